What follows belongs to an exercise in optimizing a design on an open flow for small area, a short achievable clock period and few clock cycles; a production flow would make more cautious choices.
RTL that was checked went through simulation tests only; none was proved equivalent to the original.
The runs stand in the order in which they began. Some may have run side by side, so a run need not build on the results above it, and the first need not be the original design.
Some runs may be left out. An edit can pass the tests and still lose a function that they never use.
No functional check of the RTL was part of runs 2 to 6, 12, 13 and 19 to 21.

==> flow/design.v <==
`timescale 1ns / 1ps
`default_nettype none
package udm_pkg;
  localparam int unsigned WORD_W  = 32;
  localparam int unsigned SHIFT_W = 6;
endpackage
`default_nettype wire
`timescale 1ns / 1ps
`default_nettype none
import udm_pkg::*;
module unsigned_division_magic_number_core
(
  input  wire logic               clk_i,
  input  wire logic               rst_ni,
  input  wire logic               in_valid_i,
  output      logic               in_ready_o,
  input  wire logic [WORD_W-1:0]  in_divisor_i,
  output      logic               out_valid_o,
  input  wire logic               out_ready_i,
  output      logic [WORD_W-1:0]  out_magic_o,
  output      logic               out_add_needed_o,
  output      logic [SHIFT_W-1:0] out_shift_o,
  output      logic               out_is_power_of_two_o,
  output      logic               out_invalid_o
);
  logic st_idle_q, st_init_q, st_runa_q, st_trans_q, st_runb_q, st_done_q, st_donef_q;
  logic [31:0] d_q;       
  logic [31:0] u_q;       
  logic [33:0] q2_q;      
  logic [6:0]  k_q;       
  logic [31:0] nc_q;      
  logic [31:0] r1_q;      
  logic [30:0] q1_q;      
  logic        pow2_q;
  logic        inv_q;
  logic [31:0] sm;         
  logic [31:0] u_init;     
  logic [4:0]  msb;
  logic        d_small, d_pow2, spec;
  always_comb begin
    sm[31] = d_q[31];
    for (int i = 30; i >= 0; i--) sm[i] = sm[i+1] | d_q[i];
    u_init = d_q & {1'b0, sm[31:1]};
    msb = '0;
    for (int i = 1; i < 32; i++) if (d_q[i]) msb = 5'(i);
  end
  assign d_small = (d_q[31:1] == '0);
  assign d_pow2  = (u_init == '0);
  assign spec    = (d_q == 32'h8000_0001);
  logic [33:0] du;         
  logic        b;          
  logic [31:0] u_step;
  logic [33:0] d1;         
  logic        b1;
  logic [31:0] r1_step;
  logic        lt_hi, eq_hi, lt, eq, cont;
  assign du     = {1'b0, u_q, 1'b0} - {2'b00, d_q};
  assign b      = du[33];
  assign u_step = b ? {u_q[30:0], 1'b0} : du[31:0];
  assign d1      = {1'b0, r1_q, st_trans_q & u_q[0]} - {2'b00, nc_q} - {33'd0, st_trans_q};
  assign b1      = ~d1[33];
  assign r1_step = b1 ? d1[31:0] : {r1_q[30:0], 1'b0};
  assign lt_hi = (q1_q < u_q[31:1]);
  assign eq_hi = (q1_q == u_q[31:1]);
  assign lt    = lt_hi | (eq_hi & ~b1 & u_q[0]);
  assign eq    = eq_hi & (b1 == u_q[0]);
  assign cont  = (k_q < 7'd63) & (lt | (eq & spec));
  logic accept;
  assign accept = in_valid_i & (st_idle_q | st_done_q);
  always_ff @(posedge clk_i or negedge rst_ni) begin
    if (!rst_ni) begin
      st_idle_q  <= 1'b1;
      st_init_q  <= 1'b0;
      st_runa_q  <= 1'b0;
      st_trans_q <= 1'b0;
      st_runb_q  <= 1'b0;
      st_done_q  <= 1'b0;
      st_donef_q <= 1'b0;
    end else begin
      st_init_q  <= 1'b0;
      st_runa_q  <= 1'b0;
      st_trans_q <= 1'b0;
      st_runb_q  <= 1'b0;
      st_done_q  <= 1'b0;
      st_donef_q <= 1'b0;
      st_idle_q  <= 1'b0;
      if (st_idle_q) begin
        if (in_valid_i) st_init_q <= 1'b1;
        else            st_idle_q <= 1'b1;
      end
      if (st_init_q) begin
        if (d_small || d_pow2) st_done_q <= 1'b1;
        else                   st_runa_q <= 1'b1;
      end
      if (st_runa_q) begin
        if (k_q == 7'd31) st_trans_q <= 1'b1;
        else              st_runa_q  <= 1'b1;
      end
      if (st_trans_q) st_runb_q <= 1'b1;
      if (st_runb_q) begin
        if (cont) st_runb_q <= 1'b1;
        else      st_done_q <= 1'b1;
      end
      if (st_done_q) begin
        case ({in_valid_i, out_ready_i})
          2'b11:   st_init_q  <= 1'b1;
          2'b10:   st_donef_q <= 1'b1;
          2'b01:   st_idle_q  <= 1'b1;
          default: st_done_q  <= 1'b1;
        endcase
      end
      if (st_donef_q) begin
        if (out_ready_i) st_init_q  <= 1'b1;
        else             st_donef_q <= 1'b1;
      end
    end
  end
  always_ff @(posedge clk_i) begin
    if (accept) d_q <= in_divisor_i;
    if (st_init_q)       u_q <= u_init;
    else if (!st_trans_q) u_q <= u_step;
    if (st_init_q)                               q2_q <= (d_small || d_pow2) ? '1 : '0;
    else if (st_runa_q || st_runb_q)             q2_q <= {q2_q[32:0], b};
    if (st_init_q) begin
      if (d_small)     k_q <= 7'd32;
      else if (d_pow2) k_q <= {2'b01, msb};
      else             k_q <= {2'b00, msb};
    end else if (st_trans_q) begin
      k_q <= 7'd31;
    end else if (st_runa_q || st_runb_q) begin
      k_q <= k_q + 7'd1;
    end
    if (st_init_q)       nc_q <= d_q;
    else if (st_trans_q) nc_q <= d1[31:0];
    if (st_runa_q)       r1_q <= {1'b0, u_step[31:1]};
    else if (st_trans_q) r1_q <= {~spec, 31'd0};
    else                 r1_q <= r1_step;
    if (st_trans_q) q1_q <= {30'd0, spec};
    else            q1_q <= {q1_q[29:0], b1};
    if (st_init_q) begin
      inv_q  <= d_small;
      pow2_q <= !d_small && d_pow2;
    end
  end
  logic [33:0] inc;
  assign inc = {1'b0, q2_q[33:1]} + 34'd1;
  assign in_ready_o            = st_idle_q | st_done_q;
  assign out_valid_o           = st_done_q | st_donef_q;
  assign out_magic_o           = inc[31:0];
  assign out_add_needed_o      = (inc[33] | inc[32]) & ~pow2_q & ~inv_q;
  assign out_shift_o           = {k_q[6], k_q[4:0]};
  assign out_is_power_of_two_o = pow2_q;
  assign out_invalid_o         = inv_q;
endmodule
`default_nettype wire
==> flow/run.sh <==
#!/bin/bash
# synth_recipe.tcl (not shown) runs the flow's synth.tcl, then flattens the netlist and writes it again
# the make line also repeats each setting of config.mk as NAME=value (left out here)
make -C /OpenROAD-flow-scripts/flow DESIGN_CONFIG=/design/flow/config.mk WORK_HOME=/design/flow/orfs CLKGATE_MAP_FILE= SYNTH_SCRIPT=/design/flow/synth_recipe.tcl finish
==> flow/config.mk <==
export PLATFORM = sky130hd
export DESIGN_NAME = unsigned_division_magic_number_core
export DESIGN_NICKNAME = unsigned_division_magic_number_core
export VERILOG_FILES = /design/flow/design.v
export SDC_FILE = /design/flow/constraint.sdc
export NUM_CORES = 4
export LEC_CHECK = 0
export CAP_MARGIN = 20
export CORE_MARGIN = 2
export CORE_UTILIZATION = 40
export PLACE_DENSITY = 0.6
export SLEW_MARGIN = 20
==> flow/constraint.sdc <==
create_clock -name core_clock -period 8.0 [get_ports {clk_i}]
set_input_delay 1.6000 -clock core_clock [delete_from_list [all_inputs] [get_ports {clk_i}]]
set_output_delay 1.6000 -clock core_clock [all_outputs]
set_load 0.01 [all_outputs]
==> results_dict.tcl, run 1 <==
set metrics [dict create \
    run_status "finished clean" \
    cts-root-buf "clkbuf_16" \
    hp-start "q1_q[16]$_SDFF_PP0_" \
    grt_pass1_wl_mm 57.5 \
    grt_max_degree 63 \
    rrSetupSlack_ps 3190 \
    clk_path_buf_depth 3 \
    critical_path.max_stage_delay_ps 560 \
    report.final.hold_viol_count 0 \
    drc 0 \
    synth-seq-area-share 0.399 \
    cts_buffers 26 \
    hold_class "flip-flop to flip-flop" \
    synth-compound-area-share 0.191 \
    critPathRequiredTime_ps 6400 \
    max_cap_viol_count 0 \
    grt.overflow.total 0 \
    yosys.area_share.xor_xnor 0.0504 \
    period_needed_ps 5420 \
    grt_use_total 0.198 \
    arrival_ps 3820 \
    ys_types 78 \
    endpoint_kind "primary output" \
    slew_violations 0 \
    antenna_found_initial 0 \
    slowest_stage "clkdlybuf4s50_1" \
    dieArea_sq_um 36700 \
    postRouteAntennaNets 0 \
    die_y_microns 192 \
    drt_iter0_drc 888 \
    synth.area.mux_share 0.0323 \
    rr_endpoint "st_done_q$_DFF_PN0_" \
    yosysTopAreaCellShare 0.297 \
    via_per_inst 5.42 \
    start_util 0.406 \
    fin_area_sq_um 16100 \
    rsz0062_at_grt "no" \
    relSlewSlack 0.338 \
    clk_pin_slew_worst_paths_ps 60 \
    synthesis.nets 1697 \
    die_x_microns 192 \
    syn_inst 1531 \
    hold_buffers 0 \
    ys.flop_type "edfxtp_1" \
    detail_route.first_pass.iterations 5 \
    layout_commonest_cell "inv_1" \
    finalClockSkew_ps 17.9 \
    vias 11227 \
    clkLatencyLatePin_ps 540 \
    setup_tns_ps 0 \
    rr_startpoint "st_trans_q$_DFF_PN0_" \
    rows 68 \
    worst-setup-path-type "flip-flop to primary output" \
    placed_area_sq_um 15300 \
    fmax_ghz 0.184 \
    holdPathStages 1 \
    clock-sinks 209 \
    synth_warnings 1 \
    hpwl_mm 27.5 \
    synth_comb_area_leader "compound AO/OA/AOI/OAI gates" \
    cts_tree "built" \
    worst_slew_pin_slew_ps 994 \
    htree_num_levels 1 \
    finalNetCount 1763 \
    syn_area_sq_um 14100 \
    pin_count 79 \
    ys_ff_latch 209 \
    nFillCells 3351 \
    core_area_sq_um 34600 \
    layout-drive-gt1-share 0.0680 \
    crit_path_start_kind "flip-flop" \
    cts_resized 0 \
    period_share 0.678 \
    drt-total-wl_mm 36.1 \
    synth_fa_ha_area_frac 0.119 \
    reg2reg_depth 14 \
    final_cell_mix "inv_1 (208), edfxtp_1 (139), o21ai_0 (129), ha_1 (127), nand2_1 (116)" \
    diodes 0 \
    finalSetupViolCount 0 \
    wl_per_cell_microns 17.4 \
    synthSimpleGateAreaFrac 0.135 \
    hold-path-endpoint "q1_q[17]$_SDFF_PP0_" \
    ys_top_cells_by_area "edfxtp_1 (30%), ha_1 (11%), dfxtp_1 (9.0%)" \
    syn2layout_area_growth_pct 14.7 \
    grt_pass1_vias 10720 \
    crit_chain "ha_1 -> nand3_1 -> nor4_1 -> nor2b_1 -> nand3_1 -> nor3_1 -> nor3b_1 -> o21ai_0 -> nor3_1 -> clkdlybuf4s50_1" \
    synth_edf_count 139 \
    crit_fanout 5 \
    yosysTopAreaCell "edfxtp_1" \
    gp_congestion 0.931 \
    async_flop_share 0.0335 \
    numPortBuffers 78 \
    cts_setup_buffers 0 \
    synth.avg_cell_area_sq_um 9.19 \
]
==> metal layers <==
layer,vias to the layer above,GRT usage,routed length [microns]
li1,5568,-,-
met1,5310,0.272,16500
met4,0,0.0530,815
met3,53,0.0272,2100
met5,-,0,0
met2,296,0.325,16700
==> cells by family after synthesis <==
kind of cell,after synthesis
AO/OA/AOI/OAI,425
AND/OR/NAND/NOR,380
buffers and inverters,259
flip-flops,209
adder cells (fa/ha/maj),132
XOR/XNOR,81
multiplexers,45
==> worst max path at each step <==
stage                     slack, ps          endpoint         startpoint
after global routing           2170  out_add_needed_o  q2_q[2]$_DFFE_PP_
after global placement         3150  out_add_needed_o  q2_q[1]$_DFFE_PP_
after CTS                      2530  out_add_needed_o  q2_q[1]$_DFFE_PP_
after floorplan                4020  out_add_needed_o  q2_q[1]$_DFFE_PP_
final                          2580  out_add_needed_o  q2_q[1]$_DFFE_PP_
after detailed placement       3110  out_add_needed_o  q2_q[1]$_DFFE_PP_
==> Yosys cell counts, types with 4 or more instances <==
master     instances
o21bai_1          10
mux2i_1           42
o21a_1            20
a31oi_1            9
or3_1             10
nor2b_1           42
o21ai_0          129
o211ai_1           4
edfxtp_1         139
nand2_1          116
o21ai_2           30
nor4_1             8
or2_2              4
buf_6              4
dfrtp_1            6
a21oi_1          110
a22o_1             4
xor2_1            26
nor2_1            78
nand3_1           32
nand4_1           23
a21boi_0           5
and3_1            12
ha_1             127
inv_1            208
o2bb2ai_1          4
o22ai_1           10
xnor2_1           55
a211oi_1           5
clkbuf_1          34
a21o_1            33
nor3_1            25
o31ai_1            6
dfxtp_1           63
o2111ai_1          4
nand2b_1           8
buf_4              6
buf_1              4
==> critical path, delay by kind of cell (launching register included) <==
kind	cells	cell delay, ps
and+or+nand+nor	7	2000
AOI/OAI and AO/OA	1	140
DFF	1	380
adders and majority gates	1	200
buffers and inverters	1	560
==> sequential cells by signal, indices dropped and copies added, names as in the netlist, 7 cells and up <==
signal / flops
q2_q: 34
d_q: 32
nc_q: 32
r1_q: 32
u_q: 32
q1_q: 31
k_q: 7
==> stage by stage <==
stage | setup WS [ps] | std cells | hold slack (ps) | utilization
2_1_floorplan | 4020 | 1531 | 414 | -
3_3_place_gp | 3150 | 2024 | 452 | 0.441
3_5_place_dp | 3110 | 2024 | 460 | 0.441
4_1_cts | 2530 | 2072 | 469 | 0.466
5_1_grt | 2170 | 2072 | 474 | 0.466
6_report | 2580 | 2072 | 466 | 0.466
==> area by class of cell <==
type | instances | area, sq um | area share
sequential | 209 | 5620 | 0.348
clock inverter | 12 | 120 | 0.00744
inverter | 208 | 781 | 0.0484
tap | 455 | 569 | 0.0353
clock buffer | 36 | 751 | 0.0465
multi-input combinational | 1063 | 7440 | 0.461
timing repair buffer | 89 | 863 | 0.0535
Testbench counts, summed over its fixed seeds: cycles 39,531.
Power of run 1 is not shown: the default activity estimate is doubtful for this run.
==> run 2, diff against run 1 <==
==> flow/design.v (replaced) <==
`timescale 1ns / 1ps
`default_nettype none
package udm_pkg;
  localparam int unsigned WORD_W  = 32;
  localparam int unsigned SHIFT_W = 6;
endpackage
`default_nettype wire
`timescale 1ns / 1ps
`default_nettype none
import udm_pkg::*;
module unsigned_division_magic_number_core
(
  input  wire logic               clk_i,
  input  wire logic               rst_ni,
  input  wire logic               in_valid_i,
  output      logic               in_ready_o,
  input  wire logic [WORD_W-1:0]  in_divisor_i,
  output      logic               out_valid_o,
  input  wire logic               out_ready_i,
  output      logic [WORD_W-1:0]  out_magic_o,
  output      logic               out_add_needed_o,
  output      logic [SHIFT_W-1:0] out_shift_o,
  output      logic               out_is_power_of_two_o,
  output      logic               out_invalid_o
);
  logic st_idle_q, st_init_q, st_runa_q, st_trans_q, st_runb_q, st_fin_q, st_done_q, st_donef_q;
  logic [31:0] d_q;       
  logic [31:0] u_q;       
  logic [33:0] q2_q;      
  logic [6:0]  k_q;       
  logic [31:0] nc_q;      
  logic [31:0] r1_q;      
  logic [30:0] q1_q;      
  logic        pow2_q;
  logic        inv_q;
  logic        accept, start_in, start;
  logic [31:0] src;
  logic [31:0] sm;         
  logic [31:0] u_init;     
  logic [4:0]  msb;
  logic        s_small, s_pow2, s_gen;
  assign accept   = in_valid_i & (st_idle_q | st_done_q);
  assign start_in = in_valid_i & (st_idle_q | (st_done_q & out_ready_i));
  assign start    = start_in | st_init_q;
  assign src      = st_init_q ? d_q : in_divisor_i;
  always_comb begin
    sm[31] = src[31];
    for (int i = 30; i >= 0; i--) sm[i] = sm[i+1] | src[i];
    u_init = src & {1'b0, sm[31:1]};
    msb = '0;
    for (int i = 1; i < 32; i++) if (src[i]) msb = 5'(i);
  end
  assign s_small = (src[31:1] == '0);
  assign s_pow2  = (u_init == '0);
  assign s_gen   = ~s_small & ~s_pow2;
  logic spec;
  assign spec = (d_q == 32'h8000_0001);
  logic [33:0] du;         
  logic        b;          
  logic [31:0] u_step;
  logic [34:0] d1x;        
  logic [33:0] d1;
  logic        b1;
  logic [31:0] r1_step;
  logic        lt_hi, eq_hi, lt, eq, cont;
  logic [33:0] inc;
  assign du     = {1'b0, u_q, 1'b0} - {2'b00, d_q};
  assign b      = du[33];
  assign u_step = b ? {u_q[30:0], 1'b0} : du[31:0];
  assign d1x     = {1'b0, r1_q, st_trans_q & u_q[0], ~st_trans_q} - {2'b00, nc_q, 1'b1};
  assign d1      = d1x[34:1];
  assign b1      = ~d1[33];
  assign r1_step = b1 ? d1[31:0] : {r1_q[30:0], 1'b0};
  assign lt_hi = (q1_q < u_q[31:1]);
  assign eq_hi = (q1_q == u_q[31:1]);
  assign lt    = lt_hi | (eq_hi & ~b1 & u_q[0]);
  assign eq    = eq_hi & (b1 == u_q[0]);
  assign cont  = (k_q < 7'd63) & (lt | (eq & spec));
  assign inc = {1'b0, q2_q[33:1]} + 34'd1;
  always_ff @(posedge clk_i or negedge rst_ni) begin
    if (!rst_ni) begin
      st_idle_q  <= 1'b1;
      st_init_q  <= 1'b0;
      st_runa_q  <= 1'b0;
      st_trans_q <= 1'b0;
      st_runb_q  <= 1'b0;
      st_fin_q   <= 1'b0;
      st_done_q  <= 1'b0;
      st_donef_q <= 1'b0;
    end else begin
      st_idle_q  <= (st_idle_q & ~in_valid_i) | (st_done_q & out_ready_i & ~in_valid_i);
      st_init_q  <= st_donef_q & out_ready_i;
      st_runa_q  <= (start & s_gen) | (st_runa_q & (k_q != 7'd31));
      st_trans_q <= st_runa_q & (k_q == 7'd31);
      st_runb_q  <= st_trans_q | (st_runb_q & cont);
      st_fin_q   <= st_runb_q & ~cont;
      st_done_q  <= (start & ~s_gen) | st_fin_q | (st_done_q & ~out_ready_i & ~in_valid_i);
      st_donef_q <= (st_done_q & ~out_ready_i & in_valid_i) | (st_donef_q & ~out_ready_i);
    end
  end
  always_ff @(posedge clk_i) begin
    if (accept) d_q <= in_divisor_i;
    if (start)            u_q <= u_init;
    else if (!st_trans_q) u_q <= u_step;
    if (start)                         q2_q <= '0;
    else if (st_fin_q)                 q2_q <= inc;
    else if (st_runa_q || st_runb_q)   q2_q <= {q2_q[32:0], b};
    if (start) begin
      if (s_small)     k_q <= 7'd32;
      else if (s_pow2) k_q <= {2'b01, msb};
      else             k_q <= {2'b00, msb};
    end else if (st_trans_q) begin
      k_q <= 7'd31;
    end else if (st_runa_q || st_runb_q) begin
      k_q <= k_q + 7'd1;
    end
    if (start)           nc_q <= src;
    else if (st_trans_q) nc_q <= d1[31:0];
    if (st_runa_q)       r1_q <= {1'b0, u_step[31:1]};
    else if (st_trans_q) r1_q <= {~spec, 31'd0};
    else                 r1_q <= r1_step;
    if (st_trans_q) q1_q <= {30'd0, spec};
    else            q1_q <= {q1_q[29:0], b1};
    if (start) begin
      inv_q  <= s_small;
      pow2_q <= ~s_small & s_pow2;
    end
  end
  assign in_ready_o            = st_idle_q | st_done_q;
  assign out_valid_o           = st_done_q | st_donef_q;
  assign out_magic_o           = q2_q[31:0];
  assign out_add_needed_o      = q2_q[33] | q2_q[32];
  assign out_shift_o           = {k_q[6], k_q[4:0]};
  assign out_is_power_of_two_o = pow2_q;
  assign out_invalid_o         = inv_q;
endmodule
`default_nettype wire
==> run 2 against run 1 <==
Against the previous run:
- still clean on timing, DRC and antenna
- sequential share of layout area fell by 3.1 points
- die area rose by 5.9%
- cell count rose by 7.3%
- non-clock buffer count rose by 7
- design area rose by 3.7%
- fmax rose by 15%
- flip-flop and latch count rose by 1
- synthesized cell count rose by 13%
- critical endpoint is now r1_q[14]$_DFF_P_
==> results_dict.tcl, run 2 <==
set metrics [dict create \
    run_status "finished clean" \
    hold_class "flip-flop to flip-flop" \
    htree_num_levels 1 \
    dp_cells 2174 \
    pin_count 79 \
    core_area_sq_um 36700 \
    vias 13131 \
    cts-root-buf "clkbuf_16" \
    grt-busiest-layer "met2" \
    finalNetCount 1869 \
    endpoint_kind "flip-flop" \
    die_y_microns 197 \
    cts_buffers 27 \
    grtUsageMet3 0.0458 \
    grt_max_degree 72 \
    synth.area.mux_share 0.0439 \
    worst-setup-path-type "flip-flop to flip-flop" \
    crit_path_start_kind "flip-flop" \
    hpwl_mm 34.1 \
    report.final.hold_viol_count 0 \
    wl_per_cell_microns 20.9 \
    use_met2 0.386 \
    hold_buffers 0 \
    yosys.area_share.xor_xnor 0.0387 \
    drt-total-wl_mm 46.5 \
    synth-compound-area-share 0.229 \
    synth.most_common_cell "a21oi_1" \
    synth_comb_area_leader "compound AO/OA/AOI/OAI gates" \
    ys_ff_latch 210 \
    start_util 0.407 \
    cts_setup_buffers 0 \
    grt_use_total 0.239 \
    clk_pin_slew_worst_paths_ps 60 \
    max_cap_viol_count 0 \
    gp_congestion 0.924 \
    synth-seq-area-share 0.355 \
    finalSetupViolCount 0 \
    via_per_inst 5.90 \
    rsz0062_at_grt "no" \
    period_share 0.588 \
    synthesis.nets 1858 \
    synthSimpleGateAreaFrac 0.177 \
    yosysTopAreaCellShare 0.211 \
    detail_route.first_pass.iterations 5 \
    arrival_ps 5200 \
    top_register "q2_q" \
    numPortBuffers 78 \
    grt_pass1_wl_mm 72.3 \
    met1_usage 0.321 \
    layout_commonest_cell "a21oi_1" \
    fin_cells 2224 \
    dieArea_sq_um 38900 \
    layout-drive-gt1-share 0.0678 \
    cts_resized 0 \
    ys.flop_type "edfxtp_1" \
    synth_fa_ha_area_frac 0.0845 \
    clkLatencyLatePin_ps 570 \
    async_flop_share 0.0381 \
    grt_pass1_vias 12642 \
    drc 0 \
    period_needed_ps 4700 \
    synth.avg_cell_area_sq_um 8.65 \
    ys_types 86 \
    final_cell_mix "a21oi_1 (144), nor2_1 (140), inv_1 (124), edfxtp_1 (105)" \
    rows 70 \
    drt_iter0_drc 1011 \
    yosysTopAreaCell "edfxtp_1" \
    cts_tree "built" \
    postRouteAntennaNets 0 \
    grt.overflow.total 0 \
    synth_warnings 1 \
    clock-sinks 210 \
    ys_top_cells_by_area "edfxtp_1 (21%), dfxtp_1 (13%), ha_1 (8.1%)" \
    worst_slew_pin_slew_ps 1070 \
    syn_area_sq_um 14900 \
    largest_register_ffs 34 \
    slew_violations 0 \
    syn_inst 1724 \
    diodes 0 \
    crit_fanout 53 \
    synth_common_cells "a21oi_1 (145), nor2_1 (141), inv_1 (125)" \
    antenna_found_initial 1 \
    relSlewSlack 0.284 \
    fmax_ghz 0.213 \
    setup_tns_ps 0 \
    clk_path_buf_depth 3 \
    synth_edf_count 105 \
    finalClockSkew_ps 11.9 \
    die_x_microns 197 \
    syn2layout_area_growth_pct 12.2 \
    critPathRequiredTime_ps 8490 \
]
## run 2: cell count changes after synthesis, sizes merged, moves of 28 or more
cell,change
a211oi,+42
buf,+38
ha,-31
nor3,+28
o21ai,-63
dfxtp,+34
a21oi,+35
nor2,+63
edfxtp,-34
inv,-83
## run 2: layout make-up
cell class / instances / area (sq um)
clock buffer: 39 / 762
clock inverter: 11 / 130
fill: 3597 / 20000
inverter: 125 / 469
multi-input combinational: 1275 / 8580
sequential: 210 / 5300
tap: 468 / 586
timing repair buffer: 96 / 916
## run 2: routing by layer
layer | vias up | routed length (microns)
met5 | - | 13
met4 | 2 | 1710
met3 | 80 | 3120
met2 | 401 | 20900
met1 | 6301 | 20700
li1 | 6347 | -
## run 2: final timing paths
check | from | slack (ps) | depth (start not counted) | endpoint
worst max-delay path | st_trans_q$_DFF_PN0_ | 3300 | 13 | r1_q[14]$_DFF_P_
worst min-delay path | q1_q[20]$_SDFF_PP0_ | 470 | 1 | q1_q[21]$_SDFF_PP0_
worst max register to register | st_trans_q$_DFF_PN0_ | 3300 | 13 | r1_q[14]$_DFF_P_
worst min register to register | q1_q[20]$_SDFF_PP0_ | 470 | 1 | q1_q[21]$_SDFF_PP0_
max in group asynchronous | rst_ni | 6280 | 1 | st_fin_q$_DFF_PN0_
min in group asynchronous | rst_ni | 1360 | 1 | st_donef_q$_DFF_PN0_
## run 2: kinds of logic after synthesis
kind of cell               after synthesis
AOI/OAI and AO/OA                      526
and+or+nand+nor                        521
xor gates and xnor gates                66
DFF                                    210
buffers and inverters                  239
adders and majority gates              100
muxes                                   62
## run 2: per-stage QoR
step	util	area [sq um]	hold slack (ps)	worst slack, ps
2_1_floorplan	-	14900	414	4080
3_3_place_gp	0.432	15900	452	3220
3_5_place_dp	0.432	15900	462	3200
4_1_cts	0.456	16700	470	3410
5_1_grt	0.456	16700	478	3010
6_report	0.456	16700	465	3300
## run 2: critical path, stage by stage, from the launching register on
cell and delay [ps]:
dfrtp_1 660, buf_4 460, nand2_1 150, fa_1 430, nor2b_1 210, o31ai_1 110, a21oi_1 330, a31oi_1 280
o21ai_0 670, a41oi_4 210, buf_4 360, mux2_2 340, or3_1 290, o21ai_0 70
Power of run 2 is not shown: the default activity estimate is doubtful for this run.
==> run 3, diff against run 2 <==
--- a/flow/design.v
+++ b/flow/design.v
@@ -51,6 +51,17 @@
     for (int i = 1; i < 32; i++) if (src[i]) msb = 5'(i);
   end
+  logic [31:0] t_any, t_sev;
+  always_comb begin
+    t_any = src;
+    t_sev = '0;
+    for (int w = 16; w >= 1; w = w / 2) begin
+      for (int i = 0; i < w; i++) begin
+        t_sev[i] = t_sev[2*i] | t_sev[2*i+1] | (t_any[2*i] & t_any[2*i+1]);
+        t_any[i] = t_any[2*i] | t_any[2*i+1];
+      end
+    end
+  end
   assign s_small = (src[31:1] == '0);
-  assign s_pow2  = (u_init == '0);
+  assign s_pow2  = ~t_sev[0];
   assign s_gen   = ~s_small & ~s_pow2;
   logic spec;
--- a/flow/config.mk
+++ b/flow/config.mk
@@ -6,4 +6,5 @@
 export NUM_CORES = 4
 export LEC_CHECK = 0
+export ABC_AREA = 1
 export CAP_MARGIN = 20
 export CORE_MARGIN = 2
==> run 3 against run 2 <==
Against the previous run:
- still clean on timing, DRC and antenna
- synthesized cell count up 10%
- die area down 4.3%
- cell count is 8.2% higher
- worst setup slack worse by 130 ps
==> results_dict.tcl, run 3 <==
set metrics [dict create \
    cts_setup_buffers 0 \
    detail_route.first_pass.iterations 5 \
    fmax_ghz 0.207 \
    grt_max_degree 69 \
    slowest_stage "o21ai_0" \
    reg2reg_depth 14 \
    rr_startpoint "st_init_q$_DFF_PN0_" \
    run_status "finished clean" \
    synthesis.nets 2032 \
    critical_path.most_common_cell "inv_1" \
    pin_count 79 \
    syn2layout_area_growth_pct 12.9 \
    fin_ws_ps 3170 \
    top_register "q2_q" \
    cts_buffers 26 \
    ys_top_cells_by_area "edfxtp_1 (22%), dfxtp_1 (14%), nand2_1 (10%)" \
    wl_per_cell_microns 17.4 \
    relSlewSlack 0.309 \
    drc 0 \
    rsz0062_at_grt "no" \
    grt_use_total 0.227 \
    vias 12780 \
    report.final.hold_viol_count 0 \
    critical_path.max_stage_delay_ps 820 \
    final_cell_mix "nand2_1 (392), inv_1 (304), o21ai_0 (170), nor2_1 (142), a21oi_1 (109)" \
    grt.overflow.total 0 \
    grt_pass1_wl_mm 66.1 \
    place_ws_ps 2810 \
    synth_common_cells "nand2_1 (392), inv_1 (305), o21ai_0 (170)" \
    rrSetupSlack_ps 3740 \
    endpoint_kind "flip-flop" \
    cts_tree "built" \
    hp-start "q1_q[20]$_SDFF_PP0_" \
    synth-seq-area-share 0.371 \
    crit_path_start_kind "input port" \
    max_cap_viol_count 0 \
    via_per_inst 5.31 \
    syn_inst 1898 \
    postRouteAntennaNets 0 \
    start_util 0.404 \
    hold-path-endpoint "q1_q[21]$_SDFF_PP0_" \
    rr_endpoint "u_q[0]$_DFFE_PP_" \
    worst_slew_pin_slew_ps 1030 \
    grt_pass1_vias 12265 \
    ys_types 58 \
    cts_resized 0 \
    largest_register_ffs 34 \
    die_x_microns 193 \
    synth_edf_count 105 \
    htree_num_levels 1 \
    critPathRequiredTime_ps 8300 \
    arrival_ps 5140 \
    drt_iter0_drc 1124 \
    syn_area_sq_um 14300 \
    layout_commonest_cell "nand2_1" \
    hpwl_mm 32.0 \
    hold_buffers 0 \
    drt-total-wl_mm 41.9 \
    diodes 0 \
    worst-setup-path-type "input port to flip-flop" \
    holdPathStages 2 \
    finalClockSkew_ps 29.7 \
    rows 69 \
    hold_class "flip-flop to flip-flop" \
    clk_path_buf_depth 3 \
    numPortBuffers 78 \
    gp_congestion 0.915 \
    crit_fanout 7 \
    crit_chain "clkdlybuf4s50_1 -> o21ai_0 -> inv_1 -> nor2_1 -> inv_1 -> nor2_1 -> nand2_1 -> nor2_2 -> inv_2 -> nor2_2 -> inv_1 -> nor2_2 -> inv_1 -> nor3_2 -> o21ai_1" \
    ys.flop_type "edfxtp_1" \
    clock-sinks 210 \
    synth_warnings 1 \
    dieArea_sq_um 37200 \
    core_area_sq_um 35300 \
    finalNetCount 2059 \
    die_y_microns 193 \
    antenna_found_initial 0 \
    whs_ps 423 \
    cts-root-buf "clkbuf_16" \
    finalSetupViolCount 0 \
    yosysTopAreaCellShare 0.221 \
    setup_tns_ps 0 \
    async_flop_share 0.0381 \
    period_needed_ps 4830 \
    ys_ff_latch 210 \
    clk_pin_slew_worst_paths_ps 60 \
    period_share 0.604 \
    layout-drive-gt1-share 0.0504 \
    synth.most_common_cell "nand2_1" \
    synth.avg_cell_area_sq_um 7.52 \
    clkLatencyLatePin_ps 550 \
    slew_violations 0 \
    yosysTopAreaCell "edfxtp_1" \
]
-- run 3: worst max-delay path: cells and delay by family --
family                 cells  cell delay (ps)
AOI/OAI and AO/OA          2              930
buffers and inverters      6              980
and+or+nand+nor            7             1610
-- run 3: logic make-up after synthesis --
logic type,Yosys count,synth area share
flip-flops,210,0.371
AND/OR/NAND/NOR,675,0.202
adder cells (fa/ha/maj),98,0.0870
buffers and inverters,398,0.117
AO/OA/AOI/OAI,453,0.183
XOR/XNOR,64,0.0393
-- run 3: final cells by class --
| type | count | area [sq um] |
|---|---|---|
| Clock buffer | 32 | 693 |
| Clock inverter | 16 | 166 |
| Fill cell | 3586 | 19200 |
| Tap cell | 461 | 577 |
| Multi-Input combinational cell | 1290 | 7330 |
| Sequential cell | 210 | 5300 |
| Timing Repair Buffer | 90 | 891 |
| Inverter | 307 | 1150 |
-- run 3: metal layers --
metal  global-route usage  part of all wire  vias to the layer above
li1                     -                 -                     6391
met1                0.308              0.46                     5929
met2                0.369              0.45                      372
met3               0.0307             0.055                       88
met4               0.0813             0.037                        0
met5                    0                 0                        -
-- run 3: stage by stage --
step	cells	util	area (sq um)
after CTS	2405	0.455	16100
after global placement	2357	0.431	15200
after global routing	2406	0.456	16100
final	2406	0.456	16100
after detailed placement	2357	0.431	15200
after floorplan	1898	-	14300
-- run 3: how the worst max path moves through the flow --
| stage | start | endpoint | slack (ps) |
|---|---|---|---|
| 3_3_place_gp | in_divisor_i[28] | u_q[0]$_DFFE_PP_ | 2860 |
| 4_1_cts | in_divisor_i[28] | u_q[0]$_DFFE_PP_ | 3350 |
| 6_report | in_divisor_i[28] | u_q[0]$_DFFE_PP_ | 3170 |
| 5_1_grt | in_divisor_i[28] | u_q[0]$_DFFE_PP_ | 2950 |
| 2_1_floorplan | in_valid_i | d_q[0]$_DFFE_PP_ | 4350 |
| 3_5_place_dp | in_divisor_i[28] | u_q[0]$_DFFE_PP_ | 2810 |
Power of run 3 is not shown: the default activity estimate is doubtful for this run.
==> run 4, diff against run 3 <==
--- a/flow/config.mk
+++ b/flow/config.mk
@@ -11,3 +11,4 @@
 export CORE_UTILIZATION = 40
 export PLACE_DENSITY = 0.6
+export SETUP_SLACK_MARGIN = 4.0
 export SLEW_MARGIN = 20
==> run 4 against run 3 <==
Against the previous run:
- still clean
- non-clock buffer count is 8 higher
- design area is 2.0% higher
- sequential share of layout area is 0.63 points lower
- critical endpoint unchanged
==> results_dict.tcl, run 4 <==
set metrics [dict create \
    period_share 0.475 \
    ys.flop_type "edfxtp_1" \
    top_register "q2_q" \
    grtUsageMet3 0.0320 \
    rsz0062_at_grt "yes" \
    cts_tree "built" \
    dieArea_sq_um 37200 \
    postRouteAntennaNets 0 \
    clock-sinks 210 \
    clkLatencyLatePin_ps 550 \
    finalNetCount 2067 \
    start_util 0.404 \
    layout_commonest_cell "nand2_1" \
    synthSimpleGateAreaFrac 0.202 \
    drt-total-wl_mm 42.6 \
    critPathRequiredTime_ps 8310 \
    ys_top_cells_by_area "edfxtp_1 (22%), dfxtp_1 (14%), nand2_1 (10%)" \
    syn2layout_area_growth_pct 15.2 \
    finalSetupViolCount 0 \
    met1_usage 0.308 \
    synth_fa_ha_area_frac 0.0870 \
    clk_pin_slew_worst_paths_ps 60 \
    finalClockSkew_ps 28.2 \
    crit_path_end "u_q[0]$_DFFE_PP_" \
    gp_congestion 0.915 \
    reg2reg_depth 22 \
    largest_register_ffs 34 \
    hpwl_mm 32.0 \
    yosysTopAreaCellShare 0.221 \
    synth.most_common_cell "nand2_1" \
    drc 0 \
    hp-start "q1_q[20]$_SDFF_PP0_" \
    wl_per_cell_microns 17.7 \
    rows 69 \
    slew_violations 0 \
    max_cap_viol_count 0 \
    setup_tns_ps 0 \
    synth_comb_area_leader "simple AND/OR/NAND/NOR gates" \
    rr_startpoint "u_q[1]$_DFFE_PP_" \
    via_per_inst 5.35 \
    grt_max_degree 69 \
    yosys.area_share.xor_xnor 0.0393 \
    synthesis.nets 2032 \
    ys_types 58 \
    crit_fanout 7 \
    grt_pass1_vias 12255 \
    rr_endpoint "u_q[8]$_DFFE_PP_" \
    final_cell_mix "nand2_1 (383), inv_1 (303), o21ai_0 (144), nor2_1 (137), a21oi_1 (107)" \
    rrSetupSlack_ps 4220 \
    die_x_microns 193 \
    synth-compound-area-share 0.183 \
    synth_edf_count 105 \
    hold_buffers 0 \
    cts_buffers 26 \
    grt_pass1_wl_mm 66.1 \
    die_y_microns 193 \
    use_met2 0.371 \
    relSlewSlack 0.405 \
    antenna_found_initial 0 \
    grt-busiest-layer "met2" \
    synth.area.mux_share 0 \
    yosysTopAreaCell "edfxtp_1" \
    crit_start "in_divisor_i[31]" \
    async_flop_share 0.0381 \
    period_needed_ps 3800 \
    syn_inst 1898 \
    worst-setup-path-type "input port to flip-flop" \
    worst_slew_pin_slew_ps 885 \
    cts-root-buf "clkbuf_16" \
    synth_common_cells "nand2_1 (392), inv_1 (305), o21ai_0 (170)" \
    hold_class "flip-flop to flip-flop" \
    pin_count 79 \
    htree_num_levels 1 \
    detail_route.first_pass.iterations 5 \
    synth.avg_cell_area_sq_um 7.52 \
    fmax_ghz 0.263 \
    arrival_ps 4110 \
    vias 12919 \
    clk_path_buf_depth 3 \
    core_area_sq_um 35300 \
    crit_path_start_kind "input port" \
    diodes 0 \
    run_status "finished clean" \
    synth-seq-area-share 0.371 \
    grt.overflow.total 0 \
    synth_warnings 1 \
    ys_ff_latch 210 \
    endpoint_kind "flip-flop" \
    syn_area_sq_um 14300 \
    drt_iter0_drc 1087 \
    report.final.hold_viol_count 0 \
    numPortBuffers 78 \
    layout-drive-gt1-share 0.0717 \
    grt_use_total 0.228 \
]
==> run 4: kinds of logic after synthesis <==
logic type,Yosys count
AND/OR/NAND/NOR,675
AO/OA/AOI/OAI,453
buffers and inverters,398
flip-flops,210
adder cells (fa/ha/maj),98
XOR/XNOR,64
==> run 4: cell type report <==
type,instances,area (sq um)
Clock inverter,16,166
Clock buffer,32,693
Sequential cell,210,5300
Tap cell,461,577
Multi-Input combinational cell,1290,7500
Fill cell,3559,18900
Inverter,307,1160
Timing Repair Buffer,98,1030
==> run 4: worst min path at each step <==
| stage | endpoint | slack, ps | cells after the start |
|---|---|---|---|
| floorplan | q1_q[10]$_SDFF_PP0_ | 410 | 2 |
| global placement | q1_q[22]$_SDFF_PP0_ | 410 | 2 |
| detailed placement | q1_q[20]$_SDFF_PP0_ | 420 | 2 |
| CTS | q1_q[8]$_SDFF_PP0_ | 420 | 2 |
| global route | q1_q[8]$_SDFF_PP0_ | 430 | 2 |
| finish | q1_q[21]$_SDFF_PP0_ | 420 | 2 |
==> run 4: repair_timing <==
| item | 4_1_cts | 5_1_grt |
|---|---|---|
| setup buffers | 0 | 6 |
| resized for setup | 25 | 64 |
| pin swaps | 0 | 6 |
| endpoints found under the setup margin | 85 | 109 |
| gates cloned | 0 | 2 |
==> run 4: metrics by stage <==
| stage | cell area [sq um] | std cells | worst slack, ps | hold slack (ps) | util |
|---|---|---|---|---|---|
| floorplan | 14300 | 1898 | 4350 | 407 | - |
| global placement | 15200 | 2357 | 2860 | 409 | 0.431 |
| detailed placement | 15200 | 2357 | 2810 | 417 | 0.431 |
| CTS | 16100 | 2405 | 3980 | 425 | 0.457 |
| global route | 16400 | 2414 | 3970 | 434 | 0.465 |
| finish | 16400 | 2414 | 4200 | 422 | 0.465 |
==> run 4: per-layer routing <==
metal | vias to the layer above | part of all wire | routed length (microns)
met4 | 0 | 0.037 | 1580
met3 | 84 | 0.059 | 2500
met1 | 6012 | 0.45 | 19400
li1 | 6421 | - | -
met5 | - | 0 | 0
met2 | 402 | 0.45 | 19200
==> run 4: critical path, cell delays in order <==
cell             delay [ps]
clkdlybuf4s50_1         500
o21ai_2                 270
inv_1                   130
nor2_4                  190
inv_1                   110
nor2_4                  170
nand2_4                 120
nor2_4                  170
inv_2                   100
nor2_2                  120
inv_1                   100
nor2_2                  130
inv_1                   110
nor3_4                  190
o21ai_1                  90
Power of run 4 is not shown: the default activity estimate is doubtful for this run.
==> run 5, diff against run 4 <==
--- a/flow/design.v
+++ b/flow/design.v
@@ -24,5 +24,5 @@
   output      logic               out_invalid_o
 );
-  logic st_idle_q, st_init_q, st_runa_q, st_trans_q, st_runb_q, st_fin_q, st_done_q, st_donef_q;
+  logic st_idle_q, st_init_q, st_runa_q, st_runb_q, st_fin_q, st_done_q, st_donef_q;
   logic [31:0] d_q;       
   logic [31:0] u_q;       
@@ -38,4 +38,5 @@
   logic [31:0] sm;         
   logic [31:0] u_init;     
+  logic [31:0] r_init;     
   logic [4:0]  msb;
   logic        s_small, s_pow2, s_gen;
@@ -45,7 +46,14 @@
   assign src      = st_init_q ? d_q : in_divisor_i;
   always_comb begin
-    sm[31] = src[31];
-    for (int i = 30; i >= 0; i--) sm[i] = sm[i+1] | src[i];
-    u_init = src & {1'b0, sm[31:1]};
+    sm = src;
+    for (int s = 1; s < 32; s = s * 2) begin
+      for (int i = 0; i < 32; i++) begin
+        if (i + s < 32) sm[i] = sm[i] | sm[i+s];
+      end
+    end
+  end
+  assign u_init = src & {1'b0, sm[31:1]};
+  assign r_init = src & ~{1'b0, sm[31:1]};
+  always_comb begin
     msb = '0;
     for (int i = 1; i < 32; i++) if (src[i]) msb = 5'(i);
@@ -70,15 +78,14 @@
   logic        b;          
   logic [31:0] u_step;
-  logic [34:0] d1x;        
-  logic [33:0] d1;
+  logic [33:0] d1;         
   logic        b1;
   logic [31:0] r1_step;
   logic        lt_hi, eq_hi, lt, eq, cont;
+  logic        last_a;
   logic [33:0] inc;
   assign du     = {1'b0, u_q, 1'b0} - {2'b00, d_q};
   assign b      = du[33];
   assign u_step = b ? {u_q[30:0], 1'b0} : du[31:0];
-  assign d1x     = {1'b0, r1_q, st_trans_q & u_q[0], ~st_trans_q} - {2'b00, nc_q, 1'b1};
-  assign d1      = d1x[34:1];
+  assign d1      = {1'b0, r1_q, 1'b0} - {2'b00, nc_q};
   assign b1      = ~d1[33];
   assign r1_step = b1 ? d1[31:0] : {r1_q[30:0], 1'b0};
@@ -88,4 +95,5 @@
   assign eq    = eq_hi & (b1 == u_q[0]);
   assign cont  = (k_q < 7'd63) & (lt | (eq & spec));
+  assign last_a = st_runa_q & (k_q == 7'd31);
   assign inc = {1'b0, q2_q[33:1]} + 34'd1;
   always_ff @(posedge clk_i or negedge rst_ni) begin
@@ -94,5 +102,4 @@
       st_init_q  <= 1'b0;
       st_runa_q  <= 1'b0;
-      st_trans_q <= 1'b0;
       st_runb_q  <= 1'b0;
       st_fin_q   <= 1'b0;
@@ -103,6 +110,5 @@
       st_init_q  <= st_donef_q & out_ready_i;
       st_runa_q  <= (start & s_gen) | (st_runa_q & (k_q != 7'd31));
-      st_trans_q <= st_runa_q & (k_q == 7'd31);
-      st_runb_q  <= st_trans_q | (st_runb_q & cont);
+      st_runb_q  <= last_a | (st_runb_q & cont);
       st_fin_q   <= st_runb_q & ~cont;
       st_done_q  <= (start & ~s_gen) | st_fin_q | (st_done_q & ~out_ready_i & ~in_valid_i);
@@ -112,6 +118,6 @@
   always_ff @(posedge clk_i) begin
     if (accept) d_q <= in_divisor_i;
-    if (start)            u_q <= u_init;
-    else if (!st_trans_q) u_q <= u_step;
+    if (start) u_q <= u_init;
+    else       u_q <= u_step;
     if (start)                         q2_q <= '0;
     else if (st_fin_q)                 q2_q <= inc;
@@ -121,16 +127,14 @@
       else if (s_pow2) k_q <= {2'b01, msb};
       else             k_q <= {2'b00, msb};
-    end else if (st_trans_q) begin
-      k_q <= 7'd31;
-    end else if (st_runa_q || st_runb_q) begin
+    end else if ((st_runa_q && k_q != 7'd31) || st_runb_q) begin
       k_q <= k_q + 7'd1;
     end
-    if (start)           nc_q <= src;
-    else if (st_trans_q) nc_q <= d1[31:0];
-    if (st_runa_q)       r1_q <= {1'b0, u_step[31:1]};
-    else if (st_trans_q) r1_q <= {~spec, 31'd0};
-    else                 r1_q <= r1_step;
-    if (st_trans_q) q1_q <= {30'd0, spec};
-    else            q1_q <= {q1_q[29:0], b1};
+    if (start)       nc_q <= src;
+    else if (last_a) nc_q <= ~r1_step;
+    if (start)       r1_q <= r_init;
+    else if (last_a) r1_q <= {~spec, 31'd0};
+    else             r1_q <= r1_step;
+    if (last_a) q1_q <= {30'd0, spec};
+    else        q1_q <= {q1_q[29:0], b1};
     if (start) begin
       inv_q  <= s_small;
--- a/flow/config.mk
+++ b/flow/config.mk
@@ -11,4 +11,4 @@
 export CORE_UTILIZATION = 40
 export PLACE_DENSITY = 0.6
-export SETUP_SLACK_MARGIN = 4.0
+export SETUP_SLACK_MARGIN = 5.0
 export SLEW_MARGIN = 20
==> run 5 against run 4 <==
Against the previous run:
- still clean
- critical path depth rose by 4
- non-clock buffer count increased by 176
- flip-flop and latch count fell by 1
- worst setup slack better by 180 ps
- sequential share of layout area decreased by 5.8 points
- hold slack better by 12 ps
- synthesized cell count is 1.1% higher
- fmax is 4.9% higher
- clock skew grew 6.7 ps
- cell count grew 8.1%
- clock-buffer cell count increased by 2
- design area is 14% higher
- highest routed layer unchanged
==> results_dict.tcl, run 5 <==
set metrics [dict create \
    antenna_found_initial 0 \
    layout_commonest_cell "nand2_1" \
    die_y_microns 191 \
    endpoint_kind "flip-flop" \
    hold_buffers 0 \
    fmax_ghz 0.276 \
    drt_iter0_drc 874 \
    relSlewSlack 0.415 \
    synth_common_cells "nand2_1 (428), inv_1 (281), o21ai_0 (196)" \
    finalNetCount 2269 \
    rows 68 \
    worst_slew_pin_slew_ps 878 \
    layout-drive-gt1-share 0.279 \
    cts_tree "built" \
    synthesis.nets 2052 \
    synth-compound-area-share 0.191 \
    yosysTopAreaCell "dfxtp_1" \
    dieArea_sq_um 36500 \
    vias 13729 \
    cts_buffers 24 \
    yosysTopAreaCellShare 0.184 \
    period_share 0.453 \
    reg2reg_depth 26 \
    slew_violations 0 \
    syn2layout_area_growth_pct 34.3 \
    hold_class "flip-flop to flip-flop" \
    grt.overflow.total 0 \
    cts-root-buf "clkbuf_16" \
    wl_per_cell_microns 17.0 \
    syn_inst 1919 \
    diodes 0 \
    die_x_microns 191 \
    ys_top_cells_by_area "dfxtp_1 (18%), edfxtp_1 (16%), nand2_1 (11%)" \
    synth.area.mux_share 0 \
    synth.most_common_cell "nand2_1" \
    clock-sinks 209 \
    run_status "finished clean" \
    finalClockSkew_ps 34.9 \
    async_flop_share 0.0335 \
    max_cap_viol_count 0 \
    pin_count 79 \
    crit_path_start_kind "input port" \
    drt-total-wl_mm 44.3 \
    top_register "q2_q" \
    synth-seq-area-share 0.354 \
    gp_congestion 0.858 \
    htree_num_levels 1 \
    grt_pass1_wl_mm 68.3 \
    critPathRequiredTime_ps 8440 \
    final_cell_mix "nand2_1 (377), inv_1 (242), buf_4 (161), a21oi_1 (144), dfxtp_1 (108)" \
    fin_cells 2609 \
    synthSimpleGateAreaFrac 0.204 \
    ys_types 59 \
    clkLatencyLatePin_ps 550 \
    holdPathStages 2 \
    arrival_ps 4070 \
    core_area_sq_um 34500 \
    worst-setup-path-type "input port to flip-flop" \
    start_util 0.405 \
    grt_pass1_vias 12936 \
    rsz0062_at_grt "yes" \
    report.final.hold_viol_count 0 \
    via_per_inst 5.26 \
    finalSetupViolCount 0 \
    ys.flop_type "dfxtp_1" \
    crit_fanout 3 \
    setup_tns_ps 0 \
    period_needed_ps 3620 \
    clk_pin_slew_worst_paths_ps 60 \
    drc 0 \
    synth.avg_cell_area_sq_um 7.30 \
    detail_route.first_pass.iterations 5 \
    postRouteAntennaNets 0 \
    dp_cells 2368 \
    grt_use_total 0.234 \
    clk_path_buf_depth 3 \
    synth_fa_ha_area_frac 0.0878 \
    numPortBuffers 78 \
    synth_warnings 1 \
    synth_comb_area_leader "simple AND/OR/NAND/NOR gates" \
    ys_ff_latch 209 \
    largest_register_ffs 34 \
    synth_edf_count 73 \
    hpwl_mm 27.4 \
    yosys.area_share.xor_xnor 0.0425 \
    syn_area_sq_um 14000 \
    grt_max_degree 65 \
]
run 5: cell types whose count changed in the layout (fill, tap and decap cells not counted), sizes merged, moves of 23 or more:
cell and delta:
buf +184, clkdlybuf4s50 -68, a21oi +67, dlygate4sd2 +49
nand2 +38, dfxtp +32, edfxtp -32, o22ai -31
o21ai +27, nor2 -23
run 5: layer usage:
layer,vias to the layer above,wire [microns],GRT usage
met3,102,2080,0.0252
met1,6416,19700,0.306
met2,399,20700,0.395
li1,6812,-,-
met5,-,0,0
met4,0,1910,0.0914
run 5: final timing paths:
path	startpoint	end	slack (ps)
max in group asynchronous	rst_ni	st_idle_q$_DFF_PN1_	6350
hold reg to reg	q1_q[29]$_SDFF_PP0_	q1_q[30]$_SDFF_PP0_	430
setup / recovery	in_divisor_i[26]	r1_q[11]$_DFF_P_	4380
min in group asynchronous	rst_ni	st_done_q$_DFF_PN0_	1340
hold / removal	q1_q[29]$_SDFF_PP0_	q1_q[30]$_SDFF_PP0_	430
setup reg to reg	st_init_q$_DFF_PN0_	r1_q[11]$_DFF_P_	4600
run 5: timing repair:
action	in CTS	in global routing
pin swaps	97	129
gates resized for setup	380	222
hold endpoints to repair	0	0
endpoints found under the setup margin	236	162
cloned	16	0
setup buffers	121	60
run 5: kinds of logic after synthesis:
| kind of cell | Yosys count |
|---|---|
| flops | 209 |
| xor+xnor | 68 |
| buf+inv | 398 |
| compound gates | 482 |
| fa+ha+maj | 97 |
| simple gates | 665 |
run 5: area by class of cell:
| cell class | count | area, sq um |
|---|---|---|
| clock buffers | 34 | 679 |
| clock inverters | 10 | 126 |
| fillers | 3249 | 15700 |
| inverters | 305 | 1190 |
| multi-input cells | 1321 | 8740 |
| flip-flops and latches | 209 | 4980 |
| well taps | 455 | 569 |
| repair buffers | 274 | 2520 |
| repair inverters | 1 | 7.51 |
run 5: stage by stage:
step | util | setup slack, ps | hold WS [ps] | cell area, sq um
after global placement | 0.433 | 3250 | 429 | 15000
after floorplan | - | 4210 | 413 | 14100
after CTS | 0.511 | 4320 | 440 | 17600
final | 0.544 | 4380 | 434 | 18800
after global routing | 0.544 | 4300 | 461 | 18800
after detailed placement | 0.433 | 3190 | 432 | 15000
run 5: worst max-delay path, stage by stage:
cell	delay [ps]
clkdlybuf4s50_1	470
o21ai_4	230
inv_2	80
nor2_4	140
inv_4	60
nor2_8	100
clkinv_4	80
nor2_8	100
inv_4	40
nor2_4	90
inv_2	60
buf_4	130
buf_4	130
buf_4	130
buf_4	130
buf_4	130
buf_4	120
buf_4	120
o22ai_2	120
Power of run 5 is not shown: the default activity estimate is doubtful for this run.
==> run 6, diff against run 5 <==
--- a/flow/config.mk
+++ b/flow/config.mk
@@ -11,4 +11,4 @@
 export CORE_UTILIZATION = 40
 export PLACE_DENSITY = 0.6
-export SETUP_SLACK_MARGIN = 5.0
+export SETUP_SLACK_MARGIN = 4.0
 export SLEW_MARGIN = 20
==> run 6 against run 5 <==
Against the previous run:
- still clean
- core utilization is 8.3 points lower
- hold slack better by 4.9 ps
- global-route usage decreased by 3.6 points
- non-clock buffer count decreased by 173
- flip-flop and latch count is the same
- clock skew down 21 ps
- die area stayed put
- critical path type unchanged
- critical endpoint is now pow2_q$_DFFE_PN_
- highest routed layer unchanged
==> results_dict.tcl, run 6 <==
set metrics [dict create \
    run_status "finished clean" \
    ys_types 59 \
    ys_ff_latch 209 \
    synth_common_cells "nand2_1 (428), inv_1 (281), o21ai_0 (196)" \
    grt_use_total 0.198 \
    layout_commonest_cell "nand2_1" \
    ys.flop_type "dfxtp_1" \
    setup_tns_ps 0 \
    critical_path.most_common_cell "inv_2" \
    syn_inst 1919 \
    grt_pass1_wl_mm 58.8 \
    layout-drive-gt1-share 0.0755 \
    arrival_ps 4190 \
    report.final.hold_viol_count 0 \
    syn2layout_area_growth_pct 13.9 \
    crit_chain "clkdlybuf4s50_1 -> o21ai_1 -> inv_1 -> nor2_1 -> inv_1 -> nor2_1 -> nand2_2 -> nor2_8 -> inv_2 -> nor2_4 -> inv_2 -> nor2_4 -> inv_2 -> nor2_4 -> inv_2 -> nor2_4 -> nand2_2 -> inv_2 -> nand2_2 -> inv_2 -> nand2_2 -> clkinv_4 -> nor2_1" \
    endpoint_kind "flip-flop" \
    detail_route.first_pass.iterations 6 \
    worst-setup-path-type "input port to flip-flop" \
    clk_pin_slew_worst_paths_ps 60 \
    yosysTopAreaCell "dfxtp_1" \
    wl_per_cell_microns 14.9 \
    dieArea_sq_um 36500 \
    vias 12217 \
    ys_top_cells_by_area "dfxtp_1 (18%), edfxtp_1 (16%), nand2_1 (11%)" \
    max_cap_viol_count 0 \
    slowest_stage "clkdlybuf4s50_1" \
    final_cell_mix "nand2_1 (424), inv_1 (277), o21ai_0 (183), a21oi_1 (177), dfxtp_1 (129)" \
    grt_max_degree 107 \
    top_register "q2_q" \
    synth_edf_count 73 \
    slew_violations 0 \
    diodes 0 \
    rrSetupSlack_ps 4350 \
    yosysTopAreaCellShare 0.184 \
    period_needed_ps 3920 \
    grt_pass1_vias 11544 \
    crit_path_start_kind "input port" \
    clock-sinks 209 \
    antenna_found_initial 0 \
    hpwl_mm 27.1 \
    pin_count 79 \
    synthesis.nets 2052 \
    crit_fanout 5 \
    synth_warnings 1 \
    critical_path.max_stage_delay_ps 440 \
    hold_class "flip-flop to flip-flop" \
    worst_slew_pin_slew_ps 709 \
    clk_path_buf_depth 3 \
    period_share 0.490 \
    postRouteAntennaNets 0 \
    cts_buffers 24 \
    rows 68 \
    synth-seq-area-share 0.354 \
    die_y_microns 191 \
    drt-total-wl_mm 36.3 \
    fmax_ghz 0.255 \
    clkLatencyLatePin_ps 530 \
    largest_register_ffs 34 \
    synth.most_common_cell "nand2_1" \
    drc 0 \
    rsz0062_at_grt "yes" \
    finalClockSkew_ps 14.2 \
    die_x_microns 191 \
    relSlewSlack 0.527 \
    hold_buffers 0 \
    gp_congestion 0.868 \
    utilization 0.462 \
    critPathRequiredTime_ps 8280 \
    via_per_inst 5.03 \
    start_util 0.405 \
    finalNetCount 2088 \
    htree_num_levels 1 \
    drt_iter0_drc 950 \
    synth.avg_cell_area_sq_um 7.30 \
    finalSetupViolCount 0 \
    cts-root-buf "clkbuf_16" \
    whs_ps 439 \
    numPortBuffers 78 \
    async_flop_share 0.0335 \
    core_area_sq_um 34500 \
    grt.overflow.total 0 \
    cts_tree "built" \
    syn_area_sq_um 14000 \
]
[run 6: cell counts after synthesis]
Identical to the previous run, type by type.
[run 6: kinds of logic after synthesis]
| group | Yosys count | share of synthesized area |
|---|---|---|
| AO/OA/AOI/OAI | 482 | 0.191 |
| XOR/XNOR | 68 | 0.0425 |
| adder cells (fa/ha/maj) | 97 | 0.0878 |
| buffers and inverters | 398 | 0.121 |
| flip-flops | 209 | 0.354 |
| AND/OR/NAND/NOR | 665 | 0.204 |
[run 6: critical path: cells and delay by family]
family,cells,cell delay [ps]
AOI/OAI and AO/OA,1,250
buffers and inverters,10,1150
and+or+nand+nor,12,1210
[run 6: final timing paths]
check                                         start                   to  cells after the start
worst max-delay path               in_divisor_i[17]     pow2_q$_DFFE_PN_                     23
worst min-delay path            q1_q[23]$_SDFF_PP0_  q1_q[24]$_SDFF_PP0_                      2
worst max register to register     d_q[0]$_DFFE_PP_      u_q[26]$_DFF_P_                     18
worst min register to register  q1_q[23]$_SDFF_PP0_  q1_q[24]$_SDFF_PP0_                      2
max in group asynchronous                    rst_ni  st_idle_q$_DFF_PN1_                      1
min in group asynchronous                    rst_ni  st_done_q$_DFF_PN0_                      1
[run 6: layer usage]
| metal | share of wire | GRT usage | vias to the layer above | routed length [microns] |
|---|---|---|---|---|
| met5 | 0 | 0 | - | 0 |
| met4 | 0.031 | 0.0630 | 0 | 1120 |
| met3 | 0.038 | 0.0211 | 55 | 1390 |
| met2 | 0.43 | 0.313 | 261 | 15600 |
| met1 | 0.50 | 0.282 | 5526 | 18200 |
| li1 | - | - | 6375 | - |
[run 6: area by class of cell]
type / count / area [sq um]
timing repair buffer: 101 / 998
clock inverter: 10 / 83.8
inverter: 305 / 1170
fill: 3509 / 18600
tap: 455 / 569
multi-input combinational: 1312 / 7470
timing repair inverter: 2 / 15.0
clock buffer: 34 / 691
sequential: 209 / 4950
[run 6: what timing repair did]
| action | in CTS | in global routing |
|---|---|---|
| cloned | 0 | 2 |
| pin swaps | 4 | 13 |
| gates resized for setup | 7 | 54 |
| endpoints found under the setup margin | 67 | 104 |
| setup buffers | 3 | 10 |
[run 6: per-stage QoR]
step                worst slack [ps]  cells  cell area (sq um)
floorplan                       4180   1919              14000
finish                          4080   2428              15900
detailed placement              3160   2368              14900
CTS                             3870   2415              15700
global placement                3250   2368              14900
global route                    3910   2428              15900
Power of run 6 is not shown: the default activity estimate is doubtful for this run.
==> run 7, diff against run 6 <==
--- a/flow/design.v
+++ b/flow/design.v
@@ -40,5 +40,4 @@
   logic [31:0] r_init;     
   logic [4:0]  msb;
-  logic        s_small, s_pow2, s_gen;
   assign accept   = in_valid_i & (st_idle_q | st_done_q);
   assign start_in = in_valid_i & (st_idle_q | (st_done_q & out_ready_i));
@@ -60,6 +59,7 @@
   end
   logic [31:0] t_any, t_sev;
+  logic        s_small, s_pow2, s_spec;
   always_comb begin
-    t_any = src;
+    t_any = d_q;
     t_sev = '0;
     for (int w = 16; w >= 1; w = w / 2) begin
@@ -70,7 +70,7 @@
     end
   end
-  assign s_small = (src[31:1] == '0);
+  assign s_small = (d_q[31:1] == '0);
   assign s_pow2  = ~t_sev[0];
-  assign s_gen   = ~s_small & ~s_pow2;
+  assign s_spec  = s_small | s_pow2;
   logic spec;
   assign spec = (d_q == 32'h8000_0001);
@@ -95,5 +95,5 @@
   assign eq    = eq_hi & (b1 == u_q[0]);
   assign cont  = (k_q < 7'd63) & (lt | (eq & spec));
-  assign last_a = st_runa_q & (k_q == 7'd31);
+  assign last_a = st_runa_q & (k_q == 7'd31) & ~s_spec;
   assign inc = {1'b0, q2_q[33:1]} + 34'd1;
   always_ff @(posedge clk_i or negedge rst_ni) begin
@@ -109,8 +109,8 @@
       st_idle_q  <= (st_idle_q & ~in_valid_i) | (st_done_q & out_ready_i & ~in_valid_i);
       st_init_q  <= st_donef_q & out_ready_i;
-      st_runa_q  <= (start & s_gen) | (st_runa_q & (k_q != 7'd31));
+      st_runa_q  <= start | (st_runa_q & (k_q != 7'd31) & ~s_spec);
       st_runb_q  <= last_a | (st_runb_q & cont);
       st_fin_q   <= st_runb_q & ~cont;
-      st_done_q  <= (start & ~s_gen) | st_fin_q | (st_done_q & ~out_ready_i & ~in_valid_i);
+      st_done_q  <= (st_runa_q & s_spec) | st_fin_q | (st_done_q & ~out_ready_i & ~in_valid_i);
       st_donef_q <= (st_done_q & ~out_ready_i & in_valid_i) | (st_donef_q & ~out_ready_i);
     end
@@ -122,10 +122,8 @@
     if (start)                         q2_q <= '0;
     else if (st_fin_q)                 q2_q <= inc;
-    else if (st_runa_q || st_runb_q)   q2_q <= {q2_q[32:0], b};
+    else if ((st_runa_q && !s_spec) || st_runb_q) q2_q <= {q2_q[32:0], b};
     if (start) begin
-      if (s_small)     k_q <= 7'd32;
-      else if (s_pow2) k_q <= {2'b01, msb};
-      else             k_q <= {2'b00, msb};
-    end else if ((st_runa_q && k_q != 7'd31) || st_runb_q) begin
+      k_q <= {2'b00, msb};
+    end else if ((st_runa_q && k_q != 7'd31 && !s_spec) || st_runb_q) begin
       k_q <= k_q + 7'd1;
     end
@@ -137,5 +135,5 @@
     if (last_a) q1_q <= {30'd0, spec};
     else        q1_q <= {q1_q[29:0], b1};
-    if (start) begin
+    if (st_runa_q) begin
       inv_q  <= s_small;
       pow2_q <= ~s_small & s_pow2;
==> run 7 against run 6 <==
Against the previous run:
- hold slack got worse by 18 ps
- design area rose by 0.82%
- register-to-register slack barely moved
- first-iteration DRC count fell by 0.63%
- via count rose by 4.1%
- critical path depth fell by 10
- global-route usage rose by 1.9 points
- flip-flop and latch count did not move
==> results_dict.tcl, run 7 <==
set metrics [dict create \
    run_status "finished clean" \
    diodes 0 \
    clk_pin_slew_worst_paths_ps 70 \
    ys_types 61 \
    hp-start "q1_q[12]$_SDFF_PP0_" \
    numPortBuffers 78 \
    synth.avg_cell_area_sq_um 7.28 \
    synthesis.nets 2091 \
    clk_path_buf_depth 3 \
    syn2layout_area_growth_pct 12.8 \
    synth.most_common_cell "nand2_1" \
    syn_area_sq_um 14300 \
    grt_pass1_vias 12423 \
    hpwl_mm 30.9 \
    setup_tns_ps 0 \
    rows 69 \
    synth_common_cells "nand2_1 (370), inv_1 (297), nor2_1 (172)" \
    finalNetCount 2122 \
    vias 12713 \
    layout-drive-gt1-share 0.0768 \
    clkLatencyLatePin_ps 540 \
    worst_slew_pin_slew_ps 716 \
    grt_pass1_wl_mm 64.2 \
    die_x_microns 193 \
    antenna_found_initial 0 \
    rr_endpoint "u_q[23]$_DFF_P_" \
    rrSetupSlack_ps 4360 \
    drc 0 \
    arrival_ps 4120 \
    ys_top_cells_by_area "dfxtp_1 (18%), edfxtp_1 (15%), nand2_1 (9.7%)" \
    final_cell_mix "nand2_1 (365), inv_1 (295), nor2_1 (172), a21oi_1 (155), o21ai_0 (136)" \
    met1_usage 0.293 \
    largest_register_ffs 34 \
    drt-total-wl_mm 40.0 \
    fmax_ghz 0.259 \
    finalSetupViolCount 0 \
    ys.flop_type "dfxtp_1" \
    top_register "q2_q" \
    layout_commonest_cell "nand2_1" \
    report.final.hold_viol_count 0 \
    crit_fanout 4 \
    cts_buffers 23 \
    placed_area_sq_um 15200 \
    yosysTopAreaCell "dfxtp_1" \
    grt_max_degree 89 \
    grt_use_total 0.217 \
    async_flop_share 0.0335 \
    syn_inst 1958 \
    holdPathStages 2 \
    critPathRequiredTime_ps 8270 \
    synth_warnings 1 \
    use_met2 0.367 \
    fin_area_sq_um 16100 \
    ys_ff_latch 209 \
    drt_iter0_drc 944 \
    core_area_sq_um 35300 \
    clock-sinks 209 \
    dieArea_sq_um 37200 \
    period_share 0.482 \
    grtUsageMet3 0.0249 \
    detail_route.first_pass.iterations 5 \
    postRouteAntennaNets 0 \
    via_per_inst 5.15 \
    worst-setup-path-type "input port to flip-flop" \
    period_needed_ps 3860 \
    hold-path-endpoint "q1_q[13]$_SDFF_PP0_" \
    rsz0062_at_grt "no" \
    nFillCells 3572 \
    cts_tree "built" \
    finalClockSkew_ps 27.6 \
    htree_num_levels 1 \
    rr_startpoint "d_q[1]$_DFFE_PP_" \
    max_cap_viol_count 0 \
    pin_count 79 \
    start_util 0.404 \
    hold_class "flip-flop to flip-flop" \
    reg2reg_depth 20 \
    synth_edf_count 71 \
    hold_buffers 0 \
    yosysTopAreaCellShare 0.184 \
    slew_violations 0 \
    gp_congestion 0.888 \
    synth-seq-area-share 0.346 \
    cts-root-buf "clkbuf_16" \
    crit_path_start_kind "input port" \
    die_y_microns 193 \
    endpoint_kind "flip-flop" \
    relSlewSlack 0.523 \
    grt-busiest-layer "met2" \
    grt.overflow.total 0 \
    wl_per_cell_microns 16.2 \
]
==> run 7: cell count changes in the layout (fill, tap and decap cells not counted), sizes merged, moves of 12 or more <==
| cell | before | now |
|---|---|---|
| a21oi | 179 | 165 |
| inv | 301 | 322 |
| nand2 | 433 | 376 |
| nor2 | 127 | 190 |
| o21ai | 216 | 204 |
| xor2 | 38 | 25 |
==> run 7: worst max path at each step <==
stage | start | to | slack [ps] | cells after the start
after detailed placement | in_divisor_i[31] | u_q[0]$_DFF_P_ | 3490 | 29
after global routing | in_divisor_i[4] | k_q[0]$_DFFE_PP_ | 4000 | 30
after CTS | in_divisor_i[31] | u_q[0]$_DFF_P_ | 4050 | 29
after floorplan | out_ready_i | nc_q[0]$_DFFE_PP_ | 4170 | 7
after global placement | in_divisor_i[31] | u_q[0]$_DFF_P_ | 3540 | 29
final | in_divisor_i[6] | k_q[1]$_DFFE_PP_ | 4140 | 13
==> run 7: layout make-up <==
type / instances / area, sq um / area share
flip-flops and latches: 209 / 4930 / 0.307
inverters: 322 / 1220 / 0.0760
clock inverters: 15 / 168 / 0.0104
repair buffers: 99 / 957 / 0.0595
clock buffers: 27 / 611 / 0.0380
well taps: 461 / 577 / 0.0359
multi-input cells: 1334 / 7610 / 0.473
==> run 7: routing by layer <==
layer  part of all wire  vias up
met5                  0        -
met4              0.023        0
met3              0.042       61
met2               0.46      272
met1               0.48     5821
li1                   -     6559
==> run 7: cells by family (layout without fill, tap and decap cells) <==
family,after synthesis,count (layout),share of synthesized area
DFF,209,209,0.346
and+or+nand+nor,681,681,0.205
buffers and inverters,415,463,0.124
AOI/OAI and AO/OA,499,499,0.204
adders and majority gates,97,97,0.0862
xor gates and xnor gates,57,57,0.0350
==> run 7: worst max-delay path, stage by stage <==
cell             delay, ps
clkdlybuf4s50_1        420
o21ai_0                310
inv_1                  130
nor2_1                 140
inv_1                  100
a21oi_1                170
o31ai_1                110
a21oi_1                360
o21ai_0                130
a21oi_1                240
o21ai_0                210
nand3_1                130
a31oi_1                 80
==> run 7: timing repair <==
action / 4_1_cts / 5_1_grt
pin swaps: 0 / 12
setup buffers: 0 / 9
resized for setup: 1 / 30
setup endpoints to repair: 23 / 105
==> run 7: metrics by stage <==
step	utilization	cells	setup WS (ps)	hold slack, ps
after CTS	0.452	2458	4050	422
after floorplan	-	1958	4170	412
after global placement	0.430	2416	3540	420
after global routing	0.455	2467	4000	438
final	0.455	2467	4140	421
after detailed placement	0.430	2416	3490	422
Testbench counts for the RTL of run 7, summed over its fixed seeds: cycles 38,431.
Power of run 7 is not shown: the default activity estimate is doubtful for this run.
==> run 8, diff against run 7 <==
--- a/flow/config.mk
+++ b/flow/config.mk
@@ -6,5 +6,4 @@
 export NUM_CORES = 4
 export LEC_CHECK = 0
-export ABC_AREA = 1
 export CAP_MARGIN = 20
 export CORE_MARGIN = 2
==> run 8 against run 7 <==
Against the previous run:
- still clean on timing, DRC and antenna
- sequential share of layout area down 0.44 points
- via count up 1.1%
- wire length up 4.5%
- critical endpoint is now r1_q[28]$_DFF_P_
- synthesized cell count down 14%
- fmax about the same
- area after synthesis up 2.2%
- cell count down 12%
- first-iteration DRC count up 21%
- highest routed layer unchanged
- flip-flop and latch count unchanged
==> results_dict.tcl, run 8 <==
set metrics [dict create \
    slowest_stage "clkdlybuf4s50_1" \
    critPathRequiredTime_ps 8420 \
    grt_use_total 0.215 \
    core_area_sq_um 35700 \
    rr_startpoint "d_q[1]$_DFFE_PP_" \
    hp-start "q1_q[9]$_SDFF_PP0_" \
    holdPathStages 1 \
    gp_congestion 0.871 \
    crit_chain "clkdlybuf4s50_1 -> a21o_1 -> a21oi_4 -> buf_12 -> and2_1 -> buf_4 -> inv_1 -> buf_6 -> o21ai_0 -> and3_1" \
    ys_types 92 \
    yosysTopAreaCell "dfxtp_1" \
    critPathBufInv 5 \
    synth.avg_cell_area_sq_um 8.66 \
    synth.most_common_cell "dfxtp_1" \
    drt_iter0_drc 1140 \
    cts_tree "built" \
    hold_buffers 0 \
    clkLatencyLatePin_ps 530 \
    worst-setup-path-type "input port to flip-flop" \
    arrival_ps 4280 \
    syn_inst 1682 \
    finalNetCount 1828 \
    hpwl_mm 31.0 \
    run_status "finished clean" \
    grt_max_degree 75 \
    postRouteAntennaNets 0 \
    antenna_found_initial 0 \
    crit_path_start_kind "input port" \
    syn_area_sq_um 14600 \
    endpoint_kind "flip-flop" \
    start_util 0.408 \
    whs_ps 458 \
    max_cap_viol_count 0 \
    die_x_microns 195 \
    layout_commonest_cell "dfxtp_1" \
    cts_buffers 24 \
    via_per_inst 5.91 \
    finalSetupViolCount 0 \
    ys_top_cells_by_area "dfxtp_1 (18%), edfxtp_1 (15%), ha_1 (8.2%)" \
    synth_edf_count 71 \
    layout-drive-gt1-share 0.0724 \
    drt-total-wl_mm 41.8 \
    critical_path.max_stage_delay_ps 510 \
    grt_pass1_wl_mm 66.0 \
    syn2layout_area_growth_pct 11.9 \
    rr_endpoint "u_q[30]$_DFF_P_" \
    vias 12858 \
    async_flop_share 0.0335 \
    clock-sinks 209 \
    yosysTopAreaCellShare 0.180 \
    fmax_ghz 0.259 \
    ys.flop_type "dfxtp_1" \
    synth-seq-area-share 0.338 \
    crit_family "buffers and inverters" \
    pin_count 79 \
    grt.overflow.total 0 \
    hold-path-endpoint "q1_q[10]$_SDFF_PP0_" \
    grt_pass1_vias 12391 \
    cts-root-buf "clkbuf_16" \
    finalClockSkew_ps 9.67 \
    ys_ff_latch 209 \
    setup_tns_ps 0 \
    synth_warnings 1 \
    wl_per_cell_microns 19.2 \
    largest_register_ffs 34 \
    hold_class "flip-flop to flip-flop" \
    worst_slew_pin_slew_ps 941 \
    numPortBuffers 78 \
    clk_pin_slew_worst_paths_ps 60 \
    htree_num_levels 1 \
    period_share 0.482 \
    top_register "q2_q" \
    reg2reg_depth 12 \
    drc 0 \
    final_cell_mix "dfxtp_1 (131), a21oi_1 (127), inv_1 (125), nor2_1 (118), nand2_1 (107)" \
    placed_area_sq_um 15400 \
    dieArea_sq_um 38000 \
    synth_common_cells "dfxtp_1 (131), a21oi_1 (128), inv_1 (125)" \
    relSlewSlack 0.373 \
    synthesis.nets 1815 \
    clk_path_buf_depth 3 \
    period_needed_ps 3860 \
    fin_ws_ps 4140 \
    crit_fanout 73 \
    diodes 0 \
    place_ws_ps 3290 \
    die_y_microns 195 \
    report.final.hold_viol_count 0 \
    fin_area_sq_um 16300 \
    slew_violations 0 \
    rows 69 \
    rsz0062_at_grt "no" \
    detail_route.first_pass.iterations 7 \
    rrSetupSlack_ps 4180 \
]
==> run 8: cell count changes after synthesis, moves of 21 or more <==
cell      before  now
a21o_1         6   45
inv_2         25    0
mux2i_1        0   62
o21ai_0      143   92
nand2b_1       0   21
a211oi_1      12   39
o21ai_1       58    2
nor2_1       172  119
mux2_2         0   32
a21oi_1      157  128
nand2_1      370  107
and2_1         0   38
inv_1        297  125
==> run 8: metrics by stage <==
stage / std cells / utilization
after floorplan: 1682 / -
after global placement: 2126 / 0.432
after detailed placement: 2126 / 0.432
after CTS: 2171 / 0.455
after global routing: 2174 / 0.456
final: 2174 / 0.456
==> run 8: final cells by class <==
type,instances,area (sq um)
multi-input cells,1243,8640
fillers,3480,19400
inverters,125,469
repair buffers,92,910
clock buffers,38,724
well taps,461,577
flip-flops and latches,209,4930
clock inverters,6,61.3
==> run 8: worst max path at each step <==
stage                          start                to  slack (ps)  cells past startpoint
floorplan           in_divisor_i[28]    u_q[0]$_DFF_P_        4280                      9
global placement    in_divisor_i[28]    u_q[0]$_DFF_P_        3350                      9
detailed placement  in_divisor_i[28]    u_q[0]$_DFF_P_        3290                      9
CTS                      out_ready_i  r1_q[28]$_DFF_P_        3980                     10
global route        in_divisor_i[28]   r1_q[1]$_DFF_P_        3970                     11
finish                   out_ready_i  r1_q[28]$_DFF_P_        4140                     10
==> run 8: repair_timing <==
action	in CTS	in global routing
resized for setup	3	10
cloned	1	0
setup buffers	0	3
pin swaps	0	2
endpoints found under the hold margin	0	0
setup endpoints to repair	8	54
==> run 8: cell families (layout without fill, tap and decap cells) <==
| logic type | count (synthesis) | after routing | synth area share |
|---|---|---|---|
| adder cells (fa/ha/maj) | 98 | 98 | 0.0850 |
| AND/OR/NAND/NOR | 492 | 492 | 0.171 |
| flip-flops | 209 | 209 | 0.338 |
| XOR/XNOR | 65 | 65 | 0.0391 |
| buffers and inverters | 231 | 261 | 0.0739 |
| multiplexers | 95 | 95 | 0.0683 |
| AO/OA/AOI/OAI | 492 | 493 | 0.224 |
==> run 8: metal layers <==
metal,up-vias,routed length [microns],global-route usage
met2,402,20100,0.374
met3,70,2400,0.0243
met4,0,1030,0.0560
met5,-,0,0
met1,6198,18300,0.283
li1,6188,-,-
Power of run 8 is not shown: the default activity estimate is doubtful for this run.
==> run 9, diff against run 8 <==
--- a/flow/config.mk
+++ b/flow/config.mk
@@ -6,7 +6,10 @@
 export NUM_CORES = 4
 export LEC_CHECK = 0
+export ABC_AREA = 1
 export CAP_MARGIN = 20
 export CORE_MARGIN = 2
 export CORE_UTILIZATION = 40
+export CTS_BUF_LIST = sky130_fd_sc_hd__clkbuf_4 sky130_fd_sc_hd__clkbuf_8
+export CTS_CLUSTER_SIZE = 30
 export PLACE_DENSITY = 0.6
 export SETUP_SLACK_MARGIN = 4.0
==> run 9 against run 8 <==
Against the previous run:
- non-clock buffer count increased by 7
- flip-flop and latch count unchanged
- core utilization is 0.13 points lower
- clock-buffer cell count up 17
- still clean
- critical path type unchanged
- clock skew up 21 ps
==> results_dict.tcl, run 9 <==
set metrics [dict create \
    layout-drive-gt1-share 0.0896 \
    ys_top_cells_by_area "dfxtp_1 (18%), edfxtp_1 (15%), nand2_1 (9.7%)" \
    largest_register_ffs 34 \
    final_cell_mix "nand2_1 (365), inv_1 (295), nor2_1 (172), a21oi_1 (155), o21ai_0 (136)" \
    synth.most_common_cell "nand2_1" \
    crit_family "compound AO/OA/AOI/OAI gates" \
    synthSimpleGateAreaFrac 0.205 \
    critPathBufInv 3 \
    synth.avg_cell_area_sq_um 7.28 \
    start_util 0.404 \
    slowest_stage "clkdlybuf4s50_1" \
    gp_congestion 0.888 \
    rr_startpoint "d_q[1]$_DFFE_PP_" \
    syn_area_sq_um 14300 \
    core_area_sq_um 35300 \
    postRouteAntennaNets 0 \
    numPortBuffers 78 \
    grt_pass1_vias 12586 \
    yosysTopAreaCellShare 0.184 \
    grt_use_total 0.219 \
    finalSetupViolCount 0 \
    clock-sinks 209 \
    report.final.hold_viol_count 0 \
    die_x_microns 193 \
    grt.overflow.total 0 \
    top_register "q2_q" \
    ys_types 61 \
    diodes 0 \
    hold_class "flip-flop to flip-flop" \
    dp_cells 2416 \
    synth.area.mux_share 0 \
    cts-root-buf "clkbuf_8" \
    drc 0 \
    yosys.area_share.xor_xnor 0.0350 \
    ys_ff_latch 209 \
    async_flop_share 0.0335 \
    synth-compound-area-share 0.204 \
    nFillCells 3574 \
    die_y_microns 193 \
    whs_ps 421 \
    utilization 0.455 \
    period_share 0.483 \
    grt_pass1_wl_mm 64.7 \
    synthesis.nets 2091 \
    htree_num_levels 2 \
    syn2layout_area_growth_pct 12.7 \
    rsz0062_at_grt "no" \
    clkLatencyLatePin_ps 550 \
    clk_pin_slew_worst_paths_ps 60 \
    hpwl_mm 30.9 \
    pin_count 79 \
    antenna_found_initial 0 \
    worst_slew_pin_slew_ps 726 \
    crit_start "in_divisor_i[6]" \
    via_per_inst 5.15 \
    fin_cells 2492 \
    setup_tns_ps 0 \
    ys.flop_type "dfxtp_1" \
    drt-total-wl_mm 40.3 \
    cts_buffers 37 \
    critical_path.max_stage_delay_ps 430 \
    synth_comb_area_leader "simple AND/OR/NAND/NOR gates" \
    rows 69 \
    worst-setup-path-type "input port to flip-flop" \
    crit_fanout 4 \
    arrival_ps 4140 \
    grt_max_degree 89 \
    synth_edf_count 71 \
    run_status "finished clean" \
    hold_buffers 0 \
    synth_warnings 1 \
    hp-start "q1_q[28]$_SDFF_PP0_" \
    crit_path_start_kind "input port" \
    finalClockSkew_ps 30.5 \
    finalNetCount 2136 \
    layout_commonest_cell "nand2_1" \
    synth_fa_ha_area_frac 0.0862 \
    detail_route.first_pass.iterations 5 \
    endpoint_kind "flip-flop" \
    synth-seq-area-share 0.346 \
    drt_iter0_drc 819 \
    period_needed_ps 3860 \
    fmax_ghz 0.259 \
    wl_per_cell_microns 16.2 \
    crit_chain "clkdlybuf4s50_1 -> o21ai_0 -> inv_1 -> nor2_1 -> inv_1 -> a21oi_1 -> o31ai_1 -> a21oi_1 -> o21ai_0 -> a21oi_1 -> o21ai_0 -> nand3_1 -> a31oi_1" \
    syn_inst 1958 \
    max_cap_viol_count 0 \
    clk_path_buf_depth 3 \
    slew_violations 0 \
    yosysTopAreaCell "dfxtp_1" \
    cts_tree "built" \
    critPathRequiredTime_ps 8280 \
    dieArea_sq_um 37200 \
    synth_common_cells "nand2_1 (370), inv_1 (297), nor2_1 (172)" \
    vias 12845 \
    relSlewSlack 0.516 \
]
## run 9: cell types whose count changed after synthesis, moves of 29 or more
| cell | change |
|---|---|
| inv_1 | +172 |
| and2_1 | -38 |
| a21o_1 | -39 |
| o21ai_1 | +56 |
| nor2_1 | +53 |
| nand2_1 | +263 |
| o21ai_0 | +51 |
| mux2i_1 | -62 |
| a21oi_1 | +29 |
| mux2_2 | -32 |
## run 9: cell families (layout without fill, tap and decap cells)
family	count (synthesis)	count (layout)
buffers and inverters	415	488
adders and majority gates	97	97
DFF	209	209
xor gates and xnor gates	57	57
and+or+nand+nor	681	681
AOI/OAI and AO/OA	499	499
## run 9: repair_timing
action | 4_1_cts | 5_1_grt
setup endpoints to repair | 29 | 102
setup buffers | 0 | 9
pin swaps | 0 | 11
gates resized for setup | 1 | 30
endpoints found under the hold margin | 0 | 0
## run 9: tightest hold or removal path, stage by stage, from the launching register on
cell,delay [ps]
dfxtp_1,310
inv_1,50
nor2_1,30
## run 9: routing by layer
layer  GRT usage  vias up  wire length, microns
met5           0        -                     0
met4      0.0708        0                  1180
li1            -     6590                     -
met1       0.293     5915                 19200
met3      0.0287       68                  1640
met2       0.365      272                 18200
## run 9: area by class of cell
| class | count | area [sq um] | area share |
|---|---|---|---|
| Multi-Input combinational cell | 1334 | 7610 | 0.473 |
| Sequential cell | 209 | 4930 | 0.307 |
| Inverter | 322 | 1220 | 0.0761 |
| Timing Repair Buffer | 99 | 957 | 0.0596 |
| Clock buffer | 55 | 682 | 0.0424 |
| Tap cell | 461 | 577 | 0.0359 |
| Clock inverter | 12 | 91.3 | 0.00568 |
## run 9: stage by stage
step | area (sq um) | setup slack, ps
detailed placement | 15200 | 3490
global route | 16100 | 4000
floorplan | 14300 | 4170
finish | 16100 | 4140
CTS | 15900 | 4060
global placement | 15200 | 3540
## run 9: path summary, 6_finish.rpt
path / slack (ps) / to / depth (start not counted)
max reg2reg: 4400 / u_q[23]$_DFF_P_ / 20
min in group asynchronous: 1340 / st_runa_q$_DFF_PN0_ / 1
min: 420 / q1_q[29]$_SDFF_PP0_ / 2
max in group asynchronous: 6350 / st_idle_q$_DFF_PN1_ / 1
max: 4140 / k_q[1]$_DFFE_PP_ / 13
min reg2reg: 420 / q1_q[29]$_SDFF_PP0_ / 2
Power of run 9 is not shown: the default activity estimate is doubtful for this run.
==> run 10, diff against run 9 <==
--- a/flow/config.mk
+++ b/flow/config.mk
@@ -9,8 +9,6 @@
 export CAP_MARGIN = 20
 export CORE_MARGIN = 2
-export CORE_UTILIZATION = 40
-export CTS_BUF_LIST = sky130_fd_sc_hd__clkbuf_4 sky130_fd_sc_hd__clkbuf_8
-export CTS_CLUSTER_SIZE = 30
-export PLACE_DENSITY = 0.6
-export SETUP_SLACK_MARGIN = 4.0
+export CORE_UTILIZATION = 60
+export PLACE_DENSITY = 0.75
+export SETUP_SLACK_MARGIN = 4.3
 export SLEW_MARGIN = 20
==> run 10 against run 9 <==
Against the previous run:
- area after synthesis unchanged
- design area is 1.1% higher
- critical path type unchanged
- register-to-register slack better by 110 ps
==> results_dict.tcl, run 10 <==
set metrics [dict create \
    grt_pass1_vias 12522 \
    layout-drive-gt1-share 0.102 \
    finalSetupViolCount 0 \
    yosysTopAreaCell "dfxtp_1" \
    numPortBuffers 78 \
    async_flop_share 0.0335 \
    cts-root-buf "clkbuf_16" \
    arrival_ps 4120 \
    crit_fanout 6 \
    setup_tns_ps 0 \
    ys_types 61 \
    report.final.hold_viol_count 0 \
    grt_max_degree 89 \
    detail_route.first_pass.iterations 6 \
    postRouteAntennaNets 0 \
    grt_use_total 0.314 \
    fmax_ghz 0.272 \
    rows 56 \
    drc 0 \
    start_util 0.609 \
    synth-seq-area-share 0.346 \
    ys_top_cells_by_area "dfxtp_1 (18%), edfxtp_1 (15%), nand2_1 (9.7%)" \
    cts_buffers 22 \
    wl_per_cell_microns 16.8 \
    finalNetCount 2156 \
    grt_pass1_wl_mm 62.8 \
    drt_iter0_drc 1335 \
    grt.overflow.total 0 \
    period_share 0.459 \
    critPathRequiredTime_ps 8450 \
    synth_common_cells "nand2_1 (370), inv_1 (297), nor2_1 (172)" \
    run_status "finished clean" \
    htree_num_levels 1 \
    relSlewSlack 0.497 \
    yosysTopAreaCellShare 0.184 \
    largest_register_ffs 34 \
    nFillCells 2024 \
    via_per_inst 5.67 \
    syn_area_sq_um 14300 \
    dieArea_sq_um 25000 \
    top_register "q2_q" \
    final_cell_mix "nand2_1 (364), inv_1 (295), nor2_1 (168), a21oi_1 (155), dfxtp_1 (131)" \
    core_area_sq_um 23400 \
    hpwl_mm 29.2 \
    worst_slew_pin_slew_ps 755 \
    hold_class "flip-flop to flip-flop" \
    drt-total-wl_mm 39.6 \
    die_y_microns 158 \
    finalClockSkew_ps 11.1 \
    syn_inst 1958 \
    hold_buffers 0 \
    clk_path_buf_depth 3 \
    layout_commonest_cell "nand2_1" \
    ys.flop_type "dfxtp_1" \
    synthesis.nets 2091 \
    antenna_found_initial 2 \
    crit_path_start_kind "input port" \
    vias 13371 \
    multi_input_area_sq_um 7730 \
    ys_ff_latch 209 \
    synth.most_common_cell "nand2_1" \
    endpoint_kind "flip-flop" \
    period_needed_ps 3670 \
    synth_edf_count 71 \
    clock-sinks 209 \
    syn2layout_area_growth_pct 13.9 \
    cts_tree "built" \
    die_x_microns 158 \
    rsz0062_at_grt "yes" \
    clkLatencyLatePin_ps 510 \
    pin_count 79 \
    synth.avg_cell_area_sq_um 7.28 \
    slew_violations 0 \
    synth_warnings 1 \
    gp_congestion 0.983 \
    worst-setup-path-type "input port to flip-flop" \
    max_cap_viol_count 0 \
    final-seq-area_sq_um 4930 \
    clk_pin_slew_worst_paths_ps 60 \
]
run 10: cell counts after synthesis:
Identical to the previous run, type by type.
run 10: timing repair:
action | 4_1_cts | 5_1_grt
setup buffers | 23 | 23
pin swaps | 7 | 22
setup endpoints to repair | 81 | 107
resized for setup | 23 | 61
run 10: metrics by stage:
stage / worst slack (ps) / utilization / hold slack (ps) / area [sq um] / instances
floorplan: 4350 / - / 412 / 14300 / 1958
global placement: 3520 / 0.640 / 420 / 15000 / 2272
detailed placement: 3470 / 0.640 / 422 / 15000 / 2272
CTS: 4300 / 0.680 / 432 / 15900 / 2335
global route: 4030 / 0.694 / 447 / 16200 / 2358
finish: 4330 / 0.694 / 432 / 16200 / 2359
run 10: final cells by class:
cell class / count / area share
well taps: 319 / 0.0246
inverters: 322 / 0.0757
diodes: 1 / 0.000154
clock inverters: 7 / 0.00285
flip-flops and latches: 209 / 0.304
clock buffers: 33 / 0.0415
multi-input cells: 1334 / 0.476
repair buffers: 134 / 0.0754
run 10: layer usage:
metal / up-vias / routed length, microns / global-route usage
li1: 6639 / - / -
met1: 6082 / 17600 / 0.453
met2: 565 / 17400 / 0.496
met3: 83 / 3460 / 0.0375
met4: 2 / 1140 / 0.0944
met5: - / 13 / 0
run 10: final timing paths:
kind	cells past startpoint	endpoint	slack (ps)	startpoint
min	2	q1_q[9]$_SDFF_PP0_	430	q1_q[8]$_SDFF_PP0_
max	25	r1_q[1]$_DFF_P_	4330	in_divisor_i[31]
max in group asynchronous	1	st_idle_q$_DFF_PN1_	6370	rst_ni
min reg2reg	2	q1_q[9]$_SDFF_PP0_	430	q1_q[8]$_SDFF_PP0_
max reg2reg	26	r1_q[1]$_DFF_P_	4510	st_init_q$_DFF_PN0_
min in group asynchronous	1	st_runa_q$_DFF_PN0_	1350	rst_ni
run 10: cell families (layout without fill, tap and decap cells):
logic type                 count (synthesis)  count (layout)  share of synthesized area
and+or+nand+nor                          681             681                      0.205
AOI/OAI and AO/OA                        499             499                      0.204
buffers and inverters                    415             496                      0.124
DFF                                      209             209                      0.346
adders and majority gates                 97              97                     0.0862
xor gates and xnor gates                  57              57                     0.0350
other                                      0               1                          0
run 10: critical path: stages:
cell     delay [ps]
buf_6           100
o21ai_4         140
inv_2            80
nor2_2          100
inv_2            70
nor2_4          110
inv_2            60
nor2_4           80
inv_2            50
nor2_4          110
inv_2            60
nor2_4          110
inv_2            60
nor2_4          130
inv_4            70
nor2_4          180
inv_4            60
nor2_4          150
inv_4            60
nor2_4          130
inv_4            60
nor3_4          200
inv_2            70
nor2_4          110
a32o_1          160
Power of run 10 is not shown: the default activity estimate is doubtful for this run.
==> run 11, diff against run 10 <==
==> flow/flow/run.sh (new file) <==
#!/bin/bash
# Standard layout, with a plain buffer (buf_2) on every input and output port
# instead of the default port buffer cell.
export BUFFER_PORTS_ARGS="-buffer_cell sky130_fd_sc_hd__buf_2"
bash standard.sh > standard.log 2>&1
==> flow/standard.sh (new file) <==
#!/bin/bash
# synth_recipe.tcl (not shown) runs the flow's synth.tcl, then flattens the netlist and writes it again
# the make line also repeats each setting of config.mk as NAME=value (left out here)
make -C /OpenROAD-flow-scripts/flow DESIGN_CONFIG=/design/flow/config.mk WORK_HOME=/design/flow/orfs CLKGATE_MAP_FILE= SYNTH_SCRIPT=/design/flow/synth_recipe.tcl "${@:-finish}"
--- a/flow/config.mk
+++ b/flow/config.mk
@@ -9,6 +9,6 @@
 export CAP_MARGIN = 20
 export CORE_MARGIN = 2
-export CORE_UTILIZATION = 60
-export PLACE_DENSITY = 0.75
-export SETUP_SLACK_MARGIN = 4.3
+export CORE_UTILIZATION = 40
+export PLACE_DENSITY = 0.6
+export SETUP_SLACK_MARGIN = 4.0
 export SLEW_MARGIN = 20
removed: flow/run.sh
==> run 11 against run 10 <==
Against the previous run:
- clock-buffer cell count fell by 2
- sequential share of layout area rose by 1.3 points
- non-clock buffer count fell by 44
- wire length barely moved
- clock skew rose by 6.2 ps
- critical path depth fell by 16
- global-route usage fell by 10 points
- cell count rose by 4.3%
- flip-flop and latch count did not move
- via count fell by 4.7%
- die area rose by 49%
- highest routed layer unchanged
==> results_dict.tcl, run 11 <==
set metrics [dict create \
    run_status "finished clean" \
    critPathRequiredTime_ps 8150 \
    crit_fanout 89 \
    grt_pass1_vias 12375 \
    grt_pass1_wl_mm 63.6 \
    drt-total-wl_mm 39.5 \
    final_cell_mix "nand2_1 (370), inv_1 (295), nor2_1 (172), a21oi_1 (155), o21ai_0 (142)" \
    finalClockSkew_ps 17.3 \
    final-seq-area_sq_um 4930 \
    drc 0 \
    layout-drive-gt1-share 0.109 \
    syn_area_sq_um 14300 \
    hold_buffers 0 \
    clock-sinks 209 \
    pin_count 79 \
    worst-setup-path-type "input port to flip-flop" \
    start_util 0.404 \
    grt_max_degree 90 \
    die_y_microns 193 \
    hold_class "flip-flop to flip-flop" \
    finalNetCount 2114 \
    top_register "q2_q" \
    numPortBuffers 78 \
    via_per_inst 5.18 \
    multi_input_area_sq_um 7580 \
    synth_warnings 1 \
    dieArea_sq_um 37200 \
    die_x_microns 193 \
    clkLatencyLatePin_ps 520 \
    gp_congestion 0.867 \
    wl_per_cell_microns 16.1 \
    core_area_sq_um 35300 \
    finalSetupViolCount 0 \
    synth.most_common_cell "nand2_1" \
    rsz0062_at_grt "no" \
    clk_path_buf_depth 3 \
    cts_tree "built" \
    yosysTopAreaCell "dfxtp_1" \
    rows 69 \
    drt_iter0_drc 740 \
    vias 12747 \
    syn_inst 1958 \
    crit_path_start_kind "input port" \
    ys_top_cells_by_area "dfxtp_1 (18%), edfxtp_1 (15%), nand2_1 (9.7%)" \
    report.final.hold_viol_count 0 \
    postRouteAntennaNets 0 \
    period_share 0.457 \
    endpoint_kind "flip-flop" \
    synth_common_cells "nand2_1 (370), inv_1 (297), nor2_1 (172)" \
    period_needed_ps 3650 \
    grt.overflow.total 0 \
    htree_num_levels 1 \
    setup_tns_ps 0 \
    grt_use_total 0.214 \
    cts-root-buf "clkbuf_16" \
    max_cap_viol_count 0 \
    antenna_found_initial 2 \
    nFillCells 3531 \
    yosysTopAreaCellShare 0.184 \
    layout_commonest_cell "nand2_1" \
    detail_route.first_pass.iterations 6 \
    cts_buffers 24 \
    synth.avg_cell_area_sq_um 7.28 \
    cts_setup_buffers 0 \
    hpwl_mm 30.6 \
    ys_types 61 \
    ys.flop_type "dfxtp_1" \
    largest_register_ffs 34 \
    arrival_ps 3810 \
    slew_violations 0 \
    fmax_ghz 0.274 \
    ys_ff_latch 209 \
    async_flop_share 0.0335 \
    syn2layout_area_growth_pct 9.37 \
    synthesis.nets 2091 \
    relSlewSlack 0.447 \
    synth-seq-area-share 0.346 \
    clk_pin_slew_worst_paths_ps 60 \
    worst_slew_pin_slew_ps 828 \
    synth_edf_count 71 \
]
-- run 11: changes by cell type in the layout (fill, tap and decap cells not counted), sizes merged, moves of 2 or more --
| cell | before | now |
|---|---|---|
| buf | 58 | 90 |
| clkbuf | 34 | 31 |
| clkdlybuf4s50 | 71 | 0 |
| clkinvlp | 1 | 5 |
| dlymetal6s2s | 2 | 0 |
-- run 11: critical path, cell delays in order --
cell and delay, ps:
buf_2 100, inv_1 60, o21ai_0 400, a21oi_4 100
inv_2 80, buf_6 530, nor2_1 130, buf_4 220
inv_4 470
-- run 11: timing repair --
action | in CTS | in global routing
gates resized for setup | 1 | 5
gates cloned | 0 | 0
setup endpoints to repair | 53 | 54
-- run 11: cells by family (layout without fill, tap and decap cells) --
family | count (synthesis) | count (layout) | synth area share
buffers and inverters | 415 | 456 | 0.124
AOI/OAI and AO/OA | 499 | 499 | 0.204
and+or+nand+nor | 681 | 681 | 0.205
adders and majority gates | 97 | 97 | 0.0862
xor gates and xnor gates | 57 | 57 | 0.0350
other | 0 | 1 | 0
DFF | 209 | 209 | 0.346
-- run 11: path summary, 6_finish.rpt --
check / from / to / cells past startpoint / slack, ps
max in group asynchronous: rst_ni / st_idle_q$_DFF_PN1_ / 1 / 6850
hold / removal: q1_q[16]$_SDFF_PP0_ / q1_q[17]$_SDFF_PP0_ / 2 / 420
min in group asynchronous: rst_ni / st_runb_q$_DFF_PN0_ / 1 / 910
setup reg to reg: d_q[0]$_DFFE_PP_ / nc_q[30]$_DFFE_PP_ / 12 / 4350
hold reg to reg: q1_q[16]$_SDFF_PP0_ / q1_q[17]$_SDFF_PP0_ / 2 / 420
setup / recovery: out_ready_i / nc_q[30]$_DFFE_PP_ / 9 / 4350
-- run 11: layout make-up --
type	count	area share
antenna	1	0.000160
multi-input combinational	1334	0.486
sequential	209	0.316
timing repair buffer	90	0.0311
clock inverter	13	0.00754
tap	461	0.0370
inverter	322	0.0781
clock buffer	31	0.0436
-- run 11: metrics by stage --
step | instance area, sq um | worst slack, ps | hold slack (ps) | cells | util
final | 15600 | 4350 | 420 | 2461 | 0.442
after global routing | 15600 | 4000 | 444 | 2460 | 0.442
after CTS | 15600 | 4060 | 426 | 2460 | 0.441
after detailed placement | 14800 | 3320 | 421 | 2416 | 0.419
after global placement | 14800 | 3430 | 420 | 2416 | 0.419
after floorplan | 14300 | 4170 | 412 | 1958 | -
-- run 11: routing by layer --
layer	share of wire	vias to the layer above	GRT usage
met5	0.00063	-	0
met4	0.029	4	0.0669
met3	0.048	75	0.0336
met2	0.46	257	0.359
met1	0.47	5863	0.282
li1	-	6548	-
Power of run 11 is not shown: the default activity estimate is doubtful for this run.
==> run 12, diff against run 11 <==
--- a/flow/design.v
+++ b/flow/design.v
@@ -24,8 +24,10 @@
   output      logic               out_invalid_o
 );
-  logic st_idle_q, st_init_q, st_runa_q, st_runb_q, st_fin_q, st_done_q, st_donef_q;
+  logic st_idle_q, st_init_q, st_runa_q, st_runb_q, st_done_q, st_donef_q;
   logic [31:0] d_q;       
   logic [31:0] u_q;       
   logic [33:0] q2_q;      
+  logic [5:0]  t_q;       
+  logic [5:0]  tp_q;      
   logic [6:0]  k_q;       
   logic [31:0] nc_q;      
@@ -83,5 +85,5 @@
   logic        lt_hi, eq_hi, lt, eq, cont;
   logic        last_a;
-  logic [33:0] inc;
+  logic        shift_q2;
   assign du     = {1'b0, u_q, 1'b0} - {2'b00, d_q};
   assign b      = du[33];
@@ -96,5 +98,5 @@
   assign cont  = (k_q < 7'd63) & (lt | (eq & spec));
   assign last_a = st_runa_q & (k_q == 7'd31) & ~s_spec;
-  assign inc = {1'b0, q2_q[33:1]} + 34'd1;
+  assign shift_q2 = (st_runa_q & ~s_spec) | st_runb_q;
   always_ff @(posedge clk_i or negedge rst_ni) begin
     if (!rst_ni) begin
@@ -103,5 +105,4 @@
       st_runa_q  <= 1'b0;
       st_runb_q  <= 1'b0;
-      st_fin_q   <= 1'b0;
       st_done_q  <= 1'b0;
       st_donef_q <= 1'b0;
@@ -111,6 +112,5 @@
       st_runa_q  <= start | (st_runa_q & (k_q != 7'd31) & ~s_spec);
       st_runb_q  <= last_a | (st_runb_q & cont);
-      st_fin_q   <= st_runb_q & ~cont;
-      st_done_q  <= (st_runa_q & s_spec) | st_fin_q | (st_done_q & ~out_ready_i & ~in_valid_i);
+      st_done_q  <= (st_runa_q & s_spec) | (st_runb_q & ~cont) | (st_done_q & ~out_ready_i & ~in_valid_i);
       st_donef_q <= (st_done_q & ~out_ready_i & in_valid_i) | (st_donef_q & ~out_ready_i);
     end
@@ -120,7 +120,12 @@
     if (start) u_q <= u_init;
     else       u_q <= u_step;
-    if (start)                         q2_q <= '0;
-    else if (st_fin_q)                 q2_q <= inc;
-    else if ((st_runa_q && !s_spec) || st_runb_q) q2_q <= {q2_q[32:0], b};
+    if (start) begin
+      q2_q <= '0;
+      t_q  <= '0;
+    end else if (shift_q2) begin
+      q2_q <= {q2_q[32:0], b};
+      t_q  <= b ? t_q + 6'd1 : 6'd0;
+      tp_q <= t_q;
+    end
     if (start) begin
       k_q <= {2'b00, msb};
@@ -142,6 +147,12 @@
   assign in_ready_o            = st_idle_q | st_done_q;
   assign out_valid_o           = st_done_q | st_donef_q;
-  assign out_magic_o           = q2_q[31:0];
-  assign out_add_needed_o      = q2_q[33] | q2_q[32];
+  logic        gen;
+  logic [31:0] flip;
+  assign gen = ~pow2_q & ~inv_q;
+  always_comb begin
+    for (int i = 0; i < 32; i++) flip[i] = gen & (tp_q >= 6'(i));
+  end
+  assign out_magic_o           = q2_q[32:1] ^ flip;
+  assign out_add_needed_o      = gen & (q2_q[33] | (tp_q >= 6'd32));
   assign out_shift_o           = {k_q[6], k_q[4:0]};
   assign out_is_power_of_two_o = pow2_q;
--- a/flow/config.mk
+++ b/flow/config.mk
@@ -11,4 +11,4 @@
 export CORE_UTILIZATION = 40
 export PLACE_DENSITY = 0.6
-export SETUP_SLACK_MARGIN = 4.0
+export SETUP_SLACK_MARGIN = 4.3
 export SLEW_MARGIN = 20
==> run 12 against run 11 <==
Against the previous run:
- first-iteration DRC count up 22%
- hold slack improved by 9.7 ps
- wire length rose by 2.1%
- sequential share of layout area is 0.36 points higher
- synthesized cell count fell by 2.9%
- fmax decreased by 0.28%
- area after synthesis decreased by 2.0%
- critical endpoint is now out_magic_o[23]
- core utilization grew 3.1 points
- clock skew down 4.1 ps
- clock-buffer cell count increased by 10
- die area shrank 2.0%
- highest routed layer is now met4
- worst setup slack worse by 10 ps
==> results_dict.tcl, run 12 <==
set metrics [dict create \
    grt.overflow.total 0 \
    multi_input_area_sq_um 7610 \
    finalClockSkew_ps 13.2 \
    worst_slew_pin_slew_ps 951 \
    reg2reg_depth 11 \
    top_register "q2_q" \
    drt-total-wl_mm 40.3 \
    synth_warnings 1 \
    holdPathStages 2 \
    clkLatencyLatePin_ps 540 \
    period_share 0.458 \
    rrSetupSlack_ps 4490 \
    setup_tns_ps 0 \
    yosysTopAreaCell "dfxtp_1" \
    syn_inst 1901 \
    endpoint_kind "primary output" \
    synth.most_common_cell "nand2_1" \
    grt_use_total 0.213 \
    cts-root-buf "clkbuf_16" \
    finalSetupViolCount 0 \
    fmax_ghz 0.273 \
    ys_ff_latch 220 \
    crit_chain "buf_4 -> nor2_1 -> nand2_2 -> o31ai_4 -> xor2_1 -> buf_2" \
    clock-sinks 220 \
    hpwl_mm 29.9 \
    hold_buffers 0 \
    drt_iter0_drc 901 \
    slowest_stage "edfxtp_1" \
    ys_types 57 \
    synth_edf_count 77 \
    layout_commonest_cell "nand2_1" \
    ys.flop_type "dfxtp_1" \
    max_cap_viol_count 0 \
    start_util 0.405 \
    die_x_microns 191 \
    drc 0 \
    worst-setup-path-type "flip-flop to primary output" \
    finalNetCount 2145 \
    final-seq-area_sq_um 5210 \
    rsz0062_at_grt "yes" \
    slew_violations 0 \
    grt_pass1_wl_mm 61.8 \
    crit_path_start_kind "flip-flop" \
    cts_tree "built" \
    gp_congestion 0.925 \
    htree_num_levels 1 \
    period_needed_ps 3660 \
    crit_fanout 4 \
    async_flop_share 0.0273 \
    detail_route.first_pass.iterations 6 \
    synth_common_cells "nand2_1 (367), inv_1 (263), nor2_1 (238)" \
    antenna_found_initial 1 \
    run_status "finished clean" \
    whs_ps 429 \
    clk_pin_slew_worst_paths_ps 60 \
    arrival_ps 2060 \
    relSlewSlack 0.360 \
    grt_pass1_vias 12200 \
    pin_count 79 \
    nFillCells 3501 \
    vias 12952 \
    grt_max_degree 85 \
    via_per_inst 5.20 \
    ys_top_cells_by_area "dfxtp_1 (20%), edfxtp_1 (17%), nand2_1 (9.9%)" \
    syn2layout_area_growth_pct 16.5 \
    wl_per_cell_microns 16.2 \
    cts_buffers 27 \
    numPortBuffers 78 \
    hold_class "flip-flop to flip-flop" \
    yosysTopAreaCellShare 0.196 \
    report.final.hold_viol_count 0 \
    core_area_sq_um 34500 \
    syn_area_sq_um 14000 \
    layout-drive-gt1-share 0.136 \
    die_y_microns 191 \
    largest_register_ffs 34 \
    critical_path.max_stage_delay_ps 450 \
    synth.avg_cell_area_sq_um 7.35 \
    clk_path_buf_depth 3 \
    postRouteAntennaNets 0 \
    synth-seq-area-share 0.373 \
    dieArea_sq_um 36400 \
    critPathRequiredTime_ps 6400 \
    final_cell_mix "nand2_1 (362), inv_1 (253), nor2_1 (228), o21ai_0 (177), dfxtp_1 (137)" \
    synthesis.nets 2034 \
    rows 68 \
]
## run 12: changes by cell type after synthesis, moves of 8 or more
| cell | change |
|---|---|
| a211oi_1 | -10 |
| a21oi_1 | -30 |
| a21oi_2 | -8 |
| a221oi_1 | -12 |
| buf_4 | -29 |
| clkbuf_1 | -8 |
| inv_1 | -34 |
| nor2_1 | +66 |
| o21ai_0 | +44 |
| o21ai_1 | -34 |
| xnor2_1 | +13 |
| xor2_1 | +13 |
## run 12: logic make-up (layout without fill, tap and decap cells)
kind of cell             Yosys count  in the layout  share of synthesized area
buffers and inverters            346            477                     0.0986
AND/OR/NAND/NOR                  714            715                      0.211
AO/OA/AOI/OAI                    441            441                      0.178
XOR/XNOR                          83             83                     0.0520
adder cells (fa/ha/maj)           97             97                     0.0880
other                              0              1                          0
flip-flops                       220            220                      0.373
## run 12: path summary, 6_finish.rpt
check,startpoint,endpoint
min reg2reg,q1_q[7]$_SDFF_PP0_,q1_q[8]$_SDFF_PP0_
min,q1_q[7]$_SDFF_PP0_,q1_q[8]$_SDFF_PP0_
max reg2reg,d_q[26]$_DFFE_PP_,nc_q[31]$_DFFE_PP_
max in group asynchronous,rst_ni,st_idle_q$_DFF_PN1_
min in group asynchronous,rst_ni,st_done_q$_DFF_PN0_
max,tp_q[3]$_DFFE_PP_,out_magic_o[23]
## run 12: through the flow
stage | utilization | cells | area (sq um) | setup slack [ps]
2_1_floorplan | - | 1901 | 14000 | 4300
3_3_place_gp | 0.427 | 2383 | 14700 | 3360
3_5_place_dp | 0.427 | 2383 | 14700 | 3280
4_1_cts | 0.456 | 2444 | 15700 | 4220
5_1_grt | 0.472 | 2488 | 16300 | 4220
6_report | 0.472 | 2489 | 16300 | 4340
## run 12: routing by layer
layer / share of wire / global-route usage / routed length [microns]
met4: 0.027 / 0.0644 / 1080
met5: 0 / 0 / 0
met3: 0.059 / 0.0263 / 2370
met2: 0.48 / 0.367 / 19200
met1: 0.44 / 0.278 / 17700
## run 12: critical path, delay by kind of cell (launching register included)
kind | cells | cell delay, ps
flops | 1 | 450
buf+inv | 2 | 350
simple gates | 2 | 270
compound gates | 1 | 230
xor+xnor | 1 | 230
## run 12: final cells by class
| type | instances | area share |
|---|---|---|
| Multi-Input combinational cell | 1336 | 0.468 |
| Inverter | 288 | 0.0678 |
| Sequential cell | 220 | 0.320 |
| Tap cell | 455 | 0.0350 |
| Clock inverter | 9 | 0.00469 |
| Clock buffer | 41 | 0.0478 |
| Timing Repair Buffer | 139 | 0.0570 |
| Antenna cell | 1 | 0.000154 |
## run 12: repair_timing
action	4_1_cts	5_1_grt
gates resized for setup	18	65
endpoints found under the setup margin	134	133
hold endpoints to repair	0	0
gates cloned	0	2
setup buffers	11	41
pin swaps	3	32
Power of run 12 is not shown: the default activity estimate is doubtful for this run.
==> run 13, diff against run 12 <==
--- a/flow/design.v
+++ b/flow/design.v
@@ -24,10 +24,8 @@
   output      logic               out_invalid_o
 );
-  logic st_idle_q, st_init_q, st_runa_q, st_runb_q, st_done_q, st_donef_q;
+  logic st_idle_q, st_init_q, st_runa_q, st_runb_q, st_fin_q, st_done_q, st_donef_q;
   logic [31:0] d_q;       
   logic [31:0] u_q;       
   logic [33:0] q2_q;      
-  logic [5:0]  t_q;       
-  logic [5:0]  tp_q;      
   logic [6:0]  k_q;       
   logic [31:0] nc_q;      
@@ -36,5 +34,5 @@
   logic        pow2_q;
   logic        inv_q;
-  logic        accept, start_in, start;
+  logic        start_in, start;
   logic [31:0] src;
   logic [31:0] sm;         
@@ -42,5 +40,4 @@
   logic [31:0] r_init;     
   logic [4:0]  msb;
-  assign accept   = in_valid_i & (st_idle_q | st_done_q);
   assign start_in = in_valid_i & (st_idle_q | (st_done_q & out_ready_i));
   assign start    = start_in | st_init_q;
@@ -85,5 +82,5 @@
   logic        lt_hi, eq_hi, lt, eq, cont;
   logic        last_a;
-  logic        shift_q2;
+  logic [33:0] inc;
   assign du     = {1'b0, u_q, 1'b0} - {2'b00, d_q};
   assign b      = du[33];
@@ -97,6 +94,6 @@
   assign eq    = eq_hi & (b1 == u_q[0]);
   assign cont  = (k_q < 7'd63) & (lt | (eq & spec));
-  assign last_a = st_runa_q & (k_q == 7'd31) & ~s_spec;
-  assign shift_q2 = (st_runa_q & ~s_spec) | st_runb_q;
+  assign last_a = st_runa_q & (k_q == 7'd31);
+  assign inc = {1'b0, q2_q[33:1]} + 34'd1;
   always_ff @(posedge clk_i or negedge rst_ni) begin
     if (!rst_ni) begin
@@ -105,4 +102,5 @@
       st_runa_q  <= 1'b0;
       st_runb_q  <= 1'b0;
+      st_fin_q   <= 1'b0;
       st_done_q  <= 1'b0;
       st_donef_q <= 1'b0;
@@ -111,21 +109,17 @@
       st_init_q  <= st_donef_q & out_ready_i;
       st_runa_q  <= start | (st_runa_q & (k_q != 7'd31) & ~s_spec);
-      st_runb_q  <= last_a | (st_runb_q & cont);
-      st_done_q  <= (st_runa_q & s_spec) | (st_runb_q & ~cont) | (st_done_q & ~out_ready_i & ~in_valid_i);
+      st_runb_q  <= (last_a & ~s_spec) | (st_runb_q & cont);
+      st_fin_q   <= st_runb_q & ~cont;
+      st_done_q  <= (st_runa_q & s_spec) | st_fin_q | (st_done_q & ~out_ready_i & ~in_valid_i);
       st_donef_q <= (st_done_q & ~out_ready_i & in_valid_i) | (st_donef_q & ~out_ready_i);
     end
   end
   always_ff @(posedge clk_i) begin
-    if (accept) d_q <= in_divisor_i;
+    if (st_idle_q || st_done_q) d_q <= in_divisor_i;
     if (start) u_q <= u_init;
     else       u_q <= u_step;
-    if (start) begin
-      q2_q <= '0;
-      t_q  <= '0;
-    end else if (shift_q2) begin
-      q2_q <= {q2_q[32:0], b};
-      t_q  <= b ? t_q + 6'd1 : 6'd0;
-      tp_q <= t_q;
-    end
+    if (start)                         q2_q <= '0;
+    else if (st_fin_q)                 q2_q <= inc;
+    else if ((st_runa_q && !s_spec) || st_runb_q) q2_q <= {q2_q[32:0], b};
     if (start) begin
       k_q <= {2'b00, msb};
@@ -147,12 +141,6 @@
   assign in_ready_o            = st_idle_q | st_done_q;
   assign out_valid_o           = st_done_q | st_donef_q;
-  logic        gen;
-  logic [31:0] flip;
-  assign gen = ~pow2_q & ~inv_q;
-  always_comb begin
-    for (int i = 0; i < 32; i++) flip[i] = gen & (tp_q >= 6'(i));
-  end
-  assign out_magic_o           = q2_q[32:1] ^ flip;
-  assign out_add_needed_o      = gen & (q2_q[33] | (tp_q >= 6'd32));
+  assign out_magic_o           = q2_q[31:0];
+  assign out_add_needed_o      = q2_q[33] | q2_q[32];
   assign out_shift_o           = {k_q[6], k_q[4:0]};
   assign out_is_power_of_two_o = pow2_q;
==> run 13 against run 12 <==
Against the previous run:
- still clean on timing, DRC and antenna
- clock-buffer cell count is 15 lower
- cell count shrank 0.32%
- first-iteration DRC count fell by 10%
- worst setup slack improved by 53 ps
- core utilization shrank 1.7 points
- global-route usage about the same
- register-to-register slack better by 60 ps
- synthesized cell count is 2.5% higher
- wire length is 1.7% lower
- via count shrank 0.79%
==> results_dict.tcl, run 13 <==
set metrics [dict create \
    htree_num_levels 1 \
    clk_pin_slew_worst_paths_ps 60 \
    pin_count 79 \
    route.met3.wl_mm 2.13 \
    wl_per_cell_microns 16.0 \
    ys.flop_type "dfxtp_1" \
    yosysTopAreaCellShare 0.186 \
    dieArea_sq_um 36900 \
    numPortBuffers 78 \
    reg2reg_depth 20 \
    synth_fa_ha_area_frac 0.0869 \
    ys_types 57 \
    drt-total-wl_mm 39.7 \
    synth.most_common_cell "nand2_1" \
    rsz0062_at_grt "yes" \
    crit_family "simple AND/OR/NAND/NOR gates" \
    detail_route.first_pass.iterations 5 \
    rr_endpoint "u_q[23]$_DFF_P_" \
    gp_congestion 0.930 \
    period_share 0.451 \
    cts-root-buf "clkbuf_16" \
    setup_tns_ps 0 \
    synth_edf_count 71 \
    drc 0 \
    die_y_microns 192 \
    synth_warnings 1 \
    period_needed_ps 3610 \
    grt_max_degree 72 \
    hpwl_mm 30.1 \
    async_flop_share 0.0335 \
    hold_class "flip-flop to flip-flop" \
    postRouteAntennaNets 0 \
    finalNetCount 2142 \
    diodes 0 \
    arrival_ps 4000 \
    relSlewSlack 0.472 \
    crit_start "in_divisor_i[31]" \
    cts_buffers 23 \
    worst_slew_pin_slew_ps 793 \
    synth.avg_cell_area_sq_um 7.26 \
    grt_pass1_vias 12400 \
    syn2layout_area_growth_pct 11.8 \
    top_register "q2_q" \
    synthesis.nets 2081 \
    clkLatencyLatePin_ps 520 \
    crit_fanout 4 \
    cts_tree "built" \
    synthSimpleGateAreaFrac 0.205 \
    via_per_inst 5.18 \
    largest_register_ffs 34 \
    die_x_microns 192 \
    critical_path.max_stage_delay_ps 150 \
    synth-seq-area-share 0.349 \
    clock-sinks 209 \
    synth_common_cells "nand2_1 (400), inv_1 (289), o21ai_0 (178)" \
    cp.depth 29 \
    grt_pass1_wl_mm 63.3 \
    endpoint_kind "flip-flop" \
    hold_buffers 0 \
    antenna_found_initial 1 \
    syn_inst 1948 \
    rr_startpoint "d_q[1]$_DFFE_PP_" \
    syn_area_sq_um 14100 \
    finalSetupViolCount 0 \
    yosysTopAreaCell "dfxtp_1" \
    synth.area.mux_share 0 \
    yosys.area_share.xor_xnor 0.0372 \
    rrSetupSlack_ps 4550 \
    finalClockSkew_ps 7.43 \
    crit_path_end "u_q[0]$_DFF_P_" \
    final_cell_mix "nand2_1 (390), inv_1 (284), o21ai_0 (175), a21oi_1 (167), nor2_1 (146)" \
    nFillCells 3625 \
    worst-setup-path-type "input port to flip-flop" \
    layout_commonest_cell "nand2_1" \
    critPathRequiredTime_ps 8390 \
    report.final.hold_viol_count 0 \
    synth-compound-area-share 0.199 \
    layout-drive-gt1-share 0.124 \
    top_layer "met4" \
    ys_top_cells_by_area "dfxtp_1 (19%), edfxtp_1 (15%), nand2_1 (11%)" \
    met1_length_mm 18.0 \
    grt_use_total 0.213 \
    vias 12850 \
    critical_path.most_common_cell "inv_2" \
    rows 68 \
    max_cap_viol_count 0 \
    slew_violations 0 \
    crit_path_start_kind "input port" \
    run_status "finished clean" \
    start_util 0.407 \
    grt.overflow.total 0 \
    fmax_ghz 0.277 \
    core_area_sq_um 34700 \
    ys_ff_latch 209 \
    slowest_stage "nor2_4" \
    drt_iter0_drc 809 \
    wl_met2_mm 18.2 \
    critPathBufInv 13 \
    clk_path_buf_depth 3 \
    synth_comb_area_leader "simple AND/OR/NAND/NOR gates" \
]
## run 13: cells by family (layout without fill, tap and decap cells)
kind of cell	Yosys count	in the layout
adder cells (fa/ha/maj)	97	97
buffers and inverters	404	482
AND/OR/NAND/NOR	682	682
flip-flops	209	209
XOR/XNOR	60	60
AO/OA/AOI/OAI	496	496
## run 13: worst reg2reg max path: stages (launching register included)
cell	delay, ps
edfxtp_1	450
inv_1	160
ha_1	310
nand3_1	80
nand2_2	100
a21oi_2	60
o21bai_2	150
nand2_1	80
nand2_2	80
nand2_2	50
nand2_2	110
nand2_1	70
nand2_1	150
a21oi_1	130
o21ai_0	440
a21oi_1	210
o21ai_0	280
xnor2_1	160
nand2_1	80
o211ai_1	90
o21ai_0	90
## run 13: per-stage QoR
step           hold WS, ps  cells  area [sq um]   util  setup slack [ps]
2_1_floorplan          413   1948         14100      -              4370
3_3_place_gp           429   2400         14600  0.421              3570
3_5_place_dp           434   2400         14600  0.421              3590
4_1_cts                439   2462         15500  0.447              4310
5_1_grt                459   2481         15800  0.455              4230
6_report               436   2481         15800  0.455              4390
## run 13: how the worst min path moves through the flow
stage                   startpoint                   to  cells past startpoint
3_3_place_gp    q1_q[5]$_SDFF_PP0_   q1_q[6]$_SDFF_PP0_                      2
2_1_floorplan      q1_q[0]$_DFF_P_   q1_q[1]$_SDFF_PP0_                      2
6_report        q1_q[4]$_SDFF_PP0_   q1_q[5]$_SDFF_PP0_                      2
3_5_place_dp   q1_q[29]$_SDFF_PP0_  q1_q[30]$_SDFF_PP0_                      2
5_1_grt         q1_q[7]$_SDFF_PP0_   q1_q[8]$_SDFF_PP0_                      2
4_1_cts         q1_q[4]$_SDFF_PP0_   q1_q[5]$_SDFF_PP0_                      2
## run 13: what timing repair did
item | in CTS | in global routing
setup endpoints to repair | 72 | 81
gates resized for setup | 15 | 37
setup buffers | 20 | 19
pin swaps | 11 | 17
gates cloned | 0 | 0
## run 13: metal layers
metal,track usage,vias up
li1,-,6595
met1,0.280,5844
met2,0.359,332
met3,0.0300,79
met4,0.0711,0
met5,0,-
## run 13: final cells by class
cell class	count	area (sq um)	share of cell area
sequential	209	4930	0.312
clock buffer	26	597	0.0378
multi-input combinational	1335	7590	0.480
tap	455	569	0.0360
timing repair buffer	127	787	0.0498
inverter	313	1200	0.0761
clock inverter	16	121	0.00768
Power of run 13 is not shown: the default activity estimate is doubtful for this run.
==> run 14, diff against run 13 <==
--- a/flow/design.v
+++ b/flow/design.v
@@ -24,8 +24,10 @@
   output      logic               out_invalid_o
 );
-  logic st_idle_q, st_init_q, st_runa_q, st_runb_q, st_fin_q, st_done_q, st_donef_q;
+  logic st_idle_q, st_init_q, st_runa_q, st_runb_q, st_done_q, st_donef_q;
   logic [31:0] d_q;       
   logic [31:0] u_q;       
   logic [33:0] q2_q;      
+  logic [5:0]  t_q;       
+  logic [5:0]  tp_q;      
   logic [6:0]  k_q;       
   logic [31:0] nc_q;      
@@ -82,5 +84,5 @@
   logic        lt_hi, eq_hi, lt, eq, cont;
   logic        last_a;
-  logic [33:0] inc;
+  logic        shift_q2, shift_t;
   assign du     = {1'b0, u_q, 1'b0} - {2'b00, d_q};
   assign b      = du[33];
@@ -95,5 +97,6 @@
   assign cont  = (k_q < 7'd63) & (lt | (eq & spec));
   assign last_a = st_runa_q & (k_q == 7'd31);
-  assign inc = {1'b0, q2_q[33:1]} + 34'd1;
+  assign shift_q2 = st_runa_q | st_runb_q;
+  assign shift_t  = (st_runa_q & ~s_spec) | st_runb_q;
   always_ff @(posedge clk_i or negedge rst_ni) begin
     if (!rst_ni) begin
@@ -102,5 +105,4 @@
       st_runa_q  <= 1'b0;
       st_runb_q  <= 1'b0;
-      st_fin_q   <= 1'b0;
       st_done_q  <= 1'b0;
       st_donef_q <= 1'b0;
@@ -110,6 +112,5 @@
       st_runa_q  <= start | (st_runa_q & (k_q != 7'd31) & ~s_spec);
       st_runb_q  <= (last_a & ~s_spec) | (st_runb_q & cont);
-      st_fin_q   <= st_runb_q & ~cont;
-      st_done_q  <= (st_runa_q & s_spec) | st_fin_q | (st_done_q & ~out_ready_i & ~in_valid_i);
+      st_done_q  <= (st_runa_q & s_spec) | (st_runb_q & ~cont) | (st_done_q & ~out_ready_i & ~in_valid_i);
       st_donef_q <= (st_done_q & ~out_ready_i & in_valid_i) | (st_donef_q & ~out_ready_i);
     end
@@ -119,7 +120,13 @@
     if (start) u_q <= u_init;
     else       u_q <= u_step;
-    if (start)                         q2_q <= '0;
-    else if (st_fin_q)                 q2_q <= inc;
-    else if ((st_runa_q && !s_spec) || st_runb_q) q2_q <= {q2_q[32:0], b};
+    if (start)         q2_q <= '0;
+    else if (shift_q2) q2_q <= {q2_q[32:0], b};
+    if (start) begin
+      t_q  <= 6'd1;
+      tp_q <= 6'd0;
+    end else if (shift_t) begin
+      t_q  <= b ? t_q + 6'd1 : 6'd1;
+      tp_q <= t_q;
+    end
     if (start) begin
       k_q <= {2'b00, msb};
@@ -141,6 +148,10 @@
   assign in_ready_o            = st_idle_q | st_done_q;
   assign out_valid_o           = st_done_q | st_donef_q;
-  assign out_magic_o           = q2_q[31:0];
-  assign out_add_needed_o      = q2_q[33] | q2_q[32];
+  logic [31:0] flip;
+  always_comb begin
+    for (int i = 0; i < 32; i++) flip[i] = (tp_q > 6'(i));
+  end
+  assign out_magic_o           = q2_q[32:1] ^ flip;
+  assign out_add_needed_o      = q2_q[33] | (tp_q > 6'd32);
   assign out_shift_o           = {k_q[6], k_q[4:0]};
   assign out_is_power_of_two_o = pow2_q;
==> run 14 against run 13 <==
Against the previous run:
- still clean on timing, DRC and antenna
- register-to-register slack improved by 40 ps
- critical path depth down 23
- first-iteration DRC count increased by 11%
- clock-buffer cell count is 10 higher
- cell count increased by 1.2%
- non-clock buffer count down 39
- flip-flop and latch count up 11
- largest cell class unchanged
==> results_dict.tcl, run 14 <==
set metrics [dict create \
    die_y_microns 193 \
    core_area_sq_um 35500 \
    synth_warnings 1 \
    largest_register_ffs 34 \
    grt_max_degree 66 \
    setup_tns_ps 0 \
    endpoint_kind "primary output" \
    max_cap_viol_count 0 \
    start_util 0.404 \
    vias 12835 \
    rr_startpoint "d_q[22]$_DFFE_PP_" \
    synth_edf_count 71 \
    numPortBuffers 78 \
    ys.flop_type "dfxtp_1" \
    hpwl_mm 31.2 \
    finalClockSkew_ps 30.7 \
    critPathRequiredTime_ps 6400 \
    period_share 0.459 \
    synth.avg_cell_area_sq_um 7.27 \
    drc 0 \
    finalSetupViolCount 0 \
    hp-start "q1_q[17]$_SDFF_PP0_" \
    postRouteAntennaNets 0 \
    ys_ff_latch 220 \
    rsz0062_at_grt "yes" \
    fmax_ghz 0.272 \
    rows 69 \
    crit_chain "nor2_4 -> inv_1 -> nor2_1 -> nand2_1 -> xor2_1 -> buf_2" \
    pin_count 79 \
    final_cell_mix "nand2_1 (460), inv_1 (292), nor2_1 (178), a21oi_1 (147), dfxtp_1 (141)" \
    period_needed_ps 3670 \
    dp_cells 2463 \
    via_per_inst 5.11 \
    hold_class "flip-flop to flip-flop" \
    synth-seq-area-share 0.359 \
    finalNetCount 2166 \
    clkLatencyLatePin_ps 540 \
    antenna_found_initial 0 \
    top_register "q2_q" \
    syn_inst 1974 \
    async_flop_share 0.0273 \
    worst-setup-path-type "flip-flop to primary output" \
    layout-drive-gt1-share 0.114 \
    synth.most_common_cell "nand2_1" \
    grt_pass1_wl_mm 63.8 \
    clock-sinks 220 \
    cts_tree "built" \
    clk_pin_slew_worst_paths_ps 60 \
    yosysTopAreaCellShare 0.200 \
    slowest_stage "dfxtp_1" \
    diodes 0 \
    relSlewSlack 0.293 \
    grt.overflow.total 0 \
    synthesis.nets 2107 \
    drt_iter0_drc 896 \
    gp_congestion 0.898 \
    arrival_ps 2070 \
    grt_use_total 0.208 \
    drt-total-wl_mm 40.1 \
    syn_area_sq_um 14300 \
    syn2layout_area_growth_pct 11.2 \
    detail_route.first_pass.iterations 5 \
    run_status "finished clean" \
    wl_per_cell_microns 16.0 \
    ys_types 68 \
    dieArea_sq_um 37400 \
    critical_path.max_stage_delay_ps 390 \
    synth_common_cells "nand2_1 (464), inv_1 (295), nor2_1 (183)" \
    grt_pass1_vias 12130 \
    die_x_microns 193 \
    fin_cells 2512 \
    slew_violations 0 \
    cts-root-buf "clkbuf_16" \
    crit_path_start_kind "flip-flop" \
    crit_fanout 7 \
    yosysTopAreaCell "dfxtp_1" \
    whs_ps 417 \
    clk_path_buf_depth 3 \
    ys_top_cells_by_area "dfxtp_1 (20%), edfxtp_1 (15%), nand2_1 (12%)" \
    cts_buffers 25 \
    worst_slew_pin_slew_ps 1050 \
    crit_start "tp_q[5]$_SDFFE_PN0P_" \
    report.final.hold_viol_count 0 \
    htree_num_levels 1 \
    layout_commonest_cell "nand2_1" \
]
## run 14: cell count changes after synthesis, moves of 12 or more
cell | before | now
nor2_1 | 146 | 183
o21ai_0 | 178 | 96
o21ai_1 | 27 | 44
dfxtp_1 | 131 | 143
a21oi_1 | 167 | 148
o21ai_2 | 3 | 21
nand3_1 | 37 | 53
buf_4 | 38 | 8
nand2_1 | 400 | 464
xor2_1 | 24 | 48
## run 14: worst paths after layout
check | end | slack [ps] | cells after the start
max | out_magic_o[1] | 4330 | 6
min | q1_q[18]$_SDFF_PP0_ | 420 | 2
max reg2reg | t_q[5]$_SDFFE_PN0P_ | 4590 | 12
min reg2reg | q1_q[18]$_SDFF_PP0_ | 420 | 2
max in group asynchronous | st_idle_q$_DFF_PN1_ | 6910 | 1
min in group asynchronous | st_runb_q$_DFF_PN0_ | 870 | 1
## run 14: layer usage
layer | routed length (microns) | part of all wire | vias to the layer above | GRT usage
li1 | - | - | 6580 | -
met1 | 19800 | 0.49 | 5917 | 0.306
met2 | 17400 | 0.43 | 288 | 0.325
met3 | 1910 | 0.048 | 50 | 0.0223
met4 | 964 | 0.024 | 0 | 0.0520
met5 | 0 | 0 | - | 0
## run 14: cell type report
class / count / area, sq um
clock buffers: 36 / 697
clock inverters: 9 / 72.6
fillers: 3569 / 19500
inverters: 320 / 1210
multi-input cells: 1378 / 7760
flip-flops and latches: 220 / 5150
well taps: 461 / 577
repair buffers: 88 / 485
## run 14: worst max-delay path, delay by kind of cell (launching register included)
kind | cells | cell delay (ps)
xor gates and xnor gates | 1 | 170
buffers and inverters | 2 | 270
DFF | 1 | 390
and+or+nand+nor | 3 | 690
## run 14: what timing repair did
item                       CTS  global route
hold endpoints to repair     0             0
gates cloned                 0             2
setup buffers                0             2
setup endpoints to repair  127            83
hold buffers                 0             0
pin swaps                    0             6
gates resized for setup      8            20
## run 14: kinds of logic after synthesis
logic type / after synthesis / synth area share
xor+xnor: 76 / 0.0464
fa+ha+maj: 97 / 0.0856
compound gates: 409 / 0.169
simple gates: 794 / 0.233
flops: 220 / 0.359
buf+inv: 378 / 0.108
## run 14: per-stage QoR
step / utilization / instance area, sq um / setup slack, ps
2_1_floorplan: - / 14300 / 4310
4_1_cts: 0.447 / 15800 / 4300
6_report: 0.450 / 16000 / 4330
5_1_grt: 0.450 / 16000 / 4230
3_3_place_gp: 0.424 / 15000 / 3540
3_5_place_dp: 0.424 / 15000 / 3510
Testbench counts for the RTL of run 14, summed over its fixed seeds: cycles 37,331.
Power of run 14 is not shown: the default activity estimate is doubtful for this run.
==> run 15, diff against run 14 <==
--- a/flow/config.mk
+++ b/flow/config.mk
@@ -9,6 +9,6 @@
 export CAP_MARGIN = 20
 export CORE_MARGIN = 2
-export CORE_UTILIZATION = 40
-export PLACE_DENSITY = 0.6
+export CORE_UTILIZATION = 55
+export PLACE_DENSITY = 0.7
 export SETUP_SLACK_MARGIN = 4.3
 export SLEW_MARGIN = 20
==> run 15 against run 14 <==
Against the previous run:
- worst setup slack gained 97 ps
- core utilization grew 17 points
- non-clock buffer count grew 4
- design area shrank 0.45%
- via count grew 1.5%
- register-to-register slack lost 60 ps
- area after synthesis is the same
- global-route usage grew 7.7 points
- flip-flop and latch count is the same
- synthesized cell count is the same
- clock-buffer cell count shrank 3
==> results_dict.tcl, run 15 <==
set metrics [dict create \
    run_status "finished clean" \
    final-seq-area_sq_um 5150 \
    rr_startpoint "d_q[1]$_DFFE_PP_" \
    synthesis.nets 2107 \
    clock-sinks 220 \
    yosysTopAreaCellShare 0.200 \
    crit_family "simple AND/OR/NAND/NOR gates" \
    grt_pass1_vias 11926 \
    rrSetupSlack_ps 4530 \
    start_util 0.555 \
    numPortBuffers 78 \
    layout_commonest_cell "nand2_1" \
    hold_class "flip-flop to flip-flop" \
    critPathRequiredTime_ps 6400 \
    rr_endpoint "u_q[28]$_DFF_P_" \
    rows 59 \
    diodes 0 \
    reg2reg_depth 25 \
    finalClockSkew_ps 13.5 \
    hpwl_mm 29.8 \
    ys_ff_latch 220 \
    gp_congestion 0.952 \
    arrival_ps 1970 \
    grt_pass1_wl_mm 61.6 \
    die_x_microns 166 \
    grt.overflow.total 0 \
    clk_pin_slew_worst_paths_ps 60 \
    cts_tree "built" \
    wl_per_cell_microns 16.4 \
    holdPathStages 2 \
    critical_path.max_stage_delay_ps 380 \
    period_share 0.447 \
    pin_count 79 \
    finalNetCount 2171 \
    grt_max_degree 66 \
    htree_num_levels 1 \
    fmax_ghz 0.280 \
    drt-total-wl_mm 39.2 \
    postRouteAntennaNets 0 \
    layout-drive-gt1-share 0.118 \
    synth.avg_cell_area_sq_um 7.27 \
    cts-root-buf "clkbuf_16" \
    top_register "q2_q" \
    ys_types 68 \
    critPathBufInv 2 \
    rsz0062_at_grt "yes" \
    clk_path_buf_depth 3 \
    endpoint_kind "primary output" \
    synth_edf_count 71 \
    setup_tns_ps 0 \
    largest_register_ffs 34 \
    die_y_microns 166 \
    worst-setup-path-type "flip-flop to primary output" \
    core_area_sq_um 25800 \
    period_needed_ps 3570 \
    ys.flop_type "dfxtp_1" \
    yosysTopAreaCell "dfxtp_1" \
    hold-path-endpoint "q1_q[5]$_SDFF_PP0_" \
    synthSimpleGateAreaFrac 0.233 \
    hold_buffers 0 \
    syn2layout_area_growth_pct 10.7 \
    report.final.hold_viol_count 0 \
    synth.most_common_cell "nand2_1" \
    slew_violations 0 \
    antenna_found_initial 1 \
    cts_buffers 26 \
    via_per_inst 5.44 \
    synth_fa_ha_area_frac 0.0856 \
    yosys.area_share.xor_xnor 0.0464 \
    max_cap_viol_count 0 \
    worst_slew_pin_slew_ps 958 \
    detail_route.first_pass.iterations 6 \
    synth-seq-area-share 0.359 \
    vias 13027 \
    slowest_stage "dfxtp_1" \
    ys_top_cells_by_area "dfxtp_1 (20%), edfxtp_1 (15%), nand2_1 (12%)" \
    synth.area.mux_share 0 \
    synth_comb_area_leader "simple AND/OR/NAND/NOR gates" \
    crit_fanout 7 \
    synth_warnings 1 \
    relSlewSlack 0.361 \
    final_cell_mix "nand2_1 (464), inv_1 (293), nor2_1 (175), a21oi_1 (147), dfxtp_1 (141)" \
    async_flop_share 0.0273 \
    syn_inst 1974 \
    drc 0 \
    grt_use_total 0.285 \
    crit_path_start_kind "flip-flop" \
    crit_chain "nor2_4 -> inv_1 -> nor2_1 -> nand2_1 -> xor2_1 -> buf_2" \
    dieArea_sq_um 27400 \
    multi_input_area_sq_um 7720 \
    clkLatencyLatePin_ps 540 \
    nFillCells 2372 \
    synth-compound-area-share 0.169 \
    finalSetupViolCount 0 \
    synth_common_cells "nand2_1 (464), inv_1 (295), nor2_1 (183)" \
    utilization 0.615 \
    hp-start "q1_q[4]$_SDFF_PP0_" \
    syn_area_sq_um 14300 \
    drt_iter0_drc 1243 \
]
## run 15: cell count changes in the layout (fill, tap and decap cells not counted), sizes merged
cell	change
a21oi	+1
buf	+4
nand2	-1
clkbuf	-3
clkinvlp	+1
inv	-1
clkinv	+6
## run 15: per-layer routing
layer | up-vias | GRT usage | wire length [microns]
met5 | - | 0 | 13
met4 | 2 | 0.0697 | 916
met3 | 66 | 0.0365 | 2800
met2 | 410 | 0.435 | 16800
met1 | 5975 | 0.427 | 18600
li1 | 6574 | - | -
## run 15: how the worst max path moves through the flow
stage	cells past startpoint	end	from
2_1_floorplan	8	r1_q[20]$_DFF_P_	out_ready_i
3_3_place_gp	8	nc_q[27]$_DFFE_PP_	out_ready_i
3_5_place_dp	9	r1_q[12]$_DFF_P_	out_ready_i
4_1_cts	8	u_q[15]$_DFF_P_	out_ready_i
5_1_grt	6	out_magic_o[0]	tp_q[5]$_SDFFE_PN0P_
6_report	6	out_magic_o[0]	tp_q[5]$_SDFFE_PN0P_
## run 15: stage by stage
stage                     std cells  worst slack (ps)  hold slack (ps)  area, sq um
final                          2393              4430              439        15900
after global routing           2393              4280              460        15900
after CTS                      2388              4310              438        15800
after detailed placement       2339              3590              432        14900
after global placement         2339              3600              429        14900
after floorplan                1974              4310              413        14300
## run 15: kinds of logic after synthesis
group,count (synthesis)
AO/OA/AOI/OAI,409
XOR/XNOR,76
adder cells (fa/ha/maj),97
buffers and inverters,378
flip-flops,220
AND/OR/NAND/NOR,794
## run 15: final cells by class
type,count,share of cell area
Timing Repair Buffer,92,0.0325
Inverter,320,0.0760
Sequential cell,220,0.324
Multi-Input combinational cell,1378,0.486
Clock buffer,33,0.0471
Clock inverter,15,0.00756
Tap cell,335,0.0264
## run 15: what timing repair did
action                     CTS  global route
gates cloned                 1             1
gates resized for setup      8            15
hold endpoints to repair     0             0
setup buffers                0             4
pin swaps                    1             1
setup endpoints to repair  103           111
## run 15: worst reg2reg max path, cell delays in order (launching register included)
cell and delay [ps]:
edfxtp_1 440, inv_1 130, ha_1 290, nand3_1 60
nand2_1 110, a21oi_1 90, o21bai_2 180, nand2_1 70
nand2_1 90, nand2_1 70, nand2_2 70, nand2_1 60
nand2_2 70, nand2_1 60, nand2_2 110, nand3_2 90
nand2_1 110, nand3_1 80, nand2_1 80, nand2_1 50
buf_4 200, nand2_4 200, buf_12 250, nand2_1 100
o221ai_1 150, o31ai_1 110
Power of run 15 is not shown: the default activity estimate is doubtful for this run.
==> run 16, diff against run 15 <==
==> flow/flow/run.sh (replaced) <==
#!/bin/bash
# Standard layout, with a plain buffer (buf_2) on every input and output port
# instead of the default port buffer cell, and a clock tree of clkbuf_8 leaves
# without dummy loads.
export BUFFER_PORTS_ARGS="-buffer_cell sky130_fd_sc_hd__buf_2"
export CTS_ARGS="-sink_clustering_enable -repair_clock_nets -dont_use_dummy_load -sink_clustering_size 20 -sink_clustering_max_diameter 60 -buf_list sky130_fd_sc_hd__clkbuf_8"
bash standard.sh > standard.log 2>&1
--- a/flow/config.mk
+++ b/flow/config.mk
@@ -9,6 +9,6 @@
 export CAP_MARGIN = 20
 export CORE_MARGIN = 2
-export CORE_UTILIZATION = 55
-export PLACE_DENSITY = 0.7
+export CORE_UTILIZATION = 40
+export PLACE_DENSITY = 0.6
 export SETUP_SLACK_MARGIN = 4.3
 export SLEW_MARGIN = 20
==> run 16 against run 15 <==
Against the previous run:
- area after synthesis is the same
- critical path type unchanged
- critical path depth unchanged
- cell count is 4.1% higher
- synthesized cell count unchanged
- register-to-register slack worse by 20 ps
- still clean
==> results_dict.tcl, run 16 <==
set metrics [dict create \
    via_per_inst 5.11 \
    setup_tns_ps 0 \
    worst_slew_pin_slew_ps 1110 \
    drt-total-wl_mm 40.0 \
    crit_start "tp_q[4]$_SDFFE_PN0P_" \
    finalSetupViolCount 0 \
    ys.flop_type "dfxtp_1" \
    grt_max_degree 66 \
    crit_path_end "out_magic_o[29]" \
    syn_area_sq_um 14300 \
    clock-sinks 220 \
    hold_buffers 0 \
    fin_cells 2492 \
    ys_ff_latch 220 \
    clk_pin_slew_worst_paths_ps 90 \
    rr_endpoint "t_q[5]$_SDFFE_PN0P_" \
    grt_pass1_vias 12054 \
    htree_num_levels 1 \
    detail_route.first_pass.iterations 5 \
    utilization 0.437 \
    synth.avg_cell_area_sq_um 7.27 \
    gp_congestion 0.898 \
    critPathRequiredTime_ps 6400 \
    start_util 0.404 \
    final_cell_mix "nand2_1 (462), inv_1 (293), nor2_1 (175), a21oi_1 (147), dfxtp_1 (140)" \
    synth_common_cells "nand2_1 (464), inv_1 (295), nor2_1 (183)" \
    numPortBuffers 78 \
    syn2layout_area_growth_pct 7.96 \
    antenna_found_initial 0 \
    clkLatencyLatePin_ps 590 \
    finalClockSkew_ps 67.0 \
    yosysTopAreaCellShare 0.200 \
    period_share 0.446 \
    rsz0062_at_grt "no" \
    fmax_ghz 0.280 \
    syn_inst 1974 \
    drt_iter0_drc 841 \
    arrival_ps 1970 \
    drc 0 \
    synth.most_common_cell "nand2_1" \
    rr_startpoint "d_q[3]$_DFFE_PP_" \
    ys_types 68 \
    crit_fanout 5 \
    finalNetCount 2166 \
    core_area_sq_um 35500 \
    fin_area_sq_um 15500 \
    endpoint_kind "primary output" \
    placed_area_sq_um 15000 \
    hold_class "flip-flop to flip-flop" \
    dp_cells 2463 \
    reg2reg_depth 12 \
    postRouteAntennaNets 0 \
    rows 69 \
    ys_top_cells_by_area "dfxtp_1 (20%), edfxtp_1 (15%), nand2_1 (12%)" \
    holdPathStages 2 \
    run_status "finished clean" \
    clk_path_buf_depth 3 \
    grt_use_total 0.208 \
    dieArea_sq_um 37400 \
    synthesis.nets 2107 \
    period_needed_ps 3570 \
    largest_register_ffs 34 \
    diodes 0 \
    synth_edf_count 71 \
    top_register "q2_q" \
    worst-setup-path-type "flip-flop to primary output" \
    cts_tree "built" \
    max_cap_viol_count 0 \
    relSlewSlack 0.253 \
    layout_commonest_cell "nand2_1" \
    cts_buffers 23 \
    nFillCells 3615 \
    vias 12726 \
    grt_pass1_wl_mm 63.4 \
    async_flop_share 0.0273 \
    report.final.hold_viol_count 0 \
    synth-seq-area-share 0.359 \
    wl_per_cell_microns 16.0 \
    crit_path_start_kind "flip-flop" \
    die_y_microns 193 \
    pin_count 79 \
    layout-drive-gt1-share 0.111 \
    synth_warnings 1 \
    hpwl_mm 31.2 \
    grt.overflow.total 0 \
    slew_violations 0 \
    die_x_microns 193 \
    yosysTopAreaCell "dfxtp_1" \
    cts-root-buf "clkbuf_8" \
    rrSetupSlack_ps 4510 \
]
==> run 16: stage by stage <==
stage                     worst slack [ps]  hold slack (ps)
after global placement                3540              424
after global routing                  4290              403
after floorplan                       4310              413
after detailed placement              3510              433
after CTS                             4290              389
final                                 4430              385
==> run 16: cell families after synthesis <==
logic type / synth area share
and+or+nand+nor: 0.233
AOI/OAI and AO/OA: 0.169
buffers and inverters: 0.108
DFF: 0.359
adders and majority gates: 0.0856
xor gates and xnor gates: 0.0464
==> run 16: final cells by class <==
type	instances	area, sq um	area share
clock buffer	23	317	0.0204
inverter	320	1210	0.0780
multi-input combinational	1378	7750	0.500
sequential	220	5150	0.333
tap	461	577	0.0372
timing repair buffer	90	484	0.0313
==> run 16: how the worst min path moves through the flow <==
stage,from,end,slack [ps]
after global placement,q1_q[2]$_SDFF_PP0_,q1_q[3]$_SDFF_PP0_,420
after global routing,q1_q[17]$_SDFF_PP0_,q1_q[18]$_SDFF_PP0_,400
after CTS,q1_q[17]$_SDFF_PP0_,q1_q[18]$_SDFF_PP0_,390
final,q1_q[17]$_SDFF_PP0_,q1_q[18]$_SDFF_PP0_,380
after floorplan,q1_q[0]$_DFF_P_,q1_q[1]$_SDFF_PP0_,410
after detailed placement,q1_q[19]$_SDFF_PP0_,q1_q[20]$_SDFF_PP0_,430
==> run 16: worst max-delay path, stage by stage (launching register included) <==
cell     delay, ps
dfxtp_2        400
inv_1           80
nor2_2         170
nand3_2        130
o21ai_0        210
xor2_1         230
buf_2          170
==> run 16: repair_timing <==
action / 4_1_cts / 5_1_grt
cloned: 0 / 2
setup buffers: 0 / 4
gates resized for setup: 9 / 17
setup endpoints to repair: 132 / 136
pin swaps: 0 / 3
==> run 16: metal layers <==
layer	global-route usage	up-vias	wire, microns
met1	0.306	5829	19800
li1	-	6551	-
met3	0.0227	56	1850
met2	0.320	290	17100
met5	0	-	0
met4	0.0630	0	1150
Power of run 16 is not shown: the default activity estimate is doubtful for this run.
==> run 17, diff against run 16 <==
--- a/flow/config.mk
+++ b/flow/config.mk
@@ -9,6 +9,6 @@
 export CAP_MARGIN = 20
 export CORE_MARGIN = 2
-export CORE_UTILIZATION = 40
-export PLACE_DENSITY = 0.6
+export CORE_UTILIZATION = 55
+export PLACE_DENSITY = 0.7
 export SETUP_SLACK_MARGIN = 4.3
 export SLEW_MARGIN = 20
==> run 17 against run 16 <==
Against the previous run:
- fmax is 0.50% lower
- worst setup slack worse by 18 ps
- via count increased by 1.5%
- clock skew up 14 ps
- critical endpoint is now out_magic_o[28]
- still clean
- critical path type unchanged
- highest routed layer unchanged
- synthesized cell count is the same
- register-to-register slack improved by 60 ps
==> results_dict.tcl, run 17 <==
set metrics [dict create \
    run_status "finished clean" \
    crit_path_start_kind "flip-flop" \
    syn_inst 1974 \
    period_share 0.448 \
    use_met2 0.424 \
    synth_common_cells "nand2_1 (464), inv_1 (295), nor2_1 (183)" \
    grt.overflow.total 0 \
    dieArea_sq_um 27400 \
    worst-setup-path-type "flip-flop to primary output" \
    top_register "q2_q" \
    slowest_stage "dfxtp_2" \
    vias 12911 \
    antenna_found_initial 0 \
    grtUsageMet3 0.0357 \
    die_x_microns 166 \
    drt-total-wl_mm 38.6 \
    rows 59 \
    period_needed_ps 3590 \
    drc 0 \
    cts_buffers 21 \
    grt_use_total 0.281 \
    via_per_inst 5.45 \
    ys.flop_type "dfxtp_1" \
    diodes 0 \
    numPortBuffers 78 \
    worst_slew_pin_slew_ps 976 \
    cts_tree "built" \
    yosysTopAreaCell "dfxtp_1" \
    grt_max_degree 66 \
    rr_startpoint "u_q[1]$_DFF_P_" \
    drt_iter0_drc 1215 \
    fmax_ghz 0.279 \
    relSlewSlack 0.343 \
    core_area_sq_um 25800 \
    final-seq-area_sq_um 5150 \
    clock-sinks 220 \
    detail_route.first_pass.iterations 6 \
    synth.avg_cell_area_sq_um 7.27 \
    grt-busiest-layer "met1" \
    rsz0062_at_grt "yes" \
    crit_fanout 5 \
    syn2layout_area_growth_pct 6.92 \
    hp-start "q1_q[16]$_SDFF_PP0_" \
    arrival_ps 1990 \
    synth_warnings 1 \
    critPathRequiredTime_ps 6400 \
    layout-drive-gt1-share 0.110 \
    clkLatencyLatePin_ps 570 \
    synthesis.nets 2107 \
    synth.most_common_cell "nand2_1" \
    finalClockSkew_ps 80.8 \
    largest_register_ffs 34 \
    ys_types 68 \
    pin_count 79 \
    finalSetupViolCount 0 \
    final_cell_mix "nand2_1 (464), inv_1 (293), nor2_1 (175), a21oi_1 (147), dfxtp_1 (141)" \
    crit_start "tp_q[4]$_SDFFE_PN0P_" \
    grt_pass1_vias 11805 \
    start_util 0.555 \
    syn_area_sq_um 14300 \
    slew_violations 0 \
    nFillCells 2440 \
    synth-seq-area-share 0.359 \
    max_cap_viol_count 0 \
    postRouteAntennaNets 0 \
    htree_num_levels 1 \
    hold_class "flip-flop to flip-flop" \
    layout_commonest_cell "nand2_1" \
    report.final.hold_viol_count 0 \
    met1_usage 0.426 \
    finalNetCount 2170 \
    wl_per_cell_microns 16.3 \
    endpoint_kind "primary output" \
    synth_edf_count 71 \
    async_flop_share 0.0273 \
    crit_chain "inv_1 -> nor2_2 -> nand3_1 -> o21ai_0 -> xor2_1 -> buf_2" \
    fin_ws_ps 4410 \
    multi_input_area_sq_um 7720 \
    setup_tns_ps 0 \
    hpwl_mm 29.8 \
    ys_top_cells_by_area "dfxtp_1 (20%), edfxtp_1 (15%), nand2_1 (12%)" \
    cts-root-buf "clkbuf_8" \
    gp_congestion 0.952 \
    hold_buffers 0 \
    die_y_microns 166 \
    place_ws_ps 3590 \
    clk_pin_slew_worst_paths_ps 100 \
    grt_pass1_wl_mm 60.8 \
    ys_ff_latch 220 \
    yosysTopAreaCellShare 0.200 \
    clk_path_buf_depth 3 \
    critical_path.max_stage_delay_ps 400 \
]
[run 17: cell count changes in the layout (fill, tap and decap cells not counted), moves of 2 or more]
cell      delta
clkbuf_8     -2
buf_4        +4
nand2_1      +2
nand2_2      -2
buf_12       +2
[run 17: cell type report]
class | count | share of cell area
clock buffers | 21 | 0.0188
inverters | 320 | 0.0786
multi-input cells | 1378 | 0.503
flip-flops and latches | 220 | 0.336
well taps | 335 | 0.0273
repair buffers | 96 | 0.0361
[run 17: critical path: cells and delay by family, from the launching register on]
family	cells	cell delay, ps
flops	1	400
simple gates	2	310
compound gates	1	280
buf+inv	2	240
xor+xnor	1	190
[run 17: cells by family after synthesis]
family	Yosys count	share of synthesized area
flip-flops	220	0.359
XOR/XNOR	76	0.0464
AND/OR/NAND/NOR	794	0.233
buffers and inverters	378	0.108
adder cells (fa/ha/maj)	97	0.0856
AO/OA/AOI/OAI	409	0.169
[run 17: worst paths after layout]
kind                                  endpoint  slack (ps)  depth (start not counted)
setup / recovery               out_magic_o[28]        4410                          6
hold / removal             q1_q[17]$_SDFF_PP0_         380                          2
setup reg to reg           t_q[5]$_SDFFE_PN0P_        4570                         24
hold reg to reg            q1_q[17]$_SDFF_PP0_         380                          2
max in group asynchronous  st_idle_q$_DFF_PN1_        6940                          1
min in group asynchronous  st_runa_q$_DFF_PN0_         840                          1
[run 17: metal layers]
| metal | share of wire | vias up |
|---|---|---|
| li1 | - | 6557 |
| met1 | 0.48 | 5862 |
| met2 | 0.42 | 434 |
| met3 | 0.073 | 58 |
| met4 | 0.025 | 0 |
| met5 | 0 | - |
[run 17: what timing repair did]
action / 4_1_cts / 5_1_grt
setup endpoints to repair: 102 / 102
cloned: 1 / 1
hold endpoints to repair: 0 / 0
setup buffers: 0 / 8
pin swaps: 1 / 2
gates resized for setup: 7 / 14
[run 17: metrics by stage]
step	hold WS [ps]	instance area (sq um)	std cells	util
after floorplan	413	14300	1974	-
after global placement	429	14900	2339	0.577
after detailed placement	432	14900	2339	0.577
after CTS	383	15200	2361	0.589
after global routing	405	15300	2370	0.594
final	381	15300	2370	0.594
Power of run 17 is not shown: the default activity estimate is doubtful for this run.
==> run 18, diff against run 17 <==
--- a/flow/config.mk
+++ b/flow/config.mk
@@ -11,4 +11,4 @@
 export CORE_UTILIZATION = 55
 export PLACE_DENSITY = 0.7
-export SETUP_SLACK_MARGIN = 4.3
+export SETUP_SLACK_MARGIN = 4.6
 export SLEW_MARGIN = 20
==> run 18 against run 17 <==
Against the previous run:
- still clean
- die area unchanged
- register-to-register slack improved by 190 ps
- flip-flop and latch count unchanged
- global-route usage rose by 0.43 points
- via count up 2.1%
- fmax grew 3.2%
- core utilization up 3.1 points
- clock-buffer cell count up 3
- wire length up 5.1%
- first-iteration DRC count up 1.2%
==> results_dict.tcl, run 18 <==
set metrics [dict create \
    run_status "finished clean" \
    cts-root-buf "clkbuf_8" \
    diodes 0 \
    setup_tns_ps 0 \
    fin_cells 2413 \
    largest_register_ffs 34 \
    report.final.hold_viol_count 0 \
    rows 59 \
    utilization 0.624 \
    gp_congestion 0.955 \
    relSlewSlack 0.373 \
    antenna_found_initial 0 \
    async_flop_share 0.0273 \
    syn_area_sq_um 14300 \
    synth_warnings 1 \
    synth.most_common_cell "nand2_1" \
    die_y_microns 166 \
    arrival_ps 1880 \
    endpoint_kind "primary output" \
    clkLatencyLatePin_ps 570 \
    period_share 0.435 \
    postRouteAntennaNets 0 \
    grt_pass1_vias 11856 \
    crit_fanout 8 \
    wl_per_cell_microns 16.8 \
    drc 0 \
    grt_use_total 0.285 \
    yosysTopAreaCell "dfxtp_1" \
    top_register "q2_q" \
    period_needed_ps 3480 \
    slew_violations 0 \
    grt_max_degree 66 \
    ys_ff_latch 220 \
    htree_num_levels 1 \
    ys_types 68 \
    cts_buffers 24 \
    detail_route.first_pass.iterations 6 \
    dp_cells 2340 \
    worst_slew_pin_slew_ps 932 \
    hold_class "flip-flop to flip-flop" \
    layout_commonest_cell "nand2_1" \
    drt-total-wl_mm 40.5 \
    grt-busiest-layer "met2" \
    final_cell_mix "nand2_1 (446), inv_1 (284), nor2_1 (172), a21oi_1 (143), dfxtp_1 (137)" \
    core_area_sq_um 25800 \
    die_x_microns 166 \
    nFillCells 2338 \
    grt_pass1_wl_mm 61.4 \
    critPathRequiredTime_ps 6400 \
    dieArea_sq_um 27400 \
    yosysTopAreaCellShare 0.200 \
    synth.avg_cell_area_sq_um 7.27 \
    crit_path_start_kind "flip-flop" \
    worst-setup-path-type "flip-flop to primary output" \
    synth-seq-area-share 0.359 \
    hpwl_mm 29.8 \
    hold_buffers 0 \
    rsz0062_at_grt "yes" \
    synth_common_cells "nand2_1 (464), inv_1 (295), nor2_1 (183)" \
    syn2layout_area_growth_pct 12.5 \
    finalSetupViolCount 0 \
    syn_inst 1974 \
    synthesis.nets 2107 \
    layout-drive-gt1-share 0.156 \
    start_util 0.555 \
    ys.flop_type "dfxtp_1" \
    synth_edf_count 71 \
    finalClockSkew_ps 53.5 \
    via_per_inst 5.46 \
    fin_ws_ps 4520 \
    met1_usage 0.427 \
    use_met2 0.429 \
    clock-sinks 220 \
    numPortBuffers 78 \
    place_ws_ps 3100 \
    clk_pin_slew_worst_paths_ps 100 \
    grtUsageMet3 0.0415 \
    clk_path_buf_depth 3 \
    max_cap_viol_count 0 \
    drt_iter0_drc 1230 \
    grt.overflow.total 0 \
    ys_top_cells_by_area "dfxtp_1 (20%), edfxtp_1 (15%), nand2_1 (12%)" \
    cts_tree "built" \
    finalNetCount 2213 \
    fmax_ghz 0.288 \
    vias 13179 \
    pin_count 79 \
]
==> run 18: cell counts after synthesis <==
Identical to the previous run, type by type.
==> run 18: routing by layer <==
layer  wire, microns  up-vias  share of wire
met5               0        -              0
met4            1270        0          0.031
met3            2680       75          0.066
met2           17400      405           0.43
met1           19100     6052           0.47
li1                -     6647              -
==> run 18: final cells by class <==
type	instances	area (sq um)	share of cell area
multi-input cells	1378	8020	0.497
inverters	320	1230	0.0765
well taps	335	419	0.0260
clock buffers	24	330	0.0205
flip-flops and latches	220	5170	0.320
repair buffers	136	962	0.0596
==> run 18: worst max-delay path: stages, from the launching register on <==
cell,delay (ps)
dfxtp_4,420
clkinvlp_4,220
buf_6,180
nand2_4,70
buf_4,110
xor2_1,160
buf_2,160
==> run 18: through the flow <==
stage | cell area (sq um) | hold WS (ps)
floorplan | 14300 | 413
global placement | 14900 | 428
detailed placement | 14900 | 431
CTS | 15400 | 379
global route | 16100 | 407
finish | 16100 | 382
==> run 18: logic make-up (layout without fill, tap and decap cells) <==
group                      count (synthesis)  after routing  synth area share
DFF                                      220            220             0.359
xor gates and xnor gates                  76             76            0.0464
buffers and inverters                    378            480             0.108
adders and majority gates                 97             97            0.0856
and+or+nand+nor                          794            794             0.233
AOI/OAI and AO/OA                        409            411             0.169
==> run 18: timing repair <==
item / CTS / global route
gates resized for setup: 45 / 101
pin swaps: 4 / 29
endpoints found under the setup margin: 150 / 71
cloned: 2 / 2
setup buffers: 3 / 42
==> run 18: path summary, 6_finish.rpt <==
| check | from | to | slack, ps | cells after the start |
|---|---|---|---|---|
| min in group asynchronous | rst_ni | st_runa_q$_DFF_PN0_ | 840 | 1 |
| worst min-delay path | q1_q[17]$_SDFF_PP0_ | q1_q[18]$_SDFF_PP0_ | 380 | 2 |
| worst min register to register | q1_q[17]$_SDFF_PP0_ | q1_q[18]$_SDFF_PP0_ | 380 | 2 |
| worst max-delay path | tp_q[5]$_SDFFE_PN0P_ | out_magic_o[23] | 4520 | 6 |
| worst max register to register | d_q[1]$_DFFE_PP_ | u_q[26]$_DFF_P_ | 4760 | 20 |
| max in group asynchronous | rst_ni | st_idle_q$_DFF_PN1_ | 6940 | 1 |
Power of run 18 is not shown: the default activity estimate is doubtful for this run.
==> run 19, diff against run 18 <==
--- a/flow/design.v
+++ b/flow/design.v
@@ -84,5 +84,5 @@
   logic        lt_hi, eq_hi, lt, eq, cont;
   logic        last_a;
-  logic        shift_q2, shift_t;
+  logic        running, shift_q2, shift_t;
   assign du     = {1'b0, u_q, 1'b0} - {2'b00, d_q};
   assign b      = du[33];
@@ -97,4 +97,5 @@
   assign cont  = (k_q < 7'd63) & (lt | (eq & spec));
   assign last_a = st_runa_q & (k_q == 7'd31);
+  assign running  = st_runa_q | st_runb_q;
   assign shift_q2 = st_runa_q | st_runb_q;
   assign shift_t  = (st_runa_q & ~s_spec) | st_runb_q;
@@ -118,6 +119,6 @@
   always_ff @(posedge clk_i) begin
     if (st_idle_q || st_done_q) d_q <= in_divisor_i;
-    if (start) u_q <= u_init;
-    else       u_q <= u_step;
+    if (!running) u_q <= u_init;
+    else          u_q <= u_step;
     if (start)         q2_q <= '0;
     else if (shift_q2) q2_q <= {q2_q[32:0], b};
@@ -134,7 +135,7 @@
       k_q <= k_q + 7'd1;
     end
-    if (start)       nc_q <= src;
+    if (!running)    nc_q <= src;
     else if (last_a) nc_q <= ~r1_step;
-    if (start)       r1_q <= r_init;
+    if (!running)    r1_q <= r_init;
     else if (last_a) r1_q <= {~spec, 31'd0};
     else             r1_q <= r1_step;
--- a/flow/config.mk
+++ b/flow/config.mk
@@ -9,6 +9,6 @@
 export CAP_MARGIN = 20
 export CORE_MARGIN = 2
-export CORE_UTILIZATION = 55
-export PLACE_DENSITY = 0.7
-export SETUP_SLACK_MARGIN = 4.6
+export CORE_UTILIZATION = 40
+export PLACE_DENSITY = 0.6
+export SETUP_SLACK_MARGIN = 4.3
 export SLEW_MARGIN = 20
==> run 19 against run 18 <==
Against the previous run:
- wire length down 1.0%
- synthesized cell count shrank 4.3%
- clock skew shrank 2.6 ps
- area after synthesis decreased by 3.7%
- critical path depth is 24 higher
- worst setup slack worse by 220 ps
- fmax shrank 5.9%
- global-route usage down 6.4 points
- design area down 3.4%
- die area increased by 32%
==> results_dict.tcl, run 19 <==
set metrics [dict create \
    run_status "finished clean" \
    arrival_ps 4110 \
    grt.overflow.total 0 \
    synth.most_common_cell "nand2_1" \
    ys_ff_latch 220 \
    dieArea_sq_um 36000 \
    nFillCells 3450 \
    drt_iter0_drc 957 \
    syn_inst 1889 \
    slowest_stage "o21ai_4" \
    synthesis.nets 2022 \
    fmax_ghz 0.271 \
    pin_count 79 \
    critPathBufInv 18 \
    die_y_microns 190 \
    ys_types 57 \
    yosysTopAreaCellShare 0.207 \
    gp_congestion 0.925 \
    rows 68 \
    antenna_found_initial 0 \
    relSlewSlack 0.398 \
    cts_buffers 17 \
    crit_fanout 2 \
    grt_pass1_wl_mm 63.8 \
    cts_tree "built" \
    htree_num_levels 1 \
    slew_violations 0 \
    finalClockSkew_ps 51.0 \
    final_cell_mix "nand2_1 (401), inv_1 (299), nor2_1 (177), a21oi_1 (142), dfxtp_1 (138)" \
    report.final.hold_viol_count 0 \
    critical_path.most_common_cell "buf_4" \
    start_util 0.403 \
    synth_common_cells "nand2_1 (411), inv_1 (300), nor2_1 (187)" \
    diodes 0 \
    worst_slew_pin_slew_ps 902 \
    async_flop_share 0.0273 \
    via_per_inst 5.16 \
    clock-sinks 220 \
    ys_top_cells_by_area "dfxtp_1 (21%), edfxtp_1 (15%), nand2_1 (11%)" \
    endpoint_kind "flip-flop" \
    cts-root-buf "clkbuf_8" \
    drc 0 \
    crit_path_start_kind "input port" \
    hold_class "flip-flop to flip-flop" \
    rr_startpoint "st_init_q$_DFF_PN0_" \
    critPathRequiredTime_ps 8420 \
    syn2layout_area_growth_pct 12.9 \
    vias 12662 \
    postRouteAntennaNets 0 \
    clk_path_buf_depth 3 \
    core_area_sq_um 34300 \
    top_register "q2_q" \
    hpwl_mm 30.4 \
    synth_warnings 1 \
    period_share 0.462 \
    setup_tns_ps 0 \
    ys.flop_type "dfxtp_1" \
    die_x_microns 190 \
    drt-total-wl_mm 40.1 \
    critical_path.max_stage_delay_ps 150 \
    period_needed_ps 3690 \
    detail_route.first_pass.iterations 5 \
    numPortBuffers 78 \
    largest_register_ffs 34 \
    layout_commonest_cell "nand2_1" \
    hp-start "q1_q[2]$_SDFF_PP0_" \
    finalNetCount 2132 \
    grt_use_total 0.221 \
    fin_cells 2452 \
    yosysTopAreaCell "dfxtp_1" \
    worst-setup-path-type "input port to flip-flop" \
    synth.avg_cell_area_sq_um 7.31 \
    finalSetupViolCount 0 \
    wl_per_cell_microns 16.4 \
    max_cap_viol_count 0 \
    synth_edf_count 71 \
    clkLatencyLatePin_ps 550 \
    grt_max_degree 65 \
    dp_cells 2378 \
    crit_family "buffers and inverters" \
    grt_pass1_vias 12221 \
    syn_area_sq_um 13800 \
    layout-drive-gt1-share 0.125 \
    synth-seq-area-share 0.373 \
    clk_pin_slew_worst_paths_ps 110 \
    rsz0062_at_grt "yes" \
    crit_start "in_divisor_i[30]" \
]
-- run 19: cell count changes in the layout (fill, tap and decap cells not counted), sizes merged, moves of 10 or more --
cell / before / now
nand3: 55 / 36
o21ai: 161 / 151
buf: 134 / 144
nand2: 480 / 412
o221ai: 2 / 16
nor3: 29 / 19
-- run 19: repair_timing --
action                                  in CTS  in global routing
gates resized for setup                     20                 56
hold buffers                                 0                  0
setup buffers                               39                 17
endpoints found under the setup margin      80                 93
endpoints found under the hold margin        0                  0
pin swaps                                   10                 20
gates cloned                                 1                  0
-- run 19: layer usage --
layer,part of all wire,GRT usage,wire length [microns],up-vias
met5,0,0,0,-
met4,0.017,0.0444,686,0
met3,0.055,0.0218,2220,51
met2,0.46,0.374,18300,350
met1,0.47,0.309,18900,5898
li1,-,-,-,6363
-- run 19: layout make-up --
cell class	count	area [sq um]	area share
Inverter	322	1220	0.0785
Clock buffer	17	234	0.0150
Multi-Input combinational cell	1294	7440	0.477
Timing Repair Buffer	144	962	0.0617
Sequential cell	220	5160	0.331
Tap cell	455	569	0.0365
-- run 19: cells by family after synthesis --
| group | count (synthesis) | share of synthesized area |
|---|---|---|
| buf+inv | 376 | 0.105 |
| flops | 220 | 0.373 |
| fa+ha+maj | 97 | 0.0890 |
| mux | 1 | 0.000725 |
| simple gates | 699 | 0.208 |
| xor+xnor | 88 | 0.0558 |
| compound gates | 408 | 0.169 |
-- run 19: worst paths after layout --
kind                       slack (ps)  depth (start not counted)             endpoint
hold / removal                    420                          2   q1_q[3]$_SDFF_PP0_
min in group asynchronous         870                          1  st_init_q$_DFF_PN0_
setup reg to reg                 4470                         31      u_q[18]$_DFF_P_
hold reg to reg                   420                          2   q1_q[3]$_SDFF_PP0_
max in group asynchronous        6910                          1  st_idle_q$_DFF_PN1_
setup / recovery                 4310                         30      u_q[18]$_DFF_P_
-- run 19: tightest hold or removal path, stage by stage, from the launching register on --
cell and delay [ps]:
dfxtp_1 320, nand2_1 60, inv_1 30
-- run 19: stage by stage --
| step | setup WS (ps) | hold WS, ps | instance area [sq um] | utilization |
|---|---|---|---|---|
| CTS | 4300 | 418 | 15200 | 0.444 |
| floorplan | 4140 | 413 | 13800 | - |
| detailed placement | 3640 | 429 | 14600 | 0.426 |
| finish | 4310 | 421 | 15600 | 0.455 |
| global route | 4160 | 459 | 15600 | 0.455 |
| global placement | 3650 | 422 | 14600 | 0.426 |
Power of run 19 is not shown: the default activity estimate is doubtful for this run.
==> run 20, diff against run 19 <==
--- a/flow/config.mk
+++ b/flow/config.mk
@@ -7,8 +7,8 @@
 export LEC_CHECK = 0
 export ABC_AREA = 1
-export CAP_MARGIN = 20
+export CAP_MARGIN = 5
 export CORE_MARGIN = 2
 export CORE_UTILIZATION = 40
 export PLACE_DENSITY = 0.6
 export SETUP_SLACK_MARGIN = 4.3
-export SLEW_MARGIN = 20
+export SLEW_MARGIN = 5
==> run 20 against run 19 <==
Against the previous run:
- hold slack is the same
- synthesized cell count unchanged
- core utilization stayed put
- non-clock buffer count is the same
- via count unchanged
- clock-buffer cell count unchanged
- critical path depth did not move
- design area unchanged
==> results_dict.tcl, run 20 <==
set metrics [dict create \
    ys.flop_type "dfxtp_1" \
    drc 0 \
    finalSetupViolCount 0 \
    fin_cells 2452 \
    core_area_sq_um 34300 \
    clkLatencyLatePin_ps 550 \
    dp_cells 2378 \
    antenna_found_initial 0 \
    report.final.hold_viol_count 0 \
    vias 12662 \
    critPathBufInv 18 \
    start_util 0.403 \
    hold_class "flip-flop to flip-flop" \
    top_register "q2_q" \
    synth_edf_count 71 \
    cts_buffers 17 \
    ys_ff_latch 220 \
    drt-total-wl_mm 40.1 \
    worst-setup-path-type "input port to flip-flop" \
    numPortBuffers 78 \
    layout-drive-gt1-share 0.125 \
    layout_commonest_cell "nand2_1" \
    synth_common_cells "nand2_1 (411), inv_1 (300), nor2_1 (187)" \
    final_cell_mix "nand2_1 (401), inv_1 (299), nor2_1 (177), a21oi_1 (142), dfxtp_1 (138)" \
    run_status "finished clean" \
    grt_use_total 0.221 \
    largest_register_ffs 34 \
    hpwl_mm 30.4 \
    route.met3.wl_mm 2.22 \
    met1_length_mm 18.9 \
    reg2reg_depth 31 \
    clock-sinks 220 \
    pin_count 79 \
    relSlewSlack 0.398 \
    critical_path.most_common_cell "buf_4" \
    utilization 0.455 \
    ys_types 57 \
    arrival_ps 4110 \
    via_per_inst 5.16 \
    wl_per_cell_microns 16.4 \
    top_layer "met4" \
    critPathRequiredTime_ps 8420 \
    async_flop_share 0.0273 \
    grt.overflow.total 0 \
    cp.depth 30 \
    finalNetCount 2132 \
    holdPathStages 2 \
    worst_slew_pin_slew_ps 902 \
    cts_tree "built" \
    slowest_stage "o21ai_4" \
    whs_ps 421 \
    grt_pass1_vias 12221 \
    die_x_microns 190 \
    gp_congestion 0.925 \
    yosysTopAreaCellShare 0.207 \
    grt_pass1_wl_mm 63.8 \
    rows 68 \
    dieArea_sq_um 36000 \
    clk_path_buf_depth 3 \
    syn2layout_area_growth_pct 12.9 \
    crit_family "buffers and inverters" \
    drt_iter0_drc 957 \
    rrSetupSlack_ps 4470 \
    endpoint_kind "flip-flop" \
    hold_buffers 0 \
    synth_warnings 1 \
    yosysTopAreaCell "dfxtp_1" \
    syn_inst 1889 \
    detail_route.first_pass.iterations 5 \
    crit_path_start_kind "input port" \
    finalClockSkew_ps 51.0 \
    wl_met2_mm 18.3 \
    setup_tns_ps 0 \
    synth.avg_cell_area_sq_um 7.31 \
    syn_area_sq_um 13800 \
    grt_max_degree 65 \
    clk_pin_slew_worst_paths_ps 110 \
    ys_top_cells_by_area "dfxtp_1 (21%), edfxtp_1 (15%), nand2_1 (11%)" \
    period_needed_ps 3690 \
    synthesis.nets 2022 \
    htree_num_levels 1 \
    synth-seq-area-share 0.373 \
    synth.most_common_cell "nand2_1" \
    crit_fanout 2 \
    critical_path.max_stage_delay_ps 150 \
    rsz0062_at_grt "yes" \
    period_share 0.462 \
    fmax_ghz 0.271 \
    die_y_microns 190 \
    cts-root-buf "clkbuf_8" \
    postRouteAntennaNets 0 \
    slew_violations 0 \
    max_cap_viol_count 0 \
    diodes 0 \
]
## run 20: cell counts after synthesis
Identical to the previous run, type by type.
## run 20: per-stage QoR
stage                     area [sq um]  worst slack (ps)
final                            15600              4310
after global routing             15600              4160
after detailed placement         14600              3640
after global placement           14600              3650
after CTS                        15200              4300
after floorplan                  13800              4140
## run 20: worst paths after layout
| kind | from | to |
|---|---|---|
| worst min register to register | q1_q[2]$_SDFF_PP0_ | q1_q[3]$_SDFF_PP0_ |
| min in group asynchronous | rst_ni | st_init_q$_DFF_PN0_ |
| worst max-delay path | in_divisor_i[30] | u_q[18]$_DFF_P_ |
| max in group asynchronous | rst_ni | st_idle_q$_DFF_PN1_ |
| worst min-delay path | q1_q[2]$_SDFF_PP0_ | q1_q[3]$_SDFF_PP0_ |
| worst max register to register | st_init_q$_DFF_PN0_ | u_q[18]$_DFF_P_ |
## run 20: kinds of logic (layout without fill, tap and decap cells)
logic type / after synthesis / after routing / synth area share
multiplexers: 1 / 1 / 0.000725
adder cells (fa/ha/maj): 97 / 97 / 0.0890
AND/OR/NAND/NOR: 699 / 700 / 0.208
XOR/XNOR: 88 / 88 / 0.0558
buffers and inverters: 376 / 483 / 0.105
AO/OA/AOI/OAI: 408 / 408 / 0.169
flip-flops: 220 / 220 / 0.373
## run 20: area by class of cell
class / instances / area [sq um]
tap: 455 / 569
clock buffer: 17 / 234
timing repair buffer: 144 / 962
sequential: 220 / 5160
fill: 3450 / 18700
inverter: 322 / 1220
multi-input combinational: 1294 / 7440
## run 20: worst min-delay path, delay by kind of cell, from the launching register on
family	cells	cell delay (ps)
buffers and inverters	1	30
DFF	1	320
and+or+nand+nor	1	60
## run 20: repair_timing
action	4_1_cts	5_1_grt
endpoints found under the setup margin	80	93
gates cloned	1	0
gates resized for setup	20	56
pin swaps	10	20
setup buffers	39	17
## run 20: layer usage
layer / global-route usage / up-vias
li1: - / 6363
met1: 0.309 / 5898
met2: 0.374 / 350
met3: 0.0218 / 51
met4: 0.0444 / 0
met5: 0 / -
Power of run 20 is not shown: the default activity estimate is doubtful for this run.
==> run 21, diff against run 20 <==
--- a/flow/design.v
+++ b/flow/design.v
@@ -29,5 +29,4 @@
   logic [33:0] q2_q;      
   logic [5:0]  t_q;       
-  logic [5:0]  tp_q;      
   logic [6:0]  k_q;       
   logic [31:0] nc_q;      
@@ -84,5 +83,5 @@
   logic        lt_hi, eq_hi, lt, eq, cont;
   logic        last_a;
-  logic        running, shift_q2, shift_t;
+  logic        shift_q2;
   assign du     = {1'b0, u_q, 1'b0} - {2'b00, d_q};
   assign b      = du[33];
@@ -97,7 +96,5 @@
   assign cont  = (k_q < 7'd63) & (lt | (eq & spec));
   assign last_a = st_runa_q & (k_q == 7'd31);
-  assign running  = st_runa_q | st_runb_q;
   assign shift_q2 = st_runa_q | st_runb_q;
-  assign shift_t  = (st_runa_q & ~s_spec) | st_runb_q;
   always_ff @(posedge clk_i or negedge rst_ni) begin
     if (!rst_ni) begin
@@ -119,15 +116,11 @@
   always_ff @(posedge clk_i) begin
     if (st_idle_q || st_done_q) d_q <= in_divisor_i;
-    if (!running) u_q <= u_init;
-    else          u_q <= u_step;
+    if (start) u_q <= u_init;
+    else       u_q <= u_step;
     if (start)         q2_q <= '0;
     else if (shift_q2) q2_q <= {q2_q[32:0], b};
-    if (start) begin
-      t_q  <= 6'd1;
-      tp_q <= 6'd0;
-    end else if (shift_t) begin
-      t_q  <= b ? t_q + 6'd1 : 6'd1;
-      tp_q <= t_q;
-    end
+    if (start)          t_q <= 6'd1;
+    else if (st_runa_q && s_spec) t_q <= 6'd0;
+    else if (shift_q2)  t_q <= q2_q[0] ? t_q + 6'd1 : 6'd1;
     if (start) begin
       k_q <= {2'b00, msb};
@@ -135,7 +128,7 @@
       k_q <= k_q + 7'd1;
     end
-    if (!running)    nc_q <= src;
+    if (start)       nc_q <= src;
     else if (last_a) nc_q <= ~r1_step;
-    if (!running)    r1_q <= r_init;
+    if (start)       r1_q <= r_init;
     else if (last_a) r1_q <= {~spec, 31'd0};
     else             r1_q <= r1_step;
@@ -151,8 +144,8 @@
   logic [31:0] flip;
   always_comb begin
-    for (int i = 0; i < 32; i++) flip[i] = (tp_q > 6'(i));
+    for (int i = 0; i < 32; i++) flip[i] = (t_q > 6'(i));
   end
   assign out_magic_o           = q2_q[32:1] ^ flip;
-  assign out_add_needed_o      = q2_q[33] | (tp_q > 6'd32);
+  assign out_add_needed_o      = q2_q[33] | (t_q > 6'd32);
   assign out_shift_o           = {k_q[6], k_q[4:0]};
   assign out_is_power_of_two_o = pow2_q;
--- a/flow/config.mk
+++ b/flow/config.mk
@@ -7,8 +7,8 @@
 export LEC_CHECK = 0
 export ABC_AREA = 1
-export CAP_MARGIN = 5
+export CAP_MARGIN = 20
 export CORE_MARGIN = 2
 export CORE_UTILIZATION = 40
 export PLACE_DENSITY = 0.6
 export SETUP_SLACK_MARGIN = 4.3
-export SLEW_MARGIN = 5
+export SLEW_MARGIN = 20
==> run 21 against run 20 <==
Against the previous run:
- area after synthesis up 1.1%
- via count shrank 0.73%
- register-to-register slack better by 110 ps
- wire length fell by 7.0%
- sequential share of layout area is 0.61 points lower
- flip-flop and latch count fell by 6
- worst setup slack lost 49 ps
- fmax is 1.3% lower
==> results_dict.tcl, run 21 <==
set metrics [dict create \
    clkLatencyLatePin_ps 570 \
    grt_max_degree 72 \
    ys.flop_type "dfxtp_1" \
    relSlewSlack 0.385 \
    async_flop_share 0.0280 \
    setup_tns_ps 0 \
    yosys.area_share.xor_xnor 0.0464 \
    report.final.hold_viol_count 0 \
    rr_endpoint "u_q[0]$_DFF_P_" \
    wl_per_cell_microns 15.0 \
    whs_ps 435 \
    clock-sinks 214 \
    synth_edf_count 71 \
    dieArea_sq_um 36400 \
    place_ws_ps 2700 \
    drt_iter0_drc 911 \
    reg2reg_depth 28 \
    core_area_sq_um 34500 \
    drc 0 \
    final-seq-area_sq_um 5050 \
    crit_path_start_kind "input port" \
    rsz0062_at_grt "yes" \
    start_util 0.405 \
    layout-drive-gt1-share 0.112 \
    fin_ws_ps 4260 \
    synth_warnings 1 \
    detail_route.first_pass.iterations 5 \
    finalClockSkew_ps 50.4 \
    die_x_microns 191 \
    hp-start "q1_q[26]$_SDFF_PP0_" \
    slew_violations 0 \
    final_cell_mix "nand2_1 (408), inv_1 (301), nor2_1 (188), o21ai_0 (173), a21oi_1 (156)" \
    synth.avg_cell_area_sq_um 7.17 \
    via_per_inst 5.06 \
    cts_tree "built" \
    yosysTopAreaCell "dfxtp_1" \
    yosysTopAreaCellShare 0.196 \
    vias 12569 \
    utilization 0.451 \
    hold-path-endpoint "q1_q[27]$_SDFF_PP0_" \
    hold_class "flip-flop to flip-flop" \
    finalSetupViolCount 0 \
    antenna_found_initial 0 \
    run_status "finished clean" \
    critPathRequiredTime_ps 8400 \
    synth_comb_area_leader "simple AND/OR/NAND/NOR gates" \
    largest_register_ffs 34 \
    diodes 0 \
    grt.overflow.total 0 \
    synth.area.mux_share 0 \
    endpoint_kind "flip-flop" \
    ys_top_cells_by_area "dfxtp_1 (20%), edfxtp_1 (15%), nand2_1 (11%)" \
    worst-setup-path-type "input port to flip-flop" \
    ys_types 63 \
    finalNetCount 2168 \
    arrival_ps 4150 \
    rr_startpoint "st_init_q$_DFF_PN0_" \
    postRouteAntennaNets 0 \
    grt_use_total 0.202 \
    htree_num_levels 1 \
    layout_commonest_cell "nand2_1" \
    syn_area_sq_um 14000 \
    clk_path_buf_depth 3 \
    gp_congestion 0.903 \
    grt_pass1_vias 11658 \
    drt-total-wl_mm 37.3 \
    clk_pin_slew_worst_paths_ps 50 \
    top_register "q2_q" \
    syn_inst 1947 \
    cts_buffers 22 \
    worst_slew_pin_slew_ps 922 \
    synth.most_common_cell "nand2_1" \
    synthSimpleGateAreaFrac 0.216 \
    die_y_microns 191 \
    synth_fa_ha_area_frac 0.0906 \
    fmax_ghz 0.267 \
    multi_input_area_sq_um 7620 \
    ys_ff_latch 214 \
    pin_count 79 \
    hpwl_mm 28.8 \
    period_needed_ps 3740 \
    crit_fanout 5 \
    grt_pass1_wl_mm 59.2 \
    rows 68 \
    numPortBuffers 78 \
    synthesis.nets 2083 \
    cts-root-buf "clkbuf_8" \
    synth_common_cells "nand2_1 (409), inv_1 (307), nor2_1 (200)" \
    period_share 0.468 \
    max_cap_viol_count 0 \
    syn2layout_area_growth_pct 11.4 \
    rrSetupSlack_ps 4580 \
    holdPathStages 2 \
    nFillCells 3502 \
    synth-compound-area-share 0.179 \
    synth-seq-area-share 0.360 \
]
-- run 21: area by class of cell --
class / count / share of cell area
Clock buffer: 22 / 0.0195
Timing Repair Buffer: 121 / 0.0492
Multi-Input combinational cell: 1351 / 0.490
Tap cell: 455 / 0.0366
Inverter: 322 / 0.0802
Sequential cell: 214 / 0.325
-- run 21: through the flow --
stage	cells	area (sq um)
after floorplan	1947	14000
after global placement	2427	14700
after detailed placement	2427	14700
after CTS	2454	15100
after global routing	2485	15600
final	2485	15600
-- run 21: logic make-up after synthesis --
kind of cell / count (synthesis)
AOI/OAI and AO/OA: 450
xor gates and xnor gates: 74
adders and majority gates: 100
buffers and inverters: 382
DFF: 214
and+or+nand+nor: 727
-- run 21: worst max path at each step --
| stage | cells after the start | startpoint | end |
|---|---|---|---|
| 3_5_place_dp | 8 | out_ready_i | nc_q[1]$_DFFE_PP_ |
| 6_report | 25 | in_divisor_i[29] | u_q[0]$_DFF_P_ |
| 2_1_floorplan | 26 | in_divisor_i[31] | u_q[0]$_DFF_P_ |
| 4_1_cts | 27 | in_divisor_i[31] | u_q[0]$_DFF_P_ |
| 3_3_place_gp | 8 | out_ready_i | nc_q[1]$_DFFE_PP_ |
| 5_1_grt | 25 | in_divisor_i[29] | u_q[0]$_DFF_P_ |
-- run 21: routing by layer --
metal / vias to the layer above / share of wire / global-route usage
li1: 6527 / - / -
met3: 45 / 0.047 / 0.0274
met4: 0 / 0.024 / 0.0516
met2: 280 / 0.43 / 0.314
met1: 5717 / 0.50 / 0.294
met5: - / 0 / 0
-- run 21: worst max-delay path, cell delays in order --
cell and delay (ps):
buf_2 120, o21ai_1 260, inv_1 120, nor2_4 110, inv_2 60, nor2_4 120, inv_2 60, nor2_4 110
inv_2 60, nor2_4 110, inv_2 70, nor2_4 120, inv_2 60, nor2_4 110, inv_2 50, nor2_4 140
nand2_4 80, nor2_4 140, inv_4 60, nor3_4 190, nand2_2 90, inv_2 80, nand2_4 50, nand3_4 70
o31ai_2 70
-- run 21: timing repair --
| item | CTS | global route |
|---|---|---|
| setup buffers | 5 | 30 |
| hold buffers | 0 | 0 |
| resized for setup | 38 | 49 |
| setup endpoints to repair | 145 | 86 |
| cloned | 0 | 0 |
| pin swaps | 3 | 17 |
Power of run 21 is not shown: the default activity estimate is doubtful for this run.
==> run 22, diff against run 21 <==
--- a/flow/design.v
+++ b/flow/design.v
@@ -83,5 +83,5 @@
   logic        lt_hi, eq_hi, lt, eq, cont;
   logic        last_a;
-  logic        shift_q2;
+  logic        running, shift_q2;
   assign du     = {1'b0, u_q, 1'b0} - {2'b00, d_q};
   assign b      = du[33];
@@ -96,4 +96,5 @@
   assign cont  = (k_q < 7'd63) & (lt | (eq & spec));
   assign last_a = st_runa_q & (k_q == 7'd31);
+  assign running  = st_runa_q | st_runb_q;
   assign shift_q2 = st_runa_q | st_runb_q;
   always_ff @(posedge clk_i or negedge rst_ni) begin
@@ -116,6 +117,6 @@
   always_ff @(posedge clk_i) begin
     if (st_idle_q || st_done_q) d_q <= in_divisor_i;
-    if (start) u_q <= u_init;
-    else       u_q <= u_step;
+    if (!running) u_q <= u_init;
+    else          u_q <= u_step;
     if (start)         q2_q <= '0;
     else if (shift_q2) q2_q <= {q2_q[32:0], b};
@@ -128,7 +129,7 @@
       k_q <= k_q + 7'd1;
     end
-    if (start)       nc_q <= src;
+    if (!running)    nc_q <= src;
     else if (last_a) nc_q <= ~r1_step;
-    if (start)       r1_q <= r_init;
+    if (!running)    r1_q <= r_init;
     else if (last_a) r1_q <= {~spec, 31'd0};
     else             r1_q <= r1_step;
==> run 22 against run 21 <==
Against the previous run:
- synthesized cell count shrank 3.0%
- non-clock buffer count shrank 15
- global-route usage grew 2.2 points
- flip-flop and latch count is the same
- critical path depth shrank 18
- via count shrank 3.1%
- area after synthesis shrank 1.3%
- fmax grew 2.5%
- worst setup slack gained 93 ps
- first-iteration DRC count shrank 20%
- critical endpoint is now out_magic_o[29]
- largest cell class unchanged
==> results_dict.tcl, run 22 <==
set metrics [dict create \
    postRouteAntennaNets 0 \
    largest_register_ffs 34 \
    cts-root-buf "clkbuf_8" \
    run_status "finished clean" \
    synth_warnings 1 \
    numPortBuffers 78 \
    vias 12182 \
    critical_path.max_stage_delay_ps 390 \
    max_cap_viol_count 0 \
    arrival_ps 2050 \
    drt-total-wl_mm 40.2 \
    pin_count 79 \
    grt_use_total 0.224 \
    nFillCells 3492 \
    rsz0062_at_grt "yes" \
    critPathRequiredTime_ps 6400 \
    hpwl_mm 31.7 \
    slew_violations 0 \
    yosysTopAreaCellShare 0.199 \
    hold_buffers 0 \
    cts_tree "built" \
    wl_met2_mm 17.3 \
    finalSetupViolCount 0 \
    diodes 0 \
    crit_fanout 6 \
    grt_max_degree 65 \
    top_layer "met5" \
    ys_ff_latch 214 \
    async_flop_share 0.0280 \
    finalNetCount 2103 \
    rrSetupSlack_ps 4610 \
    hp-start "q1_q[0]$_DFF_P_" \
    gp_congestion 0.901 \
    ys_types 61 \
    drt_iter0_drc 732 \
    detail_route.first_pass.iterations 5 \
    die_x_microns 190 \
    grt_pass1_vias 12049 \
    synth_common_cells "nand2_1 (405), inv_1 (300), nor2_1 (216)" \
    antenna_found_initial 2 \
    setup_tns_ps 0 \
    fmax_ghz 0.274 \
    synth_edf_count 71 \
    clk_pin_slew_worst_paths_ps 110 \
    rr_startpoint "nc_q[2]$_DFFE_PP_" \
    met1_length_mm 19.1 \
    layout_commonest_cell "nand2_1" \
    clkLatencyLatePin_ps 580 \
    start_util 0.409 \
    report.final.hold_viol_count 0 \
    top_register "q2_q" \
    worst_slew_pin_slew_ps 926 \
    period_needed_ps 3650 \
    route.met3.wl_mm 2.32 \
    htree_num_levels 1 \
    crit_chain "inv_4 -> ha_2 -> inv_1 -> nor2_1 -> a21oi_1 -> xor2_1 -> buf_2" \
    final-seq-area_sq_um 5050 \
    dp_cells 2371 \
    critPathBufInv 3 \
    syn_inst 1889 \
    grt_pass1_wl_mm 63.9 \
    clk_path_buf_depth 3 \
    whs_ps 405 \
    syn_area_sq_um 13800 \
    via_per_inst 5.05 \
    clock-sinks 214 \
    rows 67 \
    wl_per_cell_microns 16.7 \
    finalClockSkew_ps 101 \
    synthesis.nets 2025 \
    yosysTopAreaCell "dfxtp_1" \
    layout-drive-gt1-share 0.121 \
    period_share 0.456 \
    ys_top_cells_by_area "dfxtp_1 (20%), edfxtp_1 (15%), nand2_1 (11%)" \
    reg2reg_depth 21 \
    cts_buffers 22 \
    dieArea_sq_um 36000 \
    endpoint_kind "primary output" \
    multi_input_area_sq_um 7470 \
    rr_endpoint "nc_q[19]$_DFFE_PP_" \
    ys.flop_type "dfxtp_1" \
    synth.most_common_cell "nand2_1" \
    fin_cells 2413 \
    syn2layout_area_growth_pct 10.6 \
    crit_path_start_kind "flip-flop" \
    hold-path-endpoint "q1_q[1]$_SDFF_PP0_" \
    hold_class "flip-flop to flip-flop" \
    core_area_sq_um 33700 \
    die_y_microns 190 \
    final_cell_mix "nand2_1 (399), inv_1 (294), nor2_1 (205), dfxtp_1 (131), a21oi_1 (125)" \
    crit_family "flip-flops" \
    drc 0 \
    synth-seq-area-share 0.365 \
    relSlewSlack 0.383 \
    slowest_stage "dfxtp_4" \
    holdPathStages 2 \
    synth.avg_cell_area_sq_um 7.30 \
    worst-setup-path-type "flip-flop to primary output" \
    grt.overflow.total 0 \
]
## run 22: what timing repair did
item | 4_1_cts | 5_1_grt
setup endpoints to repair | 52 | 59
gates cloned | 0 | 1
setup buffers | 4 | 15
pin swaps | 3 | 6
resized for setup | 37 | 47
## run 22: through the flow
stage | setup WS [ps] | cell area [sq um] | utilization
floorplan | 4490 | 13800 | -
global placement | 3830 | 14500 | 0.431
detailed placement | 3840 | 14500 | 0.431
CTS | 4300 | 15000 | 0.444
global route | 4240 | 15200 | 0.452
finish | 4350 | 15200 | 0.452
## run 22: metal layers
layer  GRT usage  vias to the layer above
met4      0.0775                        4
li1            -                     6283
met1       0.313                     5538
met3      0.0352                       76
met5           0                        -
met2       0.353                      281
## run 22: worst max path at each step
stage	start	to	slack, ps	cells past startpoint
after floorplan	in_divisor_i[29]	u_q[2]$_DFF_P_	4490	24
after CTS	t_q[1]$_SDFFE_PP0N_	out_magic_o[29]	4300	7
final	t_q[1]$_SDFFE_PP0N_	out_magic_o[29]	4350	7
after detailed placement	in_divisor_i[31]	u_q[0]$_DFF_P_	3840	23
after global placement	in_divisor_i[3]	k_q[0]$_DFFE_PP_	3830	31
after global routing	t_q[1]$_SDFFE_PP0N_	out_magic_o[5]	4240	6
## run 22: area by class of cell
type | instances | share of cell area
clock buffers | 22 | 0.0199
inverters | 325 | 0.0810
multi-input cells | 1297 | 0.490
flip-flops and latches | 214 | 0.331
well taps | 448 | 0.0368
repair buffers | 106 | 0.0410
repair inverters | 1 | 0.000328
## run 22: logic make-up (layout without fill, tap and decap cells)
kind of cell | after synthesis | after routing | share of synthesized area
compound gates | 390 | 390 | 0.166
xor+xnor | 85 | 85 | 0.0540
fa+ha+maj | 100 | 100 | 0.0919
buf+inv | 378 | 454 | 0.109
flops | 214 | 214 | 0.365
mux | 1 | 1 | 0.000726
simple gates | 721 | 721 | 0.214
## run 22: worst register-to-register path: cells and delay by family, from the launching register on
kind	cells	cell delay [ps]
DFF	1	330
buffers and inverters	3	530
and+or+nand+nor	10	840
adders and majority gates	1	360
AOI/OAI and AO/OA	7	1010
Testbench counts for the RTL of run 22, summed over its fixed seeds: cycles 37,331.
Power of run 22 is not shown: the default activity estimate is doubtful for this run.
==> run 23, diff against run 22 <==
==> flow/flow/run.sh (replaced) <==
#!/bin/bash
# Standard layout, with a plain buffer (buf_2) on every input and output port
# instead of the default port buffer cell, and a clock tree of clkbuf_8 leaves
# without dummy loads.
export BUFFER_PORTS_ARGS="-buffer_cell sky130_fd_sc_hd__buf_2"
export CTS_ARGS="-sink_clustering_enable -repair_clock_nets -dont_use_dummy_load -sink_clustering_size 16 -sink_clustering_max_diameter 50 -buf_list sky130_fd_sc_hd__clkbuf_8"
bash standard.sh > standard.log 2>&1
==> run 23 against run 22 <==
Against the previous run:
- area after synthesis stayed put
- largest cell class unchanged
- critical path depth rose by 1
- synthesized cell count unchanged
==> results_dict.tcl, run 23 <==
set metrics [dict create \
    run_status "finished clean" \
    grt-busiest-layer "met2" \
    syn2layout_area_growth_pct 11.1 \
    ys_types 61 \
    ys.flop_type "dfxtp_1" \
    fin_area_sq_um 15300 \
    slowest_stage "dfxtp_4" \
    via_per_inst 5.08 \
    cts_tree "built" \
    worst_slew_pin_slew_ps 903 \
    relSlewSlack 0.398 \
    dieArea_sq_um 36000 \
    antenna_found_initial 1 \
    finalNetCount 2113 \
    clkLatencyLatePin_ps 580 \
    synthesis.nets 2025 \
    grt_max_degree 65 \
    synth.avg_cell_area_sq_um 7.30 \
    crit_chain "nand2_1 -> inv_2 -> nor2_4 -> nor2_4 -> o21ai_2 -> a21oi_1 -> xor2_1 -> buf_2" \
    syn_inst 1889 \
    report.final.hold_viol_count 0 \
    hpwl_mm 31.7 \
    grt.overflow.total 0 \
    detail_route.first_pass.iterations 5 \
    crit_family "flip-flops" \
    period_needed_ps 3600 \
    synth_common_cells "nand2_1 (405), inv_1 (300), nor2_1 (216)" \
    rows 67 \
    grtUsageMet3 0.0358 \
    synth_edf_count 71 \
    pin_count 79 \
    hold_class "flip-flop to flip-flop" \
    numPortBuffers 78 \
    clock-sinks 214 \
    setup_tns_ps 0 \
    largest_register_ffs 34 \
    yosysTopAreaCellShare 0.199 \
    core_area_sq_um 33700 \
    syn_area_sq_um 13800 \
    nFillCells 3481 \
    yosysTopAreaCell "dfxtp_1" \
    critPathRequiredTime_ps 6400 \
    rsz0062_at_grt "yes" \
    crit_fanout 7 \
    synth-seq-area-share 0.365 \
    critical_path.max_stage_delay_ps 390 \
    layout-drive-gt1-share 0.124 \
    vias 12311 \
    rrSetupSlack_ps 4610 \
    wl_per_cell_microns 16.7 \
    drt_iter0_drc 714 \
    use_met2 0.354 \
    async_flop_share 0.0280 \
    postRouteAntennaNets 0 \
    hold_buffers 0 \
    top_register "q2_q" \
    die_y_microns 190 \
    clk_path_buf_depth 3 \
    arrival_ps 2000 \
    grt_pass1_wl_mm 64.0 \
    clk_pin_slew_worst_paths_ps 90 \
    crit_path_start_kind "flip-flop" \
    worst-setup-path-type "flip-flop to primary output" \
    ys_top_cells_by_area "dfxtp_1 (20%), edfxtp_1 (15%), nand2_1 (11%)" \
    finalSetupViolCount 0 \
    utilization 0.454 \
    grt_use_total 0.224 \
    endpoint_kind "primary output" \
    finalClockSkew_ps 76.7 \
    synth.most_common_cell "nand2_1" \
    drc 0 \
    ys_ff_latch 214 \
    synth_warnings 1 \
    period_share 0.450 \
    drt-total-wl_mm 40.5 \
    layout_commonest_cell "nand2_1" \
    htree_num_levels 1 \
    gp_congestion 0.901 \
    met1_usage 0.313 \
    placed_area_sq_um 14500 \
    start_util 0.409 \
    cts_buffers 26 \
    critPathBufInv 2 \
    slew_violations 0 \
    cts-root-buf "clkbuf_8" \
    grt_pass1_vias 12094 \
    final_cell_mix "nand2_1 (401), inv_1 (295), nor2_1 (203), dfxtp_1 (131), a21oi_1 (126)" \
    die_x_microns 190 \
    fmax_ghz 0.278 \
    critical_path.most_common_cell "nor2_4" \
    max_cap_viol_count 0 \
]
run 23: cell families after synthesis:
group                    Yosys count  synth area share
adder cells (fa/ha/maj)          100            0.0919
AND/OR/NAND/NOR                  721             0.214
buffers and inverters            378             0.109
AO/OA/AOI/OAI                    390             0.166
flip-flops                       214             0.365
XOR/XNOR                          85            0.0540
multiplexers                       1          0.000726
run 23: worst paths after layout:
| check | cells after the start | from | end |
|---|---|---|---|
| max in group asynchronous | 1 | rst_ni | st_idle_q$_DFF_PN1_ |
| min in group asynchronous | 1 | rst_ni | st_runb_q$_DFF_PN0_ |
| worst min-delay path | 2 | q1_q[15]$_SDFF_PP0_ | q1_q[16]$_SDFF_PP0_ |
| worst max register to register | 20 | nc_q[2]$_DFFE_PP_ | nc_q[31]$_DFFE_PP_ |
| worst max-delay path | 8 | t_q[4]$_SDFFE_PP0N_ | out_magic_o[29] |
| worst min register to register | 2 | q1_q[15]$_SDFF_PP0_ | q1_q[16]$_SDFF_PP0_ |
run 23: worst reg2reg max path: cells and delay by family (launching register included):
kind | cells | cell delay, ps
simple gates | 9 | 770
compound gates | 9 | 1540
buf+inv | 1 | 50
fa+ha+maj | 1 | 360
flops | 1 | 330
run 23: per-stage QoR:
step	std cells	hold slack [ps]	setup WS, ps
finish	2425	388	4400
global route	2423	390	4230
CTS	2402	389	4230
detailed placement	2371	432	3840
global placement	2371	424	3830
floorplan	1889	413	4490
run 23: routing by layer:
metal | vias to the layer above | part of all wire | routed length, microns
met5 | - | 0.00032 | 13
met4 | 2 | 0.033 | 1330
met3 | 74 | 0.061 | 2470
met2 | 303 | 0.43 | 17600
met1 | 5624 | 0.47 | 19100
li1 | 6308 | - | -
run 23: timing repair:
action / in CTS / in global routing
gates resized for setup: 34 / 42
pin swaps: 3 / 9
setup endpoints to repair: 51 / 60
gates cloned: 0 / 1
setup buffers: 5 / 20
run 23: final cells by class:
class                      count  area [sq um]  area share
antenna                        2          5.00    0.000327
clock buffer                  26           358      0.0234
inverter                     325          1240      0.0809
multi-input combinational   1297          7430       0.485
sequential                   214          5050       0.330
tap                          448           561      0.0366
timing repair buffer         112           663      0.0433
timing repair inverter         1          5.00    0.000327
Power of run 23 is not shown: the default activity estimate is doubtful for this run.
==> run 24, diff against run 23 <==
--- a/flow/config.mk
+++ b/flow/config.mk
@@ -13,2 +13,3 @@
 export SETUP_SLACK_MARGIN = 4.3
 export SLEW_MARGIN = 20
+export TNS_END_PERCENT = 10
==> run 24 against run 23 <==
Against the previous run:
- design area shrank 1.3%
- largest cell class unchanged
- via count shrank 1.0%
- global-route usage is essentially flat
- synthesized cell count unchanged
- first-iteration DRC count increased by 4.8%
- clock skew is 1.2 ps lower
- fmax is 3.9% lower
- wire length down 0.72%
- clock-buffer cell count unchanged
- cell count decreased by 0.66%
- worst setup slack got worse by 150 ps
- still clean on timing, DRC and antenna
- register-to-register slack lost 120 ps
==> results_dict.tcl, run 24 <==
set metrics [dict create \
    finalClockSkew_ps 75.5 \
    grt_pass1_wl_mm 64.0 \
    layout_commonest_cell "nand2_1" \
    synth-seq-area-share 0.365 \
    crit_start "t_q[3]$_SDFFE_PP0N_" \
    ys_ff_latch 214 \
    rrSetupSlack_ps 4490 \
    detail_route.first_pass.iterations 7 \
    top_register "q2_q" \
    rows 67 \
    synth_warnings 1 \
    drt_iter0_drc 748 \
    critPathRequiredTime_ps 6400 \
    start_util 0.409 \
    antenna_found_initial 1 \
    cts_tree "built" \
    rr_startpoint "st_init_q$_DFF_PN0_" \
    drc 0 \
    die_y_microns 190 \
    synth_common_cells "nand2_1 (405), inv_1 (300), nor2_1 (216)" \
    wl_per_cell_microns 16.7 \
    clk_path_buf_depth 3 \
    ys_types 61 \
    layout-drive-gt1-share 0.111 \
    syn_inst 1889 \
    gp_congestion 0.901 \
    synth.avg_cell_area_sq_um 7.30 \
    clkLatencyLatePin_ps 580 \
    numPortBuffers 78 \
    hpwl_mm 31.7 \
    postRouteAntennaNets 0 \
    cts-root-buf "clkbuf_8" \
    htree_num_levels 1 \
    period_share 0.468 \
    fmax_ghz 0.267 \
    clk_pin_slew_worst_paths_ps 100 \
    fin_area_sq_um 15100 \
    finalSetupViolCount 0 \
    async_flop_share 0.0280 \
    grt_use_total 0.224 \
    worst-setup-path-type "flip-flop to primary output" \
    rr_endpoint "u_q[0]$_DFF_P_" \
    largest_register_ffs 34 \
    relSlewSlack 0.373 \
    crit_fanout 10 \
    placed_area_sq_um 14500 \
    syn2layout_area_growth_pct 9.63 \
    final_cell_mix "nand2_1 (403), inv_1 (295), nor2_1 (208), dfxtp_1 (131), a21oi_1 (127)" \
    vias 12188 \
    max_cap_viol_count 0 \
    yosysTopAreaCellShare 0.199 \
    ys_top_cells_by_area "dfxtp_1 (20%), edfxtp_1 (15%), nand2_1 (11%)" \
    reg2reg_depth 24 \
    period_needed_ps 3750 \
    clock-sinks 214 \
    crit_path_start_kind "flip-flop" \
    dieArea_sq_um 36000 \
    drt-total-wl_mm 40.2 \
    setup_tns_ps 0 \
    grt_pass1_vias 12090 \
    cts_buffers 26 \
    yosysTopAreaCell "dfxtp_1" \
    crit_path_end "out_magic_o[29]" \
    grt_max_degree 65 \
    worst_slew_pin_slew_ps 940 \
    report.final.hold_viol_count 0 \
    synth_edf_count 71 \
    nFillCells 3498 \
    grt.overflow.total 0 \
    endpoint_kind "primary output" \
    arrival_ps 2150 \
    run_status "finished clean" \
    core_area_sq_um 33700 \
    hold_class "flip-flop to flip-flop" \
    pin_count 79 \
    die_x_microns 190 \
    utilization 0.448 \
    synthesis.nets 2025 \
    synth.most_common_cell "nand2_1" \
    rsz0062_at_grt "yes" \
    syn_area_sq_um 13800 \
    finalNetCount 2097 \
    slew_violations 0 \
    via_per_inst 5.06 \
    ys.flop_type "dfxtp_1" \
]
run 24: cell count changes in the layout (fill, tap and decap cells not counted), moves of 3 or more:
| cell | before | now |
|---|---|---|
| nor2_4 | 15 | 11 |
| dfxtp_2 | 0 | 3 |
| dfxtp_4 | 6 | 3 |
| nor2_1 | 203 | 208 |
| buf_4 | 30 | 16 |
| o21ai_0 | 104 | 107 |
run 24: kinds of logic after synthesis:
family | Yosys count | synth area share
compound gates | 390 | 0.166
xor+xnor | 85 | 0.0540
fa+ha+maj | 100 | 0.0919
buf+inv | 378 | 0.109
flops | 214 | 0.365
mux | 1 | 0.000726
simple gates | 721 | 0.214
run 24: repair_timing:
action                                  in CTS  in global routing
cloned                                       0                  1
gates resized for setup                     30                 20
pin swaps                                    3                  0
endpoints found under the setup margin      51                 78
hold buffers                                 0                  0
endpoints found under the hold margin        0                  0
setup buffers                                4                  5
run 24: final cells by class:
cell class	instances	area, sq um	share of cell area
Antenna cell	2	5.00	0.000331
Timing Repair Buffer	96	536	0.0354
Sequential cell	214	5040	0.334
Timing Repair inverter	1	5.00	0.000331
Clock buffer	26	358	0.0237
Multi-Input combinational cell	1297	7370	0.488
Inverter	325	1230	0.0817
Tap cell	448	561	0.0371
run 24: through the flow:
step | setup WS [ps] | std cells | hold WS [ps]
2_1_floorplan | 4490 | 1889 | 413
3_3_place_gp | 3830 | 2371 | 424
3_5_place_dp | 3840 | 2371 | 432
4_1_cts | 4230 | 2401 | 389
5_1_grt | 4150 | 2407 | 390
6_report | 4250 | 2409 | 387
run 24: how the worst min path moves through the flow:
| stage | end | slack, ps | cells after the start | from |
|---|---|---|---|---|
| after floorplan | q1_q[1]$_SDFF_PP0_ | 410 | 2 | q1_q[0]$_DFF_P_ |
| after global placement | q1_q[24]$_SDFF_PP0_ | 420 | 2 | q1_q[23]$_SDFF_PP0_ |
| after detailed placement | q1_q[17]$_SDFF_PP0_ | 430 | 2 | q1_q[16]$_SDFF_PP0_ |
| after CTS | q1_q[16]$_SDFF_PP0_ | 390 | 2 | q1_q[15]$_SDFF_PP0_ |
| after global routing | q1_q[16]$_SDFF_PP0_ | 390 | 2 | q1_q[15]$_SDFF_PP0_ |
| final | q1_q[16]$_SDFF_PP0_ | 390 | 2 | q1_q[15]$_SDFF_PP0_ |
run 24: routing by layer:
| layer | vias up | wire length (microns) | track usage |
|---|---|---|---|
| met4 | 2 | 1260 | 0.0733 |
| met3 | 67 | 2140 | 0.0358 |
| met1 | 5576 | 19400 | 0.313 |
| met5 | - | 13 | 0 |
| li1 | 6271 | - | - |
| met2 | 272 | 17400 | 0.354 |
run 24: critical path, cell delays in order (launching register included):
cell,delay [ps]
dfxtp_4,430
nand2_1,130
inv_2,130
nor2_4,70
nor2_2,140
o21ai_1,130
a21oi_1,200
xor2_1,210
buf_2,160
Power of run 24 is not shown: the default activity estimate is doubtful for this run.
==> run 25, diff against run 24 <==
--- a/flow/config.mk
+++ b/flow/config.mk
@@ -11,5 +11,4 @@
 export CORE_UTILIZATION = 40
 export PLACE_DENSITY = 0.6
-export SETUP_SLACK_MARGIN = 4.3
+export SETUP_SLACK_MARGIN = 4.5
 export SLEW_MARGIN = 20
-export TNS_END_PERCENT = 10
==> run 25 against run 24 <==
Against the previous run:
- via count rose by 3.8%
- clock skew rose by 28 ps
- worst setup slack improved by 200 ps
- fmax rose by 5.6%
- synthesized cell count did not move
- design area rose by 6.8%
- wire length rose by 5.7%
- largest cell class unchanged
- non-clock buffer count rose by 56
- still clean
- first-iteration DRC count rose by 5.5%
- clock-buffer cell count rose by 3
==> results_dict.tcl, run 25 <==
set metrics [dict create \
    run_status "finished clean" \
    crit_chain "inv_6 -> ha_4 -> inv_6 -> buf_6 -> a311oi_2 -> xor2_1 -> buf_2" \
    grtUsageMet3 0.0472 \
    nFillCells 3422 \
    worst_slew_pin_slew_ps 809 \
    yosysTopAreaCellShare 0.199 \
    critical_path.most_common_cell "inv_6" \
    crit_path_start_kind "flip-flop" \
    max_cap_viol_count 0 \
    met1_usage 0.317 \
    dp_cells 2370 \
    setup_tns_ps 0 \
    period_needed_ps 3550 \
    drc 0 \
    yosysTopAreaCell "dfxtp_1" \
    start_util 0.409 \
    via_per_inst 5.12 \
    worst-setup-path-type "flip-flop to primary output" \
    use_met2 0.377 \
    final_cell_mix "nand2_1 (387), inv_1 (286), nor2_1 (199), dfxtp_1 (130), a21oi_1 (120)" \
    rsz0062_at_grt "yes" \
    ys_top_cells_by_area "dfxtp_1 (20%), edfxtp_1 (15%), nand2_1 (11%)" \
    grt_pass1_vias 12187 \
    grt_max_degree 65 \
    utilization 0.479 \
    cts_buffers 29 \
    slowest_stage "dfxtp_4" \
    finalClockSkew_ps 104 \
    gp_congestion 0.916 \
    drt-total-wl_mm 42.5 \
    drt_iter0_drc 789 \
    clkLatencyLatePin_ps 610 \
    critPathRequiredTime_ps 6400 \
    layout_commonest_cell "nand2_1" \
    dieArea_sq_um 36000 \
    clk_pin_slew_worst_paths_ps 90 \
    htree_num_levels 1 \
    finalSetupViolCount 0 \
    report.final.hold_viol_count 0 \
    layout-drive-gt1-share 0.171 \
    syn2layout_area_growth_pct 17.0 \
    grt_pass1_wl_mm 65.8 \
    period_share 0.443 \
    synth.avg_cell_area_sq_um 7.30 \
    ys_ff_latch 214 \
    cts-root-buf "clkbuf_8" \
    synth_edf_count 71 \
    die_x_microns 190 \
    wl_per_cell_microns 17.2 \
    syn_area_sq_um 13800 \
    grt.overflow.total 0 \
    synthesis.nets 2025 \
    synth-seq-area-share 0.365 \
    ys_types 61 \
    synth.most_common_cell "nand2_1" \
    endpoint_kind "primary output" \
    clk_path_buf_depth 3 \
    clock-sinks 214 \
    rows 67 \
    postRouteAntennaNets 0 \
    syn_inst 1889 \
    critical_path.max_stage_delay_ps 380 \
    finalNetCount 2157 \
    detail_route.first_pass.iterations 5 \
    hold_class "flip-flop to flip-flop" \
    cts_tree "built" \
    numPortBuffers 78 \
    synth_common_cells "nand2_1 (405), inv_1 (300), nor2_1 (216)" \
    top_register "q2_q" \
    slew_violations 0 \
    fmax_ghz 0.282 \
    core_area_sq_um 33700 \
    pin_count 79 \
    crit_fanout 4 \
    grt-busiest-layer "met2" \
    async_flop_share 0.0280 \
    fin_cells 2468 \
    vias 12647 \
    largest_register_ffs 34 \
    antenna_found_initial 3 \
    hold_buffers 0 \
    synth_warnings 1 \
    arrival_ps 1950 \
    relSlewSlack 0.455 \
    ys.flop_type "dfxtp_1" \
    grt_use_total 0.232 \
    hpwl_mm 32.0 \
    die_y_microns 190 \
]
-- run 25: cell counts after synthesis --
Identical to the previous run, type by type.
-- run 25: final timing paths --
path                                startpoint                   to  slack [ps]  cells past startpoint
hold reg to reg            q1_q[29]$_SDFF_PP0_  q1_q[30]$_SDFF_PP0_         400                      2
min in group asynchronous               rst_ni  st_done_q$_DFF_PN0_         820                      1
setup / recovery           t_q[0]$_SDFFE_PN1P_       out_magic_o[5]        4450                      7
hold / removal             q1_q[29]$_SDFF_PP0_  q1_q[30]$_SDFF_PP0_         400                      2
setup reg to reg              d_q[1]$_DFFE_PP_   u_q[31]$_SDFF_PP0_        4680                     24
max in group asynchronous               rst_ni  st_idle_q$_DFF_PN1_        6960                      1
-- run 25: cell families (layout without fill, tap and decap cells) --
logic type / count (synthesis) / after routing / share of synthesized area
other: 0 / 1 / 0
AO/OA/AOI/OAI: 390 / 390 / 0.166
flip-flops: 214 / 214 / 0.365
adder cells (fa/ha/maj): 100 / 100 / 0.0919
AND/OR/NAND/NOR: 721 / 722 / 0.214
XOR/XNOR: 85 / 85 / 0.0540
multiplexers: 1 / 1 / 0.000726
buffers and inverters: 378 / 507 / 0.109
-- run 25: metrics by stage --
stage                     cell area, sq um  hold WS (ps)  setup WS, ps
final                                16100           395          4450
after global placement               14500           422          3900
after floorplan                      13800           413          4490
after detailed placement             14500           429          3940
after global routing                 16100           420          4340
after CTS                            15400           406          4420
-- run 25: metal layers --
| layer | vias up | share of wire |
|---|---|---|
| met2 | 370 | 0.44 |
| met1 | 5827 | 0.46 |
| li1 | 6376 | - |
| met5 | - | 0.00056 |
| met4 | 4 | 0.022 |
| met3 | 70 | 0.074 |
-- run 25: area by class of cell --
| cell class | instances | area, sq um | area share |
|---|---|---|---|
| antenna | 1 | 2.50 | 0.000155 |
| timing repair buffer | 152 | 1080 | 0.0669 |
| timing repair inverter | 1 | 5.00 | 0.000310 |
| multi-input combinational | 1298 | 7770 | 0.482 |
| inverter | 325 | 1260 | 0.0780 |
| tap | 448 | 561 | 0.0348 |
| sequential | 214 | 5050 | 0.313 |
| clock buffer | 29 | 399 | 0.0247 |
-- run 25: worst max-delay path: cells and delay by family (launching register included) --
family                   cells  cell delay [ps]
flip-flops                   1              380
XOR/XNOR                     1              180
buffers and inverters        4              380
adder cells (fa/ha/maj)      1              170
AO/OA/AOI/OAI                1              270
-- run 25: repair_timing --
item | 4_1_cts | 5_1_grt
pin swaps | 19 | 45
gates resized for setup | 90 | 92
gates cloned | 1 | 2
setup buffers | 27 | 38
endpoints found under the setup margin | 91 | 111
Power of run 25 is not shown: the default activity estimate is doubtful for this run.

## static timing again, ports no longer ideal
Ports are ideal in the flow. The routed layouts listed here were re-timed in OpenROAD.
Step 1 assumes that a clkbuf_16 drives the clock port and a buf_2 every other input.
Step 2 adds t to the input delays and takes it off the output delays; t is the mean of the earliest and latest rising clock arrival at the registers after step 1. Input paths then give back, and output paths get back, about the clock's delay inside the block.
Three values: ideal, step 1, step 2; two values: the first two.
run | t, ns | slack for setup (ns) | clock arrival spread, ns | slew at the worst register clock pin (ns) | cell pins on the clock port's net
run 1 | 0.581 | 2.577 / 2.525 / 3.106 | 0.017 / 0.017 | 0.07 / 0.07 | 1
run 2 | 0.613 | 3.298 / 3.298 / 3.112 | 0.013 / 0.013 | 0.06 / 0.06 | 1
run 3 | 0.590 | 3.169 / 3.189 / 2.599 | 0.029 / 0.030 | 0.06 / 0.06 | 1
run 4 | 0.588 | 4.198 / 4.219 / 3.638 | 0.028 / 0.028 | 0.06 / 0.06 | 1
run 5 | 0.580 | 4.376 / 4.403 / 3.823 | 0.036 / 0.036 | 0.07 / 0.07 | 1
run 6 | 0.575 | 4.081 / 4.108 / 3.533 | 0.014 / 0.015 | 0.06 / 0.06 | 1
run 7 | 0.576 | 4.142 / 4.159 / 3.583 | 0.028 / 0.028 | 0.07 / 0.07 | 1
run 8 | 0.571 | 4.141 / 4.143 / 3.572 | 0.010 / 0.010 | 0.06 / 0.06 | 1
run 9 | 0.579 | 4.137 / 4.151 / 3.571 | 0.031 / 0.031 | 0.08 / 0.08 | 1
run 10 | 0.556 | 4.326 / 4.340 / 3.784 | 0.011 / 0.011 | 0.07 / 0.07 | 1
run 11 | 0.564 | 4.346 / 4.350 / 3.811 | 0.017 / 0.017 | 0.07 / 0.07 | 1
run 12 | 0.581 | 4.336 / 4.289 / 3.823 | 0.013 / 0.013 | 0.06 / 0.06 | 1
run 13 | 0.560 | 4.389 / 4.401 / 3.841 | 0.008 / 0.008 | 0.06 / 0.06 | 1
run 14 | 0.579 | 4.329 / 4.277 / 3.959 | 0.031 / 0.031 | 0.06 / 0.06 | 1
run 15 | 0.581 | 4.426 / 4.379 / 4.035 | 0.014 / 0.015 | 0.06 / 0.06 | 1
run 16 | 0.605 | 4.430 / 4.381 / 3.961 | 0.067 / 0.067 | 0.10 / 0.10 | 1
run 17 | 0.571 | 4.412 / 4.367 / 3.868 | 0.083 / 0.082 | 0.12 / 0.12 | 1
run 18 | 0.593 | 4.524 / 4.477 / 4.079 | 0.054 / 0.053 | 0.12 / 0.12 | 1
run 19 | 0.579 | 4.306 / 4.324 / 3.745 | 0.051 / 0.051 | 0.12 / 0.12 | 1
run 20 | 0.579 | 4.306 / 4.324 / 3.745 | 0.051 / 0.051 | 0.12 / 0.12 | 1
run 21 | 0.599 | 4.257 / 4.277 / 3.678 | 0.060 / 0.059 | 0.12 / 0.12 | 1
run 22 | 0.581 | 4.349 / 4.306 / 3.907 | 0.107 / 0.108 | 0.12 / 0.12 | 1
run 23 | 0.586 | 4.402 / 4.357 / 3.933 | 0.078 / 0.078 | 0.10 / 0.10 | 1
run 24 | 0.588 | 4.254 / 4.209 / 3.774 | 0.077 / 0.077 | 0.10 / 0.10 | 1
run 25 | 0.609 | 4.452 / 4.405 / 3.969 | 0.106 / 0.106 | 0.10 / 0.10 | 1
After both steps every run listed still meets setup and hold. The setup slack of run 21, which loses most, moves by +0.020 ns with the drivers and by -0.579 ns with both steps.
